From an optimization exercise on the open Yosys and OpenROAD flow, aimed at small area, a short achievable clock period and few clock cycles per item; shortcuts taken in it are not production practice. RTL that was checked went through simulation tests only; none was proved equivalent to the original. The runs stand in the order in which they began. Some may have run side by side, so a run need not build on the results above it, and the first need not be the original design. The series may have gaps, and a smaller design here may also do less where the tests do not look. For run 3, only the layout was checked, not whether the RTL still works. No activity file was given, so power comes from the tool's default toggle rates.

==> flow/design.v <==
`default_nettype none
package cpu_pkg;
    typedef enum logic [2:0] {
        ph_boot    = 3'd0,
        ph_fetch   = 3'd1,
        ph_operand = 3'd2,
        ph_execute = 3'd3,
        ph_halt    = 3'd4
    } phase_t;
    typedef enum logic [3:0] {
        op_mov  = 4'h0,
        op_add  = 4'h1,
        op_sub  = 4'h2,
        op_mul  = 4'h3,
        op_div  = 4'h4,
        op_in   = 4'h7,
        op_out  = 4'h8,
        op_stop = 4'hf
    } opcode_t;
endpackage
`default_nettype wire
`timescale 1ns/1ns
`default_nettype none
import cpu_pkg::*;
module alu
(
    input  wire        [3:0]                 opcode,
    input  wire        [16-1:0] a,
    input  wire        [16-1:0] b,
    output logic       [16-1:0] f
);
    always_comb begin
        case (opcode)
            op_add: f = a + b;
            op_sub: f = a - b;
            op_mul: f = a * b;
            op_div: begin
                if (b == '0) begin
                    f = '0;
                end else begin
                    f = a / b;
                end
            end
            default: f = '0;
        endcase
    end
endmodule
`default_nettype wire
`timescale 1ns/1ns
`default_nettype none
module step_counter (
    input  wire                        clk,
    input  wire                        rst_n,
    input  wire                        step_adv,
    input  wire                        step_jump,
    input  wire                        step_clr,
    input  wire  [5-1:0] step_target,
    output logic [5-1:0] step
);
    always_ff @(posedge clk or negedge rst_n) begin
        if (!rst_n) begin
            step <= '0;
        end else if (step_clr) begin
            step <= '0;
        end else if (step_jump) begin
            step <= step_target;
        end else if (step_adv) begin
            step <= step + 1'b1;
        end
    end
endmodule
`default_nettype wire
`timescale 1ns/1ns
`default_nettype none
import cpu_pkg::*;
module cpu_sequencer
(
    input  wire                        clk,
    input  wire                        rst_n,
    input  wire  [5-1:0] step,
    input  wire  [16-1:0] ir,
    output logic                       step_adv,
    output logic                       step_jump,
    output logic [5-1:0] step_target,
    output logic                       step_clr,
    output logic                       pc_init,
    output logic                       pc_inc,
    output logic                       mar_from_pc,
    output logic                       mar_from_base,
    output logic                       mar_from_ptr,
    output logic                       mar_from_dest,
    output logic                       mdr_ld,
    output logic                       ir_ld,
    output logic                       opnd_ld,
    output logic [1:0]                 opnd_idx,
    output logic                       a_from_y,
    output logic                       a_from_in,
    output logic                       a_from_alu,
    output logic                       r_ld,
    output logic                       we,
    output logic                       status
);
    typedef logic [5-1:0] step_t;
    localparam step_t y_base    = step_t'(9);
    localparam step_t z_base    = step_t'(18);
    localparam step_t done_step = step_t'(27);
    cpu_pkg::phase_t  phase;
    cpu_pkg::phase_t  phase_next;
    cpu_pkg::opcode_t opc;
    logic    writes_back;
    logic [2:0] use_mask;
    logic [2:0] ind;
    logic [2:0] reg_nz;
    logic [1:0] idx;
    step_t   base_step;
    step_t   sub_step;
    assign opc    = cpu_pkg::opcode_t'(ir[16-1 -: 4]);
    assign ind    = {ir[3], ir[7], ir[11]};
    assign reg_nz = {|ir[0 +: 3], |ir[4 +: 3],
                     |ir[8 +: 3]};
    always_comb begin
        case (opc)
            op_mov:                                   use_mask = 3'b011;
            op_add, op_sub, op_mul, op_div, op_stop:  use_mask = 3'b111;
            op_in, op_out:                            use_mask = 3'b001;
            default:                                  use_mask = 3'b000;
        endcase
    end
    assign writes_back = (opc == op_mov) || (opc == op_in) || (opc == op_add) ||
                         (opc == op_sub) || (opc == op_mul) || (opc == op_div);
    always_comb begin
        if (step >= z_base) begin
            idx       = 2'd2;
            base_step = z_base;
        end else if (step >= y_base) begin
            idx       = 2'd1;
            base_step = y_base;
        end else begin
            idx       = 2'd0;
            base_step = '0;
        end
    end
    assign sub_step = step - base_step;
    always_ff @(posedge clk or negedge rst_n) begin
        if (!rst_n) begin
            phase <= ph_boot;
        end else begin
            phase <= phase_next;
        end
    end
    assign status = (phase == ph_halt);
    always_comb begin
        phase_next    = phase;
        step_adv      = 1'b0;
        step_jump     = 1'b0;
        step_target   = '0;
        step_clr      = 1'b0;
        pc_init       = 1'b0;
        pc_inc        = 1'b0;
        mar_from_pc   = 1'b0;
        mar_from_base = 1'b0;
        mar_from_ptr  = 1'b0;
        mar_from_dest = 1'b0;
        mdr_ld        = 1'b0;
        ir_ld         = 1'b0;
        opnd_ld       = 1'b0;
        opnd_idx      = 2'd0;
        a_from_y      = 1'b0;
        a_from_in     = 1'b0;
        a_from_alu    = 1'b0;
        r_ld          = 1'b0;
        we            = 1'b0;
        case (phase)
            ph_boot: begin
                pc_init    = 1'b1;
                step_clr   = 1'b1;
                phase_next = ph_fetch;
            end
            ph_fetch: begin
                step_adv = 1'b1;
                case (step)
                    0: mar_from_pc = 1'b1;
                    3: mdr_ld = 1'b1;
                    4: begin
                        ir_ld  = 1'b1;
                        pc_inc = 1'b1;
                    end
                    5: begin
                        step_clr   = 1'b1;
                        phase_next = ph_operand;
                    end
                    default: ;
                endcase
            end
            ph_operand: begin
                step_adv = 1'b1;
                opnd_idx = idx;
                if (step == done_step) begin
                    step_clr   = 1'b1;
                    phase_next = ph_execute;
                end else begin
                    case (sub_step)
                        0: begin
                            if (use_mask[idx]) begin
                                mar_from_base = 1'b1;
                            end else begin
                                step_jump   = 1'b1;
                                step_target = base_step + y_base;
                            end
                        end
                        3, 7: mdr_ld = 1'b1;
                        4: begin
                            if (ind[idx]) begin
                                mar_from_ptr = 1'b1;
                            end else begin
                                opnd_ld     = 1'b1;
                                step_jump   = 1'b1;
                                step_target = base_step + y_base;
                            end
                        end
                        8: opnd_ld = 1'b1;
                        default: ;
                    endcase
                end
            end
            ph_execute: begin
                step_adv = 1'b1;
                if (opc == op_stop) begin
                    case (step)
                        0, 1, 2: begin
                            opnd_idx = step[1:0];
                            r_ld     = reg_nz[step[1:0]];
                        end
                        3: begin
                            step_clr   = 1'b1;
                            phase_next = ph_halt;
                        end
                        default: ;
                    endcase
                end else begin
                    case (step)
                        0: begin
                            case (opc)
                                op_mov:                         a_from_y = 1'b1;
                                op_in:                          a_from_in = 1'b1;
                                op_add, op_sub, op_mul, op_div: a_from_alu = 1'b1;
                                op_out:                         r_ld = 1'b1;
                                default: ;
                            endcase
                            mar_from_dest = writes_back;
                        end
                        1: we = writes_back;
                        3: begin
                            step_clr   = 1'b1;
                            phase_next = ph_fetch;
                        end
                        default: ;
                    endcase
                end
            end
            default: ;
        endcase
    end
endmodule
`default_nettype wire
`timescale 1ns/1ns
`default_nettype none
import cpu_pkg::*;
module cpu_datapath
(
    input  wire                        clk,
    input  wire                        rst_n,
    input  wire  [16-1:0] mem,
    input  wire  [16-1:0] in,
    input  wire  [16-1:0] alu_f,
    input  wire                        pc_init,
    input  wire                        pc_inc,
    input  wire                        mar_from_pc,
    input  wire                        mar_from_base,
    input  wire                        mar_from_ptr,
    input  wire                        mar_from_dest,
    input  wire                        mdr_ld,
    input  wire                        ir_ld,
    input  wire                        opnd_ld,
    input  wire  [1:0]                 opnd_idx,
    input  wire                        a_from_y,
    input  wire                        a_from_in,
    input  wire                        a_from_alu,
    input  wire                        r_ld,
    input  wire                        we,
    output logic [16-1:0] ir,
    output logic [16-1:0] y_val,
    output logic [16-1:0] z_val,
    output logic [3:0]                 opcode,
    output logic [6-1:0] addr,
    output logic [16-1:0] data_out,
    output logic [16-1:0] out,
    output logic [6-1:0] pc
);
    localparam logic [6-1:0] prog_start = 8;
    logic [16-1:0] mdr;
    logic [16-1:0] a_reg;
    logic [16-1:0] opnd [3];
    logic [6-1:0] dest [3];
    logic [3-1:0]   base_reg;
    logic [6-1:0] base_addr;
    always_comb begin
        case (opnd_idx)
            2'd0:    base_reg = ir[8 +: 3];
            2'd1:    base_reg = ir[4 +: 3];
            default: base_reg = ir[0 +: 3];
        endcase
    end
    assign base_addr = {{(6-3){1'b0}}, base_reg};
    always_ff @(posedge clk or negedge rst_n) begin
        if (!rst_n) begin
            pc   <= '0;
            addr <= '0;
            ir   <= '0;
            out  <= '0;
        end else begin
            if (pc_init) begin
                pc <= prog_start;
            end else if (pc_inc) begin
                pc <= pc + 1'b1;
            end
            if (mar_from_pc) begin
                addr <= pc;
            end else if (mar_from_base) begin
                addr <= base_addr;
            end else if (mar_from_ptr) begin
                addr <= mdr[6-1:0];
            end else if (mar_from_dest) begin
                addr <= dest[0];
            end
            if (ir_ld) begin
                ir <= mdr;
            end
            if (r_ld) begin
                out <= opnd[opnd_idx];
            end
        end
    end
    always_ff @(posedge clk) begin
        if (mdr_ld) begin
            mdr <= mem;
        end
        if (opnd_ld) begin
            opnd[opnd_idx] <= mdr;
        end
        if (mar_from_base) begin
            dest[opnd_idx] <= base_addr;
        end else if (mar_from_ptr) begin
            dest[opnd_idx] <= mdr[6-1:0];
        end
        if (a_from_y) begin
            a_reg <= opnd[1];
        end else if (a_from_in) begin
            a_reg <= in;
        end else if (a_from_alu) begin
            a_reg <= alu_f;
        end
    end
    assign y_val    = opnd[1];
    assign z_val    = opnd[2];
    assign opcode   = ir[16-1 -: 4];
    assign data_out = we ? a_reg : '0;
endmodule
`default_nettype wire
`timescale 1ns/1ns
`default_nettype none
import cpu_pkg::*;
module cpu_top
(
    input  wire                        clk,
    input  wire                        rst_n,
    input  wire  [16-1:0] mem,
    input  wire  [16-1:0] in,
    output logic                       we,
    output logic [6-1:0] addr,
    output logic [16-1:0] data,
    output logic [16-1:0] out,
    output logic [6-1:0] pc,
    output logic                       status
);
    logic [5-1:0] step;
    logic [5-1:0] step_target;
    logic step_adv;
    logic step_jump;
    logic step_clr;
    logic pc_init;
    logic pc_inc;
    logic mar_from_pc;
    logic mar_from_base;
    logic mar_from_ptr;
    logic mar_from_dest;
    logic mdr_ld;
    logic ir_ld;
    logic opnd_ld;
    logic [1:0] opnd_idx;
    logic a_from_y;
    logic a_from_in;
    logic a_from_alu;
    logic r_ld;
    logic [16-1:0] ir;
    logic [16-1:0] y_val;
    logic [16-1:0] z_val;
    logic [16-1:0] alu_f;
    logic [3:0] opcode;
    cpu_sequencer sequencer_i (
        .clk           (clk),
        .rst_n         (rst_n),
        .step          (step),
        .ir            (ir),
        .step_adv      (step_adv),
        .step_jump     (step_jump),
        .step_target   (step_target),
        .step_clr      (step_clr),
        .pc_init       (pc_init),
        .pc_inc        (pc_inc),
        .mar_from_pc   (mar_from_pc),
        .mar_from_base (mar_from_base),
        .mar_from_ptr  (mar_from_ptr),
        .mar_from_dest (mar_from_dest),
        .mdr_ld        (mdr_ld),
        .ir_ld         (ir_ld),
        .opnd_ld       (opnd_ld),
        .opnd_idx      (opnd_idx),
        .a_from_y      (a_from_y),
        .a_from_in     (a_from_in),
        .a_from_alu    (a_from_alu),
        .r_ld          (r_ld),
        .we            (we),
        .status        (status)
    );
    step_counter step_counter_i (
        .clk         (clk),
        .rst_n       (rst_n),
        .step_adv    (step_adv),
        .step_jump   (step_jump),
        .step_clr    (step_clr),
        .step_target (step_target),
        .step        (step)
    );
    cpu_datapath datapath_i (
        .clk           (clk),
        .rst_n         (rst_n),
        .mem           (mem),
        .in            (in),
        .alu_f         (alu_f),
        .pc_init       (pc_init),
        .pc_inc        (pc_inc),
        .mar_from_pc   (mar_from_pc),
        .mar_from_base (mar_from_base),
        .mar_from_ptr  (mar_from_ptr),
        .mar_from_dest (mar_from_dest),
        .mdr_ld        (mdr_ld),
        .ir_ld         (ir_ld),
        .opnd_ld       (opnd_ld),
        .opnd_idx      (opnd_idx),
        .a_from_y      (a_from_y),
        .a_from_in     (a_from_in),
        .a_from_alu    (a_from_alu),
        .r_ld          (r_ld),
        .we            (we),
        .ir            (ir),
        .y_val         (y_val),
        .z_val         (z_val),
        .opcode        (opcode),
        .addr          (addr),
        .data_out      (data),
        .out           (out),
        .pc            (pc)
    );
    alu alu_i (
        .opcode (opcode),
        .a      (y_val),
        .b      (z_val),
        .f      (alu_f)
    );
endmodule
`default_nettype wire
==> flow/run.sh <==
#!/bin/bash
# synth_recipe.tcl (not shown) runs the flow's synth.tcl, then flattens the netlist and writes it again
# the make line also repeats each setting of config.mk as NAME=value (left out here)
make -C /OpenROAD-flow-scripts/flow DESIGN_CONFIG=/design/flow/config.mk WORK_HOME=/design/flow/orfs CLKGATE_MAP_FILE= SYNTH_SCRIPT=/design/flow/synth_recipe.tcl finish
==> flow/config.mk <==
export PLATFORM = sky130hd
export DESIGN_NAME = cpu_top
export DESIGN_NICKNAME = cpu_top
export VERILOG_FILES = /design/flow/design.v
export SDC_FILE = /design/flow/constraint.sdc
export NUM_CORES = 4
export LEC_CHECK = 0
export CAP_MARGIN = 20
export CORE_MARGIN = 2
export CORE_UTILIZATION = 40
export SLEW_MARGIN = 20
==> flow/constraint.sdc <==
create_clock -name core_clock -period 36.0 [get_ports {clk}]
set_input_delay 7.2000 -clock core_clock [delete_from_list [all_inputs] [get_ports {clk}]]
set_output_delay 7.2000 -clock core_clock [all_outputs]
set_load 0.01 [all_outputs]
==> results.json, run 1 <==
{
  "rows": 78,
  "yosysTopAreaCell": "ha_1",
  "netlist.area_leader.share_pct": 14.69,
  "power_mw": 0.5908,
  "drt_wl_total_mm": 62.00,
  "yosys_warnings": 4,
  "path_buf_inv": 4,
  "clock_sinks": 138,
  "outcome": "timing/DRC/antenna clean",
  "fin_tns_setup_ps": 0,
  "skew_ps": 17.43,
  "clk_pin_slew_ps": 70,
  "place_inst": 2840,
  "syn-num-nets": 2550,
  "grtUsageTotal_pct": 26.05,
  "slew_headroom_pct": 20.27,
  "p_int_mw": 0.3765,
  "diodes": 0,
  "clk_path_buf_depth": 2,
  "path_max_fanout": 28,
  "cts_tree": "done",
  "crit_top_cell": "ha_1",
  "drc": 0,
  "synthesis.area_um2": 18560,
  "via_per_inst": 5.913,
  "startpoint": "datapath_i.opnd[2][14]$_DFFE_PP_",
  "p_leak_nw": 8.977,
  "port_buffers": 79,
  "cts_setup_buffers": 0,
  "initial_core_util_pct": 40.73,
  "synthSimpleGateAreaFrac_pct": 20.06,
  "synth_comb_area_leader": "adder cells",
  "post-route-min-period_ps": 32260,
  "grt-ovfl-total": 0,
  "grt_max_degree": 53,
  "p_switching_mw": 0.2143,
  "synthCells": 2216,
  "cp_slowest_stage_delay_ps": 780,
  "fin_hold_ws_ps": 479.9,
  "worstPathRequired_ps": 36180,
  "sequential_cell_area_um2": 3884,
  "gp_congestion": 0.9359,
  "postCtsHoldBufs": 0,
  "synth_area_leaders": "ha_1 (15%), edfxtp_1 (14%), fa_1 (8.8%)",
  "r2r_slack_ps": 3740,
  "crit_path_end_kind": "register",
  "nets": 2593,
  "post_cts_resized": 0,
  "synth_cell_types": 97,
  "htreeDepth": 4,
  "synthToLayoutAreaGrowth_pct": 11.06,
  "ctsRootBufferMaster": "clkbuf_16",
  "layout_worst_path_cycle_share_pct": 89.60,
  "synth_ff_type": "edfxtp_1",
  "tightest_slew_ps": 1181,
  "hp-start": "datapath_i.ir[3]$_DFFE_PN0P_",
  "rsz0062_at_grt": "false",
  "swShare_pct": 36.27,
  "clk-insertion-delay-late_ps": 450,
  "ys_seq_area_share_pct": 20.92,
  "final_cells": 2872,
  "p_comb_share_pct": 32.6,
  "hold_viol": 0,
  "clkPwrFrac_pct": 29.4,
  "setup.worst_path.start_class": "register",
  "drt-wirelength-per-cell_um": 21.59,
  "clock.fmax_mhz": 31.00,
  "dr.pass1.iters": 5,
  "r2r_start": "datapath_i.opnd[2][14]$_DFFE_PP_",
  "synth_seq_cells": 138,
  "cp.arrival_ps": 32430,
  "cts_buffers": 17,
  "ys_top_cells_by_count": "nand2_1 (250), ha_1 (218), nor2_1 (183)",
  "crit_family": "compound AO/OA/AOI/OAI gates",
  "p_per_area_nw_per_um2": 28.65,
  "ir_worst_vdd_mv": 0.03089,
  "initialDrtViolationCount": 1115,
  "synthAdderAreaFrac_pct": 23.54,
  "synth_mux_area_share_pct": 3.545,
  "grt_pass1_vias": 16828,
  "antenna_found_initial": 1,
  "io_pins": 80,
  "dieArea_um2": 48150,
  "design.core.area_um2": 45580,
  "synth_most_common_cell": "nand2_1",
  "hp-class": "register to register",
  "p_seq_share_pct": 38.0,
  "multi_input_comb_area_um2": 13650,
  "largest_register": "datapath_i.opnd",
  "dpl.hpwl_mm": 47.21,
  "die_w_um": 219.4,
  "grt_pass1_wl_mm": 95.65,
  "synth_xor_area_share_pct": 6.180,
  "cp_slowest_cell": "a2111oi_0",
  "final_layout_size_suffix_gt1_share_pct": 7.526,
  "die_height_um": 219.4,
  "finalSetupViolCount": 0,
  "synth_edf_count": 86,
  "path_class": "register to register",
  "ys_async_sr_fraction_pct": 37.68,
  "synth_compound_area_share_pct": 19.96,
  "fillers": 4448,
  "drv_slew": 0,
  "avgSynthCellArea_um2": 8.377,
  "ant_nets": 0,
  "largest_reg_flops": 48,
  "cap_viol_max_count": 0,
  "via_count": 16983
}
==> worst min-delay path: cells and delay by family (launching register included) <==
kind	cells	cell delay [ps]
AND/OR/NAND/NOR	2	100
flip-flops	1	340
==> area by class of cell <==
type,count,area share [%]
multi-input cells,1805,66.20
flip-flops and latches,138,18.84
repair buffers,123,5.413
well taps,600,3.641
inverters,174,3.168
clock buffers,17,2.063
clock inverters,15,0.6797
==> routing by layer <==
layer  track usage [%]  wire length, um  up-vias
li1                  -                -     8002
met1             35.07            27520     8230
met2             42.39            28290      612
met3             3.285             3775      139
met4             10.32             2416        0
met5                 0                0        -
==> placed cells by master (no fill, tap or decap), types with 21 or more instances in the layout <==
| master | n |
|---|---|
| mux2i_1 | 23 |
| and2_1 | 67 |
| nor3_1 | 61 |
| inv_1 | 171 |
| nor2_1 | 182 |
| fa_1 | 82 |
| a21oi_1 | 125 |
| a31oi_1 | 24 |
| o31ai_1 | 21 |
| nand3_1 | 40 |
| xnor2_1 | 90 |
| o21ai_0 | 94 |
| ha_1 | 218 |
| dfrtp_1 | 52 |
| buf_4 | 44 |
| o21a_1 | 48 |
| mux2_2 | 38 |
| edfxtp_1 | 86 |
| clkdlybuf4s50_1 | 78 |
| nand2_1 | 250 |
| a21boi_0 | 22 |
| a21o_1 | 37 |
| o211ai_1 | 33 |
| xor2_1 | 41 |
==> power groups by stage <==
stage | combinational [mW] | sequential [mW] | clock (mW)
floorplan | 0.133 | 0.217 | 0
global placement | 0.189 | 0.227 | 0
detailed placement | 0.191 | 0.228 | 0
CTS | 0.192 | 0.225 | 0.176
global route | 0.215 | 0.229 | 0.181
finish | 0.192 | 0.225 | 0.174
==> logic make-up (layout without fill, tap and decap cells) <==
logic type               Yosys count  after routing
adder cells (fa/ha/maj)          300            300
flip-flops                       138            138
XOR/XNOR                         131            131
buffers and inverters            273            329
AND/OR/NAND/NOR                  767            767
multiplexers                      61             61
AO/OA/AOI/OAI                    546            546
==> per-stage QoR <==
stage	worst slack (ps)	util [%]	instance area, um^2
floorplan	9211	-	18560
global placement	5007	43.97	20040
detailed placement	4125	43.97	20040
CTS	3992	45.21	20610
global route	1266	45.24	20620
finish	3744	45.24	20620
==> worst paths after layout <==
path | endpoint | depth (start not counted)
max | datapath_i.a_reg[0]$_DFFE_PP_ | 112
min | datapath_i.ir[3]$_DFFE_PN0P_ | 2
max reg2reg | datapath_i.a_reg[0]$_DFFE_PP_ | 112
min reg2reg | datapath_i.ir[3]$_DFFE_PN0P_ | 2
max in group asynchronous | datapath_i.ir[15]$_DFFE_PN0P_ | 2
min in group asynchronous | datapath_i.ir[1]$_DFFE_PN0P_ | 2
Testbench counts, summed over its fixed seeds: cycles 129,332, instrs 5,006.
==> inputs of run 2 (changes only) <==
==> flow/design.v (replaced) <==
`default_nettype none
package cpu_pkg;
    typedef enum logic [2:0] {
        ph_boot    = 3'd0,
        ph_fetch   = 3'd1,
        ph_operand = 3'd2,
        ph_execute = 3'd3,
        ph_halt    = 3'd4
    } phase_t;
    typedef enum logic [3:0] {
        op_mov  = 4'h0,
        op_add  = 4'h1,
        op_sub  = 4'h2,
        op_mul  = 4'h3,
        op_div  = 4'h4,
        op_in   = 4'h7,
        op_out  = 4'h8,
        op_stop = 4'hf
    } opcode_t;
endpackage
`default_nettype wire
`timescale 1ns/1ns
`default_nettype none
module cpu_top
(
    input  wire         clk,
    input  wire         rst_n,
    input  wire  [15:0] mem,
    input  wire  [15:0] in,
    output logic        we,
    output logic [5:0]  addr,
    output logic [15:0] data,
    output logic [15:0] out,
    output logic [5:0]  pc,
    output logic        status
);
    localparam logic [3:0] T_NONE  = 4'd0;
    localparam logic [3:0] T_INSTR = 4'd1;   
    localparam logic [3:0] T_VY    = 4'd2;   
    localparam logic [3:0] T_VZ    = 4'd3;   
    localparam logic [3:0] T_DST   = 4'd4;   
    localparam logic [3:0] T_SHOW  = 4'd5;   
    localparam logic [3:0] T_PY    = 4'd6;   
    localparam logic [3:0] T_PZ    = 4'd7;   
    localparam logic [3:0] T_PS    = 4'd8;   
    localparam logic [1:0] CU_NONE = 2'd0;
    localparam logic [1:0] CU_ADD  = 2'd1;
    localparam logic [1:0] CU_MUL  = 2'd2;
    localparam logic [1:0] CU_DIV  = 2'd3;
    logic [3:0]  itag;       
    logic [3:0]  mtag;       
    logic [15:0] ir;
    logic [15:0] ra, rb, rc;
    logic [5:0]  dest;
    logic        pend_x, pend_y, pend_z;
    logic        show_m, stop_m;
    logic        fetched, jready;
    logic        wpend, rdy, dest_rdy;
    logic        need_y, need_z;
    logic [1:0]  cu;
    logic        sub_q, div_res;
    logic        dphase, cb;
    logic [3:0]  dk;
    assign data = div_res ? rc : ra;
    logic        fwd, start;
    logic [15:0] ci;
    assign fwd   = we && (addr == pc - 6'd1);
    assign start = ((mtag == T_INSTR) || jready) && !wpend && !status;
    assign ci    = fwd ? data : ((mtag == T_INSTR) ? mem : ir);
    logic [3:0] op;
    assign op = ci[15:12];
    logic d_mov, d_add, d_sub, d_mul, d_div, d_in, d_out, d_stop, d_alu, d_wr;
    assign d_mov  = (op == 4'h0);
    assign d_add  = (op == 4'h1);
    assign d_sub  = (op == 4'h2);
    assign d_mul  = (op == 4'h3);
    assign d_div  = (op == 4'h4);
    assign d_in   = (op == 4'h7);
    assign d_out  = (op == 4'h8);
    assign d_stop = (op == 4'hf);
    assign d_alu  = d_add | d_sub | d_mul | d_div;
    assign d_wr   = d_mov | d_alu | d_in;
    logic d_x1, d_y1, d_z1;
    assign d_x1 = (d_wr & ci[11]) | d_out | (d_stop & (ci[10:8] != 3'd0));
    assign d_y1 = d_mov | d_alu | (d_stop & (ci[6:4] != 3'd0));
    assign d_z1 = d_alu | (d_stop & (ci[2:0] != 3'd0));
    logic epx, epy, epz, eshow, estop, efetched, any_pend;
    assign epx      = start ? d_x1 : pend_x;
    assign epy      = start ? d_y1 : pend_y;
    assign epz      = start ? d_z1 : pend_z;
    assign eshow    = start ? (d_out | d_stop) : show_m;
    assign estop    = start ? d_stop : stop_m;
    assign efetched = start ? 1'b0 : fetched;
    assign any_pend = epx | epy | epz;
    logic deref;
    assign deref = (mtag == T_PY) || (mtag == T_PZ) || (mtag == T_PS);
    logic       sel_x, sel_y, sel_z;
    logic [3:0] fld;
    always_comb begin
        sel_x = 1'b0;
        sel_y = 1'b0;
        sel_z = 1'b0;
        if (estop) begin
            if (epx)      sel_x = 1'b1;
            else if (epy) sel_y = 1'b1;
            else          sel_z = 1'b1;
        end else begin
            if (epy)      sel_y = 1'b1;
            else if (epz) sel_z = 1'b1;
            else          sel_x = 1'b1;
        end
        fld = sel_x ? ci[11:8] : (sel_y ? ci[7:4] : ci[3:0]);
    end
    logic [3:0] rtag;
    always_comb begin
        if (eshow)      rtag = fld[3] ? T_PS : T_SHOW;
        else if (sel_y) rtag = fld[3] ? T_PY : T_VY;
        else if (sel_z) rtag = fld[3] ? T_PZ : T_VZ;
        else            rtag = T_DST;
    end
    logic rd_ok, f_ok;
    assign rd_ok = !deref && any_pend &&
                   !(estop && ((mtag == T_PS) || (itag == T_PS)));
    assign f_ok  = !deref && !any_pend && !efetched && !estop;
    logic        cu_act;
    assign cu_act = (cu != CU_NONE) && !need_y && !need_z && !rdy;
    logic b_zero, b_two, b_neg;
    assign b_zero = (rc[1:0] == 2'b00 && !cb) || (rc[1:0] == 2'b11 && cb);
    assign b_two  = (rc[1:0] == 2'b01 && cb) || (rc[1:0] == 2'b10 && !cb);
    assign b_neg  = rc[1] && !(rc[0] && cb);
    logic [15:0] m_op;
    logic        inv;
    always_comb begin
        if (cu == CU_MUL) begin
            m_op = b_zero ? 16'd0 : (b_two ? {rb[14:0], 1'b0} : rb);
            inv  = b_neg;
        end else begin
            m_op = rb;
            inv  = sub_q;
        end
    end
    logic [16:0] sum;
    assign sum = {1'b0, ra} + {1'b0, inv ? ~m_op : m_op} + {16'd0, inv};
    logic ge;
    assign ge = sum[16];
    logic b_is0, dstep, cu_done;
    assign b_is0 = (rb == 16'd0);
    assign dstep = dphase || !(ge && !rb[15]);
    always_comb begin
        case (cu)
            CU_ADD:  cu_done = 1'b1;
            CU_MUL:  cu_done = (rc[15:1] == 15'd0) || (rb[13:0] == 14'd0);
            CU_DIV:  cu_done = b_is0 || (dstep && dk == 4'd0);
            default: cu_done = 1'b0;
        endcase
    end
    logic done_now;
    assign done_now = (cu_act && cu_done) ||
                      ((mtag == T_VY) && (cu == CU_NONE));
    logic w_ok;
    assign w_ok = !deref && !rd_ok && !f_ok && wpend && (rdy || done_now) &&
                  (dest_rdy || (mtag == T_DST));
    logic halt;
    assign halt = estop && !any_pend && (itag == T_NONE) && (mtag != T_PS);
    always_ff @(posedge clk or negedge rst_n) begin
        if (!rst_n) begin
            addr    <= 6'd8;
            pc      <= 6'd9;
            we      <= 1'b0;
            itag    <= T_NONE;
            mtag    <= T_INSTR;
            status  <= 1'b0;
            out     <= 16'd0;
            pend_x  <= 1'b0;
            pend_y  <= 1'b0;
            pend_z  <= 1'b0;
            show_m  <= 1'b0;
            stop_m  <= 1'b0;
            fetched <= 1'b1;
            jready  <= 1'b0;
            wpend   <= 1'b0;
            rdy     <= 1'b0;
            dest_rdy <= 1'b0;
            need_y  <= 1'b0;
            need_z  <= 1'b0;
            cu      <= CU_NONE;
            sub_q   <= 1'b0;
            div_res <= 1'b0;
            dphase  <= 1'b0;
            cb      <= 1'b0;
            dk      <= 4'd0;
        end else if (!status) begin
            mtag <= itag;
            we   <= 1'b0;
            itag <= T_NONE;
            if (mtag == T_VY) need_y <= 1'b0;
            if (mtag == T_VZ) need_z <= 1'b0;
            if (mtag == T_DST) dest_rdy <= 1'b1;
            if (mtag == T_SHOW) out <= mem;
            if ((mtag == T_VY) && (cu == CU_NONE)) rdy <= 1'b1;
            if ((mtag == T_INSTR) && !start) jready <= 1'b1;
            if (cu_act) begin
                if (cu_done) rdy <= 1'b1;
                if (cu == CU_MUL) cb <= rc[1];
                if (cu == CU_DIV && !b_is0) begin
                    if (!dstep) begin
                        dk <= dk + 4'd1;
                    end else if (dk != 4'd0) begin
                        dk     <= dk - 4'd1;
                        dphase <= 1'b1;
                    end
                end
            end
            if (start) begin
                pend_x   <= d_x1;
                pend_y   <= d_y1;
                pend_z   <= d_z1;
                show_m   <= d_out | d_stop;
                stop_m   <= d_stop;
                fetched  <= 1'b0;
                jready   <= 1'b0;
                wpend    <= d_wr;
                rdy      <= d_in;
                dest_rdy <= !ci[11];
                need_y   <= d_mov | d_alu;
                need_z   <= d_alu;
                cu       <= (d_add | d_sub) ? CU_ADD : d_mul ? CU_MUL :
                            d_div ? CU_DIV : CU_NONE;
                sub_q    <= d_sub | d_div;
                div_res  <= d_div;
                dphase   <= 1'b0;
                dk       <= 4'd0;
                cb       <= 1'b0;
            end
            if (deref) begin
                addr <= mem[5:0];
                itag <= (mtag == T_PY) ? T_VY : (mtag == T_PZ) ? T_VZ : T_SHOW;
            end else if (rd_ok) begin
                addr <= {3'd0, fld[2:0]};
                itag <= rtag;
                if (sel_x) pend_x <= 1'b0;
                if (sel_y) pend_y <= 1'b0;
                if (sel_z) pend_z <= 1'b0;
            end else if (f_ok) begin
                addr    <= pc;
                pc      <= pc + 6'd1;
                itag    <= T_INSTR;
                fetched <= 1'b1;
            end else if (w_ok) begin
                addr  <= (mtag == T_DST) ? mem[5:0] : dest;
                we    <= 1'b1;
                wpend <= 1'b0;
            end
            if (halt) status <= 1'b1;
        end
    end
    always_ff @(posedge clk) begin
        if ((mtag == T_INSTR) || start) ir <= ci;
        if (start) dest <= {3'd0, ci[10:8]};
        if (mtag == T_DST) dest <= mem[5:0];
        if (start && d_in) ra <= in;
        if (start && d_mul) ra <= 16'd0;
        if (start && d_div) rc <= 16'd0;
        if (mtag == T_VY) begin
            if (cu == CU_MUL) rc <= mem;
            else ra <= mem;
        end
        if (mtag == T_VZ) rb <= mem;
        if (cu_act) begin
            case (cu)
                CU_ADD: ra <= sum[15:0];
                CU_MUL: begin
                    ra <= sum[15:0];
                    rb <= {rb[13:0], 2'b00};
                    rc <= {2'b00, rc[15:2]};
                end
                CU_DIV: begin
                    if (!b_is0) begin
                        if (!dstep) begin
                            rb <= {rb[14:0], 1'b0};
                        end else begin
                            if (ge) ra <= sum[15:0];
                            rc <= {rc[14:0], ge};
                            if (dk != 4'd0) rb <= {1'b0, rb[15:1]};
                        end
                    end
                end
                default: ;
            endcase
        end
    end
endmodule
`default_nettype wire
==> results.json, run 2 <==
{
  "dpl.hpwl_mm": 22.67,
  "synth_ff_type": "dfrtp_1",
  "postCtsHoldBufs": 0,
  "slew_headroom_pct": 25.55,
  "io_pins": 80,
  "via_count": 9132,
  "post_cts_resized": 0,
  "clk_pin_slew_ps": 60,
  "cap_viol_max_count": 0,
  "ctsRootBufferMaster": "clkbuf_16",
  "netlist.area_leader.share_pct": 14.83,
  "dr.pass1.iters": 5,
  "grt_pass1_wl_mm": 50.36,
  "rsz0062_at_grt": "false",
  "r2r_start": "cu[0]$_DFFE_PN0P_",
  "rows": 55,
  "port_buffers": 79,
  "final_layout_size_suffix_gt1_share_pct": 10.55,
  "dieArea_um2": 24440,
  "avgSynthCellArea_um2": 8.462,
  "cts_buffers": 17,
  "htreeDepth": 4,
  "drt_wl_total_mm": 32.60,
  "worstPathRequired_ps": 36310,
  "clk-insertion-delay-late_ps": 430,
  "synth_cell_types": 89,
  "clock_sinks": 130,
  "yosys_warnings": 1,
  "startpoint": "mem[12]",
  "hp-start": "need_z$_DFFE_PN0P_",
  "cts_tree": "done",
  "die_height_um": 156.3,
  "synth_most_common_cell": "nand2_1",
  "final_cell_mix": "nand2_1 (150), o21ai_0 (86), clkdlybuf4s50_1 (78)",
  "ant_nets": 0,
  "gp_congestion": 0.9207,
  "outcome": "timing/DRC/antenna clean",
  "hold_viol": 0,
  "post-route-util_pct": 47.94,
  "ys_top_cells_by_count": "nand2_1 (150), o21ai_0 (87), a21oi_1 (61), nor2_1 (61), clkbuf_1 (59)",
  "drv_slew": 0,
  "antenna_found_initial": 1,
  "clock.fmax_mhz": 93.56,
  "design.core.area_um2": 22710,
  "grt_pass1_vias": 8415,
  "nets": 1201,
  "setup.worst_path.start_class": "input pin",
  "path_class": "input pin to register",
  "diodes": 0,
  "layout_worst_path_cycle_share_pct": 29.69,
  "ys_async_sr_fraction_pct": 46.15,
  "via_per_inst": 6.337,
  "tightest_slew_ps": 1117,
  "initial_core_util_pct": 40.88,
  "synthToLayoutAreaGrowth_pct": 17.28,
  "fin_tns_setup_ps": 0,
  "drc": 0,
  "drt-wirelength-per-cell_um": 22.62,
  "initialDrtViolationCount": 1074,
  "syn-num-nets": 1155,
  "cp.arrival_ps": 11000,
  "grt-ovfl-total": 0,
  "cts_setup_buffers": 0,
  "ys_seq_area_share_pct": 33.71,
  "synth_area_leaders": "dfrtp_1 (15%), dfxtp_1 (10%), edfxtp_1 (7.1%)",
  "synth_seq_cells": 130,
  "finalSetupViolCount": 0,
  "synthesis.area_um2": 9283,
  "post-route-min-period_ps": 10690,
  "grt_max_degree": 61,
  "die_w_um": 156.3,
  "clk_path_buf_depth": 2,
  "skew_ps": 9.737,
  "synthCells": 1097,
  "path_max_fanout": 14,
  "layout_commonest_cell": "nand2_1",
  "hp-class": "register to register",
  "grtUsageTotal_pct": 26.83,
  "synth_edf_count": 22,
  "crit_path_end_kind": "register",
  "yosysTopAreaCell": "dfrtp_1"
}
run 2: layout make-up:
cell class                      count  area [um^2]
Sequential cell                   130         3129
Clock buffer                       18        429.2
Clock inverter                     14        115.1
Multi-Input combinational cell    861         5789
Tap cell                          285        356.6
Timing Repair Buffer              100        943.4
Inverter                           33        123.9
Fill cell                        2212        11820
run 2: layer usage:
layer	GRT usage (%)	vias up	share of wire [%]	wire (um)
met4	8.475	0	2.3	766
met3	5.760	53	9.0	2934
met2	39.48	420	43	14060
met1	39.08	4447	46	14840
li1	-	4212	-	-
met5	0	-	0	0
run 2: cells by family (layout without fill, tap and decap cells):
kind of cell	after synthesis	count (layout)	synth area share, %
AO/OA/AOI/OAI	351	351	25.89
XOR/XNOR	48	48	4.529
adder cells (fa/ha/maj)	24	24	3.397
buffers and inverters	106	165	4.448
flip-flops	130	130	33.71
multiplexers	85	85	9.732
AND/OR/NAND/NOR	353	353	18.29
run 2: critical path, stage by stage:
cell and delay, ps:
clkdlybuf4s50_1 870, o21ai_0 180, mux2i_1 190, or3_1 160, a21oi_1 80, a2111oi_4 500
nand2_4 150, nor4b_4 760, nand4b_1 350, nand2_1 220, mux2_4 330
run 2: through the flow:
step | setup slack, ps | cell area [um^2] | instances | hold slack, ps
2_1_floorplan | 26170 | 9283 | 1097 | 435.4
3_3_place_gp | 25050 | 10340 | 1409 | 463.8
3_5_place_dp | 24950 | 10340 | 1409 | 469.1
4_1_cts | 25400 | 10890 | 1441 | 484.0
5_1_grt | 25060 | 10890 | 1441 | 507.8
6_report | 25310 | 10890 | 1441 | 486.4
run 2: final timing paths:
path / to / slack (ps) / cells past startpoint
min: need_z$_DFFE_PN0P_ / 490 / 2
max in group asynchronous: sub_q$_DFFE_PN0P_ / 28520 / 2
max reg2reg: addr[5]$_DFFE_PN0P_ / 29920 / 17
min reg2reg: need_z$_DFFE_PN0P_ / 490 / 2
max: addr[1]$_DFFE_PN0P_ / 25310 / 11
min in group asynchronous: pc[1]$_DFFE_PN0P_ / 6930 / 2
Testbench counts for the RTL of run 2, summed over its fixed seeds: cycles 29,612, instrs 5,006.
Power of run 2 is not shown: the default activity estimate is doubtful for this run.
==> inputs of run 3 (changes only) <==
==> flow/design.v (replaced) <==
`default_nettype none
package cpu_pkg;
    typedef enum logic [2:0] {
        ph_boot    = 3'd0,
        ph_fetch   = 3'd1,
        ph_operand = 3'd2,
        ph_execute = 3'd3,
        ph_halt    = 3'd4
    } phase_t;
    typedef enum logic [3:0] {
        op_mov  = 4'h0,
        op_add  = 4'h1,
        op_sub  = 4'h2,
        op_mul  = 4'h3,
        op_div  = 4'h4,
        op_in   = 4'h7,
        op_out  = 4'h8,
        op_stop = 4'hf
    } opcode_t;
endpackage
`default_nettype wire
`timescale 1ns/1ns
`default_nettype none
module cpu_top
(
    input  wire         clk,
    input  wire         rst_n,
    input  wire  [15:0] mem,
    input  wire  [15:0] in,
    output logic        we,
    output logic [5:0]  addr,
    output logic [15:0] data,
    output logic [15:0] out,
    output logic [5:0]  pc,
    output logic        status
);
    localparam logic [3:0] T_NONE  = 4'd0;
    localparam logic [3:0] T_INSTR = 4'd1;   
    localparam logic [3:0] T_VY    = 4'd2;   
    localparam logic [3:0] T_VZ    = 4'd3;   
    localparam logic [3:0] T_DST   = 4'd4;   
    localparam logic [3:0] T_SHOW  = 4'd5;   
    localparam logic [3:0] T_PY    = 4'd6;   
    localparam logic [3:0] T_PZ    = 4'd7;   
    localparam logic [3:0] T_PS    = 4'd8;   
    localparam logic [1:0] CU_NONE = 2'd0;
    localparam logic [1:0] CU_ADD  = 2'd1;
    localparam logic [1:0] CU_MUL  = 2'd2;
    localparam logic [1:0] CU_DIV  = 2'd3;
    logic [3:0]  itag;       
    logic [3:0]  mtag;       
    logic [15:0] ir;
    logic [15:0] ra, rb, rc;
    logic [5:0]  dest;
    logic        pend_x, pend_y, pend_z;
    logic        show_m, stop_m;
    logic        fetched, jready;
    logic        wpend, rdy, dest_rdy;
    logic        need_y, need_z;
    logic [1:0]  cu;
    logic        sub_q, ycap_a;
    logic        dphase, cb;
    logic [3:0]  dk;
    assign data = ra;
    logic        stale, start;
    logic [15:0] ci;
    assign stale = we && ((mtag == T_INSTR) || jready) && (addr + 6'd1 == pc);
    assign start = ((mtag == T_INSTR) || jready) && !wpend && !status && !stale;
    assign ci    = (mtag == T_INSTR) ? mem : ir;
    logic [3:0] op;
    assign op = ci[15:12];
    logic d_mov, d_add, d_sub, d_mul, d_div, d_in, d_out, d_stop, d_alu, d_yop, d_wr;
    assign d_mov  = (op == 4'h0);
    assign d_add  = (op == 4'h1);
    assign d_sub  = (op == 4'h2);
    assign d_mul  = (op == 4'h3);
    assign d_div  = (op == 4'h4);
    assign d_in   = (op == 4'h7);
    assign d_out  = (op == 4'h8);
    assign d_stop = (op == 4'hf);
    assign d_alu  = d_add | d_sub | d_mul | d_div;
    assign d_yop  = d_mov | d_alu;
    assign d_wr   = d_yop | d_in;
    logic s_rdx, s_f;
    assign s_rdx = d_out | (d_in & ci[11]);
    assign s_f   = !d_yop && !s_rdx && !d_stop;
    logic deref;
    assign deref = (mtag == T_PY) || (mtag == T_PZ) || (mtag == T_PS);
    logic       sel_x, sel_y, sel_z;
    logic [3:0] fld;
    logic [3:0] rtag;
    always_comb begin
        sel_x = 1'b0;
        sel_y = 1'b0;
        sel_z = 1'b0;
        if (stop_m) begin
            if (pend_x)      sel_x = 1'b1;
            else if (pend_y) sel_y = 1'b1;
            else             sel_z = 1'b1;
        end else begin
            if (pend_z)      sel_z = 1'b1;
            else             sel_x = 1'b1;
        end
        fld = sel_x ? ir[11:8] : (sel_y ? ir[7:4] : ir[3:0]);
        if (show_m)     rtag = fld[3] ? T_PS : T_SHOW;
        else if (sel_z) rtag = fld[3] ? T_PZ : T_VZ;
        else            rtag = T_DST;
    end
    logic any_pend, rd_ok, f_ok;
    assign any_pend = pend_x | pend_y | pend_z;
    assign rd_ok = !start && !deref && any_pend &&
                   !(stop_m && ((mtag == T_PS) || (itag == T_PS)));
    assign f_ok  = !start && !deref && !any_pend && !fetched && !stop_m;
    logic cu_act;
    assign cu_act = (cu != CU_NONE) && !need_y && !need_z && !rdy;
    logic b_zero, b_two, b_neg;
    assign b_zero = (ra[1:0] == 2'b00 && !cb) || (ra[1:0] == 2'b11 && cb);
    assign b_two  = (ra[1:0] == 2'b01 && cb) || (ra[1:0] == 2'b10 && !cb);
    assign b_neg  = ra[1] && !(ra[0] && cb);
    logic [15:0] m_op;
    logic        inv;
    always_comb begin
        if (cu == CU_MUL) begin
            m_op = b_zero ? 16'd0 : (b_two ? {rb[14:0], 1'b0} : rb);
            inv  = b_neg;
        end else begin
            m_op = rb;
            inv  = sub_q;
        end
    end
    logic [16:0] sum;
    assign sum = {1'b0, rc} + {1'b0, inv ? ~m_op : m_op} + {16'd0, inv};
    logic ge;
    assign ge = sum[16];
    logic b_is0, dstep, cu_done;
    assign b_is0 = (rb == 16'd0);
    assign dstep = dphase || !(ge && !rb[15]);
    always_comb begin
        case (cu)
            CU_ADD:  cu_done = 1'b1;
            CU_MUL:  cu_done = (dk == 4'd7);
            CU_DIV:  cu_done = b_is0 || (dstep && dk == 4'd0);
            default: cu_done = 1'b0;
        endcase
    end
    logic done_now;
    assign done_now = (cu_act && cu_done) ||
                      ((mtag == T_VY) && (cu == CU_NONE));
    logic w_ok;
    assign w_ok = !start && !deref && !rd_ok && !f_ok && wpend &&
                  (rdy || done_now) && (dest_rdy || (mtag == T_DST));
    logic halt;
    assign halt = (start ? (d_stop && ci[10:8] == 3'd0 && ci[6:4] == 3'd0 &&
                            ci[2:0] == 3'd0)
                         : (stop_m && !any_pend && (mtag != T_PS))) &&
                  (itag == T_NONE);
    always_ff @(posedge clk or negedge rst_n) begin
        if (!rst_n) begin
            addr   <= 6'd8;
            pc     <= 6'd9;
            we     <= 1'b0;
            itag   <= T_NONE;
            mtag   <= T_INSTR;
            status <= 1'b0;
            out    <= 16'd0;
            wpend  <= 1'b0;
        end else if (!status) begin
            mtag <= itag;
            we   <= 1'b0;
            itag <= T_NONE;
            if (mtag == T_SHOW) out <= mem;
            if (stale) begin
                itag <= T_INSTR;
            end else if (start) begin
                wpend <= d_wr;
                if (d_yop) begin
                    addr <= {3'd0, ci[6:4]};
                    itag <= ci[7] ? T_PY : T_VY;
                end else if (s_rdx) begin
                    addr <= {3'd0, ci[10:8]};
                    itag <= d_out ? (ci[11] ? T_PS : T_SHOW) : T_DST;
                end else if (s_f) begin
                    addr <= pc;
                    pc   <= pc + 6'd1;
                    itag <= T_INSTR;
                end
            end else if (deref) begin
                addr <= mem[5:0];
                itag <= (mtag == T_PY) ? T_VY : (mtag == T_PZ) ? T_VZ : T_SHOW;
            end else if (rd_ok) begin
                addr <= {3'd0, fld[2:0]};
                itag <= rtag;
            end else if (f_ok) begin
                addr <= pc;
                pc   <= pc + 6'd1;
                itag <= T_INSTR;
            end else if (w_ok) begin
                addr  <= (mtag == T_DST) ? mem[5:0] : dest;
                we    <= 1'b1;
                wpend <= 1'b0;
            end
            if (halt) status <= 1'b1;
        end
    end
    always_ff @(posedge clk) begin
        if (!status) begin
            if (mtag == T_VY) need_y <= 1'b0;
            if (mtag == T_VZ) need_z <= 1'b0;
            if (mtag == T_DST) dest_rdy <= 1'b1;
            if ((mtag == T_VY) && (cu == CU_NONE)) rdy <= 1'b1;
            if (mtag == T_INSTR) jready <= 1'b1;
            if (stale) jready <= 1'b0;
            if (rd_ok) begin
                if (sel_x) pend_x <= 1'b0;
                if (sel_y) pend_y <= 1'b0;
                if (sel_z) pend_z <= 1'b0;
            end
            if (f_ok || (start && s_f)) fetched <= 1'b1;
            if (cu_act) begin
                if (cu_done) rdy <= 1'b1;
                if (cu == CU_MUL) begin
                    cb <= ra[1];
                    dk <= dk + 4'd1;
                end
                if (cu == CU_DIV && !b_is0) begin
                    if (!dstep) begin
                        dk <= dk + 4'd1;
                    end else if (dk != 4'd0) begin
                        dk     <= dk - 4'd1;
                        dphase <= 1'b1;
                    end
                end
            end
            if (start) begin
                pend_x   <= d_stop ? (ci[10:8] != 3'd0) : (d_alu | d_mov) & ci[11];
                pend_y   <= d_stop & (ci[6:4] != 3'd0);
                pend_z   <= d_stop ? (ci[2:0] != 3'd0) : d_alu;
                show_m   <= d_out | d_stop;
                stop_m   <= d_stop;
                fetched  <= s_f;
                jready   <= 1'b0;
                rdy      <= d_in;
                dest_rdy <= !ci[11];
                need_y   <= d_yop;
                need_z   <= d_alu;
                cu       <= (d_add | d_sub) ? CU_ADD : d_mul ? CU_MUL :
                            d_div ? CU_DIV : CU_NONE;
                sub_q    <= d_sub | d_div;
                ycap_a   <= d_mov | d_mul;
                dphase   <= 1'b0;
                dk       <= 4'd0;
                cb       <= 1'b0;
            end
        end
    end
    always_ff @(posedge clk) begin
        if (mtag == T_INSTR) ir <= mem;
        if (start) dest <= {3'd0, ci[10:8]};
        if (mtag == T_DST) dest <= mem[5:0];
        if (mtag == T_VY) begin
            if (ycap_a) ra <= mem;
            else rc <= mem;
        end
        if (mtag == T_VZ) rb <= mem;
        if (cu_act) begin
            case (cu)
                CU_ADD: ra <= sum[15:0];
                CU_MUL: begin
                    ra <= {sum[1:0], ra[15:2]};
                    rc <= {2'b00, sum[15:2]};
                end
                CU_DIV: begin
                    if (!b_is0) begin
                        if (!dstep) begin
                            rb <= {rb[14:0], 1'b0};
                        end else begin
                            if (ge) rc <= sum[15:0];
                            ra <= {ra[14:0], ge};
                            if (dk != 4'd0) rb <= {1'b0, rb[15:1]};
                        end
                    end
                end
                default: ;
            endcase
        end
        if (start && d_in) ra <= in;
        if (start && d_mul) rc <= 16'd0;
        if (start && d_div) ra <= 16'd0;
    end
endmodule
`default_nettype wire
==> results.json, run 3 <==
{
  "clock_sinks": 130,
  "grtUsageTotal_pct": 24.74,
  "dr.pass1.iters": 5,
  "skew_ps": 12.51,
  "grt_pass1_vias": 7686,
  "cts_tree": "done",
  "holdPathEnd": "ir[2]$_DFF_P_",
  "final_layout_size_suffix_gt1_share_pct": 13.25,
  "hp-class": "register to register",
  "worstPathRequired_ps": 36320,
  "synth_area_leaders": "dfxtp_1 (14%), dfrtp_1 (9.9%), edfxtp_1 (9.5%)",
  "synthSimpleGateAreaFrac_pct": 16.20,
  "hold_viol": 0,
  "outcome": "timing/DRC/antenna clean",
  "grtUsageMet1_pct": 34.94,
  "clk_pin_slew_ps": 70,
  "via_count": 8073,
  "final_cell_mix": "nor2_1 (97), a21oi_1 (82), clkdlybuf4s50_1 (78)",
  "clk_path_buf_depth": 2,
  "postCtsHoldBufs": 0,
  "synthesis.area_um2": 8815,
  "reg2regPathDepth": 14,
  "r2r_end": "ra[11]$_SDFF_PP0_",
  "synthAdderAreaFrac_pct": 2.924,
  "grt_max_degree": 40,
  "ys_top_cells_by_count": "nor2_1 (97), a21oi_1 (82), nand2_1 (75)",
  "setup.worst_path.start_class": "input pin",
  "synthToLayoutAreaGrowth_pct": 18.37,
  "clk-insertion-delay-late_ps": 430,
  "drc": 0,
  "synth_seq_cells": 130,
  "clock.fmax_mhz": 104.2,
  "synth_mux_area_share_pct": 13.51,
  "ant_nets": 0,
  "rsz0062_at_grt": "false",
  "tightest_slew_ps": 1071,
  "finalSetupViolCount": 0,
  "syn-num-nets": 1038,
  "grt_pass1_wl_mm": 45.14,
  "synthCells": 984,
  "drv_slew": 0,
  "path_max_fanout": 11,
  "cp.arrival_ps": 9920,
  "rows": 54,
  "die_height_um": 152.4,
  "gp_congestion": 0.9154,
  "grt-ovfl-total": 0,
  "post-route-min-period_ps": 9599,
  "globalRouteMet3Util_pct": 5.546,
  "netlist.area_leader.share_pct": 14.31,
  "antenna_found_initial": 1,
  "initial_core_util_pct": 40.52,
  "htreeDepth": 4,
  "fin_tns_setup_ps": 0,
  "io_pins": 80,
  "die_w_um": 152.4,
  "ys_seq_area_share_pct": 34.98,
  "hp-start": "ir[2]$_DFF_P_",
  "synth_ff_type": "dfxtp_1",
  "ys_async_sr_fraction_pct": 30.00,
  "drt_wl_total_mm": 29.10,
  "cts_setup_buffers": 0,
  "cts_buffers": 17,
  "synth_xor_area_share_pct": 4.869,
  "nets": 1098,
  "via_per_inst": 6.038,
  "synth_compound_area_share_pct": 23.68,
  "synth_most_common_cell": "nor2_1",
  "layout_commonest_cell": "nor2_1",
  "path_class": "input pin to register",
  "dpl.hpwl_mm": 20.30,
  "synth_comb_area_leader": "compound AO/OA/AOI/OAI gates",
  "slew_headroom_pct": 28.40,
  "crit_path_end_kind": "register",
  "r2r_start": "ra[1]$_SDFF_PP0_",
  "yosysTopAreaCell": "dfxtp_1",
  "port_buffers": 79,
  "synth_cell_types": 88,
  "hold_path_depth": 1,
  "grt.busiest_layer": "met2",
  "met2_usage_pct": 37.62,
  "ctsRootBufferMaster": "clkbuf_16",
  "drt-wirelength-per-cell_um": 21.76,
  "r2r_slack_ps": 30130,
  "fillers": 2109,
  "avgSynthCellArea_um2": 8.958,
  "cap_viol_max_count": 0,
  "design.core.area_um2": 21760,
  "yosys_warnings": 1,
  "dieArea_um2": 23240,
  "post_cts_resized": 0,
  "layout_worst_path_cycle_share_pct": 26.67,
  "synth_edf_count": 28,
  "initialDrtViolationCount": 797,
  "diodes": 0
}
## run 3: cell count changes after synthesis, moves of 13 or more
cell / before / now
o211ai_1: 17 / 2
a21oi_1: 61 / 82
o21ai_0: 87 / 52
mux2i_1: 46 / 60
a211oi_1: 16 / 29
nand2_1: 150 / 75
dfxtp_1: 48 / 63
nor2_1: 61 / 97
dfrtp_1: 55 / 35
clkbuf_1: 59 / 40
## run 3: critical path: stages
cell and delay (ps):
clkdlybuf4s50_1 600, mux2i_2 450, inv_1 310, a21oi_1 580
nor2_1 160, a21o_1 220, o2bb2ai_1 130, mux2_2 270
## run 3: area by class of cell
cell class | instances | area (um^2) | share of cell area, %
tap | 280 | 350.3 | 3.358
clock buffer | 21 | 461.7 | 4.425
sequential | 130 | 3083 | 29.55
clock inverter | 11 | 103.9 | 0.9953
inverter | 23 | 86.33 | 0.8274
timing repair buffer | 100 | 940.9 | 9.018
multi-input combinational | 772 | 5408 | 51.83
## run 3: kinds of logic after synthesis
kind of cell               after synthesis
buffers and inverters                   82
adders and majority gates               20
muxes                                  111
and+or+nand+nor                        289
DFF                                    130
AOI/OAI and AO/OA                      303
xor gates and xnor gates                49
## run 3: worst max path at each step
stage	from	endpoint	cells past startpoint
2_1_floorplan	mem[14]	pc[1]$_DFFE_PN0P_	8
3_3_place_gp	mem[15]	addr[4]$_DFFE_PN0P_	8
3_5_place_dp	mem[15]	addr[5]$_DFFE_PN0P_	8
4_1_cts	mem[15]	addr[5]$_DFFE_PN0P_	8
5_1_grt	mem[15]	addr[5]$_DFFE_PN0P_	8
6_report	mem[15]	addr[5]$_DFFE_PN0P_	8
## run 3: metrics by stage
stage	cell area, um^2	cells	hold WS [ps]	setup WS, ps	utilization (%)
floorplan	8815	984	458.0	27060	-
CTS	10430	1336	502.0	26420	47.94
global placement	9863	1304	482.4	26080	45.34
detailed placement	9863	1304	488.4	25990	45.34
finish	10430	1337	504.4	26400	47.96
global route	10430	1337	524.8	26260	47.96
## run 3: routing by layer
metal	up-vias	wire [um]
met4	0	649
met2	314	13160
met3	47	2070
li1	3801	-
met1	3911	13220
met5	-	0
Power of run 3 is not shown: the default activity estimate is doubtful for this run.
==> inputs of run 4 (changes only) <==
--- a/flow/design.v
+++ b/flow/design.v
@@ -43,6 +43,8 @@
     localparam logic [3:0] T_PY    = 4'd6;   
     localparam logic [3:0] T_PZ    = 4'd7;   
     localparam logic [3:0] T_PS    = 4'd8;   
+    localparam logic [3:0] T_FY    = 4'd9;   
+    localparam logic [3:0] T_FX    = 4'd10;  
     localparam logic [1:0] CU_NONE = 2'd0;
     localparam logic [1:0] CU_ADD  = 2'd1;
     localparam logic [1:0] CU_MUL  = 2'd2;
@@ -54,19 +56,21 @@
     logic [5:0]  dest;
     logic        pend_x, pend_y, pend_z;
     logic        show_m, stop_m;
-    logic        fetched, jready;
+    logic        fetched;
     logic        wpend, rdy, dest_rdy;
     logic        need_y, need_z;
     logic [1:0]  cu;
     logic        sub_q, ycap_a;
     logic        dphase, cb;
     logic [3:0]  dk;
+    logic        fy_use, fy_ptr, fx_use, fx_ptr;    
+    logic        st1, st_in, st_mul, st_div;        
     assign data = ra;
     logic        stale, start;
     logic [15:0] ci;
-    assign stale = we && ((mtag == T_INSTR) || jready) && (addr + 6'd1 == pc);
-    assign start = ((mtag == T_INSTR) || jready) && !wpend && !status && !stale;
-    assign ci    = (mtag == T_INSTR) ? mem : ir;
+    assign stale = we && (mtag == T_INSTR) && (addr + 6'd1 == pc);
+    assign start = (mtag == T_INSTR) && !status && !stale;
+    assign ci    = mem;
     logic [3:0] op;
     assign op = ci[15:12];
     logic d_mov, d_add, d_sub, d_mul, d_div, d_in, d_out, d_stop, d_alu, d_yop, d_wr;
@@ -81,11 +85,16 @@
     assign d_alu  = d_add | d_sub | d_mul | d_div;
     assign d_yop  = d_mov | d_alu;
     assign d_wr   = d_yop | d_in;
-    logic s_rdx, s_f;
-    assign s_rdx = d_out | (d_in & ci[11]);
-    assign s_f   = !d_yop && !s_rdx && !d_stop;
+    logic [3:0] mt;
+    always_comb begin
+        case (mtag)
+            T_FY:    mt = fy_use ? (fy_ptr ? T_PY : T_VY) : T_NONE;
+            T_FX:    mt = fx_use ? (fx_ptr ? T_PS : T_SHOW) : T_NONE;
+            default: mt = mtag;
+        endcase
+    end
     logic deref;
-    assign deref = (mtag == T_PY) || (mtag == T_PZ) || (mtag == T_PS);
+    assign deref = (mt == T_PY) || (mt == T_PZ) || (mt == T_PS);
     logic       sel_x, sel_y, sel_z;
     logic [3:0] fld;
     logic [3:0] rtag;
@@ -108,9 +117,6 @@
     end
     logic any_pend, rd_ok, f_ok;
     assign any_pend = pend_x | pend_y | pend_z;
-    assign rd_ok = !start && !deref && any_pend &&
-                   !(stop_m && ((mtag == T_PS) || (itag == T_PS)));
-    assign f_ok  = !start && !deref && !any_pend && !fetched && !stop_m;
     logic cu_act;
     assign cu_act = (cu != CU_NONE) && !need_y && !need_z && !rdy;
     logic b_zero, b_two, b_neg;
@@ -144,16 +150,39 @@
         endcase
     end
     logic done_now;
-    assign done_now = (cu_act && cu_done) ||
-                      ((mtag == T_VY) && (cu == CU_NONE));
+    assign done_now = (cu_act && cu_done) || ((mt == T_VY) && (cu == CU_NONE));
+    logic [3:0] it;
+    always_comb begin
+        case (itag)
+            T_FY:    it = fy_use ? (fy_ptr ? T_PY : T_VY) : T_NONE;
+            T_FX:    it = fx_use ? (fx_ptr ? T_PS : T_SHOW) : T_NONE;
+            default: it = itag;
+        endcase
+    end
+    logic it_ptr;
+    assign it_ptr = (it == T_PY) || (it == T_PZ) || (it == T_PS);
+    logic rdy_n1, dest_n1, wr_n1;
+    always_comb begin
+        rdy_n1 = rdy || done_now;
+        case (cu)
+            CU_NONE: if (it == T_VY) rdy_n1 = 1'b1;
+            CU_ADD:  if (!rdy && (!need_y || mt == T_VY) && (!need_z || mt == T_VZ))
+                         rdy_n1 = 1'b1;
+            CU_MUL:  if (cu_act && dk == 4'd6) rdy_n1 = 1'b1;
+            CU_DIV:  if (cu_act && !b_is0 && dstep && dk == 4'd1) rdy_n1 = 1'b1;
+            default: ;
+        endcase
+    end
+    assign dest_n1 = dest_rdy || (mt == T_DST) || (it == T_DST);
+    assign wr_n1   = !wpend || (rdy_n1 && dest_n1 && !it_ptr);
+    assign rd_ok = !start && !deref && any_pend &&
+                   !(stop_m && ((mt == T_PS) || (itag == T_PS) || (itag == T_FX)));
+    assign f_ok  = !start && !deref && !any_pend && !fetched && !stop_m && wr_n1;
     logic w_ok;
     assign w_ok = !start && !deref && !rd_ok && !f_ok && wpend &&
-                  (rdy || done_now) && (dest_rdy || (mtag == T_DST));
+                  (rdy || done_now) && (dest_rdy || (mt == T_DST));
     logic halt;
-    assign halt = (start ? (d_stop && ci[10:8] == 3'd0 && ci[6:4] == 3'd0 &&
-                            ci[2:0] == 3'd0)
-                         : (stop_m && !any_pend && (mtag != T_PS))) &&
-                  (itag == T_NONE);
+    assign halt = !start && stop_m && !any_pend && (mt != T_PS) && (itag == T_NONE);
     always_ff @(posedge clk or negedge rst_n) begin
         if (!rst_n) begin
             addr   <= 6'd8;
@@ -168,25 +197,16 @@
             mtag <= itag;
             we   <= 1'b0;
             itag <= T_NONE;
-            if (mtag == T_SHOW) out <= mem;
+            if (mt == T_SHOW) out <= mem;
             if (stale) begin
                 itag <= T_INSTR;
             end else if (start) begin
                 wpend <= d_wr;
-                if (d_yop) begin
-                    addr <= {3'd0, ci[6:4]};
-                    itag <= ci[7] ? T_PY : T_VY;
-                end else if (s_rdx) begin
-                    addr <= {3'd0, ci[10:8]};
-                    itag <= d_out ? (ci[11] ? T_PS : T_SHOW) : T_DST;
-                end else if (s_f) begin
-                    addr <= pc;
-                    pc   <= pc + 6'd1;
-                    itag <= T_INSTR;
-                end
+                addr  <= {3'd0, ci[15] ? ci[10:8] : ci[6:4]};
+                itag  <= ci[15] ? T_FX : T_FY;
             end else if (deref) begin
                 addr <= mem[5:0];
-                itag <= (mtag == T_PY) ? T_VY : (mtag == T_PZ) ? T_VZ : T_SHOW;
+                itag <= (mt == T_PY) ? T_VY : (mt == T_PZ) ? T_VZ : T_SHOW;
             end else if (rd_ok) begin
                 addr <= {3'd0, fld[2:0]};
                 itag <= rtag;
@@ -195,7 +215,7 @@
                 pc   <= pc + 6'd1;
                 itag <= T_INSTR;
             end else if (w_ok) begin
-                addr  <= (mtag == T_DST) ? mem[5:0] : dest;
+                addr  <= (mt == T_DST) ? mem[5:0] : dest;
                 we    <= 1'b1;
                 wpend <= 1'b0;
             end
@@ -204,18 +224,16 @@
     end
     always_ff @(posedge clk) begin
         if (!status) begin
-            if (mtag == T_VY) need_y <= 1'b0;
-            if (mtag == T_VZ) need_z <= 1'b0;
-            if (mtag == T_DST) dest_rdy <= 1'b1;
-            if ((mtag == T_VY) && (cu == CU_NONE)) rdy <= 1'b1;
-            if (mtag == T_INSTR) jready <= 1'b1;
-            if (stale) jready <= 1'b0;
+            if (mt == T_VY) need_y <= 1'b0;
+            if (mt == T_VZ) need_z <= 1'b0;
+            if (mt == T_DST) dest_rdy <= 1'b1;
+            if ((mt == T_VY) && (cu == CU_NONE)) rdy <= 1'b1;
             if (rd_ok) begin
                 if (sel_x) pend_x <= 1'b0;
                 if (sel_y) pend_y <= 1'b0;
                 if (sel_z) pend_z <= 1'b0;
             end
-            if (f_ok || (start && s_f)) fetched <= 1'b1;
+            if (f_ok) fetched <= 1'b1;
             if (cu_act) begin
                 if (cu_done) rdy <= 1'b1;
                 if (cu == CU_MUL) begin
@@ -231,14 +249,21 @@
                     end
                 end
             end
+            st1    <= start;
+            st_in  <= d_in;
+            st_mul <= d_mul;
+            st_div <= d_div;
             if (start) begin
-                pend_x   <= d_stop ? (ci[10:8] != 3'd0) : (d_alu | d_mov) & ci[11];
+                fy_use   <= d_yop;
+                fy_ptr   <= ci[7];
+                fx_use   <= d_out | (d_stop & (ci[10:8] != 3'd0));
+                fx_ptr   <= ci[11];
+                pend_x   <= (d_wr & ci[11]);
                 pend_y   <= d_stop & (ci[6:4] != 3'd0);
                 pend_z   <= d_stop ? (ci[2:0] != 3'd0) : d_alu;
                 show_m   <= d_out | d_stop;
                 stop_m   <= d_stop;
-                fetched  <= s_f;
-                jready   <= 1'b0;
+                fetched  <= 1'b0;
                 rdy      <= d_in;
                 dest_rdy <= !ci[11];
                 need_y   <= d_yop;
@@ -256,12 +281,12 @@
     always_ff @(posedge clk) begin
         if (mtag == T_INSTR) ir <= mem;
         if (start) dest <= {3'd0, ci[10:8]};
-        if (mtag == T_DST) dest <= mem[5:0];
-        if (mtag == T_VY) begin
+        if (mt == T_DST) dest <= mem[5:0];
+        if (mt == T_VY) begin
             if (ycap_a) ra <= mem;
             else rc <= mem;
         end
-        if (mtag == T_VZ) rb <= mem;
+        if (mt == T_VZ) rb <= mem;
         if (cu_act) begin
             case (cu)
                 CU_ADD: ra <= sum[15:0];
@@ -283,9 +308,9 @@
                 default: ;
             endcase
         end
-        if (start && d_in) ra <= in;
-        if (start && d_mul) rc <= 16'd0;
-        if (start && d_div) ra <= 16'd0;
+        if (st1 && st_in) ra <= in;
+        if (st1 && st_mul) rc <= 16'd0;
+        if (st1 && st_div) ra <= 16'd0;
     end
 endmodule
 `default_nettype wire
==> flow/flow/run.sh (new file) <==
#!/bin/bash
# The standard layout (standard.sh, unchanged synthesis and steps),
# with plain buf_2 cells as the port buffers instead of the cell that
# buffer_ports picks by default (a clock delay buffer).
set -euo pipefail
export BUFFER_PORTS_ARGS="-buffer_cell sky130_fd_sc_hd__buf_2"
bash standard.sh > standard_sh.log 2>&1
==> flow/standard.sh (new file) <==
#!/bin/bash
# synth_recipe.tcl (not shown) runs the flow's synth.tcl, then flattens the netlist and writes it again
# the make line also repeats each setting of config.mk as NAME=value (left out here)
make -C /OpenROAD-flow-scripts/flow DESIGN_CONFIG=/design/flow/config.mk WORK_HOME=/design/flow/orfs CLKGATE_MAP_FILE= SYNTH_SCRIPT=/design/flow/synth_recipe.tcl "${@:-finish}"
--- a/flow/config.mk
+++ b/flow/config.mk
@@ -5,6 +5,7 @@
 export SDC_FILE = /design/flow/constraint.sdc
 export NUM_CORES = 4
 export LEC_CHECK = 0
+export ABC_AREA = 1
 export CAP_MARGIN = 20
 export CORE_MARGIN = 2
 export CORE_UTILIZATION = 40
removed: flow/run.sh
==> results.json, run 4 <==
{
  "final_cell_mix": "nand2_1 (285), o21ai_0 (195), inv_1 (129)",
  "final_layout_size_suffix_gt1_share_pct": 14.68,
  "slew_headroom_pct": 36.36,
  "finalSetupViolCount": 0,
  "reg2regPathDepth": 24,
  "synth_edf_count": 46,
  "drv_slew": 0,
  "design.core.area_um2": 22430,
  "clk-insertion-delay-late_ps": 430,
  "cts_setup_buffers": 0,
  "layout_worst_path_cycle_share_pct": 23.35,
  "grt-ovfl-total": 0,
  "hp-start": "out[11]$_DFFE_PN0P_",
  "yosysTopAreaCell": "edfxtp_1",
  "grt_pass1_wl_mm": 45.19,
  "grt_max_degree": 40,
  "drt_wl_total_mm": 29.50,
  "synthAdderAreaFrac_pct": 3.128,
  "yosys_warnings": 1,
  "diodes": 0,
  "rsz0062_at_grt": "false",
  "synth_comb_area_leader": "simple AND/OR/NAND/NOR gates",
  "synth_area_leaders": "edfxtp_1 (15%), nand2_1 (12%), o21ai_0 (11%)",
  "cp.arrival_ps": 1210,
  "port_buffers": 79,
  "synth_most_common_cell": "nand2_1",
  "grt_pass1_vias": 8086,
  "synth_compound_area_share_pct": 23.72,
  "ctsRootBufferMaster": "clkbuf_16",
  "setup.worst_path.start_class": "register",
  "avgSynthCellArea_um2": 7.193,
  "path_class": "register to primary output",
  "clock.fmax_mhz": 119.0,
  "synth_mux_area_share_pct": 0,
  "nets": 1371,
  "post_cts_resized": 0,
  "grtUsageTotal_pct": 24.45,
  "antenna_found_initial": 0,
  "cts_buffers": 17,
  "ys_seq_area_share_pct": 36.76,
  "synthToLayoutAreaGrowth_pct": 13.47,
  "outcome": "timing/DRC/antenna clean",
  "clock_sinks": 133,
  "postCtsHoldBufs": 0,
  "io_pins": 80,
  "crit_path_end_kind": "primary output",
  "initialDrtViolationCount": 737,
  "htreeDepth": 4,
  "synth_seq_cells": 133,
  "dr.pass1.iters": 5,
  "fin_tns_setup_ps": 0,
  "layout_commonest_cell": "nand2_1",
  "multi_input_comb_area_um2": 4966,
  "startpoint": "status$_DFF_PN0_",
  "ys_top_cells_by_count": "nand2_1 (285), o21ai_0 (195), inv_1 (129)",
  "ys_async_sr_fraction_pct": 29.32,
  "via_per_inst": 5.478,
  "drc": 0,
  "dpl.hpwl_mm": 21.57,
  "synth_xor_area_share_pct": 4.262,
  "synth_ff_type": "dfxtp_1",
  "tightest_slew_ps": 954.6,
  "cap_viol_max_count": 0,
  "r2r_start": "cu[0]$_SDFFCE_PP1P_",
  "skew_ps": 11.33,
  "netlist.area_leader.share_pct": 15.28,
  "synth_cell_types": 58,
  "hp-class": "register to register",
  "clk_pin_slew_ps": 70,
  "clk_path_buf_depth": 2,
  "drt-wirelength-per-cell_um": 18.29,
  "synthCells": 1257,
  "sequential_cell_area_um2": 3323,
  "die_w_um": 154.3,
  "path_max_fanout": 20,
  "cts_tree": "done",
  "dieArea_um2": 23820,
  "gp_congestion": 0.8770,
  "synthSimpleGateAreaFrac_pct": 23.82,
  "hold_viol": 0,
  "die_height_um": 154.3,
  "fillers": 2369,
  "rows": 55,
  "worstPathRequired_ps": 28800,
  "ant_nets": 0,
  "initial_core_util_pct": 40.30,
  "hold_path_depth": 2,
  "syn-num-nets": 1313,
  "via_count": 8836,
  "synthesis.area_um2": 9041,
  "post-route-min-period_ps": 8407
}
run 4: cell types whose count changed in the layout (fill, tap and decap cells not counted), sizes merged, moves of 33 or more:
cell,previous run,this run
nand3,21,54
buf,21,87
mux2i,63,0
mux2,48,0
o21ai,57,214
clkdlybuf4s50,78,0
nand2,75,302
inv,24,153
a21oi,85,118
run 4: path summary, 6_finish.rpt:
kind	endpoint	slack [ps]
worst max-delay path	status	27590
worst min-delay path	out[11]$_DFFE_PN0P_	490
worst max register to register	rc[10]$_SDFF_PP0_	30670
worst min register to register	out[11]$_DFFE_PN0P_	490
max in group asynchronous	addr[4]$_DFFE_PN0P_	28490
min in group asynchronous	mtag[3]$_DFFE_PN0N_	6910
run 4: kinds of logic after synthesis:
| family | count (synthesis) |
|---|---|
| flops | 133 |
| simple gates | 475 |
| compound gates | 390 |
| fa+ha+maj | 22 |
| buf+inv | 193 |
| xor+xnor | 44 |
run 4: area by class of cell:
| type | count | area share [%] |
|---|---|---|
| Multi-Input combinational cell | 931 | 48.41 |
| Sequential cell | 133 | 32.39 |
| Inverter | 145 | 5.403 |
| Timing Repair Buffer | 87 | 4.635 |
| Clock buffer | 17 | 4.147 |
| Tap cell | 285 | 3.476 |
| Clock inverter | 15 | 1.537 |
run 4: metal layers:
layer	GRT usage (%)	part of all wire, %	vias to the layer above
met1	32.39	44	4104
li1	-	-	4352
met3	3.278	5.4	64
met5	0	0	-
met2	40.66	47	316
met4	9.612	3.3	0
run 4: critical path: stages (launching register included):
cell,delay (ps)
dfrtp_1,330
buf_4,260
buf_2,180
run 4: metrics by stage:
stage | cell area [um^2] | setup slack [ps] | std cells | util (%) | hold slack, ps
after floorplan | 9041 | 27780 | 1257 | - | 478.8
after global placement | 9648 | 27490 | 1580 | 43.01 | 461.7
after detailed placement | 9648 | 27450 | 1580 | 43.01 | 471.4
after CTS | 10230 | 27580 | 1612 | 45.61 | 487.4
after global routing | 10260 | 27540 | 1613 | 45.73 | 513.5
final | 10260 | 27590 | 1613 | 45.73 | 486.2
Testbench counts for the RTL of run 4, summed over its fixed seeds: cycles 32,064, instrs 5,006.
Power of run 4 is not shown: the default activity estimate is doubtful for this run.
==> inputs of run 5 (changes only) <==
--- a/flow/design.v
+++ b/flow/design.v
@@ -51,7 +51,7 @@
     localparam logic [1:0] CU_DIV  = 2'd3;
     logic [3:0]  itag;       
     logic [3:0]  mtag;       
-    logic [15:0] ir;
+    logic [7:0]  ir;         
     logic [15:0] ra, rb, rc;
     logic [5:0]  dest;
     logic        pend_x, pend_y, pend_z;
@@ -60,11 +60,11 @@
     logic        wpend, rdy, dest_rdy;
     logic        need_y, need_z;
     logic [1:0]  cu;
-    logic        sub_q, ycap_a;
+    logic        sub_q;
     logic        dphase, cb;
     logic [3:0]  dk;
-    logic        fy_use, fy_ptr, fx_use, fx_ptr;    
-    logic        st1, st_in, st_mul, st_div;        
+    logic        fy_ptr, fx_use, fx_ptr;    
+    logic        st1;                       
     assign data = ra;
     logic        stale, start;
     logic [15:0] ci;
@@ -88,7 +88,7 @@
     logic [3:0] mt;
     always_comb begin
         case (mtag)
-            T_FY:    mt = fy_use ? (fy_ptr ? T_PY : T_VY) : T_NONE;
+            T_FY:    mt = need_y ? (fy_ptr ? T_PY : T_VY) : T_NONE;
             T_FX:    mt = fx_use ? (fx_ptr ? T_PS : T_SHOW) : T_NONE;
             default: mt = mtag;
         endcase
@@ -110,7 +110,7 @@
             if (pend_z)      sel_z = 1'b1;
             else             sel_x = 1'b1;
         end
-        fld = sel_x ? ir[11:8] : (sel_y ? ir[7:4] : ir[3:0]);
+        fld = sel_x ? {1'b0, dest[2:0]} : (sel_y ? ir[7:4] : ir[3:0]);
         if (show_m)     rtag = fld[3] ? T_PS : T_SHOW;
         else if (sel_z) rtag = fld[3] ? T_PZ : T_VZ;
         else            rtag = T_DST;
@@ -119,23 +119,35 @@
     assign any_pend = pend_x | pend_y | pend_z;
     logic cu_act;
     assign cu_act = (cu != CU_NONE) && !need_y && !need_z && !rdy;
-    logic b_zero, b_two, b_neg;
-    assign b_zero = (ra[1:0] == 2'b00 && !cb) || (ra[1:0] == 2'b11 && cb);
-    assign b_two  = (ra[1:0] == 2'b01 && cb) || (ra[1:0] == 2'b10 && !cb);
-    assign b_neg  = ra[1] && !(ra[0] && cb);
-    logic [15:0] m_op;
-    logic        inv;
+    function automatic [17:0] booth_pp(input [2:0] b, input [15:0] m);
+        logic zero, two, neg;
+        logic [15:0] p;
+        zero = (b == 3'b000) || (b == 3'b111);
+        two  = (b == 3'b011) || (b == 3'b100);
+        neg  = b[2] && !(b[1] && b[0]);
+        p    = zero ? 16'd0 : (two ? {m[14:0], 1'b0} : m);
+        booth_pp = {1'b0, neg, neg ? ~p : p};
+    endfunction
+    logic [17:0] pp0, pp1;
+    assign pp0 = booth_pp({ra[1:0], cb}, rb);
+    assign pp1 = booth_pp(ra[3:1], rb);
+    logic [15:0] t0, t1;
+    logic        n0, n1;
     always_comb begin
         if (cu == CU_MUL) begin
-            m_op = b_zero ? 16'd0 : (b_two ? {rb[14:0], 1'b0} : rb);
-            inv  = b_neg;
+            t0 = pp0[15:0];
+            n0 = pp0[16];
+            t1 = {pp1[13:0], 2'b00};
+            n1 = pp1[16];
         end else begin
-            m_op = rb;
-            inv  = sub_q;
+            t0 = sub_q ? ~rb : rb;
+            n0 = sub_q;
+            t1 = 16'd0;
+            n1 = 1'b0;
         end
     end
     logic [16:0] sum;
-    assign sum = {1'b0, rc} + {1'b0, inv ? ~m_op : m_op} + {16'd0, inv};
+    assign sum = {1'b0, rc} + {1'b0, t0} + {1'b0, t1} + {16'd0, n0} + {14'd0, n1, 2'b00};
     logic ge;
     assign ge = sum[16];
     logic b_is0, dstep, cu_done;
@@ -144,7 +156,7 @@
     always_comb begin
         case (cu)
             CU_ADD:  cu_done = 1'b1;
-            CU_MUL:  cu_done = (dk == 4'd7);
+            CU_MUL:  cu_done = (dk == 4'd3);
             CU_DIV:  cu_done = b_is0 || (dstep && dk == 4'd0);
             default: cu_done = 1'b0;
         endcase
@@ -154,7 +166,7 @@
     logic [3:0] it;
     always_comb begin
         case (itag)
-            T_FY:    it = fy_use ? (fy_ptr ? T_PY : T_VY) : T_NONE;
+            T_FY:    it = need_y ? (fy_ptr ? T_PY : T_VY) : T_NONE;
             T_FX:    it = fx_use ? (fx_ptr ? T_PS : T_SHOW) : T_NONE;
             default: it = itag;
         endcase
@@ -168,7 +180,7 @@
             CU_NONE: if (it == T_VY) rdy_n1 = 1'b1;
             CU_ADD:  if (!rdy && (!need_y || mt == T_VY) && (!need_z || mt == T_VZ))
                          rdy_n1 = 1'b1;
-            CU_MUL:  if (cu_act && dk == 4'd6) rdy_n1 = 1'b1;
+            CU_MUL:  if (cu_act && dk == 4'd2) rdy_n1 = 1'b1;
             CU_DIV:  if (cu_act && !b_is0 && dstep && dk == 4'd1) rdy_n1 = 1'b1;
             default: ;
         endcase
@@ -237,7 +249,7 @@
             if (cu_act) begin
                 if (cu_done) rdy <= 1'b1;
                 if (cu == CU_MUL) begin
-                    cb <= ra[1];
+                    cb <= ra[3];
                     dk <= dk + 4'd1;
                 end
                 if (cu == CU_DIV && !b_is0) begin
@@ -250,11 +262,7 @@
                 end
             end
             st1    <= start;
-            st_in  <= d_in;
-            st_mul <= d_mul;
-            st_div <= d_div;
             if (start) begin
-                fy_use   <= d_yop;
                 fy_ptr   <= ci[7];
                 fx_use   <= d_out | (d_stop & (ci[10:8] != 3'd0));
                 fx_ptr   <= ci[11];
@@ -271,7 +279,6 @@
                 cu       <= (d_add | d_sub) ? CU_ADD : d_mul ? CU_MUL :
                             d_div ? CU_DIV : CU_NONE;
                 sub_q    <= d_sub | d_div;
-                ycap_a   <= d_mov | d_mul;
                 dphase   <= 1'b0;
                 dk       <= 4'd0;
                 cb       <= 1'b0;
@@ -279,11 +286,11 @@
         end
     end
     always_ff @(posedge clk) begin
-        if (mtag == T_INSTR) ir <= mem;
+        if (mtag == T_INSTR) ir <= mem[7:0];
         if (start) dest <= {3'd0, ci[10:8]};
         if (mt == T_DST) dest <= mem[5:0];
         if (mt == T_VY) begin
-            if (ycap_a) ra <= mem;
+            if (cu == CU_NONE || cu == CU_MUL) ra <= mem;
             else rc <= mem;
         end
         if (mt == T_VZ) rb <= mem;
@@ -291,8 +298,8 @@
             case (cu)
                 CU_ADD: ra <= sum[15:0];
                 CU_MUL: begin
-                    ra <= {sum[1:0], ra[15:2]};
-                    rc <= {2'b00, sum[15:2]};
+                    ra <= {sum[3:0], ra[15:4]};
+                    rc <= {4'd0, sum[15:4]};
                 end
                 CU_DIV: begin
                     if (!b_is0) begin
@@ -308,9 +315,9 @@
                 default: ;
             endcase
         end
-        if (st1 && st_in) ra <= in;
-        if (st1 && st_mul) rc <= 16'd0;
-        if (st1 && st_div) ra <= 16'd0;
+        if (st1 && rdy) ra <= in;              
+        if (st1 && cu == CU_MUL) rc <= 16'd0;
+        if (st1 && cu == CU_DIV) ra <= 16'd0;
     end
 endmodule
 `default_nettype wire
==> results.json, run 5 <==
{
  "postCtsHoldBufs": 0,
  "port_buffers": 79,
  "drt_wl_total_mm": 32.18,
  "drc": 0,
  "synth_seq_cells": 124,
  "cap_viol_max_count": 0,
  "layout_commonest_cell": "nand2_1",
  "synthToLayoutAreaGrowth_pct": 13.09,
  "grt_pass1_vias": 9198,
  "globalRouteMet3Util_pct": 4.961,
  "grt.busiest_layer": "met2",
  "io_pins": 80,
  "final_cell_mix": "nand2_1 (285), o21ai_0 (223), inv_1 (152)",
  "place_inst": 1721,
  "slew_headroom_pct": 34.44,
  "antenna_found_initial": 2,
  "tightest_slew_ps": 979.8,
  "sequential_cell_area_um2": 3053,
  "post-route-min-period_ps": 8447,
  "synth_area_leaders": "o21ai_0 (12%), edfxtp_1 (11%), nand2_1 (11%)",
  "cp_slowest_cell": "dfstp_2",
  "setup.worst_path.start_class": "register",
  "synth_ff_type": "dfxtp_1",
  "ant_nets": 0,
  "clock_sinks": 124,
  "layout_worst_path_cycle_share_pct": 23.46,
  "path_class": "register to primary output",
  "htreeDepth": 4,
  "nets": 1507,
  "cts_tree": "done",
  "design.core.area_um2": 23610,
  "netlist.area_leader.share_pct": 11.51,
  "diodes": 0,
  "crit_family": "flip-flops",
  "dieArea_um2": 25490,
  "ctsRootBufferMaster": "clkbuf_16",
  "clk-insertion-delay-late_ps": 440,
  "grt_max_degree": 72,
  "rows": 56,
  "clk_path_buf_depth": 2,
  "synthesis.area_um2": 9693,
  "avgSynthCellArea_um2": 7.044,
  "clk_pin_slew_ps": 60,
  "initialDrtViolationCount": 893,
  "clock.fmax_mhz": 118.4,
  "post_cts_resized": 0,
  "finalSetupViolCount": 0,
  "crit_chain": "buf_2",
  "hold_viol": 0,
  "grtUsageMet1_pct": 32.79,
  "via_per_inst": 5.575,
  "drt-wirelength-per-cell_um": 18.35,
  "final_layout_size_suffix_gt1_share_pct": 13.18,
  "path_buf_inv": 1,
  "cts_buffers": 17,
  "synthCells": 1376,
  "cp_slowest_stage_delay_ps": 640,
  "worstPathRequired_ps": 28800,
  "final_cells": 1753,
  "synth_edf_count": 37,
  "crit_path_end_kind": "primary output",
  "rsz0062_at_grt": "false",
  "grtUsageTotal_pct": 25.16,
  "grt_pass1_wl_mm": 50.57,
  "met2_usage_pct": 40.10,
  "outcome": "timing/DRC/antenna clean",
  "ys_top_cells_by_count": "nand2_1 (285), o21ai_0 (223), inv_1 (152)",
  "ys_async_sr_fraction_pct": 31.45,
  "dpl.hpwl_mm": 23.80,
  "cts_setup_buffers": 0,
  "die_w_um": 159.7,
  "hp-class": "register to register",
  "fillers": 2501,
  "synth_most_common_cell": "nand2_1",
  "drv_slew": 0,
  "yosys_warnings": 1,
  "die_height_um": 159.7,
  "fin_tns_setup_ps": 0,
  "ys_seq_area_share_pct": 31.50,
  "yosysTopAreaCell": "o21ai_0",
  "via_count": 9773,
  "initial_core_util_pct": 41.05,
  "cp.arrival_ps": 1250,
  "multi_input_comb_area_um2": 5767,
  "gp_congestion": 0.9188,
  "dr.pass1.iters": 6,
  "syn-num-nets": 1462,
  "path_max_fanout": 8,
  "grt-ovfl-total": 0,
  "skew_ps": 14.15,
  "synth_cell_types": 58
}
run 5: cell types whose count changed in the layout (fill, tap and decap cells not counted), moves of 12 or more:
cell and delta:
inv_1 +23, nand3_1 -20, nor2_1 +35, xor2_1 -12, ha_1 +14, o31ai_1 +14
a21oi_1 -24, o211ai_1 +20, o21ai_0 +28, fa_1 +16
run 5: worst paths after layout:
path / start / to / slack, ps / depth (start not counted)
max in group asynchronous: rst_n / out[14]$_DFFE_PN0P_ / 28540 / 1
min reg2reg: out[12]$_DFFE_PN0P_ / out[12]$_DFFE_PN0P_ / 480 / 2
min: out[12]$_DFFE_PN0P_ / out[12]$_DFFE_PN0P_ / 480 / 2
max reg2reg: cu[0]$_SDFFCE_PP1P_ / ra[12]$_SDFF_PP0_ / 29250 / 27
min in group asynchronous: rst_n / mtag[3]$_DFFE_PN0N_ / 6890 / 1
max: pc[0]$_DFFE_PN1P_ / pc[0] / 27550 / 1
run 5: metrics by stage:
step	hold slack [ps]	utilization [%]	worst slack (ps)	instance area, um^2
final	481.8	46.42	27550	10960
after global routing	513.0	46.42	27530	10960
after CTS	487.2	46.40	27550	10960
after detailed placement	471.7	43.62	27520	10300
after global placement	467.9	43.57	27580	10290
after floorplan	490.6	-	27910	9693
run 5: kinds of logic (layout without fill, tap and decap cells):
logic type / after synthesis / count (layout) / share of synthesized area (%)
xor+xnor: 27 / 27 / 2.440
compound gates: 440 / 440 / 25.87
buf+inv: 228 / 286 / 9.139
fa+ha+maj: 52 / 52 / 8.029
flops: 124 / 124 / 31.50
simple gates: 505 / 505 / 23.03
run 5: worst reg2reg max path, stage by stage (launching register included):
cell	delay [ps]
edfxtp_1	610
nor2_4	330
buf_4	590
nor2_1	210
a21oi_1	410
a21oi_1	70
o21ai_0	150
o21ai_0	150
fa_1	540
fa_1	410
inv_1	60
ha_1	180
inv_1	70
fa_1	480
inv_1	80
nand2_1	50
nand3_1	130
nand2_1	120
nand2_1	90
nand2_1	90
nand3_4	260
nand2_1	390
a21oi_1	620
inv_1	140
o211ai_1	120
nand3_1	120
o211ai_1	110
inv_1	60
run 5: routing by layer:
layer,up-vias,part of all wire (%)
met5,-,0.022
li1,4768,-
met1,4561,42
met3,76,7.4
met2,366,46
met4,2,4.1
run 5: final cells by class:
class / count / area share [%]
clock inverter: 13 / 1.849
sequential: 124 / 27.85
clock buffer: 19 / 4.143
multi-input combinational: 1024 / 52.61
timing repair buffer: 86 / 4.121
tap: 319 / 3.641
inverter: 168 / 5.787
Testbench counts for the RTL of run 5, summed over its fixed seeds: cycles 29,060, instrs 5,006.
Power of run 5 is not shown: the default activity estimate is doubtful for this run.
==> inputs of run 6 (changes only) <==
--- a/flow/design.v
+++ b/flow/design.v
@@ -67,9 +67,10 @@
     logic        st1;                       
     assign data = ra;
     logic        stale, start;
+    logic        stale_q;       
     logic [15:0] ci;
-    assign stale = we && (mtag == T_INSTR) && (addr + 6'd1 == pc);
-    assign start = (mtag == T_INSTR) && !status && !stale;
+    assign stale = we && (mtag == T_INSTR) && stale_q;
+    assign start = (mtag == T_INSTR) && !stale;
     assign ci    = mem;
     logic [3:0] op;
     assign op = ci[15:12];
@@ -193,6 +194,8 @@
     logic w_ok;
     assign w_ok = !start && !deref && !rd_ok && !f_ok && wpend &&
                   (rdy || done_now) && (dest_rdy || (mt == T_DST));
+    logic [5:0] w_addr;
+    assign w_addr = (mt == T_DST) ? mem[5:0] : dest;
     logic halt;
     assign halt = !start && stop_m && !any_pend && (mt != T_PS) && (itag == T_NONE);
     always_ff @(posedge clk or negedge rst_n) begin
@@ -205,7 +208,7 @@
             status <= 1'b0;
             out    <= 16'd0;
             wpend  <= 1'b0;
-        end else if (!status) begin
+        end else begin
             mtag <= itag;
             we   <= 1'b0;
             itag <= T_NONE;
@@ -227,7 +230,7 @@
                 pc   <= pc + 6'd1;
                 itag <= T_INSTR;
             end else if (w_ok) begin
-                addr  <= (mt == T_DST) ? mem[5:0] : dest;
+                addr  <= w_addr;
                 we    <= 1'b1;
                 wpend <= 1'b0;
             end
@@ -235,7 +238,7 @@
         end
     end
     always_ff @(posedge clk) begin
-        if (!status) begin
+        begin
             if (mt == T_VY) need_y <= 1'b0;
             if (mt == T_VZ) need_z <= 1'b0;
             if (mt == T_DST) dest_rdy <= 1'b1;
@@ -246,6 +249,7 @@
                 if (sel_z) pend_z <= 1'b0;
             end
             if (f_ok) fetched <= 1'b1;
+            stale_q <= (w_addr == addr);
             if (cu_act) begin
                 if (cu_done) rdy <= 1'b1;
                 if (cu == CU_MUL) begin
==> results.json, run 6 <==
{
  "outcome": "timing/DRC/antenna clean",
  "final_layout_size_suffix_gt1_share_pct": 13.47,
  "path_class": "register to primary output",
  "layout_commonest_cell": "nand2_1",
  "place_inst": 1612,
  "drv_slew": 0,
  "ctsRootBufferMaster": "clkbuf_16",
  "cts_setup_buffers": 0,
  "yosys_warnings": 1,
  "drt-wirelength-per-cell_um": 18.84,
  "cts_buffers": 17,
  "drc": 0,
  "initialDrtViolationCount": 809,
  "crit_path_end_kind": "primary output",
  "gp_congestion": 0.9373,
  "tightest_slew_ps": 1074,
  "grt_pass1_vias": 8567,
  "setup_ws_ps": 27610,
  "port_buffers": 79,
  "post-route-min-period_ps": 8394,
  "design.core.area_um2": 22710,
  "ys_top_cells_by_count": "nand2_1 (251), o21ai_0 (202), inv_1 (157)",
  "dieArea_um2": 24430,
  "worstPathRequired_ps": 28800,
  "clock.fmax_mhz": 119.1,
  "yosysTopAreaCell": "dfxtp_1",
  "ys_seq_area_share_pct": 32.16,
  "diodes": 0,
  "nets": 1431,
  "synth_most_common_cell": "nand2_1",
  "ys_async_sr_fraction_pct": 31.20,
  "netlist.area_leader.share_pct": 12.52,
  "dr.pass1.iters": 5,
  "htreeDepth": 4,
  "ant_nets": 0,
  "finalSetupViolCount": 0,
  "grt_pass1_wl_mm": 48.53,
  "layout_worst_path_cycle_share_pct": 23.32,
  "synthesis.area_um2": 9276,
  "initial_core_util_pct": 40.85,
  "met2_length_mm": 14.24,
  "synthCells": 1291,
  "clock_sinks": 125,
  "die_w_um": 156.3,
  "cp_slowest_stage_delay_ps": 550,
  "cts_tree": "done",
  "rows": 55,
  "cap_viol_max_count": 0,
  "clk_path_buf_depth": 2,
  "setup.worst_path.start_class": "register",
  "hp-class": "register to register",
  "synthToLayoutAreaGrowth_pct": 12.53,
  "postCtsHoldBufs": 0,
  "io_pins": 80,
  "cp_slowest_cell": "dfxtp_1",
  "path_max_fanout": 9,
  "path_buf_inv": 1,
  "final_cells": 1644,
  "clk_pin_slew_ps": 60,
  "fin_tns_setup_ps": 0,
  "via_per_inst": 5.592,
  "skew_ps": 12.22,
  "die_height_um": 156.3,
  "antenna_found_initial": 0,
  "drt_wl_total_mm": 30.97,
  "wirelength_met1_mm": 13.79,
  "avgSynthCellArea_um2": 7.185,
  "slew_headroom_pct": 28.33,
  "dpl.hpwl_mm": 23.12,
  "synth_cell_types": 61,
  "cp.arrival_ps": 1190,
  "synth_edf_count": 28,
  "grtUsageTotal_pct": 25.77,
  "rsz0062_at_grt": "false",
  "final_area_um2": 10440,
  "synth_seq_cells": 125,
  "via_count": 9194,
  "post_cts_resized": 0,
  "wl_met3_mm": 1.955,
  "top_layer": "met4",
  "syn-num-nets": 1376,
  "grt_max_degree": 76,
  "placed_area_um2": 9874,
  "crit_chain": "buf_2",
  "final_cell_mix": "nand2_1 (251), o21ai_0 (202), inv_1 (157)",
  "grt-ovfl-total": 0,
  "hold_viol": 0,
  "synth_ff_type": "dfxtp_1",
  "clk-insertion-delay-late_ps": 430,
  "dpl_worst_slack_ps": 27510,
  "synth_area_leaders": "dfxtp_1 (13%), o21ai_0 (11%), nand2_1 (10%)",
  "crit_family": "flip-flops"
}
==> run 6: cell types whose count changed in the layout (fill, tap and decap cells not counted), moves of 7 or more <==
cell / change
dfxtp_1: +10
o22ai_1: -7
nand3_1: +12
nor2_1: -15
edfxtp_1: -9
o21ai_0: -21
a31oi_1: +8
nand2_1: -34
a211oi_1: -8
mux2i_1: +7
==> run 6: cell type report <==
| class | instances | area (um^2) |
|---|---|---|
| clock buffers | 18 | 429.2 |
| well taps | 285 | 356.6 |
| flip-flops and latches | 125 | 2983 |
| clock inverters | 14 | 135.1 |
| fillers | 2365 | 12270 |
| multi-input cells | 948 | 5459 |
| repair buffers | 85 | 440.4 |
| inverters | 169 | 635.6 |
==> run 6: final timing paths <==
kind / from / endpoint / slack (ps) / cells past startpoint
setup / recovery: ra[1]$_SDFF_PP0_ / data[1] / 27610 / 1
hold / removal: itag[3]$_DFF_PN0_ / mtag[3]$_DFF_PN0_ / 390 / 0
setup reg to reg: cu[0]$_SDFFCE_PP1P_ / pc[1]$_DFFE_PN0P_ / 29330 / 33
hold reg to reg: itag[3]$_DFF_PN0_ / mtag[3]$_DFF_PN0_ / 390 / 0
max in group asynchronous: rst_n / out[12]$_DFFE_PN0N_ / 28520 / 1
min in group asynchronous: rst_n / itag[0]$_DFF_PN0_ / 6900 / 1
==> run 6: logic make-up after synthesis <==
| logic type | after synthesis | synth area share, % |
|---|---|---|
| flip-flops | 125 | 32.16 |
| AO/OA/AOI/OAI | 411 | 25.48 |
| AND/OR/NAND/NOR | 450 | 21.38 |
| XOR/XNOR | 26 | 2.455 |
| buffers and inverters | 218 | 9.077 |
| adder cells (fa/ha/maj) | 51 | 8.255 |
| multiplexers | 10 | 1.200 |
==> run 6: layer usage <==
| metal | vias to the layer above | GRT usage, % |
|---|---|---|
| met2 | 338 | 41.12 |
| met4 | 0 | 9.436 |
| met5 | - | 0 |
| li1 | 4507 | - |
| met3 | 68 | 3.711 |
| met1 | 4281 | 35.56 |
==> run 6: through the flow <==
step	util, %	hold WS, ps
floorplan	-	353.7
global placement	43.48	369.1
detailed placement	43.48	369.5
CTS	45.97	383.5
global route	45.97	406.2
finish	45.97	387.8
Testbench counts for the RTL of run 6, summed over its fixed seeds: cycles 29,060, instrs 5,006.
Power of run 6 is not shown: the default activity estimate is doubtful for this run.
==> inputs of run 7 (changes only) <==
--- a/flow/design.v
+++ b/flow/design.v
@@ -189,7 +189,7 @@
     assign dest_n1 = dest_rdy || (mt == T_DST) || (it == T_DST);
     assign wr_n1   = !wpend || (rdy_n1 && dest_n1 && !it_ptr);
     assign rd_ok = !start && !deref && any_pend &&
-                   !(stop_m && ((mt == T_PS) || (itag == T_PS) || (itag == T_FX)));
+                   !(stop_m && (it == T_PS));
     assign f_ok  = !start && !deref && !any_pend && !fetched && !stop_m && wr_n1;
     logic w_ok;
     assign w_ok = !start && !deref && !rd_ok && !f_ok && wpend &&
==> flow/flow/run.sh (replaced) <==
#!/bin/bash
# The standard layout (standard.sh: unchanged synthesis and steps)
# with two choices of cells:
#  - port buffers: plain buf_2 instead of the clock delay buffer that
#    buffer_ports picks by default;
#  - clock tree: clkbuf_8 buffers at the leaves (clkbuf_16 at the root) and
#    no dummy loads, instead of clkbuf_16 everywhere.
set -euo pipefail
export BUFFER_PORTS_ARGS="-buffer_cell sky130_fd_sc_hd__buf_2"
export CTS_ARGS="-sink_clustering_enable -repair_clock_nets -dont_use_dummy_load -buf_list sky130_fd_sc_hd__clkbuf_8 -root_buf sky130_fd_sc_hd__clkbuf_16"
bash standard.sh > standard_sh.log 2>&1
==> results.json, run 7 <==
{
  "initialDrtViolationCount": 923,
  "worstSetupEndpoint": "data[1]",
  "synth_cell_types": 66,
  "diodes": 0,
  "gp_congestion": 0.9619,
  "path_class": "register to primary output",
  "worstPathRequired_ps": 28800,
  "synthToLayoutAreaGrowth_pct": 9.563,
  "cp_slowest_stage_delay_ps": 590,
  "skew_ps": 31.41,
  "io_pins": 80,
  "layout_commonest_cell": "nand2_1",
  "outcome": "timing/DRC/antenna clean",
  "die_height_um": 157.6,
  "crit_family": "flip-flops",
  "via_per_inst": 5.546,
  "cts_buffers": 17,
  "final_layout_size_suffix_gt1_share_pct": 12.85,
  "clock_sinks": 125,
  "synthesis.area_um2": 9434,
  "syn-num-nets": 1396,
  "htreeDepth": 4,
  "slew_headroom_pct": 28.86,
  "tightest_slew_ps": 1063,
  "initial_core_util_pct": 40.43,
  "antenna_found_initial": 0,
  "design.core.area_um2": 23330,
  "drt-wirelength-per-cell_um": 18.77,
  "finalSetupViolCount": 0,
  "cts_setup_buffers": 0,
  "dpl_worst_slack_ps": 27410,
  "synth_edf_count": 28,
  "cts_tree": "done",
  "synthCells": 1311,
  "rsz0062_at_grt": "false",
  "r2r_end": "rb[14]$_DFF_P_",
  "cp.depth": 1,
  "ys_async_sr_fraction_pct": 31.20,
  "layout_worst_path_cycle_share_pct": 23.29,
  "grt_pass1_vias": 8576,
  "cap_viol_max_count": 0,
  "clk_pin_slew_ps": 70,
  "clock.fmax_mhz": 119.3,
  "port_buffers": 79,
  "fillers": 2458,
  "drv_slew": 0,
  "crit_path_end_kind": "primary output",
  "cp_slowest_cell": "dfxtp_1",
  "post-route-min-period_ps": 8383,
  "ctsRootBufferMaster": "clkbuf_16",
  "rows": 56,
  "clk-insertion-delay-late_ps": 380,
  "avgSynthCellArea_um2": 7.196,
  "clk_path_buf_depth": 2,
  "synth_ff_type": "dfxtp_1",
  "grt-ovfl-total": 0,
  "ant_nets": 0,
  "r2r_start": "cu[0]$_SDFFCE_PP1P_",
  "synth_most_common_cell": "nand2_1",
  "dr.pass1.iters": 6,
  "dieArea_um2": 24830,
  "nets": 1449,
  "post_cts_resized": 0,
  "reg2regPathDepth": 26,
  "hp-class": "register to register",
  "synth_area_leaders": "dfxtp_1 (12%), nand2_1 (10%), dfrtp_1 (9.3%)",
  "die_w_um": 157.6,
  "postCtsHoldBufs": 0,
  "fin_tns_setup_ps": 0,
  "drc": 0,
  "yosysTopAreaCell": "dfxtp_1",
  "grt_pass1_wl_mm": 48.98,
  "synth_seq_cells": 125,
  "via_count": 9322,
  "setup_ws_ps": 27620,
  "crit_chain": "buf_2",
  "grtUsageTotal_pct": 25.82,
  "netlist.area_leader.share_pct": 12.31,
  "hold_viol": 0,
  "path_buf_inv": 1,
  "path_max_fanout": 9,
  "r2r_slack_ps": 28810,
  "ys_top_cells_by_count": "nand2_1 (260), o21ai_0 (142), inv_1 (141)",
  "final_cell_mix": "nand2_1 (260), o21ai_0 (142), inv_1 (141)",
  "setup.worst_path.start_class": "register",
  "startpoint": "ra[1]$_SDFF_PP0_",
  "dpl.hpwl_mm": 23.69,
  "cp.arrival_ps": 1180,
  "yosys_warnings": 1,
  "ys_seq_area_share_pct": 31.62,
  "drt_wl_total_mm": 31.55,
  "grt_max_degree": 60
}
[run 7: changes by cell type after synthesis, moves of 5 or more]
cell	delta
inv_1	-16
o221a_2	-5
clkbuf_1	+6
nor3_1	+12
o21ai_0	-60
nand2_1	+9
a22oi_1	+5
o211ai_1	+9
a21oi_1	+34
nor2_1	+27
[run 7: worst register-to-register path: cells and delay by family, from the launching register on]
| family | cells | cell delay [ps] |
|---|---|---|
| AO/OA/AOI/OAI | 6 | 1210 |
| adder cells (fa/ha/maj) | 4 | 1580 |
| flip-flops | 1 | 590 |
| AND/OR/NAND/NOR | 10 | 1870 |
| buffers and inverters | 6 | 1800 |
[run 7: cells by family after synthesis]
kind of cell	after synthesis	synth area share [%]
buffers and inverters	208	8.475
XOR/XNOR	26	2.414
AO/OA/AOI/OAI	391	24.32
AND/OR/NAND/NOR	498	23.69
adder cells (fa/ha/maj)	51	8.117
flip-flops	125	31.62
multiplexers	12	1.366
[run 7: final cells by class]
| class | instances | area, um^2 | share of cell area [%] |
|---|---|---|---|
| clock buffers | 17 | 245.2 | 2.373 |
| inverters | 155 | 591.8 | 5.726 |
| multi-input cells | 978 | 5662 | 54.78 |
| flip-flops and latches | 125 | 2983 | 28.86 |
| well taps | 319 | 399.1 | 3.862 |
| repair buffers | 87 | 455.4 | 4.406 |
[run 7: how the worst min path moves through the flow]
stage / cells past startpoint / end / startpoint / slack, ps
after global routing: 0 / mtag[0]$_DFF_PN1_ / itag[0]$_DFF_PN0_ / 440
final: 0 / mtag[0]$_DFF_PN1_ / itag[0]$_DFF_PN0_ / 430
after global placement: 0 / mtag[0]$_DFF_PN1_ / itag[0]$_DFF_PN0_ / 420
after CTS: 0 / mtag[0]$_DFF_PN1_ / itag[0]$_DFF_PN0_ / 430
after floorplan: 0 / mtag[3]$_DFF_PN0_ / itag[3]$_DFF_PN0_ / 370
after detailed placement: 0 / mtag[3]$_DFF_PN0_ / itag[3]$_DFF_PN0_ / 410
[run 7: metrics by stage]
step	hold WS (ps)	instances	instance area, um^2	util (%)
global route	441.1	1681	10340	44.30
detailed placement	414.8	1664	10090	43.25
floorplan	374.4	1311	9434	-
global placement	418.6	1664	10090	43.25
finish	433.2	1681	10340	44.30
CTS	429.7	1681	10340	44.30
[run 7: layer usage]
layer  vias to the layer above  global-route usage (%)  part of all wire [%]
met3                        65                   3.832                   6.6
met2                       384                   40.15                    45
met4                         0                   8.398                   2.9
met5                         -                       0                     0
met1                      4318                   36.79                    46
li1                       4555                       -                     -
Testbench counts for the RTL of run 7, summed over its fixed seeds: cycles 28,922, instrs 5,006.
Power of run 7 is not shown: default switching activity piles up to over one toggle a cycle in this logic, so the estimate is an artifact.
==> inputs of run 8 (changes only) <==
--- a/flow/config.mk
+++ b/flow/config.mk
@@ -8,5 +8,5 @@
 export ABC_AREA = 1
 export CAP_MARGIN = 20
 export CORE_MARGIN = 2
-export CORE_UTILIZATION = 40
+export CORE_UTILIZATION = 70
 export SLEW_MARGIN = 20
==> results.json, run 8 <==
{
  "rows": 42,
  "skew_ps": 21.24,
  "clk_pin_slew_ps": 70,
  "crit_chain": "buf_2",
  "ctsRootBufferMaster": "clkbuf_16",
  "drv_slew": 0,
  "synth_seq_cells": 125,
  "cap_viol_max_count": 0,
  "reg2regPathDepth": 28,
  "final_cell_mix": "nand2_1 (260), o21ai_0 (142), inv_1 (141)",
  "htreeDepth": 4,
  "cp_slowest_stage_delay_ps": 570,
  "finalSetupViolCount": 0,
  "final_layout_size_suffix_gt1_share_pct": 12.73,
  "antenna_found_initial": 0,
  "dpl.hpwl_mm": 21.87,
  "drt_wl_total_mm": 29.20,
  "cp.depth": 1,
  "postCtsHoldBufs": 0,
  "port_buffers": 79,
  "grt_pass1_wl_mm": 45.52,
  "synth_cell_types": 66,
  "clock_sinks": 125,
  "layout_commonest_cell": "nand2_1",
  "crit_path_end_kind": "primary output",
  "rsz0062_at_grt": "false",
  "outcome": "timing/DRC/antenna clean",
  "layout_worst_path_cycle_share_pct": 23.21,
  "grtUsageTotal_pct": 41.04,
  "nets": 1446,
  "grt-ovfl-total": 0,
  "synthToLayoutAreaGrowth_pct": 7.506,
  "setup.worst_path.start_class": "register",
  "ys_async_sr_fraction_pct": 31.20,
  "drc": 0,
  "cts_tree": "done",
  "synth_edf_count": 28,
  "cp.arrival_ps": 1160,
  "yosys_warnings": 1,
  "final_area_um2": 10140,
  "grt_max_degree": 59,
  "path_class": "register to primary output",
  "worstPathRequired_ps": 28800,
  "fillers": 1055,
  "die_w_um": 120.1,
  "hold_viol": 0,
  "initialDrtViolationCount": 1493,
  "via_count": 9720,
  "grt_pass1_vias": 8571,
  "dr.pass1.iters": 6,
  "netlist.area_leader.share_pct": 12.31,
  "via_per_inst": 6.332,
  "initial_core_util_pct": 71.52,
  "clk-insertion-delay-late_ps": 370,
  "synthesis.area_um2": 9434,
  "placed_area_um2": 9889,
  "r2r_slack_ps": 28480,
  "cts_setup_buffers": 0,
  "die_height_um": 120.1,
  "ys_top_cells_by_count": "nand2_1 (260), o21ai_0 (142), inv_1 (141)",
  "cp_slowest_cell": "dfxtp_1",
  "ant_nets": 0,
  "gp_congestion": 1.020,
  "sequential_cell_area_um2": 2983,
  "design.core.area_um2": 13190,
  "tightest_slew_ps": 1150,
  "io_pins": 80,
  "drt-wirelength-per-cell_um": 19.03,
  "crit_family": "flip-flops",
  "synthCells": 1311,
  "hold_path_depth": 0,
  "synth_area_leaders": "dfxtp_1 (12%), nand2_1 (10%), dfrtp_1 (9.3%)",
  "post_cts_resized": 0,
  "slew_headroom_pct": 23.03,
  "clock.fmax_mhz": 119.7,
  "dieArea_um2": 14420,
  "synth_most_common_cell": "nand2_1",
  "syn-num-nets": 1396,
  "path_max_fanout": 9,
  "clk_path_buf_depth": 2,
  "synth_ff_type": "dfxtp_1",
  "path_buf_inv": 1,
  "cts_buffers": 17,
  "fin_tns_setup_ps": 0,
  "multi_input_comb_area_um2": 5669,
  "ys_seq_area_share_pct": 31.62,
  "diodes": 0,
  "hp-class": "register to register",
  "yosysTopAreaCell": "dfxtp_1",
  "avgSynthCellArea_um2": 7.196,
  "post-route-min-period_ps": 8356
}
-- run 8: per-stage QoR --
stage | hold slack, ps | worst slack [ps] | utilization (%) | instances
CTS | 405.1 | 27680 | 76.84 | 1535
global route | 424.5 | 27630 | 76.89 | 1535
detailed placement | 391.7 | 27540 | 74.98 | 1518
global placement | 379.9 | 27620 | 74.98 | 1518
finish | 404.5 | 27640 | 76.89 | 1535
floorplan | 374.4 | 27900 | - | 1311
-- run 8: layout make-up --
type	count	area share (%)
timing repair buffer	84	4.268
tap	176	2.171
clock buffer	17	2.418
multi-input combinational	978	55.90
inverter	155	5.835
sequential	125	29.41
-- run 8: kinds of logic (layout without fill, tap and decap cells) --
kind of cell             Yosys count  after routing  share of synthesized area, %
multiplexers                      12             12                         1.366
XOR/XNOR                          26             26                         2.414
AND/OR/NAND/NOR                  498            498                         23.69
adder cells (fa/ha/maj)           51             51                         8.117
flip-flops                       125            125                         31.62
buffers and inverters            208            256                         8.475
AO/OA/AOI/OAI                    391            391                         24.32
-- run 8: final timing paths --
kind	startpoint	end
worst max register to register	cu[0]$_SDFFCE_PP1P_	rc[11]$_SDFF_PP0_
min in group asynchronous	rst_n	we$_DFF_PN0_
worst max-delay path	ra[1]$_SDFF_PP0_	data[1]
worst min-delay path	itag[3]$_DFF_PN0_	mtag[3]$_DFF_PN0_
max in group asynchronous	rst_n	out[15]$_DFFE_PN0N_
worst min register to register	itag[3]$_DFF_PN0_	mtag[3]$_DFF_PN0_
-- run 8: routing by layer --
metal  global-route usage (%)  wire length (um)  up-vias
met5                        0                 0        -
met4                    15.96              1194        0
met3                    12.26              4072      110
met2                    58.27             12200      673
met1                    58.66             11740     4397
li1                         -                 -     4540
Power of run 8 is left out for the same reason.
==> inputs of run 9 (changes only) <==
--- a/flow/config.mk
+++ b/flow/config.mk
@@ -8,5 +8,5 @@
 export ABC_AREA = 1
 export CAP_MARGIN = 20
 export CORE_MARGIN = 2
-export CORE_UTILIZATION = 70
+export CORE_UTILIZATION = 80
 export SLEW_MARGIN = 20
==> results.json, run 9 <==
{
  "outcome": "timing/DRC/antenna clean",
  "drc": 0,
  "cts_setup_buffers": 0,
  "grt_max_degree": 58,
  "cp_slowest_stage_delay_ps": 560,
  "cp.arrival_ps": 1130,
  "gp_congestion": 1.022,
  "cap_viol_max_count": 0,
  "drv_slew": 0,
  "cts_buffers": 17,
  "antenna_found_initial": 0,
  "initial_core_util_pct": 82.27,
  "multi_input_comb_area_um2": 5667,
  "synth_seq_cells": 125,
  "cp_slowest_cell": "dfxtp_1",
  "ant_nets": 0,
  "skew_ps": 27.95,
  "via_count": 10421,
  "grtUsageTotal_pct": 50.48,
  "io_pins": 80,
  "grt_pass1_vias": 9631,
  "setup_ws_ps": 27670,
  "path_class": "register to primary output",
  "clock.fmax_mhz": 120.1,
  "synth_area_leaders": "dfxtp_1 (12%), nand2_1 (10%), dfrtp_1 (9.3%)",
  "hold_viol": 0,
  "yosysTopAreaCell": "dfxtp_1",
  "die_height_um": 112.6,
  "crit_path_end_kind": "primary output",
  "ys_seq_area_share_pct": 31.62,
  "synth_cell_types": 66,
  "ctsRootBufferMaster": "clkbuf_16",
  "htreeDepth": 4,
  "dr.pass1.iters": 10,
  "synth_edf_count": 28,
  "netlist.area_leader.share_pct": 12.31,
  "final_cells": 1503,
  "grt-ovfl-total": 0,
  "die_w_um": 112.6,
  "worstPathRequired_ps": 28800,
  "syn-num-nets": 1396,
  "place_inst": 1486,
  "diodes": 0,
  "hp-class": "register to register",
  "clk_pin_slew_ps": 60,
  "clk-insertion-delay-late_ps": 380,
  "via_per_inst": 6.933,
  "layout_worst_path_cycle_share_pct": 23.14,
  "slew_headroom_pct": 28.32,
  "yosys_warnings": 1,
  "drt_wl_total_mm": 31.50,
  "tightest_slew_ps": 1074,
  "clock_sinks": 125,
  "synth_most_common_cell": "nand2_1",
  "ys_async_sr_fraction_pct": 31.20,
  "path_buf_inv": 1,
  "synthesis.area_um2": 9434,
  "design.core.area_um2": 11470,
  "layout_commonest_cell": "nand2_1",
  "grt_pass1_wl_mm": 50.11,
  "postCtsHoldBufs": 0,
  "dpl.hpwl_mm": 22.96,
  "cts_tree": "done",
  "final_cell_mix": "nand2_1 (260), o21ai_0 (142), inv_1 (141)",
  "drt-wirelength-per-cell_um": 20.96,
  "crit_family": "flip-flops",
  "rsz0062_at_grt": "false",
  "fin_tns_setup_ps": 0,
  "finalSetupViolCount": 0,
  "synthToLayoutAreaGrowth_pct": 7.122,
  "dieArea_um2": 12680,
  "synth_ff_type": "dfxtp_1",
  "fillers": 690,
  "sequential_cell_area_um2": 2983,
  "post-route-min-period_ps": 8330,
  "setup.worst_path.start_class": "register",
  "avgSynthCellArea_um2": 7.196,
  "path_max_fanout": 9,
  "rows": 39,
  "post_cts_resized": 0,
  "dpl_worst_slack_ps": 27530,
  "port_buffers": 79,
  "clk_path_buf_depth": 2,
  "nets": 1447,
  "ys_top_cells_by_count": "nand2_1 (260), o21ai_0 (142), inv_1 (141)",
  "crit_chain": "buf_2",
  "initialDrtViolationCount": 2020,
  "synthCells": 1311,
  "final_layout_size_suffix_gt1_share_pct": 12.72
}
run 9: worst paths after layout:
kind / startpoint / endpoint / slack [ps] / cells after the start
setup / recovery: ra[1]$_SDFF_PP0_ / data[1] / 27670 / 1
hold / removal: itag[3]$_DFF_PN0_ / mtag[3]$_DFF_PN0_ / 400 / 0
setup reg to reg: cu[0]$_SDFFCE_PP1P_ / rb[14]$_DFF_P_ / 28430 / 24
hold reg to reg: itag[3]$_DFF_PN0_ / mtag[3]$_DFF_PN0_ / 400 / 0
max in group asynchronous: rst_n / out[13]$_DFFE_PN0N_ / 28470 / 1
min in group asynchronous: rst_n / we$_DFF_PN0_ / 6960 / 1
run 9: cell families (layout without fill, tap and decap cells):
| family | after synthesis | after routing | synth area share (%) |
|---|---|---|---|
| multiplexers | 12 | 12 | 1.366 |
| flip-flops | 125 | 125 | 31.62 |
| buffers and inverters | 208 | 257 | 8.475 |
| AND/OR/NAND/NOR | 498 | 498 | 23.69 |
| adder cells (fa/ha/maj) | 51 | 51 | 8.117 |
| AO/OA/AOI/OAI | 391 | 391 | 24.32 |
| XOR/XNOR | 26 | 26 | 2.414 |
run 9: stage by stage:
stage / utilization (%) / cell area [um^2] / hold WS, ps
after floorplan: - / 9434 / 374.4
after CTS: 88.09 / 10100 / 403.2
after global placement: 85.95 / 9856 / 379.8
final: 88.13 / 10110 / 403.8
after global routing: 88.13 / 10110 / 417.5
after detailed placement: 85.95 / 9856 / 389.6
run 9: final cells by class:
cell class | count | area share [%]
multi-input cells | 978 | 56.07
flip-flops and latches | 125 | 29.52
inverters | 155 | 5.856
repair buffers | 85 | 4.358
clock buffers | 17 | 2.427
well taps | 143 | 1.770
run 9: layer usage:
metal | share of wire [%] | GRT usage (%) | vias up
met5 | 0.14 | 2.353 | -
met4 | 6.5 | 24.07 | 2
met3 | 17 | 18.25 | 247
met2 | 42 | 75.29 | 1019
met1 | 35 | 65.39 | 4612
li1 | - | - | 4541
Power of run 9 is left out for the same reason.
==> inputs of run 10 (changes only) <==
--- a/flow/design.v
+++ b/flow/design.v
@@ -70,7 +70,7 @@
     logic        stale_q;       
     logic [15:0] ci;
     assign stale = we && (mtag == T_INSTR) && stale_q;
-    assign start = (mtag == T_INSTR) && !stale;
+    assign start = (mtag == T_INSTR) && !stale && !wpend;
     assign ci    = mem;
     logic [3:0] op;
     assign op = ci[15:12];
@@ -182,7 +182,9 @@
             CU_ADD:  if (!rdy && (!need_y || mt == T_VY) && (!need_z || mt == T_VZ))
                          rdy_n1 = 1'b1;
             CU_MUL:  if (cu_act && dk == 4'd2) rdy_n1 = 1'b1;
-            CU_DIV:  if (cu_act && !b_is0 && dstep && dk == 4'd1) rdy_n1 = 1'b1;
+            CU_DIV:  if ((cu_act && !b_is0 && dstep && dk == 4'd1) ||
+                         (!rdy && !cu_act && (!need_y || mt == T_VY) && (!need_z || mt == T_VZ)))
+                         rdy_n1 = 1'b1;
             default: ;
         endcase
     end
@@ -190,7 +192,8 @@
     assign wr_n1   = !wpend || (rdy_n1 && dest_n1 && !it_ptr);
     assign rd_ok = !start && !deref && any_pend &&
                    !(stop_m && (it == T_PS));
-    assign f_ok  = !start && !deref && !any_pend && !fetched && !stop_m && wr_n1;
+    assign f_ok  = !start && !deref && !any_pend && !stop_m && wr_n1 &&
+                   (!fetched || ((mtag == T_INSTR) && wpend));
     logic w_ok;
     assign w_ok = !start && !deref && !rd_ok && !f_ok && wpend &&
                   (rdy || done_now) && (dest_rdy || (mt == T_DST));
@@ -201,7 +204,7 @@
     always_ff @(posedge clk or negedge rst_n) begin
         if (!rst_n) begin
             addr   <= 6'd8;
-            pc     <= 6'd9;
+            pc     <= 6'd8;
             we     <= 1'b0;
             itag   <= T_NONE;
             mtag   <= T_INSTR;
@@ -216,6 +219,7 @@
             if (stale) begin
                 itag <= T_INSTR;
             end else if (start) begin
+                pc    <= pc + 6'd1;
                 wpend <= d_wr;
                 addr  <= {3'd0, ci[15] ? ci[10:8] : ci[6:4]};
                 itag  <= ci[15] ? T_FX : T_FY;
@@ -227,7 +231,6 @@
                 itag <= rtag;
             end else if (f_ok) begin
                 addr <= pc;
-                pc   <= pc + 6'd1;
                 itag <= T_INSTR;
             end else if (w_ok) begin
                 addr  <= w_addr;
@@ -248,6 +251,7 @@
                 if (sel_y) pend_y <= 1'b0;
                 if (sel_z) pend_z <= 1'b0;
             end
+            if ((mtag == T_INSTR) && wpend) fetched <= 1'b0;
             if (f_ok) fetched <= 1'b1;
             stale_q <= (w_addr == addr);
             if (cu_act) begin
--- a/flow/config.mk
+++ b/flow/config.mk
@@ -8,5 +8,5 @@
 export ABC_AREA = 1
 export CAP_MARGIN = 20
 export CORE_MARGIN = 2
-export CORE_UTILIZATION = 80
+export CORE_UTILIZATION = 70
 export SLEW_MARGIN = 20
==> results.json, run 10 <==
{
  "path_class": "register to primary output",
  "layout_commonest_cell": "nand2_1",
  "synthCells": 1307,
  "dpl.hpwl_mm": 21.41,
  "cap_viol_max_count": 0,
  "clk_pin_slew_ps": 70,
  "cts_buffers": 17,
  "antenna_found_initial": 1,
  "path_buf_inv": 1,
  "fin_tns_setup_ps": 0,
  "avgSynthCellArea_um2": 7.137,
  "post_cts_resized": 0,
  "io_pins": 80,
  "ys_seq_area_share_pct": 31.97,
  "synth_seq_cells": 125,
  "cts_setup_buffers": 0,
  "yosysTopAreaCell": "dfxtp_1",
  "dr.pass1.iters": 8,
  "layout_worst_path_cycle_share_pct": 23.31,
  "drv_slew": 0,
  "final_layout_size_suffix_gt1_share_pct": 12.68,
  "drc": 0,
  "initial_core_util_pct": 71.00,
  "ctsRootBufferMaster": "clkbuf_16",
  "ys_top_cells_by_count": "nand2_1 (253), o21ai_0 (167), inv_1 (145)",
  "synthToLayoutAreaGrowth_pct": 7.552,
  "crit_path_end_kind": "primary output",
  "synth_most_common_cell": "nand2_1",
  "port_buffers": 79,
  "synth_ff_type": "dfxtp_1",
  "synth_area_leaders": "dfxtp_1 (12%), nand2_1 (10%), dfrtp_1 (9.7%)",
  "grt_pass1_vias": 8649,
  "diodes": 0,
  "grt-ovfl-total": 0,
  "cts_tree": "done",
  "tightest_slew_ps": 1095,
  "via_per_inst": 6.354,
  "crit_family": "flip-flops",
  "ys_async_sr_fraction_pct": 31.20,
  "rows": 42,
  "cp_slowest_stage_delay_ps": 600,
  "gp_congestion": 1.035,
  "yosys_warnings": 1,
  "finalSetupViolCount": 0,
  "design.core.area_um2": 13140,
  "initialDrtViolationCount": 1343,
  "clock_sinks": 125,
  "die_height_um": 119.4,
  "met2_length_mm": 12.69,
  "fillers": 1046,
  "cp_slowest_cell": "dfxtp_1",
  "netlist.area_leader.share_pct": 12.45,
  "grt_pass1_wl_mm": 45.81,
  "grt_max_degree": 71,
  "syn-num-nets": 1392,
  "synthesis.area_um2": 9328,
  "slew_headroom_pct": 26.94,
  "drt-wirelength-per-cell_um": 19.09,
  "nets": 1443,
  "htreeDepth": 4,
  "skew_ps": 26.35,
  "fin_hold_ws_ps": 407.1,
  "wl_met3_mm": 3.332,
  "dieArea_um2": 14260,
  "outcome": "timing/DRC/antenna clean",
  "hold_viol": 0,
  "sequential_cell_area_um2": 2982,
  "drt_wl_total_mm": 29.25,
  "via_count": 9734,
  "die_w_um": 119.4,
  "setup_ws_ps": 27610,
  "dpl_worst_slack_ps": 27580,
  "wirelength_met1_mm": 11.50,
  "crit_chain": "buf_2",
  "worstPathRequired_ps": 28800,
  "cp.arrival_ps": 1190,
  "top_layer": "met5",
  "post-route-min-period_ps": 8392,
  "setup.worst_path.start_class": "register",
  "path_max_fanout": 9,
  "clk_path_buf_depth": 2,
  "hp-class": "register to register",
  "synth_edf_count": 28,
  "postCtsHoldBufs": 0,
  "clock.fmax_mhz": 119.2,
  "multi_input_comb_area_um2": 5519,
  "ant_nets": 0,
  "grtUsageTotal_pct": 41.29,
  "clk-insertion-delay-late_ps": 380,
  "final_cell_mix": "nand2_1 (253), o21ai_0 (167), inv_1 (145)",
  "rsz0062_at_grt": "false",
  "synth_cell_types": 57
}
## run 10: final timing paths
path / from / end / slack (ps) / depth (start not counted)
min in group asynchronous: rst_n / out[8]$_DFFE_PN0N_ / 6970 / 1
worst max-delay path: ra[1]$_SDFF_PP0_ / data[1] / 27610 / 1
worst max register to register: cu[0]$_SDFFCE_PP1P_ / ra[6]$_SDFF_PP0_ / 28920 / 27
worst min register to register: itag[3]$_DFF_PN0_ / mtag[3]$_DFF_PN0_ / 410 / 0
max in group asynchronous: rst_n / out[13]$_DFFE_PN0N_ / 28420 / 1
worst min-delay path: itag[3]$_DFF_PN0_ / mtag[3]$_DFF_PN0_ / 410 / 0
## run 10: metrics by stage
step / cell area, um^2 / utilization (%) / cells
floorplan: 9328 / - / 1307
global placement: 9787 / 74.50 / 1515
detailed placement: 9787 / 74.50 / 1515
CTS: 10030 / 76.36 / 1532
global route: 10030 / 76.36 / 1532
finish: 10030 / 76.36 / 1532
## run 10: final cells by class
cell class,instances,share of cell area [%]
Sequential cell,125,29.72
Tap cell,176,2.195
Timing Repair Buffer,88,4.615
Multi-Input combinational cell,966,55.01
Clock buffer,17,2.445
Inverter,160,6.011
## run 10: logic make-up after synthesis
family,count (synthesis),synth area share (%)
xor+xnor,26,2.441
buf+inv,216,8.974
mux,15,1.677
flops,125,31.97
compound gates,393,24.48
fa+ha+maj,51,8.209
simple gates,481,22.25
## run 10: metal layers
layer	GRT usage [%]	vias to the layer above
li1	-	4531
met1	56.09	4426
met2	60.99	643
met3	10.01	132
met4	22.13	2
met5	0	-
Testbench counts for the RTL of run 10, summed over its fixed seeds: cycles 28,540, instrs 5,006.
Power of run 10 is left out for the same reason.
==> inputs of run 11 (changes only) <==
--- a/flow/config.mk
+++ b/flow/config.mk
@@ -8,5 +8,5 @@
 export ABC_AREA = 1
 export CAP_MARGIN = 20
 export CORE_MARGIN = 2
-export CORE_UTILIZATION = 70
+export CORE_UTILIZATION = 80
 export SLEW_MARGIN = 20
==> results.json, run 11 <==
{
  "yosys_warnings": 1,
  "postCtsHoldBufs": 0,
  "ys_top_cells_by_count": "nand2_1 (253), o21ai_0 (167), inv_1 (145)",
  "ant_nets": 0,
  "ctsRootBufferMaster": "clkbuf_16",
  "hp-class": "register to register",
  "avgSynthCellArea_um2": 7.137,
  "port_buffers": 79,
  "crit_chain": "buf_2",
  "ys_seq_area_share_pct": 31.97,
  "antenna_found_initial": 2,
  "cap_viol_max_count": 0,
  "synthToLayoutAreaGrowth_pct": 7.015,
  "rsz0062_at_grt": "false",
  "post_cts_resized": 0,
  "cp.arrival_ps": 1150,
  "gp_congestion": 0.9900,
  "synth_most_common_cell": "nand2_1",
  "synth_ff_type": "dfxtp_1",
  "tightest_slew_ps": 1071,
  "dpl.hpwl_mm": 21.75,
  "clk_pin_slew_ps": 60,
  "layout_worst_path_cycle_share_pct": 23.20,
  "cp_slowest_stage_delay_ps": 570,
  "final_cell_mix": "nand2_1 (253), o21ai_0 (167), inv_1 (145)",
  "drt_wl_total_mm": 30.46,
  "clock_sinks": 125,
  "rows": 39,
  "path_class": "register to primary output",
  "synth_edf_count": 28,
  "dieArea_um2": 12540,
  "ys_async_sr_fraction_pct": 31.20,
  "hold_viol": 0,
  "setup_ws_ps": 27650,
  "grt-ovfl-total": 0,
  "yosysTopAreaCell": "dfxtp_1",
  "crit_path_end_kind": "primary output",
  "final_layout_size_suffix_gt1_share_pct": 12.63,
  "via_per_inst": 6.894,
  "drt-wirelength-per-cell_um": 20.33,
  "clk_path_buf_depth": 2,
  "grtUsageTotal_pct": 48.65,
  "clk-insertion-delay-late_ps": 390,
  "slew_headroom_pct": 28.49,
  "die_height_um": 112.0,
  "dpl_worst_slack_ps": 27540,
  "skew_ps": 24.90,
  "nets": 1441,
  "cts_buffers": 17,
  "netlist.area_leader.share_pct": 12.45,
  "crit_family": "flip-flops",
  "cp_slowest_cell": "dfxtp_1",
  "synth_area_leaders": "dfxtp_1 (12%), nand2_1 (10%), dfrtp_1 (9.7%)",
  "design.core.area_um2": 11420,
  "syn-num-nets": 1392,
  "dr.pass1.iters": 9,
  "path_max_fanout": 9,
  "setup.worst_path.start_class": "register",
  "path_buf_inv": 1,
  "grt_max_degree": 71,
  "worstPathRequired_ps": 28800,
  "htreeDepth": 4,
  "grt_pass1_wl_mm": 47.71,
  "fin_tns_setup_ps": 0,
  "io_pins": 80,
  "initial_core_util_pct": 81.69,
  "drv_slew": 0,
  "grt_pass1_vias": 9359,
  "drc": 0,
  "initialDrtViolationCount": 1900,
  "layout_commonest_cell": "nand2_1",
  "synthCells": 1307,
  "synth_seq_cells": 125,
  "reg2regPathDepth": 27,
  "post-route-min-period_ps": 8353,
  "cts_setup_buffers": 0,
  "via_count": 10327,
  "cts_tree": "done",
  "die_w_um": 112.0,
  "hold_path_depth": 0,
  "clock.fmax_mhz": 119.7,
  "synthesis.area_um2": 9328,
  "cp.depth": 1,
  "synth_cell_types": 57,
  "finalSetupViolCount": 0,
  "outcome": "timing/DRC/antenna clean"
}
run 11: changes by cell type in the layout (fill, tap and decap cells not counted), sizes merged:
cell and delta:
buf -2, diode +1
run 11: area by class of cell:
type	instances	area (um^2)
inverters	160	603.1
flip-flops and latches	125	2982
well taps	143	178.9
diodes	1	2.502
multi-input cells	966	5523
fillers	684	1436
clock buffers	17	245.2
repair buffers	86	447.9
run 11: stage by stage:
step | instance area [um^2] | util (%) | instances | hold slack (ps)
after detailed placement | 9734 | 85.25 | 1480 | 389.4
after floorplan | 9328 | - | 1307 | 375.4
after global routing | 9980 | 87.40 | 1497 | 425.9
after CTS | 9980 | 87.40 | 1497 | 403.7
after global placement | 9731 | 85.22 | 1480 | 389.4
final | 9982 | 87.42 | 1498 | 413.9
run 11: metal layers:
metal,vias up,track usage (%),part of all wire [%]
met2,952,71.68,42
met5,-,0,0
met1,4566,63.22,35
met3,249,15.13,16
li1,4560,-,-
met4,0,29.19,7.5
run 11: cells by family after synthesis:
| group | count (synthesis) | synth area share, % |
|---|---|---|
| xor gates and xnor gates | 26 | 2.441 |
| muxes | 15 | 1.677 |
| buffers and inverters | 216 | 8.974 |
| adders and majority gates | 51 | 8.209 |
| DFF | 125 | 31.97 |
| AOI/OAI and AO/OA | 393 | 24.48 |
| and+or+nand+nor | 481 | 22.25 |
run 11: worst paths after layout:
| check | from | to | slack, ps |
|---|---|---|---|
| min in group asynchronous | rst_n | addr[5]$_DFFE_PN0P_ | 6950 |
| max reg2reg | cu[0]$_SDFFCE_PP1P_ | ra[12]$_SDFF_PP0_ | 28850 |
| max | ra[1]$_SDFF_PP0_ | data[1] | 27650 |
| min reg2reg | itag[3]$_DFF_PN0_ | mtag[3]$_DFF_PN0_ | 410 |
| max in group asynchronous | rst_n | out[15]$_DFFE_PN0N_ | 28470 |
| min | itag[3]$_DFF_PN0_ | mtag[3]$_DFF_PN0_ | 410 |
Power of run 11 is left out for the same reason.
==> inputs of run 12 (changes only) <==
--- a/flow/design.v
+++ b/flow/design.v
@@ -45,6 +45,7 @@
     localparam logic [3:0] T_PS    = 4'd8;   
     localparam logic [3:0] T_FY    = 4'd9;   
     localparam logic [3:0] T_FX    = 4'd10;  
+    localparam logic [3:0] T_FZ    = 4'd11;  
     localparam logic [1:0] CU_NONE = 2'd0;
     localparam logic [1:0] CU_ADD  = 2'd1;
     localparam logic [1:0] CU_MUL  = 2'd2;
@@ -86,10 +87,13 @@
     assign d_alu  = d_add | d_sub | d_mul | d_div;
     assign d_yop  = d_mov | d_alu;
     assign d_wr   = d_yop | d_in;
+    logic s_zf;
+    assign s_zf = !ci[15] && ci[3] && !ci[7];
     logic [3:0] mt;
     always_comb begin
         case (mtag)
             T_FY:    mt = need_y ? (fy_ptr ? T_PY : T_VY) : T_NONE;
+            T_FZ:    mt = need_z ? T_PZ : T_NONE;
             T_FX:    mt = fx_use ? (fx_ptr ? T_PS : T_SHOW) : T_NONE;
             default: mt = mtag;
         endcase
@@ -103,16 +107,12 @@
         sel_x = 1'b0;
         sel_y = 1'b0;
         sel_z = 1'b0;
-        if (stop_m) begin
-            if (pend_x)      sel_x = 1'b1;
-            else if (pend_y) sel_y = 1'b1;
-            else             sel_z = 1'b1;
-        end else begin
-            if (pend_z)      sel_z = 1'b1;
-            else             sel_x = 1'b1;
-        end
+        if (pend_y)      sel_y = 1'b1;
+        else if (pend_z) sel_z = 1'b1;
+        else             sel_x = 1'b1;
         fld = sel_x ? {1'b0, dest[2:0]} : (sel_y ? ir[7:4] : ir[3:0]);
         if (show_m)     rtag = fld[3] ? T_PS : T_SHOW;
+        else if (sel_y) rtag = fld[3] ? T_PY : T_VY;
         else if (sel_z) rtag = fld[3] ? T_PZ : T_VZ;
         else            rtag = T_DST;
     end
@@ -168,6 +168,7 @@
     always_comb begin
         case (itag)
             T_FY:    it = need_y ? (fy_ptr ? T_PY : T_VY) : T_NONE;
+            T_FZ:    it = need_z ? T_PZ : T_NONE;
             T_FX:    it = fx_use ? (fx_ptr ? T_PS : T_SHOW) : T_NONE;
             default: it = itag;
         endcase
@@ -221,8 +222,8 @@
             end else if (start) begin
                 pc    <= pc + 6'd1;
                 wpend <= d_wr;
-                addr  <= {3'd0, ci[15] ? ci[10:8] : ci[6:4]};
-                itag  <= ci[15] ? T_FX : T_FY;
+                addr  <= {3'd0, ci[15] ? ci[10:8] : (s_zf ? ci[2:0] : ci[6:4])};
+                itag  <= ci[15] ? T_FX : (s_zf ? T_FZ : T_FY);
             end else if (deref) begin
                 addr <= mem[5:0];
                 itag <= (mt == T_PY) ? T_VY : (mt == T_PZ) ? T_VZ : T_SHOW;
@@ -275,8 +276,8 @@
                 fx_use   <= d_out | (d_stop & (ci[10:8] != 3'd0));
                 fx_ptr   <= ci[11];
                 pend_x   <= (d_wr & ci[11]);
-                pend_y   <= d_stop & (ci[6:4] != 3'd0);
-                pend_z   <= d_stop ? (ci[2:0] != 3'd0) : d_alu;
+                pend_y   <= d_stop ? (ci[6:4] != 3'd0) : (d_yop & s_zf);
+                pend_z   <= d_stop ? (ci[2:0] != 3'd0) : (d_alu & !s_zf);
                 show_m   <= d_out | d_stop;
                 stop_m   <= d_stop;
                 fetched  <= 1'b0;
--- a/flow/config.mk
+++ b/flow/config.mk
@@ -8,5 +8,5 @@
 export ABC_AREA = 1
 export CAP_MARGIN = 20
 export CORE_MARGIN = 2
-export CORE_UTILIZATION = 80
+export CORE_UTILIZATION = 75
 export SLEW_MARGIN = 20
==> results.json, run 12 <==
{
  "cp.arrival_ps": 1090,
  "htreeDepth": 4,
  "tightest_slew_ps": 973.2,
  "rows": 40,
  "r2r_slack_ps": 29280,
  "path_buf_inv": 1,
  "reg2regPathDepth": 26,
  "dpl_worst_slack_ps": 27450,
  "setup_ws_ps": 27710,
  "holdPathEnd": "mtag[2]$_DFF_PN0_",
  "yosys_warnings": 1,
  "drt-wirelength-per-cell_um": 19.74,
  "via_count": 10336,
  "grtUsageTotal_pct": 46.60,
  "dr.pass1.iters": 7,
  "cts_setup_buffers": 0,
  "worstPathRequired_ps": 28800,
  "clock_sinks": 125,
  "nets": 1458,
  "layout_commonest_cell": "nand2_1",
  "drt_wl_total_mm": 30.45,
  "initial_core_util_pct": 77.15,
  "synth_comb_area_leader": "compound AO/OA/AOI/OAI gates",
  "cts_tree": "done",
  "grt-ovfl-total": 0,
  "synth_cell_types": 56,
  "antenna_found_initial": 4,
  "clock.fmax_mhz": 120.6,
  "post_cts_resized": 0,
  "path_max_fanout": 9,
  "grt_max_degree": 78,
  "outcome": "timing/DRC/antenna clean",
  "synthToLayoutAreaGrowth_pct": 7.624,
  "setup.worst_path.start_class": "register",
  "gp_congestion": 1.041,
  "dpl.hpwl_mm": 22.05,
  "synth_xor_area_share_pct": 2.259,
  "layout_worst_path_cycle_share_pct": 23.04,
  "postCtsHoldBufs": 0,
  "crit_chain": "buf_2",
  "cts_buffers": 17,
  "synthSimpleGateAreaFrac_pct": 22.31,
  "final_layout_size_suffix_gt1_share_pct": 11.38,
  "hold_viol": 0,
  "synth_compound_area_share_pct": 26.14,
  "initialDrtViolationCount": 1856,
  "fin_tns_setup_ps": 0,
  "synth_ff_type": "dfxtp_1",
  "port_buffers": 79,
  "clk_path_buf_depth": 2,
  "finalSetupViolCount": 0,
  "synth_mux_area_share_pct": 0.2151,
  "hold_path_depth": 0,
  "synth_edf_count": 28,
  "netlist.area_leader.share_pct": 12.48,
  "drv_slew": 0,
  "grt_pass1_wl_mm": 47.49,
  "grt_pass1_vias": 9235,
  "die_w_um": 115.4,
  "r2r_end": "rc[1]$_SDFF_PP0_",
  "design.core.area_um2": 12060,
  "via_per_inst": 6.703,
  "clk-insertion-delay-late_ps": 390,
  "ctsRootBufferMaster": "clkbuf_16",
  "crit_family": "flip-flops",
  "synthesis.area_um2": 9305,
  "yosysTopAreaCell": "dfxtp_1",
  "io_pins": 80,
  "path_class": "register to primary output",
  "rsz0062_at_grt": "false",
  "r2r_start": "cu[0]$_SDFFCE_PP1P_",
  "ys_async_sr_fraction_pct": 31.20,
  "hp-start": "itag[2]$_DFF_PN0_",
  "crit_path_end_kind": "primary output",
  "synth_most_common_cell": "nand2_1",
  "clk_pin_slew_ps": 70,
  "synth_seq_cells": 125,
  "cp_slowest_cell": "dfxtp_1",
  "post-route-min-period_ps": 8295,
  "syn-num-nets": 1409,
  "synthAdderAreaFrac_pct": 8.229,
  "ys_seq_area_share_pct": 32.04,
  "skew_ps": 32.66,
  "synth_area_leaders": "dfxtp_1 (12%), nand2_1 (11%), o21ai_0 (9.8%)",
  "ant_nets": 0,
  "avgSynthCellArea_um2": 7.028,
  "cp_slowest_stage_delay_ps": 530,
  "synthCells": 1324,
  "die_height_um": 115.4,
  "cap_viol_max_count": 0,
  "final_cell_mix": "nand2_1 (266), o21ai_0 (183), inv_1 (145)",
  "drc": 0,
  "ys_top_cells_by_count": "nand2_1 (266), o21ai_0 (183), inv_1 (145)",
  "fillers": 838,
  "slew_headroom_pct": 34.88,
  "hp-class": "register to register",
  "dieArea_um2": 13310
}
[run 12: kinds of logic after synthesis]
family                   after synthesis
XOR/XNOR                              24
flip-flops                           125
adder cells (fa/ha/maj)               51
AND/OR/NAND/NOR                      479
AO/OA/AOI/OAI                        428
buffers and inverters                215
multiplexers                           2
[run 12: how the worst max path moves through the flow]
| stage | from | endpoint | slack [ps] | cells after the start |
|---|---|---|---|---|
| after CTS | ra[1]$_SDFF_PP0_ | data[1] | 27720 | 1 |
| after global placement | mem[14] | pend_z$_SDFFCE_PN0P_ | 27520 | 6 |
| final | ra[1]$_SDFF_PP0_ | data[1] | 27710 | 1 |
| after floorplan | mem[15] | pend_z$_SDFFCE_PN0P_ | 27760 | 5 |
| after detailed placement | mem[15] | pend_y$_SDFFCE_PN0P_ | 27450 | 5 |
| after global routing | mem[3] | addr[1]$_DFFE_PN0P_ | 27690 | 10 |
[run 12: per-stage QoR]
step                      instances  util (%)  hold WS [ps]  cell area (um^2)
final                          1542     83.03         411.7             10010
after floorplan                1324         -         353.7              9305
after CTS                      1538     82.82         401.7              9990
after global routing           1539     82.97         410.9             10010
after global placement         1521     80.79         373.4              9744
after detailed placement       1521     80.79         391.8              9744
[run 12: cell type report]
class,count,area (um^2),area share (%)
antenna,3,7.507,0.07496
clock buffer,17,245.2,2.449
inverter,158,593.1,5.922
multi-input combinational,984,5522,55.14
sequential,125,2982,29.77
tap,168,210.2,2.099
timing repair buffer,87,455.4,4.548
[run 12: per-layer routing]
layer	share of wire (%)	track usage [%]	up-vias
met5	0.043	0	-
met4	8.6	33.73	2
met3	13	14.18	271
met2	44	69.63	896
met1	35	57.08	4560
li1	-	-	4607
Testbench counts for the RTL of run 12, summed over its fixed seeds: cycles 28,082, instrs 5,006.
Power of run 12 is left out for the same reason.
==> inputs of run 13 (changes only) <==
--- a/flow/config.mk
+++ b/flow/config.mk
@@ -8,5 +8,5 @@
 export ABC_AREA = 1
 export CAP_MARGIN = 20
 export CORE_MARGIN = 2
-export CORE_UTILIZATION = 75
+export CORE_UTILIZATION = 80
 export SLEW_MARGIN = 20
==> results.json, run 13 <==
{
  "slew_headroom_pct": 28.39,
  "port_buffers": 79,
  "postCtsHoldBufs": 0,
  "ctsRootBufferMaster": "clkbuf_16",
  "hp-class": "register to register",
  "setup_ws_ps": 27640,
  "dr.pass1.iters": 12,
  "design.core.area_um2": 11370,
  "grt_pass1_wl_mm": 47.93,
  "synth_edf_count": 28,
  "path_class": "input pin to register",
  "drv_slew": 0,
  "path_max_fanout": 11,
  "final_layout_size_suffix_gt1_share_pct": 11.24,
  "grt-ovfl-total": 0,
  "synth_area_leaders": "dfxtp_1 (12%), nand2_1 (11%), o21ai_0 (9.8%)",
  "drt_wl_total_mm": 30.15,
  "synthCells": 1324,
  "skew_ps": 41.77,
  "cts_tree": "done",
  "path_buf_inv": 2,
  "finalSetupViolCount": 0,
  "synth_cell_types": 56,
  "post-route-min-period_ps": 8358,
  "clk_pin_slew_ps": 70,
  "synthToLayoutAreaGrowth_pct": 7.100,
  "ys_seq_area_share_pct": 32.04,
  "ys_async_sr_fraction_pct": 31.20,
  "drt-wirelength-per-cell_um": 19.91,
  "cp.arrival_ps": 8560,
  "cp_slowest_cell": "nor3_1",
  "reg2regPathDepth": 27,
  "layout_worst_path_cycle_share_pct": 23.22,
  "clock_sinks": 125,
  "die_w_um": 111.9,
  "r2r_slack_ps": 28960,
  "worstPathRequired_ps": 36200,
  "dieArea_um2": 12510,
  "netlist.area_leader.share_pct": 12.48,
  "cap_viol_max_count": 0,
  "gp_congestion": 1.036,
  "synth_ff_type": "dfxtp_1",
  "ys_top_cells_by_count": "nand2_1 (266), o21ai_0 (183), inv_1 (145)",
  "die_height_um": 111.9,
  "synth_most_common_cell": "nand2_1",
  "cts_buffers": 17,
  "grt_pass1_vias": 9355,
  "syn-num-nets": 1409,
  "r2r_start": "cu[0]$_SDFFCE_PP1P_",
  "antenna_found_initial": 2,
  "drc": 0,
  "initialDrtViolationCount": 2272,
  "ant_nets": 0,
  "via_per_inst": 6.808,
  "holdPathEnd": "mtag[2]$_DFF_PN0_",
  "dpl_worst_slack_ps": 27400,
  "cts_setup_buffers": 0,
  "clk_path_buf_depth": 2,
  "setup.worst_path.start_class": "input pin",
  "clock.fmax_mhz": 119.7,
  "post_cts_resized": 0,
  "nets": 1457,
  "clk-insertion-delay-late_ps": 390,
  "synth_seq_cells": 125,
  "initial_core_util_pct": 81.84,
  "grtUsageTotal_pct": 48.41,
  "avgSynthCellArea_um2": 7.028,
  "io_pins": 80,
  "dpl.hpwl_mm": 21.74,
  "fin_tns_setup_ps": 0,
  "final_cell_mix": "nand2_1 (266), o21ai_0 (183), inv_1 (145)",
  "hold_path_depth": 0,
  "crit_family": "simple AND/OR/NAND/NOR gates",
  "tightest_slew_ps": 1070,
  "crit_chain": "buf_2 -> inv_1 -> nor3_1 -> o31ai_1 -> a21oi_1",
  "layout_commonest_cell": "nand2_1",
  "hp-start": "itag[2]$_DFF_PN0_",
  "hold_viol": 0,
  "rows": 39,
  "yosys_warnings": 1,
  "r2r_end": "rc[14]$_SDFF_PP0_",
  "htreeDepth": 4,
  "rsz0062_at_grt": "false",
  "grt_max_degree": 78,
  "synthesis.area_um2": 9305,
  "outcome": "timing/DRC/antenna clean",
  "crit_path_end_kind": "register",
  "cp_slowest_stage_delay_ps": 580,
  "via_count": 10308,
  "yosysTopAreaCell": "dfxtp_1"
}
==> run 13: cell counts after synthesis <==
No cell type changed its count.
==> run 13: how the worst max path moves through the flow <==
stage,startpoint,end,slack (ps),depth (start not counted)
floorplan,mem[15],pend_z$_SDFFCE_PN0P_,27760,5
detailed placement,mem[15],pend_y$_SDFFCE_PN0P_,27400,5
global placement,mem[15],pend_y$_SDFFCE_PN0P_,27480,5
CTS,mem[15],pend_y$_SDFFCE_PN0P_,27710,5
finish,mem[15],pend_y$_SDFFCE_PN0P_,27640,5
global route,mem[15],pend_y$_SDFFCE_PN0P_,27570,5
==> run 13: cells by family (layout without fill, tap and decap cells) <==
| logic type | Yosys count | count (layout) | share of synthesized area [%] |
|---|---|---|---|
| compound gates | 428 | 428 | 26.14 |
| xor+xnor | 24 | 24 | 2.259 |
| fa+ha+maj | 51 | 51 | 8.229 |
| buf+inv | 215 | 261 | 8.807 |
| flops | 125 | 125 | 32.04 |
| mux | 2 | 2 | 0.2151 |
| other cells | 0 | 1 | 0 |
| simple gates | 479 | 479 | 22.31 |
==> run 13: layout make-up <==
type                       instances  area (um^2)
sequential                       125         2982
timing repair buffer              86        447.9
multi-input combinational        984         5517
inverter                         158        593.1
clock buffer                      17        245.2
fill                             698         1404
tap                              143        178.9
antenna                            1        2.502
==> run 13: metrics by stage <==
stage / util (%) / cells / cell area, um^2 / hold slack (ps)
floorplan: - / 1324 / 9305 / 353.7
global placement: 85.36 / 1495 / 9706 / 375.6
detailed placement: 85.36 / 1495 / 9706 / 372.7
CTS: 87.52 / 1512 / 9951 / 390.0
global route: 87.65 / 1514 / 9966 / 410.7
finish: 87.65 / 1514 / 9966 / 411.0
==> run 13: metal layers <==
layer  routed length (um)  global-route usage (%)
met1                10110                   60.38
met2                13300                   75.60
met3                 3975                   11.76
met4                 2762                   30.78
met5                    0                       0
Power of run 13 is left out for the same reason.
==> inputs of run 14 (changes only) <==
==> flow/run.sh (new file) <==
#!/bin/bash
# synth_recipe.tcl (not shown) runs the flow's synth.tcl, then flattens the netlist and writes it again
# the make line also repeats each setting of config.mk as NAME=value (left out here)
make -C /OpenROAD-flow-scripts/flow DESIGN_CONFIG=/design/flow/config.mk WORK_HOME=/design/flow/orfs CLKGATE_MAP_FILE= SYNTH_SCRIPT=/design/flow/synth_recipe.tcl finish
--- a/flow/config.mk
+++ b/flow/config.mk
@@ -8,5 +8,6 @@
 export ABC_AREA = 1
 export CAP_MARGIN = 20
 export CORE_MARGIN = 2
-export CORE_UTILIZATION = 80
+export CORE_UTILIZATION = 75
+export CTS_BUF_LIST = sky130_fd_sc_hd__clkbuf_8
 export SLEW_MARGIN = 20
removed: flow/flow/run.sh
removed: flow/standard.sh
==> results.json, run 14 <==
{
  "outcome": "timing/DRC/antenna clean",
  "layout_commonest_cell": "nand2_1",
  "crit_path_end_kind": "primary output",
  "synth_most_common_cell": "nand2_1",
  "synth_cell_types": 56,
  "ant_nets": 0,
  "syn-num-nets": 1409,
  "dr.pass1.iters": 13,
  "die_height_um": 115.4,
  "path_max_fanout": 9,
  "initialDrtViolationCount": 2056,
  "finalSetupViolCount": 0,
  "ys_seq_area_share_pct": 32.04,
  "nets": 1456,
  "netlist.area_leader.share_pct": 12.48,
  "grt_max_degree": 79,
  "initial_core_util_pct": 77.15,
  "cp_slowest_stage_delay_ps": 620,
  "cts_setup_buffers": 0,
  "worstPathRequired_ps": 28800,
  "path_class": "register to primary output",
  "grt_pass1_wl_mm": 47.93,
  "grt-ovfl-total": 0,
  "hp-class": "register to register",
  "ys_top_cells_by_count": "nand2_1 (266), o21ai_0 (183), inv_1 (145)",
  "via_count": 10255,
  "post_cts_resized": 0,
  "fillers": 749,
  "final_layout_size_suffix_gt1_share_pct": 6.214,
  "ctsRootBufferMaster": "clkbuf_8",
  "drc": 0,
  "drt-wirelength-per-cell_um": 19.43,
  "cp_slowest_cell": "clkdlybuf4s50_1",
  "post-route-min-period_ps": 8844,
  "synthesis.area_um2": 9305,
  "crit_chain": "clkdlybuf4s50_1",
  "rows": 40,
  "clk_path_buf_depth": 2,
  "avgSynthCellArea_um2": 7.028,
  "clk-insertion-delay-late_ps": 490,
  "postCtsHoldBufs": 0,
  "post-route-util_pct": 87.00,
  "hold_viol": 0,
  "yosys_warnings": 1,
  "layout_worst_path_cycle_share_pct": 24.57,
  "path_buf_inv": 1,
  "skew_ps": 14.08,
  "die_w_um": 115.4,
  "final_cell_mix": "nand2_1 (266), o21ai_0 (182), inv_1 (149)",
  "tightest_slew_ps": 988.5,
  "synth_ff_type": "dfxtp_1",
  "slew_headroom_pct": 33.86,
  "htreeDepth": 4,
  "placed_area_um2": 10130,
  "drv_slew": 0,
  "synthToLayoutAreaGrowth_pct": 12.77,
  "cts_buffers": 17,
  "cap_viol_max_count": 0,
  "rsz0062_at_grt": "false",
  "antenna_found_initial": 1,
  "dpl.hpwl_mm": 21.22,
  "crit_family": "buffers and inverters",
  "port_buffers": 79,
  "grt_pass1_vias": 9604,
  "clk_pin_slew_ps": 90,
  "gp_congestion": 0.9976,
  "clock_sinks": 125,
  "synth_area_leaders": "dfxtp_1 (12%), nand2_1 (11%), o21ai_0 (9.8%)",
  "clock.fmax_mhz": 113.1,
  "synthCells": 1324,
  "design.core.area_um2": 12060,
  "synth_edf_count": 28,
  "cts_tree": "done",
  "synth_seq_cells": 125,
  "drt_wl_total_mm": 30.20,
  "ys_async_sr_fraction_pct": 31.20,
  "fin_tns_setup_ps": 0,
  "grtUsageTotal_pct": 46.42,
  "dieArea_um2": 13310,
  "yosysTopAreaCell": "dfxtp_1",
  "via_per_inst": 6.599,
  "setup.worst_path.start_class": "register",
  "final_area_um2": 10490,
  "cp.arrival_ps": 1640,
  "io_pins": 80
}
==> run 14: cell counts after synthesis <==
Identical to the previous run, type by type.
==> run 14: worst register-to-register path, stage by stage, from the launching register on <==
cell and delay (ps):
edfxtp_1 570, nor2_4 160, buf_4 590, nor2_1 210, a21oi_1 410, inv_1 270
o21ai_0 140, o31ai_1 90, a21oi_1 290, fa_1 510, ha_1 310, ha_1 340
nand2_1 100, inv_1 50, nand2_1 80, nand3_2 120, nand2_1 130, nand2_1 60
nand2_1 90, nand3_2 480, nand2_1 770, inv_2 160, nand2_1 150, nand2_1 100
nand2_2 210, inv_2 130, or2_2 290, a21oi_1 130
==> run 14: worst paths after layout <==
path,start,endpoint,slack (ps),cells past startpoint
max,ra[1]$_SDFF_PP0_,data[1],27160,1
min,itag[2]$_DFF_PN0_,mtag[2]$_DFF_PN0_,410,0
max reg2reg,cu[0]$_SDFFCE_PP1P_,rc[1]$_SDFF_PP0_,28980,27
min reg2reg,itag[2]$_DFF_PN0_,mtag[2]$_DFF_PN0_,410,0
max in group asynchronous,rst_n,addr[1]$_DFFE_PN0P_,28600,1
min in group asynchronous,rst_n,out[14]$_DFFE_PN0N_,6830,1
==> run 14: routing by layer <==
metal	up-vias	part of all wire, %	track usage, %
met5	-	0.083	0
met4	2	8.0	30.04
met3	247	13	14.39
met2	858	44	71.89
met1	4539	35	56.05
li1	4609	-	-
==> run 14: layout make-up <==
| cell class | count | area (um^2) | area share [%] |
|---|---|---|---|
| tap | 168 | 210.2 | 2.003 |
| antenna | 2 | 5.005 | 0.04769 |
| clock inverter | 14 | 108.9 | 1.037 |
| clock buffer | 18 | 247.7 | 2.361 |
| timing repair buffer | 85 | 830.8 | 7.917 |
| multi-input combinational | 984 | 5517 | 52.57 |
| inverter | 158 | 593.1 | 5.652 |
| sequential | 125 | 2982 | 28.41 |
==> run 14: kinds of logic (layout without fill, tap and decap cells) <==
logic type / Yosys count / after routing / share of synthesized area [%]
other: 0 / 2 / 0
multiplexers: 2 / 2 / 0.2151
AO/OA/AOI/OAI: 428 / 428 / 26.14
AND/OR/NAND/NOR: 479 / 479 / 22.31
adder cells (fa/ha/maj): 51 / 51 / 8.229
flip-flops: 125 / 125 / 32.04
buffers and inverters: 215 / 275 / 8.807
XOR/XNOR: 24 / 24 / 2.259
==> run 14: through the flow <==
stage          hold slack, ps  instances  setup slack (ps)
3_5_place_dp            379.1       1520             26960
5_1_grt                 411.4       1552             27150
3_3_place_gp            379.6       1520             26980
6_report                406.7       1554             27160
4_1_cts                 389.6       1552             27200
2_1_floorplan           353.7       1324             27760
Power of run 14 is left out for the same reason.

## re-timing with driven ports
In the flow no input, the clock included, has a driving cell. The finished layouts below were timed again as built, in two steps. Step 1 sets driving cells, clkbuf_16 on the clock port and buf_2 on the other inputs (assumed; they add their load-dependent delay and slew). Step 2 adds t to the input delays and takes it off the output delays; t is the mean of the earliest and latest rising clock arrival at the registers after step 1. Input paths then give back, and output paths get back, about the clock's delay inside the block. Slacks: no drivers / after step 1 / after step 2; pairs: no drivers / after step 1.
run | shift t [ns] | slack for setup (ns) | hold slack, ns | latest minus earliest clock arrival (ns) | worst register clock-pin slew, ns
run 1 | 0.489 | 3.744 / 3.744 / 3.744 | 0.480 / 0.480 / 0.480 | 0.018 / 0.017 | 0.08 / 0.08
run 2 | 0.476 | 25.312 / 25.343 / 24.866 | 0.486 / 0.486 / 0.486 | 0.009 / 0.009 | 0.06 / 0.06
run 3 | 0.469 | 26.401 / 26.421 / 25.952 | 0.504 / 0.504 / 0.504 | 0.013 / 0.012 | 0.07 / 0.07
run 4 | 0.477 | 27.593 / 27.546 / 27.427 | 0.486 / 0.486 / 0.486 | 0.011 / 0.012 | 0.07 / 0.07
run 5 | 0.482 | 27.553 / 27.503 / 27.514 | 0.482 / 0.482 / 0.482 | 0.015 / 0.014 | 0.07 / 0.07
run 6 | 0.476 | 27.606 / 27.555 / 27.441 | 0.388 / 0.388 / 0.388 | 0.013 / 0.013 | 0.06 / 0.06
run 7 | 0.409 | 27.617 / 27.570 / 27.341 | 0.433 / 0.433 / 0.433 | 0.031 / 0.031 | 0.08 / 0.08
run 8 | 0.406 | 27.644 / 27.600 / 27.504 | 0.405 / 0.405 / 0.405 | 0.021 / 0.021 | 0.07 / 0.07
run 9 | 0.409 | 27.670 / 27.623 / 27.341 | 0.404 / 0.404 / 0.404 | 0.027 / 0.028 | 0.08 / 0.08
run 10 | 0.412 | 27.608 / 27.562 / 27.500 | 0.407 / 0.407 / 0.407 | 0.026 / 0.026 | 0.08 / 0.08
run 11 | 0.417 | 27.647 / 27.606 / 27.415 | 0.414 / 0.414 / 0.414 | 0.025 / 0.025 | 0.08 / 0.08
run 12 | 0.417 | 27.705 / 27.657 / 27.302 | 0.412 / 0.412 / 0.412 | 0.034 / 0.033 | 0.08 / 0.08
run 13 | 0.411 | 27.642 / 27.637 / 27.232 | 0.411 / 0.411 / 0.411 | 0.042 / 0.042 | 0.09 / 0.09
run 14 | 0.518 | 27.156 / 27.118 / 26.737 | 0.407 / 0.407 / 0.407 | 0.014 / 0.014 | 0.09 / 0.09
After both steps setup and hold are still met in every run listed. For run 3, which loses most, drivers alone change the setup slack by +0.020 ns; drivers and shift together by -0.449 ns.
